This design comes from an exercise in tuning for small area on the open sky130 flow, not from production work.
The RTL was checked by simulation tests, not by an equivalence proof against the original design.
The runs stand in the order in which they began. Some may have run side by side, so a run need not build on the results above it, and the first need not be the original design.
Not every run is shown, and edits may drop behaviour that the tests do not exercise. The clock port is modelled as an ideal driver; clocking choices that lean on that would not hold on a real chip.

==> flow/design.v <==
`default_nettype none
module operand_mult_array (
    input  logic           CLK,
    input  logic           RST_N,
    input  logic           accept,
    input  logic [127:0]   operands,
    output logic [127:0]   products,
    output logic           products_valid
);
    localparam int LANES  = 4;
    localparam int OP_W   = 16;
    localparam int PROD_W = 2 * OP_W;
    localparam int HALF_W = OP_W / 2;
    localparam int PART_W = OP_W + HALF_W;
    logic [127:0]                    op_q;
    logic                            op_valid;
    logic [LANES*PART_W-1:0]         part_lo;
    logic [LANES*PART_W-1:0]         part_hi;
    logic                            part_valid;
    always_ff @(posedge CLK or negedge RST_N) begin
        if (!RST_N) begin
            op_valid       <= 1'b0;
            part_valid     <= 1'b0;
            products_valid <= 1'b0;
        end else begin
            op_valid       <= accept;
            part_valid     <= op_valid;
            products_valid <= part_valid;
        end
    end
    always_ff @(posedge CLK) begin
        if (accept) begin
            op_q <= operands;
        end
    end
    for (genvar i = 0; i < LANES; i++) begin : g_lane
        wire [OP_W-1:0] a = op_q[64 + OP_W*i +: OP_W];
        wire [OP_W-1:0] b = op_q[OP_W*i +: OP_W];
        always_ff @(posedge CLK) begin
            part_lo[PART_W*i +: PART_W] <= a * b[HALF_W-1:0];
            part_hi[PART_W*i +: PART_W] <= a * b[OP_W-1:HALF_W];
        end
        always_ff @(posedge CLK) begin
            products[PROD_W*i +: PROD_W] <= {part_hi[PART_W*i +: PART_W], {HALF_W{1'b0}}} + {{HALF_W{1'b0}}, part_lo[PART_W*i +: PART_W]};
        end
    end
endmodule
`default_nettype wire
`default_nettype none
module product_adder_tree (
    input  logic           CLK,
    input  logic           RST_N,
    input  logic [127:0]   products,
    input  logic           products_valid,
    output logic           result_valid,
    output logic [33:0]    result_sum
);
    localparam int PROD_W   = 32;
    localparam int PSUM_W   = PROD_W + 1;
    localparam int RESULT_W = PROD_W + 2;
    logic [127:0]                prod_q;
    logic                        prod_valid;
    logic [PSUM_W-1:0]           psum_01;
    logic [PSUM_W-1:0]           psum_23;
    logic                        psum_valid;
    logic [PSUM_W-1:0]           psum_01_q;
    logic [PSUM_W-1:0]           psum_23_q;
    logic                        psum_q_valid;
    logic [RESULT_W-1:0]         sum_q;
    logic                        sum_valid;
    always_ff @(posedge CLK or negedge RST_N) begin
        if (!RST_N) begin
            prod_valid   <= 1'b0;
            psum_valid   <= 1'b0;
            psum_q_valid <= 1'b0;
            sum_valid    <= 1'b0;
        end else begin
            prod_valid   <= products_valid;
            psum_valid   <= prod_valid;
            psum_q_valid <= psum_valid;
            sum_valid    <= psum_q_valid;
        end
    end
    always_ff @(posedge CLK) begin
        if (products_valid) begin
            prod_q <= products;
        end
        psum_01   <= {1'b0, prod_q[31:0]}  + {1'b0, prod_q[63:32]};
        psum_23   <= {1'b0, prod_q[95:64]} + {1'b0, prod_q[127:96]};
        psum_01_q <= psum_01;
        psum_23_q <= psum_23;
        sum_q     <= {1'b0, psum_01_q} + {1'b0, psum_23_q};
    end
    assign result_valid = sum_valid;
    assign result_sum   = sum_q;
endmodule
`default_nettype wire
`default_nettype none
module result_buffer_ctrl #(
    parameter int BUF_DEPTH = 64,
    parameter int AW        = 6,
    parameter int DW        = 34
) (
    input  logic           CLK,
    input  logic           RST_N,
    input  logic           en_mac,
    input  logic           en_block_read,
    input  logic           result_valid,
    input  logic [DW-1:0]  result_sum,
    input  logic [DW-1:0]  rd_data,
    output logic           accept,
    output logic           rdy_mac,
    output logic           rdy_block_read,
    output logic           wr_en,
    output logic [AW-1:0]  wr_addr_o,
    output logic [DW-1:0]  wr_data,
    output logic           rd_en,
    output logic [AW-1:0]  rd_addr_o,
    output logic           mem_val_valid,
    output logic [DW-1:0]  mem_val_data
);
    localparam logic [AW:0]   FILL_MAX  = BUF_DEPTH;
    localparam logic [AW-1:0] LAST_ADDR = BUF_DEPTH - 1;
    localparam logic [1:0] IDLE    = 2'b00;
    localparam logic [1:0] WRITING = 2'b01;
    localparam logic [1:0] FULL    = 2'b10;
    localparam logic [1:0] READING = 2'b11;
    logic [1:0]    state;
    logic [1:0]    state_nxt;
    logic [AW:0]   acc_cnt;
    logic [AW-1:0] wr_addr;
    logic [AW-1:0] rd_addr;
    logic          wr_fire;
    logic          rd_fire;
    logic          rd_valid_q;
    assign rdy_mac = ((state == IDLE) || (state == WRITING)) && (acc_cnt < FILL_MAX);
    assign rdy_block_read = (state == FULL);
    assign accept         = en_mac && rdy_mac;
    assign wr_fire = result_valid && (state == WRITING);
    assign rd_fire = (state == READING);
    assign wr_en     = wr_fire;
    assign wr_addr_o = wr_addr;
    assign wr_data   = result_sum;
    assign rd_en     = rd_fire;
    assign rd_addr_o = rd_addr;
    always_comb begin
        state_nxt = state;
        case (state)
            IDLE: begin
                if (accept) begin
                    state_nxt = WRITING;
                end
            end
            WRITING: begin
                if (wr_fire && (wr_addr == LAST_ADDR)) begin
                    state_nxt = FULL;
                end
            end
            FULL: begin
                if (en_block_read) begin
                    state_nxt = READING;
                end
            end
            READING: begin
                if (rd_addr == LAST_ADDR) begin
                    state_nxt = IDLE;
                end
            end
            default: state_nxt = IDLE;
        endcase
    end
    always_ff @(posedge CLK or negedge RST_N) begin
        if (!RST_N) begin
            state <= IDLE;
        end else begin
            state <= state_nxt;
        end
    end
    always_ff @(posedge CLK or negedge RST_N) begin
        if (!RST_N) begin
            acc_cnt <= '0;
            wr_addr <= '0;
            rd_addr <= '0;
        end else begin
            if (state == READING) begin
                acc_cnt <= '0;
            end else if (accept) begin
                acc_cnt <= acc_cnt + 1'b1;
            end
            if (wr_fire) begin
                wr_addr <= wr_addr + 1'b1;
            end
            if (rd_fire) begin
                rd_addr <= rd_addr + 1'b1;
            end
        end
    end
    always_ff @(posedge CLK or negedge RST_N) begin
        if (!RST_N) begin
            rd_valid_q    <= 1'b0;
            mem_val_valid <= 1'b0;
        end else begin
            rd_valid_q    <= rd_fire;
            mem_val_valid <= rd_valid_q;
        end
    end
    always_ff @(posedge CLK) begin
        mem_val_data <= rd_data;
    end
endmodule
`default_nettype wire
`default_nettype none
module result_ram #(
    parameter int BUF_DEPTH = 64,
    parameter int AW        = 6,
    parameter int DW        = 34
) (
    input  logic           CLK,
    input  logic           wr_en,
    input  logic [AW-1:0]  wr_addr,
    input  logic [DW-1:0]  wr_data,
    input  logic           rd_en,
    input  logic [AW-1:0]  rd_addr,
    output logic [DW-1:0]  rd_data
);
    logic [DW-1:0] mem [BUF_DEPTH];
    always_ff @(posedge CLK) begin
        if (wr_en) begin
            mem[wr_addr] <= wr_data;
        end
    end
    always_ff @(posedge CLK) begin
        if (rd_en) begin
            rd_data <= mem[rd_addr];
        end
    end
endmodule
`default_nettype wire
`default_nettype none
module mac_buff_top (
    input  logic           CLK,
    input  logic           RST_N,
    input  logic           en_mac,
    input  logic [127:0]   operands,
    input  logic           en_block_read,
    output logic           rdy_mac,
    output logic           rdy_block_read,
    output logic           mem_val_valid,
    output logic [33:0]    mem_val_data
);
    localparam int BUF_DEPTH = 64;
    localparam int AW        = 6;
    localparam int DW        = 34;
    logic           accept;
    logic [127:0]   products;
    logic           products_valid;
    logic           result_valid;
    logic [DW-1:0]  result_sum;
    logic           wr_en;
    logic [AW-1:0]  wr_addr;
    logic [DW-1:0]  wr_data;
    logic           rd_en;
    logic [AW-1:0]  rd_addr;
    logic [DW-1:0]  rd_data;
    operand_mult_array u_mult (
        .CLK            (CLK),
        .RST_N          (RST_N),
        .accept         (accept),
        .operands       (operands),
        .products       (products),
        .products_valid (products_valid)
    );
    product_adder_tree u_adder (
        .CLK            (CLK),
        .RST_N          (RST_N),
        .products       (products),
        .products_valid (products_valid),
        .result_valid   (result_valid),
        .result_sum     (result_sum)
    );
    result_buffer_ctrl #(
        .BUF_DEPTH (BUF_DEPTH),
        .AW        (AW),
        .DW        (DW)
    ) u_ctrl (
        .CLK            (CLK),
        .RST_N          (RST_N),
        .en_mac         (en_mac),
        .en_block_read  (en_block_read),
        .result_valid   (result_valid),
        .result_sum     (result_sum),
        .rd_data        (rd_data),
        .accept         (accept),
        .rdy_mac        (rdy_mac),
        .rdy_block_read (rdy_block_read),
        .wr_en          (wr_en),
        .wr_addr_o      (wr_addr),
        .wr_data        (wr_data),
        .rd_en          (rd_en),
        .rd_addr_o      (rd_addr),
        .mem_val_valid  (mem_val_valid),
        .mem_val_data   (mem_val_data)
    );
    result_ram #(
        .BUF_DEPTH (BUF_DEPTH),
        .AW        (AW),
        .DW        (DW)
    ) u_ram (
        .CLK     (CLK),
        .wr_en   (wr_en),
        .wr_addr (wr_addr),
        .wr_data (wr_data),
        .rd_en   (rd_en),
        .rd_addr (rd_addr),
        .rd_data (rd_data)
    );
endmodule
`default_nettype wire
==> flow/run.sh <==
#!/bin/bash
# synth_recipe.tcl (not shown) runs the flow's synth.tcl, then flattens the netlist and writes it again
# the make line also repeats each setting of config.mk as NAME=value (left out here)
make -C /OpenROAD-flow-scripts/flow DESIGN_CONFIG=/design/flow/config.mk WORK_HOME=/design/flow/orfs CLKGATE_MAP_FILE= SYNTH_SCRIPT=/design/flow/synth_recipe.tcl finish
==> flow/config.mk <==
export PLATFORM = sky130hd
export DESIGN_NAME = mac_buff_top
export DESIGN_NICKNAME = mac_buff_top
export VERILOG_FILES = /design/flow/design.v
export SDC_FILE = /design/flow/constraint.sdc
export NUM_CORES = 4
export LEC_CHECK = 0
export CAP_MARGIN = 20
export CORE_MARGIN = 2
export CORE_UTILIZATION = 40
export SLEW_MARGIN = 20
==> flow/constraint.sdc <==
create_clock -name core_clock -period 6.0 [get_ports {CLK}]
set_input_delay 1.2000 -clock core_clock [delete_from_list [all_inputs] [get_ports {CLK}]]
set_output_delay 1.2000 -clock core_clock [all_outputs]
set_load 0.01 [all_outputs]
==> results of run 1 <==
==> sequential cells by signal (all words and copies together), names as in the netlist, 34 cells and up <==
register             flops
u_ram.rd_data           34
u_ram.mem             2176
u_mult.part_lo          96
u_ctrl.mem_val_data     34
u_adder.prod_q         128
u_mult.op_q            128
u_mult.part_hi          96
u_adder.sum_q           34
u_mult.products        128
==> worst max-delay path: cells and delay by family, from the launching register on <==
kind	cells	cell delay, ns
AO/OA/AOI/OAI	7	1.68
XOR/XNOR	1	0.12
adder cells (fa/ha/maj)	5	2.33
buffers and inverters	3	0.14
flip-flops	1	0.73
AND/OR/NAND/NOR	2	0.23
==> synth_stat cells, types with 21 or more instances <==
library cell / instances
sky130_fd_sc_hd__a211oi_1: 99
sky130_fd_sc_hd__a21o_1: 107
sky130_fd_sc_hd__a21oi_1: 298
sky130_fd_sc_hd__a31oi_1: 26
sky130_fd_sc_hd__and2_1: 870
sky130_fd_sc_hd__and3_1: 40
sky130_fd_sc_hd__buf_2: 54
sky130_fd_sc_hd__clkbuf_1: 232
sky130_fd_sc_hd__dfrtp_1: 30
sky130_fd_sc_hd__dfxtp_1: 520
sky130_fd_sc_hd__edfxtp_1: 2466
sky130_fd_sc_hd__fa_1: 679
sky130_fd_sc_hd__ha_1: 520
sky130_fd_sc_hd__inv_1: 879
sky130_fd_sc_hd__mux2i_1: 86
sky130_fd_sc_hd__mux4_2: 630
sky130_fd_sc_hd__nand2_1: 309
sky130_fd_sc_hd__nand2b_1: 43
sky130_fd_sc_hd__nand3_1: 78
sky130_fd_sc_hd__nor2_1: 246
sky130_fd_sc_hd__nor2b_1: 129
sky130_fd_sc_hd__nor3_1: 39
sky130_fd_sc_hd__o21a_1: 35
sky130_fd_sc_hd__o21ai_0: 120
sky130_fd_sc_hd__o21ai_1: 21
sky130_fd_sc_hd__o21bai_1: 28
sky130_fd_sc_hd__xnor2_1: 231
sky130_fd_sc_hd__xor2_1: 90
==> per-stage QoR <==
| stage | std cells | hold WS [ns] | utilization |
|---|---|---|---|
| after detailed placement | 13900 | 0.312 | 0.425 |
| after floorplan | 9171 | 0.310 | - |
| after global routing | 14500 | 0.328 | 0.454 |
| after CTS | 14500 | 0.323 | 0.454 |
| after global placement | 13900 | 0.312 | 0.425 |
| final | 14500 | 0.310 | 0.454 |
==> kinds of logic (layout without fill, tap and decap cells) <==
group                    Yosys count  after routing
flip-flops                      3016           3016
AND/OR/NAND/NOR                 1830           1830
adder cells (fa/ha/maj)         1199           1199
multiplexers                     718            718
buffers and inverters           1223           1794
AO/OA/AOI/OAI                    864            864
XOR/XNOR                         321            321
other                              0              5
==> worst paths after layout <==
kind                                              start                              end  slack [ns]  cells past startpoint
setup / recovery              u_mult.op_q[35]$_DFFE_PP_       u_mult.part_lo[70]$_DFF_P_        0.63                     18
min in group asynchronous                         RST_N    u_ctrl.wr_addr[0]$_DFFE_PN0P_        0.39                      2
hold / removal             u_adder.psum_valid$_DFF_PN0_   u_adder.psum_q_valid$_DFF_PN0_        0.31                      0
max in group asynchronous                         RST_N  u_mult.products_valid$_DFF_PN0_        5.06                      2
hold reg to reg            u_adder.psum_valid$_DFF_PN0_   u_adder.psum_q_valid$_DFF_PN0_        0.31                      0
setup reg to reg              u_mult.op_q[35]$_DFFE_PP_       u_mult.part_lo[70]$_DFF_P_        0.63                     18
==> area by class of cell <==
cell class / instances / share of cell area
inverter: 880 / 0.0204
tap: 4751 / 0.0367
timing repair buffer: 323 / 0.0194
antenna: 5 / 0.0000773
sequential: 3016 / 0.527
clock buffer: 429 / 0.0548
clock inverter: 162 / 0.00804
multi-input combinational: 4932 / 0.333
==> metal layers <==
layer,vias to the layer above,share of wire
li1,33800,-
met1,40100,0.43
met2,1998,0.50
met3,477,0.052
met4,8,0.026
met5,-,0.00015
==> qor.tcl, run 1 <==
set qor(pin_count_of_the_biggest_net_entering_global_routing) 136
set qor(grt_util_all_layers) 0.187
set qor(synth_largest_area_cell) {sky130_fd_sc_hd__edfxtp_1}
set qor(critPathCaptureType) {flip-flop}
set qor(crit_required_ns) 6.75
set qor(synth.area.top_cells) {sky130_fd_sc_hd__edfxtp_1, sky130_fd_sc_hd__mux4_2, sky130_fd_sc_hd__fa_1}
set qor(worst_path_max_delay_cell) {sky130_fd_sc_hd__edfxtp_1}
set qor(layout-drive-gt1-share) 0.144
set qor(period_utilisation_layout) 0.896
set qor(fp-row-count) 219
set qor(detail-route-antenna-nets) 0
set qor(post-synth-top-area-fraction) 0.516
set qor(busiest_layer) {met2}
set qor(final-max-slew-violation-count) 0
set qor(layout.cell_area.non_filler_sq_mm) 0.162
set qor(crit_chain) {nand2_1 > fa_1 > fa_1 > inv_1 > fa_1 > inv_1 > fa_1 > inv_1 > ha_1 > nand2_1 > o21ai_0 > a41oi_1 > o21ai_0 > a21oi_1 > a211oi_1 > a21o_1 > a21oi_1 > xnor2_1}
set qor(timing.fmax_mhz) 186
set qor(ys_seq_area_frac) 0.594
set qor(synth.cell_area_sq_mm) 0.144
set qor(htree_num_levels) 5
set qor(synth_async_sr_flop_share) 0.00995
set qor(clock-root-buffer) {sky130_fd_sc_hd__clkbuf_16}
set qor(rsz0062_at_grt) {false}
set qor(ctsLongestPathBuffers) 4
set qor(vias) 76400
set qor(worst_pin_slew_ns) 1.15
set qor(cts_tree) {built}
set qor(layout.filler_cells) 30800
set qor(synth.distinct_cells) 87
set qor(firstDrtPassIters) 5
set qor(area_growth_syn_to_layout_pct) 12.8
set qor(status) {complete, no violations}
set qor(placed_area_sq_mm) 0.152
set qor(wirelength_microns) 340000
set qor(post_synth_fa_ha_maj_area_fraction) 0.140
set qor(drt-initial-drc-count) 6027
set qor(post_synth_mux_area_share) 0.105
set qor(drt_wl_cell_microns) 23.5
set qor(worst-setup-path-type) {flip-flop to flip-flop}
set qor(synthesis.nets) 10500
set qor(floorplan.initialDensity) 0.403
set qor(clkSlewWorstSetupHoldPaths_ns) 0.06
set qor(finalHoldViolations) 0
set qor(seq_area_sq_mm) 0.0854
set qor(io-pin-count) 169
set qor(core_area_sq_mm) 0.356
set qor(port_buffers) 168
set qor(layout_min_cycle_time_ns) 5.37
set qor(globalRoute.totalOverflow) 0
set qor(multi_input_area_sq_mm) 0.0540
set qor(cts_setup_buffers) 0
set qor(dieWidth_microns) 603
set qor(finalNetCount) 10800
set qor(number_of_enable_type_register_cells_in_the_synthesized_netlist) 2466
set qor(cts_buffers) 323
set qor(cts.repair.resized) 0
set qor(clock_sinks) 3016
set qor(grt_antenna_before_repair) 28
set qor(cp_data_arrival_time_ns) 6.13
set qor(number_of_global_route_vias_before_repair) 81000
set qor(post_drt_via_cell_ratio) 5.27
set qor(synth_ff_type) {sky130_fd_sc_hd__edfxtp_1}
set qor(area_fraction_in_compound_gates_after_synthesis) 0.0387
set qor(synth_comb_area_leader) {adder cells}
set qor(crit_top_cell) {sky130_fd_sc_hd__fa_1}
set qor(warnings_from_yosys) 4
set qor(layout.cells.most_common_list) {sky130_fd_sc_hd__edfxtp_1, sky130_fd_sc_hd__inv_1, sky130_fd_sc_hd__and2_1}
set qor(grtUsageMet1) 0.253
set qor(grt_first_pass_wirelength_microns) 515000
set qor(die-height_microns) 603
set qor(critPathMaxStageDelay_ns) 0.73
set qor(timing.slew.headroom) 0.229
set qor(preCtsSetupSlack_ns) 0.650
set qor(dieArea_sq_mm) 0.364
set qor(timing.final.setup_violations) 0
set qor(critPathLaunchType) {flip-flop}
set qor(layout.cells.most_common) {sky130_fd_sc_hd__edfxtp_1}
set qor(hold_path_class) {flip-flop to flip-flop}
set qor(grt_met2_usage) 0.319
set qor(global_route.usage.met3) 0.0235
set qor(ys_seq_elements) 3016
set qor(synth-xor-area-share) 0.0196
set qor(min_setup_slack_post_route_ns) 0.625
set qor(route.detailed.drc) 0
set qor(max_cap_viol_count) 0
set qor(clock_skew_ns) 0.0774
set qor(hpwlAfterDp_microns) 222000
set qor(syn_area_per_cell_sq_um) 15.7
set qor(tns_ns) 0
set qor(synth_simple_gate_area_frac) 0.0693
set qor(place.gp.congestion) 0.863
set qor(clk-insertion-delay-late_ns) 0.93
set qor(worstPathMaxFanout) 16
set qor(post_cts_hold_buffer_count) 0
set qor(netlist_instances) 9171
Power of run 1 is not shown: default switching activity piles up to over one toggle a cycle in this logic, so the estimate is an artifact.
--- run 2: outline of the changes from run 1 ---
flow/design.v: 318 -> 2173 lines; modules unchanged: 0
  operand_mult_array: edited, 46 -> 2035 lines, shown in part
  product_adder_tree: edited, 47 -> 7 lines
  result_buffer_ctrl: edited, 112 -> 61 lines
  result_ram: edited, 25 -> 17 lines
  mac_buff_top: edited, 78 -> 43 lines
==> module operand_mult_array, changes in run 2, first 47 of 2074 lines <==
@@ -1,46 +1,2035 @@
 module operand_mult_array (
     input  logic           CLK,
-    input  logic           RST_N,
-    input  logic           accept,
     input  logic [127:0]   operands,
-    output logic [127:0]   products,
-    output logic           products_valid
+    output logic [33:0]    sum_a,
+    output logic [33:0]    sum_b
 );
-    localparam int LANES  = 4;
-    localparam int OP_W   = 16;
-    localparam int PROD_W = 2 * OP_W;
-    localparam int HALF_W = OP_W / 2;
-    localparam int PART_W = OP_W + HALF_W;
-    logic [127:0]                    op_q;
-    logic                            op_valid;
-    logic [LANES*PART_W-1:0]         part_lo;
-    logic [LANES*PART_W-1:0]         part_hi;
-    logic                            part_valid;
-    always_ff @(posedge CLK or negedge RST_N) begin
-        if (!RST_N) begin
-            op_valid       <= 1'b0;
-            part_valid     <= 1'b0;
-            products_valid <= 1'b0;
-        end else begin
-            op_valid       <= accept;
-            part_valid     <= op_valid;
-            products_valid <= part_valid;
-        end
-    end
+    logic [127:0] op_q;
     always_ff @(posedge CLK) begin
-        if (accept) begin
-            op_q <= operands;
-        end
+        op_q <= operands;
     end
-    for (genvar i = 0; i < LANES; i++) begin : g_lane
-        wire [OP_W-1:0] a = op_q[64 + OP_W*i +: OP_W];
-        wire [OP_W-1:0] b = op_q[OP_W*i +: OP_W];
-        always_ff @(posedge CLK) begin
-            part_lo[PART_W*i +: PART_W] <= a * b[HALF_W-1:0];
-            part_hi[PART_W*i +: PART_W] <= a * b[OP_W-1:HALF_W];
-        end
-        always_ff @(posedge CLK) begin
==> module product_adder_tree as of run 2 <==
module product_adder_tree (
    input  logic [33:0]    sum_a,
    input  logic [33:0]    sum_b,
    output logic [33:0]    result_sum
);
    assign result_sum = sum_a + sum_b;
endmodule
==> module result_buffer_ctrl as of run 2 <==
module result_buffer_ctrl #(
    parameter int AW = 6
) (
    input  logic           CLK,
    input  logic           RST_N,
    input  logic           en_mac,
    input  logic           en_block_read,
    output logic           rdy_mac,
    output logic           rdy_block_read,
    output logic           mem_val_valid,
    output logic           shift
);
    localparam logic [1:0] IDLE    = 2'b00;
    localparam logic [1:0] WRITING = 2'b01;
    localparam logic [1:0] FULL    = 2'b10;
    localparam logic [1:0] READING = 2'b11;
    logic [1:0]    state;
    logic [AW:0]   acc_cnt;
    logic [AW-1:0] addr;
    logic [6:0]    vld;
    logic          rd_valid_q;
    logic          accept;
    logic          wr_fire;
    logic          rd_fire;
    logic          last;
    assign rdy_mac        = ~state[1] & ~acc_cnt[AW];
    assign rdy_block_read = (state == FULL);
    assign accept         = en_mac & rdy_mac;
    assign wr_fire        = vld[6] & (state == WRITING);
    assign rd_fire        = (state == READING);
    assign last           = &addr;
    assign shift = vld[1] | mem_val_valid;
    always_ff @(posedge CLK or negedge RST_N) begin
        if (!RST_N) begin
            state      <= IDLE;
            acc_cnt    <= '0;
            addr       <= '0;
            vld        <= '0;
            rd_valid_q <= 1'b0;
            mem_val_valid <= 1'b0;
        end else begin
            vld        <= {vld[5:0], accept};
            rd_valid_q <= rd_fire;
            mem_val_valid <= rd_valid_q;
            case (state)
                IDLE:    if (accept) state <= WRITING;
                WRITING: if (wr_fire && last) state <= FULL;
                FULL:    if (en_block_read) state <= READING;
                default: if (last) state <= IDLE;
            endcase
            if (rd_fire) begin
                acc_cnt <= '0;
            end else if (accept) begin
                acc_cnt <= acc_cnt + 1'b1;
            end
            if (wr_fire || rd_fire) begin
                addr <= addr + 1'b1;
            end
        end
    end
endmodule
==> module result_ram as of run 2 <==
module result_ram #(
    parameter int BUF_DEPTH = 64,
    parameter int DW        = 34
) (
    input  logic           CLK,
    input  logic           shift,
    input  logic [DW-1:0]  wr_data,
    output logic [DW-1:0]  rd_data
);
    logic [DW*BUF_DEPTH-1:0] mem;
    always_ff @(posedge CLK) begin
        if (shift) begin
            mem <= {mem[DW*(BUF_DEPTH-1)-1:0], wr_data};
        end
    end
    assign rd_data = mem[DW*(BUF_DEPTH-1) +: DW];
endmodule
==> module mac_buff_top as of run 2 <==
module mac_buff_top (
    input  logic           CLK,
    input  logic           RST_N,
    input  logic           en_mac,
    input  logic [127:0]   operands,
    input  logic           en_block_read,
    output logic           rdy_mac,
    output logic           rdy_block_read,
    output logic           mem_val_valid,
    output logic [33:0]    mem_val_data
);
    logic [33:0] sum_a;
    logic [33:0] sum_b;
    logic [33:0] result_sum;
    logic        shift;
    operand_mult_array u_mult (
        .CLK      (CLK),
        .operands (operands),
        .sum_a    (sum_a),
        .sum_b    (sum_b)
    );
    product_adder_tree u_adder (
        .sum_a      (sum_a),
        .sum_b      (sum_b),
        .result_sum (result_sum)
    );
    result_buffer_ctrl u_ctrl (
        .CLK            (CLK),
        .RST_N          (RST_N),
        .en_mac         (en_mac),
        .en_block_read  (en_block_read),
        .rdy_mac        (rdy_mac),
        .rdy_block_read (rdy_block_read),
        .mem_val_valid  (mem_val_valid),
        .shift          (shift)
    );
    result_ram u_ram (
        .CLK     (CLK),
        .shift   (shift),
        .wr_data (result_sum),
        .rd_data (mem_val_data)
    );
endmodule
==> run 2 against run 1 <==
Non-clock buffer count rose by 86. Register-to-register slack worse by 0.36 ns. Synthesized cell count fell by 40%. First-iteration DRC count down 32%. Via count shrank 41%. Sequential share of layout area increased by 9.7 points. Critical path depth shrank 3. Clock-buffer cell count is 134 lower. Final cell count down 36%. Routed wire length decreased by 41%.
==> qor.tcl, run 2 <==
set qor(status) {complete, no violations}
set qor(drt-initial-drc-count) 4111 ;# -32%
set qor(dieWidth_microns) 498 ;# -17%
set qor(rr_worst_depth) 15 ;# -3
set qor(dieArea_sq_mm) 0.248 ;# -32%
set qor(post_drt_via_cell_ratio) 4.90 ;# -7.0%
set qor(critPathCaptureType) {flip-flop}
set qor(io-pin-count) 169 ;# unchanged
set qor(timing.final.setup_violations) 0 ;# unchanged
set qor(drt_wl_cell_microns) 21.6 ;# -8.1%
set qor(pin_count_of_the_biggest_net_entering_global_routing) 185 ;# +36%
set qor(synth_commonest_cells) {sky130_fd_sc_hd__edfxtp_1, sky130_fd_sc_hd__fa_1, sky130_fd_sc_hd__inv_1, sky130_fd_sc_hd__a22oi_1, sky130_fd_sc_hd__xor2_1}
set qor(place.gp.congestion) 0.891 ;# +3.3%
set qor(number_of_enable_type_register_cells_in_the_synthesized_netlist) 2176 ;# -12%
set qor(netlist_instances) 5534 ;# -40%
set qor(timing.slew.headroom) 0.257 ;# +0.0282
set qor(grt_antenna_before_repair) 4 ;# -86%
set qor(htree_num_levels) 4 ;# -1
set qor(clk-insertion-delay-late_ns) 0.90 ;# -0.03 ns
set qor(crit_required_ns) 6.70 ;# -0.05 ns
set qor(cp_data_arrival_time_ns) 6.43 ;# +0.30 ns
set qor(layout.cells.most_common_list) {sky130_fd_sc_hd__edfxtp_1, sky130_fd_sc_hd__fa_1, sky130_fd_sc_hd__inv_1}
set qor(yosys.cell_count.top_type) {sky130_fd_sc_hd__edfxtp_1}
set qor(clock-root-buffer) {sky130_fd_sc_hd__clkbuf_16}
set qor(firstDrtPassIters) 6 ;# +1
set qor(finalCoreUtilization) 0.460 ;# +0.00571
set qor(finalNetCount) 6660 ;# -38%
set qor(largest_registers_in_the_final_layout) {u_ram.mem x2176, u_mult.op_q x128}
set qor(crit-reg2reg-launch) {u_mult.op_q[7]$_DFF_P_}
set qor(hold_path_class) {input port to asynchronous set/reset pin}
set qor(floorplan.initialDensity) 0.402 ;# -0.000801
set qor(warnings_from_yosys) 3 ;# -1
set qor(ctsLongestPathBuffers) 3 ;# -1
set qor(clkSlewWorstSetupHoldPaths_ns) 0.06 ;# about the same
set qor(largest_reg_flops) 2176 ;# unchanged
set qor(synth.distinct_cells) 60 ;# -31%
set qor(post_cts_hold_buffer_count) 0 ;# unchanged
set qor(synth.area.top_cells) {sky130_fd_sc_hd__edfxtp_1, sky130_fd_sc_hd__fa_1, sky130_fd_sc_hd__dfxtp_1}
set qor(cts_buffers) 232 ;# -28%
set qor(finalHoldViolations) 0 ;# unchanged
set qor(detail-route-antenna-nets) 0 ;# unchanged
set qor(rsz0062_at_grt) {false}
set qor(fp-row-count) 181 ;# -17%
set qor(synth_ff_type) {sky130_fd_sc_hd__edfxtp_1}
set qor(grt_util_all_layers) 0.160 ;# -0.0267
set qor(clock_sinks) 2396 ;# -21%
set qor(tns_ns) 0 ;# unchanged
set qor(clock_skew_ns) 0.0898 ;# +0.0125 ns
set qor(ys_seq_area_frac) 0.715 ;# +0.121
set qor(layout.cells.most_common) {sky130_fd_sc_hd__edfxtp_1}
set qor(cts_tree) {built}
set qor(worstPathMaxFanout) 10 ;# -6
set qor(top_register) {u_ram.mem}
set qor(layout-drive-gt1-share) 0.103 ;# -0.0404
set qor(hpwlAfterDp_microns) 140000 ;# -37%
set qor(layout.cell_area.non_filler_sq_mm) 0.112 ;# -31%
set qor(timing.fmax_mhz) 175 ;# -6.2%
set qor(layout_min_cycle_time_ns) 5.73 ;# +0.356 ns
set qor(synthesis.nets) 6362 ;# -39%
set qor(number_of_global_route_vias_before_repair) 46600 ;# -43%
set qor(vias) 45200 ;# -41%
set qor(area_growth_syn_to_layout_pct) 14.4
set qor(route.detailed.drc) 0 ;# unchanged
set qor(max_cap_viol_count) 0 ;# unchanged
set qor(period_utilisation_layout) 0.955 ;# +0.0593
set qor(final-max-slew-violation-count) 0 ;# unchanged
set qor(critical_path.endpoint) {u_mult.sum_b[13]$_DFF_P_}
set qor(syn_area_per_cell_sq_um) 17.7 ;# +13%
set qor(setup_slack_reg_to_reg_ns) 0.27 ;# -0.36 ns
set qor(globalRoute.totalOverflow) 0 ;# unchanged
set qor(worst_pin_slew_ns) 1.09 ;# -0.0672 ns
set qor(synth.cell_area_sq_mm) 0.0978 ;# -32%
set qor(wirelength_microns) 199000 ;# -41%
set qor(layout.filler_cells) 20900 ;# -32%
set qor(worst-setup-path-type) {flip-flop to flip-flop}
set qor(core_area_sq_mm) 0.243 ;# -32%
set qor(ys_seq_elements) 2396 ;# -21%
set qor(placed_area_sq_mm) 0.104 ;# -31%
set qor(port_buffers) 168 ;# unchanged
set qor(synth_largest_area_cell) {sky130_fd_sc_hd__edfxtp_1}
set qor(die-height_microns) 498 ;# -17%
set qor(grt_first_pass_wirelength_microns) 300000 ;# -42%
set qor(crit-reg2reg-capture) {u_mult.sum_b[13]$_DFF_P_}
set qor(critPathLaunchType) {flip-flop}
set qor(post-synth-top-area-fraction) 0.668 ;# +0.153
set qor(crit_path_start) {u_mult.op_q[7]$_DFF_P_}
set qor(synth_async_sr_flop_share) 0.0100 ;# +0.0000697
## run 2: changes by cell type after synthesis, moves of 187 or more
cell / before / now
sky130_fd_sc_hd__a22oi_1: 0 / 420
sky130_fd_sc_hd__inv_1: 879 / 430
sky130_fd_sc_hd__nor2_1: 246 / 59
sky130_fd_sc_hd__edfxtp_1: 2466 / 2176
sky130_fd_sc_hd__and2_1: 870 / 47
sky130_fd_sc_hd__a21oi_1: 298 / 95
sky130_fd_sc_hd__dfxtp_1: 520 / 196
sky130_fd_sc_hd__ha_1: 520 / 105
sky130_fd_sc_hd__xor2_1: 90 / 313
sky130_fd_sc_hd__mux4_2: 630 / 0
## run 2: worst min path at each step
stage,start,to,slack [ns],cells past startpoint
4_1_cts,u_ram.mem[1005]$_DFFE_PP_,u_ram.mem[1039]$_DFFE_PP_,0.32,0
6_report,RST_N,u_ctrl.addr[4]$_DFFE_PN0P_,0.31,1
3_3_place_gp,u_ctrl.vld[0]$_DFF_PN0_,u_ctrl.vld[1]$_DFF_PN0_,0.33,0
3_5_place_dp,u_ctrl.rd_valid_q$_DFF_PN0_,u_ctrl.mem_val_valid$_DFF_PN0_,0.34,0
2_1_floorplan,u_ctrl.rd_valid_q$_DFF_PN0_,u_ctrl.mem_val_valid$_DFF_PN0_,0.33,0
5_1_grt,RST_N,u_ctrl.addr[5]$_DFFE_PN0P_,0.28,1
## run 2: metal layers
| layer | routed length, microns | global-route usage |
|---|---|---|
| met1 | 88100 | 0.222 |
| met2 | 94200 | 0.256 |
| met3 | 10000 | 0.0287 |
| met4 | 6850 | 0.0557 |
| met5 | 7 | 0 |
## run 2: what timing repair did
action                     CTS  global route
hold endpoints to repair     0             0
resized for setup            0             1
setup endpoints to repair    0             2
setup buffers                0             0
## run 2: worst max-delay path: stages, from the launching register on
cell	delay, ns
sky130_fd_sc_hd__dfxtp_1	0.44
sky130_fd_sc_hd__ha_1	0.36
sky130_fd_sc_hd__buf_4	0.23
sky130_fd_sc_hd__a22oi_1	0.20
sky130_fd_sc_hd__xor2_1	0.21
sky130_fd_sc_hd__fa_1	0.48
sky130_fd_sc_hd__fa_1	0.69
sky130_fd_sc_hd__fa_1	0.46
sky130_fd_sc_hd__fa_1	0.49
sky130_fd_sc_hd__inv_1	0.05
sky130_fd_sc_hd__fa_1	0.51
sky130_fd_sc_hd__inv_1	0.05
sky130_fd_sc_hd__fa_1	0.39
sky130_fd_sc_hd__fa_1	0.52
sky130_fd_sc_hd__inv_1	0.06
sky130_fd_sc_hd__fa_1	0.47
## run 2: area by class of cell
| class | instances | area [sq um] | area share |
|---|---|---|---|
| multi-input cells | 2359 | 24900 | 0.222 |
| diodes | 2 | 5.00 | 0.0000447 |
| inverters | 434 | 1630 | 0.0146 |
| flip-flops and latches | 2396 | 69900 | 0.625 |
| well taps | 3202 | 4010 | 0.0358 |
| clock buffers | 295 | 6220 | 0.0556 |
| repair buffers | 409 | 3710 | 0.0332 |
| clock inverters | 137 | 1560 | 0.0139 |
## run 2: logic make-up after synthesis
family,Yosys count,share of synthesized area
buffers and inverters,779,0.0316
multiplexers,5,0.000538
flip-flops,2396,0.715
XOR/XNOR,553,0.0495
adder cells (fa/ha/maj),696,0.134
AND/OR/NAND/NOR,443,0.0223
AO/OA/AOI/OAI,662,0.0469
## run 2: per-stage QoR
step | setup WS, ns | hold WS, ns | cells
5_1_grt | 0.0230 | 0.282 | 9232
6_report | 0.270 | 0.308 | 9234
3_3_place_gp | 0.252 | 0.332 | 8799
2_1_floorplan | -10.59 | 0.331 | 5534
3_5_place_dp | 0.224 | 0.336 | 8799
4_1_cts | 0.208 | 0.324 | 9231
Power of run 2 is not shown: the default activity estimate is doubtful for this run.
==> run 3: changes to the inputs <==
==> flow/flow/run.sh (new file) <==
#!/bin/bash
set -euo pipefail
CTS="-sink_clustering_enable -repair_clock_nets -dont_use_dummy_load"
CTS="$CTS -buf_list sky130_fd_sc_hd__clkbuf_16"
CTS="$CTS -sink_clustering_size 26 -sink_clustering_max_diameter 120"
bash standard.sh "CTS_ARGS=$CTS" finish > standard_make.log 2>&1
==> flow/standard.sh (new file) <==
#!/bin/bash
# synth_recipe.tcl (not shown) runs the flow's synth.tcl, then flattens the netlist and writes it again
# the make line also repeats each setting of config.mk as NAME=value (left out here)
make -C /OpenROAD-flow-scripts/flow DESIGN_CONFIG=/design/flow/config.mk WORK_HOME=/design/flow/orfs CLKGATE_MAP_FILE= SYNTH_SCRIPT=/design/flow/synth_recipe.tcl "${@:-finish}"
removed: flow/run.sh
==> run 3 against run 2 <==
Fmax is 1.6% lower. Via count is 2.3% lower. Routed wire length is 1.9% lower. Register-to-register slack worse by 0.096 ns. Global-route usage is 0.40 points lower. Critical path depth is 1 higher. Worst hold slack better by 0.040 ns. Sequential share of layout area is 3.0 points higher. Non-clock buffer count is 1 lower. Synthesized cell count stayed put. Sequential cell count stayed put. Cell area is 4.5% lower. Critical path type unchanged.
==> qor.tcl, run 3 <==
set qor(status) {complete, no violations}
set qor(largest_registers_in_the_final_layout) {u_ram.mem x2176, u_mult.op_q x128}
set qor(grt_util_all_layers) 0.156 ;# -0.00401
set qor(synth_commonest_cells) {sky130_fd_sc_hd__edfxtp_1, sky130_fd_sc_hd__fa_1, sky130_fd_sc_hd__inv_1, sky130_fd_sc_hd__a22oi_1, sky130_fd_sc_hd__xor2_1}
set qor(syn_area_per_cell_sq_um) 17.7 ;# unchanged
set qor(clk-insertion-delay-late_ns) 0.77 ;# -0.13 ns
set qor(route.detailed.drc) 0 ;# unchanged
set qor(area_growth_syn_to_layout_pct) 9.22
set qor(wirelength_microns) 195000 ;# -1.9%
set qor(maxUsedRoutingLayer) {met5}
set qor(place.gp.congestion) 0.891 ;# unchanged
set qor(floorplan.initialDensity) 0.402 ;# unchanged
set qor(synth.distinct_cells) 60 ;# unchanged
set qor(largest_reg_flops) 2176 ;# unchanged
set qor(crit_buf_inv) 5 ;# +1
set qor(place.detailed.instances) 8799 ;# unchanged
set qor(wl_met2_microns) 92800 ;# -1.4%
set qor(period_utilisation_layout) 0.971 ;# +0.0160
set qor(post-synth-top-area-fraction) 0.668 ;# unchanged
set qor(crit_chain) {ha_1 > buf_4 > a22oi_1 > xnor2_1 > ha_1 > inv_1 > fa_1 > fa_1 > fa_1 > inv_1 > fa_1 > inv_1 > fa_1 > fa_1 > inv_1 > fa_1}
set qor(wl_met1_microns) 87000 ;# -1.2%
set qor(yosys.cell_count.top_type) {sky130_fd_sc_hd__edfxtp_1}
set qor(firstDrtPassIters) 6 ;# unchanged
set qor(rsz0062_at_grt) {false}
set qor(number_of_global_route_vias_before_repair) 45000 ;# -3.4%
set qor(post_cts_hold_buffer_count) 0 ;# unchanged
set qor(post_drt_via_cell_ratio) 4.96 ;# +1.2%
set qor(cp_data_arrival_time_ns) 6.37 ;# -0.06 ns
set qor(number_of_enable_type_register_cells_in_the_synthesized_netlist) 2176 ;# unchanged
set qor(hold_path_class) {flip-flop to flip-flop}
set qor(ctsLongestPathBuffers) 3 ;# unchanged
set qor(crit_top_cell) {sky130_fd_sc_hd__fa_1}
set qor(met3_length_microns) 8750 ;# -13%
set qor(htree_num_levels) 3 ;# -1
set qor(clock_skew_ns) 0.115 ;# +0.0248 ns
set qor(warnings_from_yosys) 3 ;# unchanged
set qor(core_area_sq_mm) 0.243 ;# unchanged
set qor(pin_count_of_the_biggest_net_entering_global_routing) 185 ;# unchanged
set qor(dieWidth_microns) 498 ;# unchanged
set qor(detail-route-antenna-nets) 0 ;# unchanged
set qor(drt_wl_cell_microns) 21.9 ;# +1.7%
set qor(hold_ws_ns) 0.348 ;# +0.0400 ns
set qor(worst-setup-path-type) {flip-flop to flip-flop}
set qor(synth_ff_type) {sky130_fd_sc_hd__edfxtp_1}
set qor(clkSlewWorstSetupHoldPaths_ns) 0.09 ;# +0.03 ns
set qor(worst_path_max_delay_cell) {sky130_fd_sc_hd__fa_1}
set qor(die-height_microns) 498 ;# unchanged
set qor(instances_no_fill) 8909 ;# -3.5%
set qor(grt_first_pass_wirelength_microns) 293000 ;# -2.3%
set qor(layout-drive-gt1-share) 0.0669 ;# -0.0365
set qor(timing.fmax_mhz) 172 ;# -1.6%
set qor(layout.cell_area.non_filler_sq_mm) 0.107 ;# -4.5%
set qor(layout.cells.most_common) {sky130_fd_sc_hd__edfxtp_1}
set qor(synthesis.nets) 6362 ;# unchanged
set qor(top_register) {u_ram.mem}
set qor(timing.final.setup_violations) 0 ;# unchanged
set qor(layout.filler_cells) 21300 ;# +1.9%
set qor(cts_setup_buffers) 0 ;# unchanged
set qor(drt-initial-drc-count) 4283 ;# +4.2%
set qor(dieArea_sq_mm) 0.248 ;# unchanged
set qor(vias) 44200 ;# -2.3%
set qor(io-pin-count) 169 ;# unchanged
set qor(synth.cell_area_sq_mm) 0.0978 ;# unchanged
set qor(port_buffers) 168 ;# unchanged
set qor(ys_seq_elements) 2396 ;# unchanged
set qor(clock_sinks) 2396 ;# unchanged
set qor(synth_largest_area_cell) {sky130_fd_sc_hd__edfxtp_1}
set qor(cts_buffers) 109 ;# -53%
set qor(grt_antenna_before_repair) 4 ;# unchanged
set qor(cts_tree) {built}
set qor(placed_area_sq_mm) 0.104 ;# unchanged
set qor(globalRoute.totalOverflow) 0 ;# unchanged
set qor(final-max-slew-violation-count) 0 ;# unchanged
set qor(synth.area.top_cells) {sky130_fd_sc_hd__edfxtp_1, sky130_fd_sc_hd__fa_1, sky130_fd_sc_hd__dfxtp_1}
set qor(max_cap_viol_count) 0 ;# unchanged
set qor(finalNetCount) 6536 ;# -1.9%
set qor(tns_ns) 0 ;# unchanged
set qor(synth_async_sr_flop_share) 0.0100 ;# unchanged
set qor(critPathMaxStageDelay_ns) 0.56 ;# -0.13 ns
set qor(ys_seq_area_frac) 0.715 ;# unchanged
set qor(critPathCaptureType) {flip-flop}
set qor(worstPathMaxFanout) 9 ;# -1
set qor(crit_required_ns) 6.54 ;# -0.16 ns
set qor(layout.cells.most_common_list) {sky130_fd_sc_hd__edfxtp_1, sky130_fd_sc_hd__fa_1, sky130_fd_sc_hd__inv_1}
set qor(netlist_instances) 5534 ;# unchanged
set qor(hpwlAfterDp_microns) 140000 ;# unchanged
set qor(worst_pin_slew_ns) 1.10 ;# +0.0167 ns
set qor(critPathLaunchType) {flip-flop}
set qor(layout_min_cycle_time_ns) 5.83 ;# +0.0961 ns
set qor(setup_slack_reg_to_reg_ns) 0.17 ;# -0.10 ns
set qor(fp-row-count) 181 ;# unchanged
set qor(clock-root-buffer) {sky130_fd_sc_hd__clkbuf_16}
set qor(timing.critical_path.max_delay_family) {adder cells}
set qor(timing.slew.headroom) 0.246 ;# -0.0114
set qor(finalHoldViolations) 0 ;# unchanged
run 3: path summary, 6_finish.rpt:
check / startpoint / to / cells past startpoint
max: u_mult.op_q[23]$_DFF_P_ / u_mult.sum_b[15]$_DFF_P_ / 16
min: u_ram.mem[512]$_DFFE_PP_ / u_ram.mem[546]$_DFFE_PP_ / 0
max reg2reg: u_mult.op_q[23]$_DFF_P_ / u_mult.sum_b[15]$_DFF_P_ / 16
min reg2reg: u_ram.mem[512]$_DFFE_PP_ / u_ram.mem[546]$_DFFE_PP_ / 0
max in group asynchronous: RST_N / u_ctrl.state[0]$_DFFE_PN0P_ / 1
min in group asynchronous: RST_N / u_ctrl.vld[2]$_DFF_PN0_ / 1
run 3: repair_timing:
| item | 4_1_cts | 5_1_grt |
|---|---|---|
| gates resized for setup | 0 | 1 |
| endpoints found under the setup margin | 0 | 1 |
| hold endpoints to repair | 0 | 0 |
run 3: cell type report:
cell class                      instances  area (sq um)  share of cell area
Timing Repair Buffer                  408          3680              0.0345
Antenna cell                            1          2.50           0.0000234
Tap cell                             3202          4010              0.0375
Multi-Input combinational cell       2359         24900               0.233
Sequential cell                      2396         69900               0.654
Inverter                              434          1630              0.0153
Clock buffer                          109          2730              0.0255
run 3: cell families (layout without fill, tap and decap cells):
group | count (synthesis) | in the layout | share of synthesized area
DFF | 2396 | 2396 | 0.715
buffers and inverters | 779 | 951 | 0.0316
adders and majority gates | 696 | 696 | 0.134
AOI/OAI and AO/OA | 662 | 662 | 0.0469
xor gates and xnor gates | 553 | 553 | 0.0495
and+or+nand+nor | 443 | 443 | 0.0223
muxes | 5 | 5 | 0.000538
other | 0 | 1 | 0
run 3: worst register-to-register path: stages, from the launching register on:
cell,delay (ns)
sky130_fd_sc_hd__dfxtp_1,0.50
sky130_fd_sc_hd__ha_1,0.42
sky130_fd_sc_hd__buf_4,0.21
sky130_fd_sc_hd__a22oi_1,0.46
sky130_fd_sc_hd__xnor2_1,0.18
sky130_fd_sc_hd__ha_1,0.25
sky130_fd_sc_hd__inv_1,0.07
sky130_fd_sc_hd__fa_1,0.43
sky130_fd_sc_hd__fa_1,0.55
sky130_fd_sc_hd__fa_1,0.56
sky130_fd_sc_hd__inv_1,0.05
sky130_fd_sc_hd__fa_1,0.49
sky130_fd_sc_hd__inv_1,0.05
sky130_fd_sc_hd__fa_1,0.39
sky130_fd_sc_hd__fa_1,0.51
sky130_fd_sc_hd__inv_1,0.05
sky130_fd_sc_hd__fa_1,0.45
run 3: metrics by stage:
stage / setup slack [ns] / util
after global routing: 0.0124 / 0.439
after global placement: 0.252 / 0.428
final: 0.173 / 0.439
after CTS: 0.212 / 0.439
after detailed placement: 0.224 / 0.428
after floorplan: -10.59 / -
run 3: metal layers:
layer | track usage | vias to the layer above
met2 | 0.253 | 1075
met1 | 0.220 | 23000
met5 | 0 | -
met3 | 0.0210 | 271
li1 | - | 19800
met4 | 0.0508 | 2
Power of run 3 is not shown: the default activity estimate is doubtful for this run.
==> run 4: changes to the inputs <==
--- a/flow/config.mk
+++ b/flow/config.mk
@@ -8,4 +8,5 @@
 export CAP_MARGIN = 20
 export CORE_MARGIN = 2
 export CORE_UTILIZATION = 40
+export GPL_TIMING_DRIVEN = 0
 export SLEW_MARGIN = 20
==> run 4 against run 3 <==
Still clean. Final cell count increased by 1.3%. Clock-buffer cell count shrank 3. Area after synthesis unchanged. Worst setup slack lost 0.079 ns. Global-route usage rose by 2.6 points. Sequential share of layout area decreased by 0.83 points. Utilization up 0.63 points. Synthesized cell count unchanged. Clock skew is 0.021 ns higher. First-iteration DRC count decreased by 14%. Critical endpoint is now u_mult.sum_b[17]$_DFF_P_.
==> qor.tcl, run 4 <==
set qor(status) {complete, no violations}
set qor(timing.final.setup_violations) 0 ;# unchanged
set qor(drt_wl_cell_microns) 25.3 ;# +15%
set qor(crit_chain) {nand2_1 > o21ai_4 > clkbuf_8 > a22oi_1 > xor2_1 > fa_1 > fa_2 > fa_1 > fa_1 > inv_1 > fa_1 > inv_1 > fa_1 > fa_1 > inv_1 > fa_1}
set qor(largest_registers_in_the_final_layout) {u_ram.mem x2176, u_mult.op_q x128}
set qor(ys_seq_area_frac) 0.715 ;# unchanged
set qor(timing.slew.headroom) 0.237 ;# -0.00883
set qor(grt_first_pass_wirelength_microns) 328000 ;# +12%
set qor(post-synth-top-area-fraction) 0.668 ;# unchanged
set qor(grt_met2_usage) 0.304 ;# +0.0516
set qor(cp_data_arrival_time_ns) 6.50 ;# +0.13 ns
set qor(critPathLaunchType) {flip-flop}
set qor(clock_sinks) 2396 ;# unchanged
set qor(final-max-slew-violation-count) 0 ;# unchanged
set qor(synthesis.nets) 6362 ;# unchanged
set qor(htree_num_levels) 3 ;# unchanged
set qor(synth_async_sr_flop_share) 0.0100 ;# unchanged
set qor(layout_min_cycle_time_ns) 5.91 ;# +0.0788 ns
set qor(crit_path_start) {u_mult.op_q[21]$_DFF_P_}
set qor(worst_pin_slew_ns) 1.14 ;# +0.0418 ns
set qor(path_depth) 16 ;# unchanged
set qor(post_cts_hold_buffer_count) 0 ;# unchanged
set qor(io-pin-count) 169 ;# unchanged
set qor(number_of_enable_type_register_cells_in_the_synthesized_netlist) 2176 ;# unchanged
set qor(synth_commonest_cells) {sky130_fd_sc_hd__edfxtp_1, sky130_fd_sc_hd__fa_1, sky130_fd_sc_hd__inv_1, sky130_fd_sc_hd__a22oi_1, sky130_fd_sc_hd__xor2_1}
set qor(crit-reg2reg-launch) {u_mult.op_q[21]$_DFF_P_}
set qor(crit_top_cell) {sky130_fd_sc_hd__fa_1}
set qor(layout.cells.most_common_list) {sky130_fd_sc_hd__edfxtp_1, sky130_fd_sc_hd__fa_1, sky130_fd_sc_hd__inv_1}
set qor(layout.cell_area.non_filler_sq_mm) 0.108 ;# +1.4%
set qor(layout.filler_cells) 21300 ;# +0.14%
set qor(grtUsageMet1) 0.252 ;# +0.0318
set qor(max_cap_viol_count) 0 ;# unchanged
set qor(hpwlAfterDp_microns) 168000 ;# +20%
set qor(worstPathMaxFanout) 10 ;# +1
set qor(area_growth_syn_to_layout_pct) 10.8
set qor(grt_util_all_layers) 0.183 ;# +0.0261
set qor(grt_antenna_before_repair) 3 ;# -1
set qor(placed_area_sq_mm) 0.105 ;# +0.47%
set qor(crit-reg2reg-capture) {u_mult.sum_b[17]$_DFF_P_}
set qor(route.detailed.drc) 0 ;# unchanged
set qor(synth.cell_area_sq_mm) 0.0978 ;# unchanged
set qor(setup_slack_reg_to_reg_ns) 0.09 ;# -0.08 ns
set qor(largest_reg_flops) 2176 ;# unchanged
set qor(post_drt_via_cell_ratio) 4.95 ;# about the same
set qor(dieWidth_microns) 498 ;# unchanged
set qor(synth_largest_area_cell) {sky130_fd_sc_hd__edfxtp_1}
set qor(finalHoldViolations) 0 ;# unchanged
set qor(diodes) 0 ;# -1
set qor(netlist_instances) 5534 ;# unchanged
set qor(period_utilisation_layout) 0.984 ;# +0.0131
set qor(detail-route-antenna-nets) 0 ;# unchanged
set qor(clk-insertion-delay-late_ns) 0.79 ;# +0.02 ns
set qor(warnings_from_yosys) 3 ;# unchanged
set qor(critical_path.endpoint) {u_mult.sum_b[17]$_DFF_P_}
set qor(clock-root-buffer) {sky130_fd_sc_hd__clkbuf_16}
set qor(core_area_sq_mm) 0.243 ;# unchanged
set qor(crit_required_ns) 6.59 ;# +0.05 ns
set qor(syn_area_per_cell_sq_um) 17.7 ;# unchanged
set qor(hold_path_class) {flip-flop to flip-flop}
set qor(yosys.cell_count.top_type) {sky130_fd_sc_hd__edfxtp_1}
set qor(finalNetCount) 6653 ;# +1.8%
set qor(number_of_global_route_vias_before_repair) 46400 ;# +3.1%
set qor(synth_ff_type) {sky130_fd_sc_hd__edfxtp_1}
set qor(layout.cells.most_common) {sky130_fd_sc_hd__edfxtp_1}
set qor(critPathMaxStageDelay_ns) 0.63 ;# +0.07 ns
set qor(port_buffers) 168 ;# unchanged
set qor(timing.critical_path.max_delay_family) {adder cells}
set qor(floorplan.initialDensity) 0.402 ;# unchanged
set qor(drt-initial-drc-count) 3675 ;# -14%
set qor(ys_seq_elements) 2396 ;# unchanged
set qor(clock_skew_ns) 0.135 ;# +0.0208 ns
set qor(wirelength_microns) 228000 ;# +17%
set qor(place.gp.congestion) 0.892 ;# about the same
set qor(tns_ns) 0 ;# unchanged
set qor(vias) 44700 ;# +1.2%
set qor(synth.distinct_cells) 60 ;# unchanged
set qor(worst-setup-path-type) {flip-flop to flip-flop}
set qor(pin_count_of_the_biggest_net_entering_global_routing) 63 ;# -66%
set qor(layout-drive-gt1-share) 0.0941 ;# +0.0272
set qor(crit_buf_inv) 4 ;# -1
set qor(top_register) {u_ram.mem}
set qor(synth.area.top_cells) {sky130_fd_sc_hd__edfxtp_1, sky130_fd_sc_hd__fa_1, sky130_fd_sc_hd__dfxtp_1}
set qor(fp-row-count) 181 ;# unchanged
set qor(globalRoute.totalOverflow) 0 ;# unchanged
set qor(die-height_microns) 498 ;# unchanged
set qor(rr_worst_depth) 16 ;# unchanged
set qor(cts_buffers) 106 ;# -2.8%
set qor(global_route.usage.met3) 0.0212 ;# +0.000180
set qor(busiest_layer) {met2}
set qor(ctsLongestPathBuffers) 3 ;# unchanged
set qor(cts_tree) {built}
set qor(clkSlewWorstSetupHoldPaths_ns) 0.10 ;# about the same
set qor(timing.fmax_mhz) 169 ;# -1.3%
set qor(firstDrtPassIters) 5 ;# -1
set qor(worst_path_max_delay_cell) {sky130_fd_sc_hd__fa_1}
set qor(dieArea_sq_mm) 0.248 ;# unchanged
set qor(critPathCaptureType) {flip-flop}
==> run 4: final cells by class <==
cell class / count / area [sq um] / area share
multi-input cells: 2359 / 25300 / 0.233
clock buffers: 106 / 2650 / 0.0245
repair buffers: 245 / 3010 / 0.0278
plain buffers: 283 / 1760 / 0.0163
flip-flops and latches: 2396 / 70000 / 0.646
well taps: 3202 / 4010 / 0.0370
inverters: 434 / 1640 / 0.0151
==> run 4: timing repair <==
item / CTS / global route
gates resized for setup: 317 / 220
setup endpoints to repair: 46 / 19
pin swaps: 9 / 28
setup buffers: 11 / 22
==> run 4: kinds of logic (layout without fill, tap and decap cells) <==
logic type               after synthesis  count (layout)  synth area share
XOR/XNOR                             553             553            0.0495
AND/OR/NAND/NOR                      443             443            0.0223
adder cells (fa/ha/maj)              696             696             0.134
buffers and inverters                779            1068            0.0316
multiplexers                           5               5          0.000538
AO/OA/AOI/OAI                        662             662            0.0469
flip-flops                          2396            2396             0.715
==> run 4: per-layer routing <==
layer,vias to the layer above,share of wire
met5,-,0.00034
met4,2,0.035
met3,227,0.032
met2,855,0.48
met1,23600,0.45
li1,20000,-
==> run 4: worst min path at each step <==
stage	from	endpoint	slack [ns]	depth (start not counted)
final	u_ram.mem[1273]$_DFFE_PP_	u_ram.mem[1307]$_DFFE_PP_	0.30	0
after global routing	u_ram.mem[1538]$_DFFE_PP_	u_ram.mem[1572]$_DFFE_PP_	0.30	0
after detailed placement	u_ctrl.vld[0]$_DFF_PN0_	u_ctrl.vld[1]$_DFF_PN0_	0.33	0
after CTS	u_ram.mem[1273]$_DFFE_PP_	u_ram.mem[1307]$_DFFE_PP_	0.28	0
after global placement	u_ctrl.rd_valid_q$_DFF_PN0_	u_ctrl.mem_val_valid$_DFF_PN0_	0.33	0
after floorplan	u_ctrl.rd_valid_q$_DFF_PN0_	u_ctrl.mem_val_valid$_DFF_PN0_	0.33	0
==> run 4: through the flow <==
stage,std cells,setup WS (ns),hold slack (ns),util
4_1_cts,9016,0.00263,0.280,0.443
3_5_place_dp,8948,-1.12,0.335,0.430
6_report,9025,0.0946,0.298,0.445
5_1_grt,9025,-0.0178,0.298,0.445
2_1_floorplan,5534,-10.59,0.331,-
3_3_place_gp,8904,-15.67,0.333,0.425
Power of run 4 is not shown: the default activity estimate is doubtful for this run.
==> run 5: changes to the inputs <==
==> flow/flow/run.sh (replaced) <==
#!/bin/bash
# The standard layout (standard.sh) with two changes:
# - synthesis is synth_recipe.tcl with Yosys's generic abc pass skipped
#   inside synth (-noabc), so that extract_fa sees the adder tree as written;
#   the final liberty abc, flattening and renaming are unchanged
# - a leaner clock tree: clkbuf_16 only, larger sink clusters and no dummy
#   balancing loads
set -euo pipefail
HERE=$(cd "$(dirname "$0")" && pwd)
CTS="-sink_clustering_enable -repair_clock_nets -dont_use_dummy_load"
CTS="$CTS -buf_list sky130_fd_sc_hd__clkbuf_16"
CTS="$CTS -sink_clustering_size 26 -sink_clustering_max_diameter 120"
bash standard.sh "SYNTH_SCRIPT=$HERE/synth_noabc.tcl" "CTS_ARGS=$CTS" finish > standard_make.log 2>&1
==> flow/flow/synth_noabc.tcl (new file) <==
proc synth {args} { yosys synth -nofsm -noshare -noabc {*}$args }
source $::env(SCRIPTS_DIR)/synth.tcl
# left out here: clear keep_hierarchy, flatten, clean up, hide names made inside functions, write 1_2_yosys.v
--- a/flow/config.mk
+++ b/flow/config.mk
@@ -8,5 +8,4 @@
 export CAP_MARGIN = 20
 export CORE_MARGIN = 2
 export CORE_UTILIZATION = 40
-export GPL_TIMING_DRIVEN = 0
 export SLEW_MARGIN = 20
==> run 5 against run 4 <==
Utilization down 0.59 points. Area after synthesis down 1.1%. Final cell count down 4.9%. Global-route usage down 2.4 points. Critical path depth down 5. Worst setup slack better by 0.17 ns. Clock skew up 0.017 ns. First-iteration DRC count up 15%. Highest routed layer unchanged. Die area down 1.1%.
==> qor.tcl, run 5 <==
set qor(drt_wl_cell_microns) 22.9 ;# -9.6%
set qor(finalHoldViolations) 0 ;# unchanged
set qor(worstPathMaxFanout) 11 ;# +1
set qor(route.detailed.drc) 0 ;# unchanged
set qor(crit_chain) {ha_1 > a22oi_1 > xnor2_1 > fa_1 > fa_1 > fa_1 > fa_1 > fa_1 > fa_1 > fa_1 > fa_1}
set qor(worst_path_max_delay_cell) {sky130_fd_sc_hd__fa_1}
set qor(vias) 43100 ;# -3.5%
set qor(rsz0062_at_grt) {false}
set qor(synth.area.top_cells) {sky130_fd_sc_hd__edfxtp_1, sky130_fd_sc_hd__fa_1, sky130_fd_sc_hd__xnor2_1}
set qor(synth-xor-area-share) 0.0469 ;# -0.00262
set qor(cts.repair.resized) 0 ;# -100%
set qor(floorplan.initialDensity) 0.402 ;# about the same
set qor(tns_ns) 0 ;# unchanged
set qor(critPathMaxStageDelay_ns) 0.66 ;# +0.03 ns
set qor(crit_path_start) {u_mult.op_q[9]$_DFF_P_}
set qor(synth_async_sr_flop_share) 0.0100 ;# unchanged
set qor(detail-route-antenna-nets) 0 ;# unchanged
set qor(layout_min_cycle_time_ns) 5.74 ;# -0.167 ns
set qor(synth_comb_area_leader) {adder cells}
set qor(die-height_microns) 496 ;# -0.54%
set qor(cts_buffers) 108 ;# +1.9%
set qor(ys_seq_elements) 2396 ;# unchanged
set qor(synthesis.nets) 6048 ;# -4.9%
set qor(synth_commonest_cells) {sky130_fd_sc_hd__edfxtp_1, sky130_fd_sc_hd__fa_1, sky130_fd_sc_hd__xnor2_1, sky130_fd_sc_hd__a22oi_1, sky130_fd_sc_hd__clkbuf_1}
set qor(grtUsageMet1) 0.216 ;# -0.0362
set qor(timing.final.setup_violations) 0 ;# unchanged
set qor(period_utilisation_layout) 0.956 ;# -0.0278
set qor(post_synth_fa_ha_maj_area_fraction) 0.139 ;# +0.00469
set qor(global_route.usage.met3) 0.0197 ;# -0.00147
set qor(netlist_instances) 5203 ;# -6.0%
set qor(fp-row-count) 180 ;# -0.55%
set qor(area_fraction_in_compound_gates_after_synthesis) 0.0467 ;# -0.000220
set qor(hold_ws_ns) 0.331 ;# +0.0325 ns
set qor(layout.filler_cells) 20800 ;# -2.3%
set qor(timing.slew.headroom) 0.194 ;# -0.0433
set qor(cts_setup_buffers) 0 ;# -11
set qor(clk-insertion-delay-late_ns) 0.83 ;# +0.04 ns
set qor(hpwlAfterDp_microns) 141000 ;# -16%
set qor(status) {complete, no violations}
set qor(clock-root-buffer) {sky130_fd_sc_hd__clkbuf_16}
set qor(clkSlewWorstSetupHoldPaths_ns) 0.09 ;# about the same
set qor(worst-setup-path-type) {flip-flop to flip-flop}
set qor(synth_largest_area_cell) {sky130_fd_sc_hd__edfxtp_1}
set qor(synth_ff_type) {sky130_fd_sc_hd__edfxtp_1}
set qor(worst_pin_slew_ns) 1.21 ;# +0.0609 ns
set qor(post_cts_hold_buffer_count) 0 ;# unchanged
set qor(top_register) {u_ram.mem}
set qor(port_buffers) 168 ;# unchanged
set qor(cts_tree) {built}
set qor(crit_top_cell) {sky130_fd_sc_hd__fa_1}
set qor(dieArea_sq_mm) 0.246 ;# -1.1%
set qor(crit_required_ns) 6.56 ;# -0.03 ns
set qor(layout.cells.most_common) {sky130_fd_sc_hd__edfxtp_1}
set qor(area_growth_syn_to_layout_pct) 9.31
set qor(dieWidth_microns) 496 ;# -0.54%
set qor(layout.cells.most_common_list) {sky130_fd_sc_hd__edfxtp_1, sky130_fd_sc_hd__fa_1, sky130_fd_sc_hd__xnor2_1}
set qor(globalRoute.totalOverflow) 0 ;# unchanged
set qor(number_of_global_route_vias_before_repair) 44000 ;# -5.1%
set qor(io-pin-count) 169 ;# unchanged
set qor(grt_util_all_layers) 0.159 ;# -0.0239
set qor(grt_antenna_before_repair) 7 ;# +4
set qor(firstDrtPassIters) 8 ;# +3
set qor(busiest_layer) {met2}
set qor(place.gp.congestion) 0.908 ;# +1.8%
set qor(max_cap_viol_count) 0 ;# unchanged
set qor(yosys.cell_count.top_type) {sky130_fd_sc_hd__edfxtp_1}
set qor(clock_sinks) 2396 ;# unchanged
set qor(drt-initial-drc-count) 4231 ;# +15%
set qor(critPathLaunchType) {flip-flop}
set qor(largest_registers_in_the_final_layout) {u_ram.mem x2176, u_mult.op_q x128}
set qor(cp_data_arrival_time_ns) 6.30 ;# -0.20 ns
set qor(number_of_enable_type_register_cells_in_the_synthesized_netlist) 2176 ;# unchanged
set qor(pin_count_of_the_biggest_net_entering_global_routing) 226 ;# +260%
set qor(clock_skew_ns) 0.152 ;# +0.0169 ns
set qor(final-max-slew-violation-count) 0 ;# unchanged
set qor(grt_first_pass_wirelength_microns) 290000 ;# -12%
set qor(synth.cell_area_sq_mm) 0.0967 ;# -1.1%
set qor(post_drt_via_cell_ratio) 5.03 ;# +1.5%
set qor(crit-reg2reg-launch) {u_mult.op_q[9]$_DFF_P_}
set qor(critPathCaptureType) {flip-flop}
set qor(layout-drive-gt1-share) 0.0723 ;# -0.0218
set qor(ctsLongestPathBuffers) 3 ;# unchanged
set qor(ys_seq_area_frac) 0.723 ;# +0.00789
set qor(finalNetCount) 6241 ;# -6.2%
set qor(htree_num_levels) 3 ;# unchanged
set qor(timing.fmax_mhz) 174 ;# +2.9%
set qor(synth_simple_gate_area_frac) 0.0221 ;# -0.000193
set qor(syn_area_per_cell_sq_um) 18.6 ;# +5.2%
set qor(post_synth_mux_area_share) 0.00188 ;# +0.00134
set qor(hold_path_class) {input port to asynchronous set/reset pin}
set qor(synth.distinct_cells) 59 ;# -1.7%
set qor(wirelength_microns) 196000 ;# -14%
set qor(core_area_sq_mm) 0.241 ;# -1.1%
set qor(warnings_from_yosys) 3 ;# unchanged
set qor(grt_met2_usage) 0.258 ;# -0.0460
set qor(largest_reg_flops) 2176 ;# unchanged
set qor(post-synth-top-area-fraction) 0.676 ;# +0.00738
run 5: through the flow:
step,utilization,instance area (sq um),std cells,setup WS (ns)
6_report,0.439,106000,8580,0.261
5_1_grt,0.439,106000,8579,0.0914
4_1_cts,0.439,106000,8578,0.0996
3_5_place_dp,0.428,103000,8470,0.211
3_3_place_gp,0.428,103000,8470,0.245
2_1_floorplan,-,96700,5203,-10.59
run 5: layout make-up:
type / instances / area, sq um / share of cell area
flip-flops and latches: 2396 / 69900 / 0.661
multi-input cells: 2318 / 24800 / 0.235
repair buffers: 409 / 3690 / 0.0349
well taps: 3185 / 3990 / 0.0377
inverters: 163 / 612 / 0.00579
clock buffers: 108 / 2700 / 0.0256
diodes: 1 / 2.50 / 0.0000237
run 5: layer usage:
layer	routed length, microns	vias up
met2	94400	1081
met3	7980	259
met1	84400	22600
met5	21	-
li1	-	19100
met4	9310	4
run 5: worst paths after layout:
| kind | endpoint | slack (ns) | cells after the start |
|---|---|---|---|
| min | u_ctrl.addr[4]$_DFFE_PN0P_ | 0.33 | 1 |
| min reg2reg | u_ram.mem[1117]$_DFFE_PP_ | 0.34 | 0 |
| min in group core_clock | u_ram.mem[1117]$_DFFE_PP_ | 0.34 | 0 |
| max in group asynchronous | u_ctrl.addr[1]$_DFFE_PN0P_ | 5.25 | 1 |
| max | u_mult.sum_b[22]$_DFF_P_ | 0.26 | 11 |
| max reg2reg | u_mult.sum_b[22]$_DFF_P_ | 0.26 | 11 |
run 5: worst max-delay path, delay by kind of cell (launching register included):
family,cells,cell delay (ns)
flops,1,0.36
xor+xnor,1,0.25
compound gates,1,0.19
fa+ha+maj,9,4.74
run 5: cell families (layout without fill, tap and decap cells):
| logic type | count (synthesis) | count (layout) |
|---|---|---|
| buffers and inverters | 489 | 680 |
| multiplexers | 18 | 18 |
| other | 0 | 1 |
| adder cells (fa/ha/maj) | 713 | 713 |
| AO/OA/AOI/OAI | 632 | 632 |
| flip-flops | 2396 | 2396 |
| XOR/XNOR | 518 | 518 |
| AND/OR/NAND/NOR | 437 | 437 |
Power of run 5 is not shown: the default activity estimate is doubtful for this run.
==> run 6: changes to the inputs <==
--- a/flow/config.mk
+++ b/flow/config.mk
@@ -7,5 +7,5 @@
 export LEC_CHECK = 0
 export CAP_MARGIN = 20
 export CORE_MARGIN = 2
-export CORE_UTILIZATION = 40
+export CORE_UTILIZATION = 60
 export SLEW_MARGIN = 20
==> run 6 against run 5 <==
Area after synthesis unchanged. Final cell count shrank 12%. Worst setup slack gained 0.021 ns. Die area shrank 33%. Sequential share of layout area increased by 0.99 points. Register-to-register slack gained 0.02 ns. Still clean. Non-clock buffer count is 22 lower. Largest cell class unchanged. Via count shrank 0.50%. Routed wire length is 6.5% lower. Highest routed layer is now met4. Clock skew decreased by 0.061 ns. Sequential cell count did not move.
==> qor.tcl, run 6 <==
set qor(status) {complete, no violations}
set qor(critPathCaptureType) {flip-flop}
set qor(drt-initial-drc-count) 4136 ;# -2.2%
set qor(timing.fmax_mhz) 175 ;# +0.37%
set qor(finalHoldViolations) 0 ;# unchanged
set qor(finalNetCount) 6216 ;# -0.40%
set qor(grt_antenna_before_repair) 12 ;# +5
set qor(critPathMaxStageDelay_ns) 0.64 ;# -0.02 ns
set qor(core_area_sq_mm) 0.160 ;# -33%
set qor(layout.filler_cells) 11100 ;# -46%
set qor(cts_buffers) 105 ;# -2.8%
set qor(worst_pin_slew_ns) 1.15 ;# -0.0555 ns
set qor(hpwlAfterDp_microns) 129000 ;# -8.5%
set qor(critPathLaunchType) {flip-flop}
set qor(crit_required_ns) 6.56 ;# about the same
set qor(ys_seq_elements) 2396 ;# unchanged
set qor(hold_path_class) {flip-flop to flip-flop}
set qor(layout.cells.most_common_list) {sky130_fd_sc_hd__edfxtp_1, sky130_fd_sc_hd__fa_1, sky130_fd_sc_hd__xnor2_1}
set qor(crit_buf_inv) 0 ;# unchanged
set qor(max_cap_viol_count) 0 ;# unchanged
set qor(worst-setup-path-type) {flip-flop to flip-flop}
set qor(top_register) {u_ram.mem}
set qor(grt_util_all_layers) 0.224 ;# +0.0650
set qor(largest_registers_in_the_final_layout) {u_ram.mem x2176, u_mult.op_q x128}
set qor(firstDrtPassIters) 5 ;# -3
set qor(synth.cell_area_sq_mm) 0.0967 ;# unchanged
set qor(synth_largest_area_cell) {sky130_fd_sc_hd__edfxtp_1}
set qor(route.detailed.drc) 0 ;# unchanged
set qor(worstPathMaxFanout) 13 ;# +2
set qor(globalRoute.totalOverflow) 0 ;# unchanged
set qor(synth.area.top_cells) {sky130_fd_sc_hd__edfxtp_1, sky130_fd_sc_hd__fa_1, sky130_fd_sc_hd__xnor2_1}
set qor(synth.distinct_cells) 59 ;# unchanged
set qor(netlist_instances) 5203 ;# unchanged
set qor(crit_chain) {ha_1 > a22oi_1 > xnor2_1 > fa_1 > fa_1 > fa_1 > fa_1 > fa_1 > fa_1 > fa_1 > fa_1}
set qor(clkSlewWorstSetupHoldPaths_ns) 0.10 ;# about the same
set qor(vias) 42900 ;# -0.50%
set qor(finalCoreUtilization) 0.649 ;# +0.210
set qor(timing.final.setup_violations) 0 ;# unchanged
set qor(detail-route-antenna-nets) 0 ;# unchanged
set qor(post-synth-top-area-fraction) 0.676 ;# unchanged
set qor(fp-row-count) 147 ;# -18%
set qor(number_of_global_route_vias_before_repair) 42500 ;# -3.4%
set qor(crit_top_cell) {sky130_fd_sc_hd__fa_1}
set qor(ctsLongestPathBuffers) 3 ;# unchanged
set qor(cp_data_arrival_time_ns) 6.28 ;# -0.02 ns
set qor(rsz0062_at_grt) {false}
set qor(worst_path_max_delay_cell) {sky130_fd_sc_hd__ha_1}
set qor(post_cts_hold_buffer_count) 0 ;# unchanged
set qor(clock-root-buffer) {sky130_fd_sc_hd__clkbuf_16}
set qor(number_of_enable_type_register_cells_in_the_synthesized_netlist) 2176 ;# unchanged
set qor(period_utilisation_layout) 0.953 ;# -0.00353
set qor(post_drt_via_cell_ratio) 5.70 ;# +13%
set qor(synthesis.nets) 6048 ;# unchanged
set qor(yosys.cell_count.top_type) {sky130_fd_sc_hd__edfxtp_1}
set qor(dieArea_sq_mm) 0.164 ;# -33%
set qor(area_growth_syn_to_layout_pct) 7.69
set qor(cts_tree) {built}
set qor(clk-insertion-delay-late_ns) 0.77 ;# -0.06 ns
set qor(tns_ns) 0 ;# unchanged
set qor(floorplan.initialDensity) 0.603 ;# +0.201
set qor(timing.slew.headroom) 0.233 ;# +0.0397
set qor(pin_count_of_the_biggest_net_entering_global_routing) 213 ;# -5.8%
set qor(wirelength_microns) 183000 ;# -6.5%
set qor(timing.critical_path.max_delay_family) {adder cells}
set qor(synth_commonest_cells) {sky130_fd_sc_hd__edfxtp_1, sky130_fd_sc_hd__fa_1, sky130_fd_sc_hd__xnor2_1, sky130_fd_sc_hd__a22oi_1, sky130_fd_sc_hd__clkbuf_1}
set qor(drt_wl_cell_microns) 24.3 ;# +6.5%
set qor(cts.repair.resized) 0 ;# unchanged
set qor(final-max-slew-violation-count) 0 ;# unchanged
set qor(cts_setup_buffers) 0 ;# unchanged
set qor(htree_num_levels) 3 ;# unchanged
set qor(layout_min_cycle_time_ns) 5.72 ;# -0.0212 ns
set qor(synth_ff_type) {sky130_fd_sc_hd__edfxtp_1}
set qor(place.gp.congestion) 0.953 ;# +5.0%
set qor(die-height_microns) 405 ;# -18%
set qor(largest_reg_flops) 2176 ;# unchanged
set qor(ys_seq_area_frac) 0.723 ;# unchanged
set qor(layout.cells.most_common) {sky130_fd_sc_hd__edfxtp_1}
set qor(syn_area_per_cell_sq_um) 18.6 ;# unchanged
set qor(dieWidth_microns) 405 ;# -18%
set qor(layout-drive-gt1-share) 0.0678 ;# -0.00451
set qor(port_buffers) 168 ;# unchanged
set qor(clock_skew_ns) 0.0909 ;# -0.0615 ns
set qor(io-pin-count) 169 ;# unchanged
set qor(warnings_from_yosys) 3 ;# unchanged
set qor(synth_async_sr_flop_share) 0.0100 ;# unchanged
set qor(placed_area_sq_mm) 0.101 ;# -1.4%
set qor(layout.cell_area.non_filler_sq_mm) 0.104 ;# -1.5%
set qor(seq_area_sq_mm) 0.0699 ;# unchanged
set qor(clock_sinks) 2396 ;# unchanged
set qor(grt_first_pass_wirelength_microns) 269000 ;# -7.1%
set qor(multi_input_area_sq_mm) 0.0248 ;# about the same
==> run 6: changes by cell type in the layout (fill, tap and decap cells not counted), sizes merged <==
cell / change
buf: -22
clkbuf: -3
diode: +4
==> run 6: logic make-up (layout without fill, tap and decap cells) <==
group,after synthesis,in the layout,share of synthesized area
and+or+nand+nor,437,437,0.0221
other,0,5,0
adders and majority gates,713,713,0.139
AOI/OAI and AO/OA,632,632,0.0467
xor gates and xnor gates,518,518,0.0469
DFF,2396,2396,0.723
muxes,18,18,0.00188
buffers and inverters,489,655,0.0207
==> run 6: final cells by class <==
| cell class | count | share of cell area |
|---|---|---|
| diodes | 5 | 0.000120 |
| inverters | 163 | 0.00588 |
| well taps | 2160 | 0.0260 |
| flip-flops and latches | 2396 | 0.671 |
| multi-input cells | 2318 | 0.238 |
| repair buffers | 387 | 0.0334 |
| clock buffers | 105 | 0.0252 |
==> run 6: worst register-to-register path: cells and delay by family (launching register included) <==
kind	cells	cell delay [ns]
fa+ha+maj	9	4.74
flops	1	0.37
xor+xnor	1	0.24
compound gates	1	0.21
==> run 6: final timing paths <==
kind	start	to	cells past startpoint	slack, ns
setup / recovery	u_mult.op_q[7]$_DFF_P_	u_mult.sum_b[13]$_DFF_P_	11	0.28
hold / removal	u_ctrl.vld[4]$_DFF_PN0_	u_ctrl.vld[5]$_DFF_PN0_	0	0.36
setup reg to reg	u_mult.op_q[7]$_DFF_P_	u_mult.sum_b[13]$_DFF_P_	11	0.28
hold reg to reg	u_ctrl.vld[4]$_DFF_PN0_	u_ctrl.vld[5]$_DFF_PN0_	0	0.36
max in group asynchronous	RST_N	u_ctrl.acc_cnt[4]$_DFFE_PN0P_	1	5.22
min in group asynchronous	RST_N	u_ctrl.addr[5]$_DFFE_PN0P_	1	0.40
==> run 6: stage by stage <==
stage	worst slack [ns]	hold slack, ns	cells
6_report	0.282	0.356	7534
2_1_floorplan	-10.59	0.331	5203
3_3_place_gp	0.350	0.333	7423
3_5_place_dp	0.302	0.335	7424
4_1_cts	0.286	0.360	7529
5_1_grt	0.0810	0.353	7529
==> run 6: routing by layer <==
layer,vias up,global-route usage,share of wire
met3,346,0.0314,0.049
met5,-,0,0
li1,19100,-,-
met2,1249,0.338,0.46
met1,22200,0.318,0.43
met4,0,0.126,0.065
Power of run 6 is not shown: the default activity estimate is doubtful for this run.
==> run 7: changes to the inputs <==
--- a/flow/design.v
+++ b/flow/design.v
@@ -2041,7 +2041,97 @@
     input  logic [33:0]    sum_b,
     output logic [33:0]    result_sum
 );
-    assign result_sum = sum_a + sum_b;
+    wire [33:0] prop = sum_a ^ sum_b;
+    wire [33:0] gen  = sum_a & sum_b;
+    wire g1 = gen[1] | (prop[1] & gen[0]);
+    wire g2 = gen[3] | (prop[3] & gen[2]);
+    wire p2 = prop[3] & prop[2];
+    wire g3 = gen[5] | (prop[5] & gen[4]);
+    wire p3 = prop[5] & prop[4];
+    wire g4 = gen[7] | (prop[7] & gen[6]);
+    wire p4 = prop[7] & prop[6];
+    wire g5 = gen[9] | (prop[9] & gen[8]);
+    wire p5 = prop[9] & prop[8];
+    wire g6 = gen[11] | (prop[11] & gen[10]);
+    wire p6 = prop[11] & prop[10];
+    wire g7 = gen[13] | (prop[13] & gen[12]);
+    wire p7 = prop[13] & prop[12];
+    wire g8 = gen[15] | (prop[15] & gen[14]);
+    wire p8 = prop[15] & prop[14];
+    wire g9 = gen[17] | (prop[17] & gen[16]);
+    wire p9 = prop[17] & prop[16];
+    wire g10 = gen[19] | (prop[19] & gen[18]);
+    wire p10 = prop[19] & prop[18];
+    wire g11 = gen[21] | (prop[21] & gen[20]);
+    wire p11 = prop[21] & prop[20];
+    wire g12 = gen[23] | (prop[23] & gen[22]);
+    wire p12 = prop[23] & prop[22];
+    wire g13 = gen[25] | (prop[25] & gen[24]);
+    wire p13 = prop[25] & prop[24];
+    wire g14 = gen[27] | (prop[27] & gen[26]);
+    wire p14 = prop[27] & prop[26];
+    wire g15 = gen[29] | (prop[29] & gen[28]);
+    wire p15 = prop[29] & prop[28];
+    wire g16 = gen[31] | (prop[31] & gen[30]);
+    wire p16 = prop[31] & prop[30];
+    wire g17 = gen[33] | (prop[33] & gen[32]);
+    wire p17 = prop[33] & prop[32];
+    wire g18 = g2 | (p2 & g1);
+    wire g19 = g4 | (p4 & g3);
+    wire p19 = p4 & p3;
+    wire g20 = g6 | (p6 & g5);
+    wire p20 = p6 & p5;
+    wire g21 = g8 | (p8 & g7);
+    wire p21 = p8 & p7;
+    wire g22 = g10 | (p10 & g9);
+    wire p22 = p10 & p9;
+    wire g23 = g12 | (p12 & g11);
+    wire p23 = p12 & p11;
+    wire g24 = g14 | (p14 & g13);
+    wire p24 = p14 & p13;
+    wire g25 = g16 | (p16 & g15);
+    wire p25 = p16 & p15;
+    wire g26 = g19 | (p19 & g18);
+    wire g27 = g21 | (p21 & g20);
+    wire p27 = p21 & p20;
+    wire g28 = g23 | (p23 & g22);
+    wire p28 = p23 & p22;
+    wire g29 = g25 | (p25 & g24);
+    wire p29 = p25 & p24;
+    wire g30 = g27 | (p27 & g26);
+    wire g31 = g29 | (p29 & g28);
+    wire p31 = p29 & p28;
+    wire g32 = g31 | (p31 & g30);
+    wire g33 = g28 | (p28 & g30);
+    wire g34 = g20 | (p20 & g26);
+    wire g35 = g22 | (p22 & g30);
+    wire g36 = g24 | (p24 & g33);
+    wire g37 = g3 | (p3 & g18);
+    wire g38 = g5 | (p5 & g26);
+    wire g39 = g7 | (p7 & g34);
+    wire g40 = g9 | (p9 & g30);
+    wire g41 = g11 | (p11 & g35);
+    wire g42 = g13 | (p13 & g33);
+    wire g43 = g15 | (p15 & g36);
+    wire g44 = g17 | (p17 & g32);
+    wire g45 = gen[2] | (prop[2] & g1);
+    wire g46 = gen[4] | (prop[4] & g18);
+    wire g47 = gen[6] | (prop[6] & g37);
+    wire g48 = gen[8] | (prop[8] & g26);
+    wire g49 = gen[10] | (prop[10] & g38);
+    wire g50 = gen[12] | (prop[12] & g34);
+    wire g51 = gen[14] | (prop[14] & g39);
+    wire g52 = gen[16] | (prop[16] & g30);
+    wire g53 = gen[18] | (prop[18] & g40);
+    wire g54 = gen[20] | (prop[20] & g35);
+    wire g55 = gen[22] | (prop[22] & g41);
+    wire g56 = gen[24] | (prop[24] & g33);
+    wire g57 = gen[26] | (prop[26] & g42);
+    wire g58 = gen[28] | (prop[28] & g36);
+    wire g59 = gen[30] | (prop[30] & g43);
+    wire g60 = gen[32] | (prop[32] & g32);
+    wire [33:0] cin = {g60, g32, g59, g43, g58, g36, g57, g42, g56, g33, g55, g41, g54, g35, g53, g40, g52, g30, g51, g39, g50, g34, g49, g38, g48, g26, g47, g37, g46, g18, g45, g1, gen[0], 1'b0};
+    assign result_sum = prop ^ cin;
 endmodule
 `default_nettype wire
 `default_nettype none
==> run 7 against run 6 <==
Synthesized cell count is 2.6% lower. Non-clock buffer count decreased by 13. Routed wire length fell by 2.1%. Critical endpoint is now u_mult.sum_b[18]$_DFF_P_. Final cell count shrank 3.1%. Worst setup slack worse by 0.076 ns. Fmax is 1.3% lower. Register-to-register slack worse by 0.08 ns. Largest cell class unchanged. Via count down 2.9%. Clock-buffer cell count is 1 lower. Cell area fell by 0.78%. Global-route usage decreased by 0.26 points. Area after synthesis shrank 0.64%.
==> qor.tcl, run 7 <==
set qor(clock_sinks) 2396 ;# unchanged
set qor(synth_async_sr_flop_share) 0.0100 ;# unchanged
set qor(path_depth) 12 ;# +1
set qor(timing.final.setup_violations) 0 ;# unchanged
set qor(worst-setup-path-type) {flip-flop to flip-flop}
set qor(cp_data_arrival_time_ns) 6.34 ;# +0.06 ns
set qor(rr_worst_depth) 12 ;# +1
set qor(cts_setup_buffers) 0 ;# unchanged
set qor(number_of_global_route_vias_before_repair) 41700 ;# -1.9%
set qor(largest_registers_in_the_final_layout) {u_ram.mem x2176, u_mult.op_q x128}
set qor(finalNetCount) 6091 ;# -2.0%
set qor(layout.cells.most_common_list) {sky130_fd_sc_hd__edfxtp_1, sky130_fd_sc_hd__fa_1, sky130_fd_sc_hd__xnor2_1}
set qor(synthesis.nets) 5927 ;# -2.0%
set qor(timing.fmax_mhz) 173 ;# -1.3%
set qor(grt_first_pass_wirelength_microns) 264000 ;# -1.9%
set qor(top_register) {u_ram.mem}
set qor(hold_path_class) {flip-flop to flip-flop}
set qor(finalHoldViolations) 0 ;# unchanged
set qor(fp-row-count) 146 ;# -0.68%
set qor(layout_min_cycle_time_ns) 5.79 ;# +0.0765 ns
set qor(max_cap_viol_count) 0 ;# unchanged
set qor(crit_chain) {nand2b_1 > o21ai_1 > a22oi_1 > xnor2_1 > fa_1 > fa_1 > fa_1 > fa_1 > fa_1 > fa_1 > fa_1 > fa_1}
set qor(cts_buffers) 104 ;# -0.95%
set qor(die-height_microns) 404 ;# -0.32%
set qor(dieArea_sq_mm) 0.163 ;# -0.63%
set qor(status) {complete, no violations}
set qor(critPathCaptureType) {flip-flop}
set qor(place.gp.congestion) 0.900 ;# -5.5%
set qor(worstPathMaxFanout) 9 ;# -4
set qor(htree_num_levels) 3 ;# unchanged
set qor(firstDrtPassIters) 6 ;# +1
set qor(ys_seq_area_frac) 0.727 ;# +0.00463
set qor(synth.cell_area_sq_mm) 0.0961 ;# -0.64%
set qor(post_drt_via_cell_ratio) 5.71 ;# +0.17%
set qor(largest_reg_flops) 2176 ;# unchanged
set qor(worst_path_max_delay_cell) {sky130_fd_sc_hd__o21ai_1}
set qor(grt_util_all_layers) 0.221 ;# -0.00259
set qor(clock-root-buffer) {sky130_fd_sc_hd__clkbuf_16}
set qor(pin_count_of_the_biggest_net_entering_global_routing) 212 ;# -0.47%
set qor(globalRoute.totalOverflow) 0 ;# unchanged
set qor(clock_skew_ns) 0.106 ;# +0.0153 ns
set qor(rsz0062_at_grt) {false}
set qor(number_of_enable_type_register_cells_in_the_synthesized_netlist) 2176 ;# unchanged
set qor(crit_required_ns) 6.55 ;# about the same
set qor(drt-initial-drc-count) 4058 ;# -1.9%
set qor(tns_ns) 0 ;# unchanged
set qor(layout.filler_cells) 10700 ;# -3.9%
set qor(clkSlewWorstSetupHoldPaths_ns) 0.10 ;# about the same
set qor(instances_no_fill) 7303 ;# -3.1%
set qor(synth_commonest_cells) {sky130_fd_sc_hd__edfxtp_1, sky130_fd_sc_hd__fa_1, sky130_fd_sc_hd__xnor2_1, sky130_fd_sc_hd__a22oi_1, sky130_fd_sc_hd__clkbuf_1}
set qor(crit_top_cell) {sky130_fd_sc_hd__fa_1}
set qor(hold_ws_ns) 0.350 ;# -0.00574 ns
set qor(multi_input_area_sq_mm) 0.0243 ;# -2.2%
set qor(timing.critical_path.max_delay_family) {adder cells}
set qor(io-pin-count) 169 ;# unchanged
set qor(ctsLongestPathBuffers) 3 ;# unchanged
set qor(layout-drive-gt1-share) 0.0665 ;# -0.00126
set qor(dieWidth_microns) 404 ;# -0.32%
set qor(yosys.cell_count.top_type) {sky130_fd_sc_hd__edfxtp_1}
set qor(detail-route-antenna-nets) 0 ;# unchanged
set qor(syn_area_per_cell_sq_um) 19.0 ;# +2.0%
set qor(timing.hold.worst_path_depth) 0 ;# unchanged
set qor(warnings_from_yosys) 3 ;# unchanged
set qor(critPathMaxStageDelay_ns) 0.66 ;# +0.02 ns
set qor(synth_largest_area_cell) {sky130_fd_sc_hd__edfxtp_1}
set qor(clk-insertion-delay-late_ns) 0.77 ;# about the same
set qor(floorplan.initialDensity) 0.605 ;# +0.00235
set qor(critPathLaunchType) {flip-flop}
set qor(grt_antenna_before_repair) 15 ;# +3
set qor(timing.slew.headroom) 0.208 ;# -0.0254
set qor(vias) 41700 ;# -2.9%
set qor(hpwlAfterDp_microns) 127000 ;# -1.3%
set qor(post-synth-top-area-fraction) 0.680 ;# +0.00433
set qor(wirelength_microns) 179000 ;# -2.1%
set qor(cts_tree) {built}
set qor(layout.cells.most_common) {sky130_fd_sc_hd__edfxtp_1}
set qor(worst_pin_slew_ns) 1.19 ;# +0.0381 ns
set qor(netlist_instances) 5068 ;# -2.6%
set qor(core_area_sq_mm) 0.159 ;# -1.0%
set qor(crit_buf_inv) 0 ;# unchanged
set qor(synth.distinct_cells) 50 ;# -15%
set qor(drt_wl_cell_microns) 24.6 ;# +0.99%
set qor(seq_area_sq_mm) 0.0699 ;# unchanged
set qor(synth_ff_type) {sky130_fd_sc_hd__edfxtp_1}
set qor(ys_seq_elements) 2396 ;# unchanged
set qor(synth.area.top_cells) {sky130_fd_sc_hd__edfxtp_1, sky130_fd_sc_hd__fa_1, sky130_fd_sc_hd__xnor2_1}
set qor(area_growth_syn_to_layout_pct) 7.53
set qor(port_buffers) 168 ;# unchanged
set qor(route.detailed.drc) 0 ;# unchanged
set qor(final-max-slew-violation-count) 0 ;# unchanged
set qor(place.detailed.instances) 7198 ;# -3.0%
set qor(period_utilisation_layout) 0.966 ;# +0.0127
-- run 7: worst reg2reg max path: cells and delay by family (launching register included) --
kind	cells	cell delay [ns]
AOI/OAI and AO/OA	2	0.84
DFF	1	0.45
adders and majority gates	8	4.02
xor gates and xnor gates	1	0.26
and+or+nand+nor	1	0.09
-- run 7: worst paths after layout --
kind / startpoint / slack (ns) / to
worst max-delay path: u_mult.op_q[25]$_DFF_P_ / 0.21 / u_mult.sum_b[18]$_DFF_P_
worst min-delay path: u_ctrl.rd_valid_q$_DFF_PN0_ / 0.35 / u_ctrl.mem_val_valid$_DFF_PN0_
worst max register to register: u_mult.op_q[25]$_DFF_P_ / 0.21 / u_mult.sum_b[18]$_DFF_P_
worst min register to register: u_ctrl.rd_valid_q$_DFF_PN0_ / 0.35 / u_ctrl.mem_val_valid$_DFF_PN0_
max in group asynchronous: RST_N / 5.26 / u_ctrl.acc_cnt[0]$_DFFE_PN0P_
min in group asynchronous: RST_N / 0.39 / u_ctrl.acc_cnt[6]$_DFFE_PN0P_
-- run 7: area by class of cell --
class / instances / area share
inverter: 157 / 0.00570
antenna: 1 / 0.0000242
timing repair buffer: 374 / 0.0328
sequential: 2396 / 0.676
clock buffer: 104 / 0.0252
multi-input combinational: 2199 / 0.235
tap: 2072 / 0.0251
-- run 7: through the flow --
step	worst slack [ns]	cell area, sq um	utilization
floorplan	-10.59	96100	-
global placement	0.366	101000	0.634
detailed placement	0.268	101000	0.634
CTS	0.251	103000	0.651
global route	0.0236	103000	0.651
finish	0.206	103000	0.651
-- run 7: what timing repair did --
item,in CTS,in global routing
resized for setup,0,1
hold buffers,0,0
setup endpoints to repair,0,1
-- run 7: per-layer routing --
metal,part of all wire,GRT usage
met4,0.053,0.103
met2,0.46,0.336
met5,0.00036,0
met3,0.050,0.0316
met1,0.44,0.323
-- run 7: kinds of logic (layout without fill, tap and decap cells) --
group,count (synthesis),after routing,synth area share
DFF,2396,2396,0.727
adders and majority gates,727,727,0.143
AOI/OAI and AO/OA,557,557,0.0416
xor gates and xnor gates,504,504,0.0459
buffers and inverters,473,635,0.0202
and+or+nand+nor,394,394,0.0202
muxes,17,17,0.00178
other,0,1,0
Power of run 7 is not shown: the default activity estimate is doubtful for this run.
==> run 8: changes to the inputs <==
==> flow/config.mk (replaced) <==
export PLATFORM = sky130hd
export DESIGN_NAME = mac_buff_top
export DESIGN_NICKNAME = mac_buff_top
export VERILOG_FILES = /design/flow/design.v
export SDC_FILE = /design/flow/constraint.sdc
export NUM_CORES = 4
export LEC_CHECK = 0
export CAP_MARGIN = 10
export CORE_MARGIN = 2
export CORE_UTILIZATION = 70
export SLEW_MARGIN = 10
==> run 8 against run 7 <==
Clock-buffer cell count down 1. First-iteration DRC count up 83%. Critical path depth down 1. Synthesized cell count unchanged. Non-clock buffer count up 8. Global-route usage up 11 points. Routed wire length up 28%. Worst hold slack better by 0.0092 ns. Via count up 11%. Area after synthesis unchanged. Worst setup slack worse by 0.12 ns. Utilization up 11 points.
==> qor.tcl, run 8 <==
set qor(status) {complete, no violations}
set qor(dieArea_sq_mm) 0.140 ;# -14%
set qor(min_setup_slack_post_route_ns) 0.0847 ;# -0.121 ns
set qor(hold_path.startpoint) {u_ram.mem[1565]$_DFFE_PP_}
set qor(warnings_from_yosys) 3 ;# unchanged
set qor(cts_setup_buffers) 0 ;# unchanged
set qor(wirelength_microns) 230000 ;# +28%
set qor(ys_seq_area_frac) 0.727 ;# unchanged
set qor(max_cap_viol_count) 0 ;# unchanged
set qor(clock_skew_ns) 0.132 ;# +0.0260 ns
set qor(layout_min_cycle_time_ns) 5.92 ;# +0.121 ns
set qor(firstDrtPassIters) 12 ;# +6
set qor(synth.cell_area_sq_mm) 0.0961 ;# unchanged
set qor(rsz0062_at_grt) {false}
set qor(floorplan.initialDensity) 0.707 ;# +0.102
set qor(preCtsSetupSlack_ns) 0.344 ;# +0.0761 ns
set qor(synth_ff_type) {sky130_fd_sc_hd__edfxtp_1}
set qor(worst-setup-path-type) {flip-flop to flip-flop}
set qor(setup_slack_reg_to_reg_ns) 0.08 ;# -0.12 ns
set qor(synth_commonest_cells) {sky130_fd_sc_hd__edfxtp_1, sky130_fd_sc_hd__fa_1, sky130_fd_sc_hd__xnor2_1, sky130_fd_sc_hd__a22oi_1, sky130_fd_sc_hd__clkbuf_1}
set qor(synth_async_sr_flop_share) 0.0100 ;# unchanged
set qor(detail-route-antenna-nets) 0 ;# unchanged
set qor(ctsLongestPathBuffers) 3 ;# unchanged
set qor(critPathLaunchType) {flip-flop}
set qor(number_of_enable_type_register_cells_in_the_synthesized_netlist) 2176 ;# unchanged
set qor(clkSlewWorstSetupHoldPaths_ns) 0.10 ;# about the same
set qor(hpwlAfterDp_microns) 145000 ;# +14%
set qor(number_of_global_route_vias_before_repair) 47300 ;# +14%
set qor(fp-row-count) 135 ;# -7.5%
set qor(top_register) {u_ram.mem}
set qor(final-max-slew-violation-count) 0 ;# unchanged
set qor(drt_wl_cell_microns) 32.7 ;# +33%
set qor(cts_buffers) 103 ;# -0.96%
set qor(netlist_instances) 5068 ;# unchanged
set qor(place.gp.congestion) 0.944 ;# +4.8%
set qor(synth_largest_area_cell) {sky130_fd_sc_hd__edfxtp_1}
set qor(route.detailed.drc) 0 ;# unchanged
set qor(clock_sinks) 2396 ;# unchanged
set qor(ys_seq_elements) 2396 ;# unchanged
set qor(syn_area_per_cell_sq_um) 19.0 ;# unchanged
set qor(synthesis.nets) 5927 ;# unchanged
set qor(largest_reg_flops) 2176 ;# unchanged
set qor(layout.cell_area.non_filler_sq_mm) 0.103 ;# -0.35%
set qor(post-synth-top-area-fraction) 0.680 ;# unchanged
set qor(die-height_microns) 374 ;# -7.3%
set qor(crit_required_ns) 6.54 ;# about the same
set qor(timing.slew.headroom) 0.216 ;# +0.00847
set qor(dieWidth_microns) 374 ;# -7.3%
set qor(pin_count_of_the_biggest_net_entering_global_routing) 214 ;# +0.94%
set qor(htree_num_levels) 3 ;# unchanged
set qor(cts.repair.resized) 0 ;# unchanged
set qor(synth.distinct_cells) 50 ;# unchanged
set qor(layout-drive-gt1-share) 0.0674 ;# +0.000866
set qor(cts_tree) {built}
set qor(port_buffers) 168 ;# unchanged
set qor(clk-insertion-delay-late_ns) 0.79 ;# +0.02 ns
set qor(crit-reg2reg-launch) {u_mult.op_q[55]$_DFF_P_}
set qor(post_drt_via_cell_ratio) 6.58 ;# +15%
set qor(yosys.cell_count.top_type) {sky130_fd_sc_hd__edfxtp_1}
set qor(grt_util_all_layers) 0.333 ;# +0.112
set qor(core_area_sq_mm) 0.136 ;# -14%
set qor(holdPathEnd) {u_ram.mem[1599]$_DFFE_PP_}
set qor(io-pin-count) 169 ;# unchanged
set qor(rr_worst_depth) 11 ;# -1
set qor(layout.cells.most_common) {sky130_fd_sc_hd__edfxtp_1}
set qor(critPathCaptureType) {flip-flop}
set qor(timing.hold.worst_path_depth) 0 ;# unchanged
set qor(area_growth_syn_to_layout_pct) 7.16
set qor(grt_antenna_before_repair) 16 ;# +1
set qor(globalRoute.totalOverflow) 0 ;# unchanged
set qor(finalNetCount) 6098 ;# +0.11%
set qor(grt_first_pass_wirelength_microns) 330000 ;# +25%
set qor(period_utilisation_layout) 0.986 ;# +0.0202
set qor(vias) 46200 ;# +11%
set qor(worst_pin_slew_ns) 1.18 ;# -0.0127 ns
set qor(largest_registers_in_the_final_layout) {u_ram.mem x2176, u_mult.op_q x128}
set qor(post_cts_hold_buffer_count) 0 ;# unchanged
set qor(crit-reg2reg-capture) {u_mult.sum_a[19]$_DFF_P_}
set qor(synth.area.top_cells) {sky130_fd_sc_hd__edfxtp_1, sky130_fd_sc_hd__fa_1, sky130_fd_sc_hd__xnor2_1}
set qor(timing.fmax_mhz) 169 ;# -2.1%
set qor(clock-root-buffer) {sky130_fd_sc_hd__clkbuf_16}
set qor(drt-initial-drc-count) 7410 ;# +83%
set qor(finalHoldViolations) 0 ;# unchanged
set qor(timing.final.setup_violations) 0 ;# unchanged
set qor(worstPathMaxFanout) 11 ;# +2
set qor(layout.cells.most_common_list) {sky130_fd_sc_hd__edfxtp_1, sky130_fd_sc_hd__fa_1, sky130_fd_sc_hd__xnor2_1}
set qor(cp_data_arrival_time_ns) 6.45 ;# +0.11 ns
set qor(placed_area_sq_mm) 0.100 ;# -0.35%
set qor(hold_path_class) {flip-flop to flip-flop}
set qor(tns_ns) 0 ;# unchanged
## run 8: cell counts after synthesis
No cell type changed its count.
## run 8: area by class of cell
type	count	area, sq um
multi-input combinational	2199	24300
fill	7161	32800
timing repair buffer	382	3400
antenna	9	22.5
sequential	2396	69900
tap	1781	2230
clock buffer	103	2580
inverter	157	589
## run 8: per-stage QoR
stage,cells,hold WS (ns),utilization
after detailed placement,6915,0.335,0.739
final,7027,0.360,0.758
after floorplan,5068,0.331,-
after global routing,7019,0.355,0.758
after CTS,7018,0.342,0.758
after global placement,6915,0.332,0.739
## run 8: kinds of logic (layout without fill, tap and decap cells)
logic type	count (synthesis)	in the layout	synth area share
simple gates	394	394	0.0202
mux	17	17	0.00178
buf+inv	473	642	0.0202
flops	2396	2396	0.727
xor+xnor	504	504	0.0459
compound gates	557	557	0.0416
other cells	0	9	0
fa+ha+maj	727	727	0.143
## run 8: worst max path at each step
stage                                          end  slack, ns                      startpoint
after floorplan             u_ram.mem[0]$_DFFE_PP_     -10.59  u_ctrl.mem_val_valid$_DFF_PN0_
after global placement    u_mult.sum_b[16]$_DFF_P_       0.35         u_mult.op_q[25]$_DFF_P_
after detailed placement  u_mult.sum_b[16]$_DFF_P_       0.34         u_mult.op_q[25]$_DFF_P_
after CTS                 u_mult.sum_a[19]$_DFF_P_       0.33          u_mult.op_q[9]$_DFF_P_
after global routing      u_mult.sum_a[19]$_DFF_P_       0.07         u_mult.op_q[55]$_DFF_P_
final                     u_mult.sum_a[19]$_DFF_P_       0.08         u_mult.op_q[55]$_DFF_P_
## run 8: critical path, cell delays in order (launching register included)
cell and delay [ns]:
sky130_fd_sc_hd__dfxtp_1 0.50, sky130_fd_sc_hd__ha_1 0.21, sky130_fd_sc_hd__nand2b_1 0.52, sky130_fd_sc_hd__inv_2 0.41
sky130_fd_sc_hd__xnor2_1 0.32, sky130_fd_sc_hd__fa_1 0.55, sky130_fd_sc_hd__fa_1 0.76, sky130_fd_sc_hd__fa_1 0.48
sky130_fd_sc_hd__fa_1 0.45, sky130_fd_sc_hd__fa_1 0.55, sky130_fd_sc_hd__fa_1 0.53, sky130_fd_sc_hd__fa_1 0.43
## run 8: per-layer routing
metal | wire length, microns | share of wire | GRT usage | vias to the layer above
li1 | - | - | - | 18600
met1 | 82400 | 0.36 | 0.437 | 23600
met2 | 110000 | 0.48 | 0.526 | 3215
met3 | 20900 | 0.091 | 0.0738 | 870
met4 | 16600 | 0.072 | 0.187 | 10
met5 | 74 | 0.00032 | 0.00103 | -
Power of run 8 is not shown: the default activity estimate is doubtful for this run.
==> run 9: changes to the inputs <==
--- a/flow/design.v
+++ b/flow/design.v
@@ -2135,9 +2135,7 @@
 endmodule
 `default_nettype wire
 `default_nettype none
-module result_buffer_ctrl #(
-    parameter int AW = 6
-) (
+module result_buffer_ctrl (
     input  logic           CLK,
     input  logic           RST_N,
     input  logic           en_mac,
@@ -2152,46 +2150,37 @@
     localparam logic [1:0] FULL    = 2'b10;
     localparam logic [1:0] READING = 2'b11;
     logic [1:0]    state;
-    logic [AW:0]   acc_cnt;
-    logic [AW-1:0] addr;
+    logic [6:0]    cnt;
     logic [6:0]    vld;
     logic          rd_valid_q;
     logic          accept;
-    logic          wr_fire;
-    logic          rd_fire;
-    logic          last;
-    assign rdy_mac        = ~state[1] & ~acc_cnt[AW];
+    logic          reading;
+    logic          last_wr;
+    assign rdy_mac        = ~state[1] & ~cnt[6];
     assign rdy_block_read = (state == FULL);
     assign accept         = en_mac & rdy_mac;
-    assign wr_fire        = vld[6] & (state == WRITING);
-    assign rd_fire        = (state == READING);
-    assign last           = &addr;
+    assign reading        = (state == READING);
+    assign last_wr        = vld[6] & cnt[6] & ~|vld[5:0];
     assign shift = vld[1] | mem_val_valid;
     always_ff @(posedge CLK or negedge RST_N) begin
         if (!RST_N) begin
-            state      <= IDLE;
-            acc_cnt    <= '0;
-            addr       <= '0;
-            vld        <= '0;
-            rd_valid_q <= 1'b0;
+            state         <= IDLE;
+            cnt           <= '0;
+            vld           <= '0;
+            rd_valid_q    <= 1'b0;
             mem_val_valid <= 1'b0;
         end else begin
-            vld        <= {vld[5:0], accept};
-            rd_valid_q <= rd_fire;
+            vld           <= {vld[5:0], accept};
+            rd_valid_q    <= reading;
             mem_val_valid <= rd_valid_q;
             case (state)
                 IDLE:    if (accept) state <= WRITING;
-                WRITING: if (wr_fire && last) state <= FULL;
+                WRITING: if (last_wr) state <= FULL;
                 FULL:    if (en_block_read) state <= READING;
-                default: if (last) state <= IDLE;
+                default: if (&cnt[5:0]) state <= IDLE;
             endcase
-            if (rd_fire) begin
-                acc_cnt <= '0;
-            end else if (accept) begin
-                acc_cnt <= acc_cnt + 1'b1;
-            end
-            if (wr_fire || rd_fire) begin
-                addr <= addr + 1'b1;
+            if (accept || reading) begin
+                cnt <= cnt + 1'b1;
             end
         end
     end
==> flow/config.mk (replaced) <==
export PLATFORM = sky130hd
export DESIGN_NAME = mac_buff_top
export DESIGN_NICKNAME = mac_buff_top
export VERILOG_FILES = /design/flow/design.v
export SDC_FILE = /design/flow/constraint.sdc
export NUM_CORES = 4
export LEC_CHECK = 0
export CAP_MARGIN = 20
export CORE_MARGIN = 2
export CORE_UTILIZATION = 60
export SLEW_MARGIN = 20
==> run 9 against run 8 <==
Still clean on timing, DRC and antenna. Final cell count grew 3.7%. Worst hold slack is essentially flat. Clock skew shrank 0.048 ns. Synthesized cell count shrank 0.36%. Non-clock buffer count shrank 3. Global-route usage shrank 11 points. Critical path depth grew 1. Utilization shrank 11 points. First-iteration DRC count shrank 44%. Critical path type unchanged. Critical endpoint is now u_mult.sum_b[22]$_DFF_P_.
==> qor.tcl, run 9 <==
set qor(clock_skew_ns) 0.0841 ;# -0.0481 ns
set qor(fp-row-count) 146 ;# +8.1%
set qor(largest_registers_in_the_final_layout) {u_ram.mem x2176, u_mult.op_q x128}
set qor(globalRoute.totalOverflow) 0 ;# unchanged
set qor(floorplan.initialDensity) 0.605 ;# -0.103
set qor(final-max-slew-violation-count) 0 ;# unchanged
set qor(warnings_from_yosys) 3 ;# unchanged
set qor(synth_commonest_cells) {sky130_fd_sc_hd__edfxtp_1, sky130_fd_sc_hd__fa_1, sky130_fd_sc_hd__xnor2_1, sky130_fd_sc_hd__a22oi_1, sky130_fd_sc_hd__clkbuf_1}
set qor(worst_pin_slew_ns) 1.12 ;# -0.0584 ns
set qor(timing.slew.headroom) 0.255 ;# +0.0389
set qor(hpwlAfterDp_microns) 128000 ;# -12%
set qor(io-pin-count) 169 ;# unchanged
set qor(cp_data_arrival_time_ns) 6.36 ;# -0.09 ns
set qor(clock-root-buffer) {sky130_fd_sc_hd__clkbuf_16}
set qor(tns_ns) 0 ;# unchanged
set qor(critPathCaptureType) {flip-flop}
set qor(clock_sinks) 2390 ;# -0.25%
set qor(finalHoldViolations) 0 ;# unchanged
set qor(area_growth_syn_to_layout_pct) 7.53
set qor(rsz0062_at_grt) {false}
set qor(finalCoreUtilization) 0.650 ;# -0.108
set qor(finalNetCount) 6076 ;# -0.36%
set qor(core_area_sq_mm) 0.159 ;# +17%
set qor(ys_seq_area_frac) 0.727 ;# about the same
set qor(layout-drive-gt1-share) 0.0669 ;# -0.000495
set qor(route.detailed.drc) 0 ;# unchanged
set qor(pin_count_of_the_biggest_net_entering_global_routing) 212 ;# -0.93%
set qor(layout.cells.most_common) {sky130_fd_sc_hd__edfxtp_1}
set qor(clkSlewWorstSetupHoldPaths_ns) 0.10 ;# about the same
set qor(grt_util_all_layers) 0.222 ;# -0.111
set qor(netlist_instances) 5050 ;# -0.36%
set qor(clk-insertion-delay-late_ns) 0.76 ;# -0.03 ns
set qor(port_buffers) 168 ;# unchanged
set qor(max_cap_viol_count) 0 ;# unchanged
set qor(worstPathMaxFanout) 17 ;# +6
set qor(dieWidth_microns) 404 ;# +7.8%
set qor(post_drt_via_cell_ratio) 5.74 ;# -13%
set qor(hold_path_class) {flip-flop to flip-flop}
set qor(yosys.cell_count.top_type) {sky130_fd_sc_hd__edfxtp_1}
set qor(cts_tree) {built}
set qor(largest_reg_flops) 2176 ;# unchanged
set qor(synth.cell_area_sq_mm) 0.0959 ;# -0.19%
set qor(ys_seq_elements) 2390 ;# -0.25%
set qor(timing.final.setup_violations) 0 ;# unchanged
set qor(crit_required_ns) 6.59 ;# +0.05 ns
set qor(detail-route-antenna-nets) 0 ;# unchanged
set qor(layout.cell_area.non_filler_sq_mm) 0.103 ;# +0.15%
set qor(timing.fmax_mhz) 173 ;# +2.6%
set qor(period_utilisation_layout) 0.961 ;# -0.0247
set qor(synth_async_sr_flop_share) 0.00753 ;# -0.00249
set qor(vias) 41800 ;# -9.5%
set qor(post-synth-top-area-fraction) 0.681 ;# +0.00131
set qor(number_of_enable_type_register_cells_in_the_synthesized_netlist) 2176 ;# unchanged
set qor(die-height_microns) 404 ;# +7.8%
set qor(drt_wl_cell_microns) 24.8 ;# -24%
set qor(critPathLaunchType) {flip-flop}
set qor(htree_num_levels) 3 ;# unchanged
set qor(cts_setup_buffers) 0 ;# unchanged
set qor(syn_area_per_cell_sq_um) 19.0 ;# +0.16%
set qor(synthesis.nets) 5908 ;# -0.32%
set qor(grt_antenna_before_repair) 7 ;# -9
set qor(status) {complete, no violations}
set qor(worst-setup-path-type) {flip-flop to flip-flop}
set qor(place.gp.congestion) 0.889 ;# -5.8%
set qor(number_of_global_route_vias_before_repair) 41300 ;# -13%
set qor(grt_first_pass_wirelength_microns) 265000 ;# -20%
set qor(synth_largest_area_cell) {sky130_fd_sc_hd__edfxtp_1}
set qor(placed_area_sq_mm) 0.101 ;# +0.15%
set qor(drt-initial-drc-count) 4177 ;# -44%
set qor(synth_ff_type) {sky130_fd_sc_hd__edfxtp_1}
set qor(firstDrtPassIters) 6 ;# -6
set qor(synth.distinct_cells) 49 ;# -2.0%
set qor(ctsLongestPathBuffers) 3 ;# unchanged
set qor(top_register) {u_ram.mem}
set qor(cts_buffers) 103 ;# unchanged
set qor(layout_min_cycle_time_ns) 5.77 ;# -0.148 ns
set qor(dieArea_sq_mm) 0.163 ;# +16%
set qor(layout.cells.most_common_list) {sky130_fd_sc_hd__edfxtp_1, sky130_fd_sc_hd__fa_1, sky130_fd_sc_hd__xnor2_1}
set qor(synth.area.top_cells) {sky130_fd_sc_hd__edfxtp_1, sky130_fd_sc_hd__fa_1, sky130_fd_sc_hd__xnor2_1}
set qor(wirelength_microns) 181000 ;# -21%
[run 9: cell types whose count changed in the layout (fill, tap and decap cells not counted), sizes merged, moves of 3 or more]
cell    before  now
nand3       52   47
o21ai       79   82
xnor2      462  459
inv        155  158
nand4        3    6
o31ai        4    1
diode        9    1
o21bai       1    4
nor2        16    8
dfrtp       24   18
buf        214  211
[run 9: what timing repair did]
action / 4_1_cts / 5_1_grt
hold buffers: 0 / 0
endpoints found under the setup margin: 0 / 1
gates resized for setup: 0 / 1
[run 9: final timing paths]
path,from,end,slack [ns],cells past startpoint
hold / removal,u_ram.mem[1566]$_DFFE_PP_,u_ram.mem[1600]$_DFFE_PP_,0.36,0
max in group asynchronous,RST_N,u_ctrl.state[0]$_DFFE_PN0P_,4.64,1
min in group asynchronous,RST_N,u_ctrl.cnt[5]$_DFFE_PN0P_,0.88,1
hold reg to reg,u_ram.mem[1566]$_DFFE_PP_,u_ram.mem[1600]$_DFFE_PP_,0.36,0
setup / recovery,u_mult.op_q[21]$_DFF_P_,u_mult.sum_b[22]$_DFF_P_,0.23,12
setup reg to reg,u_mult.op_q[21]$_DFF_P_,u_mult.sum_b[22]$_DFF_P_,0.23,12
[run 9: routing by layer]
layer / vias to the layer above / wire, microns / share of wire / GRT usage
li1: 18500 / - / - / -
met1: 21800 / 78500 / 0.43 / 0.326
met2: 1233 / 84400 / 0.47 / 0.342
met3: 307 / 9410 / 0.052 / 0.0307
met4: 6 / 8440 / 0.047 / 0.0926
met5: - / 34 / 0.00019 / 0
[run 9: final cells by class]
type,count,area (sq um)
Sequential cell,2390,69700
Clock buffer,103,2580
Antenna cell,1,2.50
Multi-Input combinational cell,2185,24200
Timing Repair Buffer,379,3450
Fill cell,10800,55400
Inverter,159,597
Tap cell,2072,2590
[run 9: stage by stage]
step	worst slack [ns]	hold WS [ns]	instances
CTS	0.219	0.349	7287
finish	0.233	0.359	7289
global route	0.000717	0.363	7288
global placement	0.299	0.340	7184
detailed placement	0.275	0.337	7184
floorplan	-10.66	0.331	5050
[run 9: worst max-delay path, stage by stage, from the launching register on]
cell and delay, ns:
sky130_fd_sc_hd__dfxtp_1 0.40, sky130_fd_sc_hd__ha_1 0.21, sky130_fd_sc_hd__nand2b_1 0.19, sky130_fd_sc_hd__inv_2 0.48, sky130_fd_sc_hd__xnor2_1 0.22, sky130_fd_sc_hd__fa_1 0.48
sky130_fd_sc_hd__fa_1 0.51, sky130_fd_sc_hd__fa_1 0.66, sky130_fd_sc_hd__fa_1 0.49, sky130_fd_sc_hd__fa_1 0.46, sky130_fd_sc_hd__fa_1 0.52, sky130_fd_sc_hd__fa_1 0.53
sky130_fd_sc_hd__fa_1 0.48
[run 9: kinds of logic after synthesis]
logic type | after synthesis | synth area share
AND/OR/NAND/NOR | 384 | 0.0198
adder cells (fa/ha/maj) | 726 | 0.143
flip-flops | 2390 | 0.727
XOR/XNOR | 500 | 0.0457
buffers and inverters | 475 | 0.0209
multiplexers | 18 | 0.00190
AO/OA/AOI/OAI | 557 | 0.0415
Power of run 9 is not shown: the default activity estimate is doubtful for this run.
==> run 10: changes to the inputs <==
==> flow/flow/run.sh (replaced) <==
#!/bin/bash
# The standard layout (standard.sh) with these changes:
# - synthesis is synth_recipe.tcl with Yosys's generic abc pass skipped
#   inside synth (-noabc), so that extract_fa sees the adder tree as written;
#   the final liberty abc, flattening and renaming are unchanged
# - input and output ports get the smallest buffer (buf_1) instead of the
#   delay cell buffer_ports picks by default; every port is still buffered
# - a leaner clock tree: clkbuf_16 only, larger sink clusters and no dummy
#   balancing loads
set -euo pipefail
HERE=$(cd "$(dirname "$0")" && pwd)
CTS="-sink_clustering_enable -repair_clock_nets -dont_use_dummy_load"
CTS="$CTS -buf_list sky130_fd_sc_hd__clkbuf_16"
CTS="$CTS -sink_clustering_size 26 -sink_clustering_max_diameter 120"
bash standard.sh "SYNTH_SCRIPT=$HERE/synth_noabc.tcl" "CTS_ARGS=$CTS" \
    "BUFFER_PORTS_ARGS=-buffer_cell sky130_fd_sc_hd__buf_1" finish > standard_make.log 2>&1
==> run 10 against run 9 <==
Sequential cell count did not move. Critical endpoint is now u_mult.sum_b[18]$_DFF_P_. Worst hold slack got worse by 0.0021 ns. Highest routed layer unchanged. Still clean. Cell area fell by 0.97%. Sequential share of layout area rose by 0.66 points.
==> qor.tcl, run 10 <==
set qor(status) {complete, no violations}
set qor(vias) 41500 ;# -0.71%
set qor(clk-insertion-delay-late_ns) 0.77 ;# about the same
set qor(cts_buffers) 105 ;# +1.9%
set qor(crit_buf_inv) 0 ;# -1
set qor(rsz0062_at_grt) {false}
set qor(synth_ff_type) {sky130_fd_sc_hd__edfxtp_1}
set qor(crit-reg2reg-capture) {u_mult.sum_b[18]$_DFF_P_}
set qor(core_area_sq_mm) 0.159 ;# unchanged
set qor(worstPathMaxFanout) 11 ;# -6
set qor(globalRoute.totalOverflow) 0 ;# unchanged
set qor(crit_chain) {ha_1 > a22oi_1 > xnor2_1 > fa_1 > fa_1 > fa_1 > fa_1 > fa_1 > fa_1 > fa_1 > fa_1}
set qor(critPathCaptureType) {flip-flop}
set qor(crit_required_ns) 6.55 ;# -0.04 ns
set qor(pin_count_of_the_biggest_net_entering_global_routing) 178 ;# -16%
set qor(clock_skew_ns) 0.123 ;# +0.0385 ns
set qor(final-max-slew-violation-count) 0 ;# unchanged
set qor(detail-route-antenna-nets) 0 ;# unchanged
set qor(crit_top_cell) {sky130_fd_sc_hd__fa_1}
set qor(layout-drive-gt1-share) 0.0667 ;# -0.000179
set qor(instances_no_fill) 7291 ;# +0.027%
set qor(netlist_instances) 5050 ;# unchanged
set qor(yosys.cell_count.top_type) {sky130_fd_sc_hd__edfxtp_1}
set qor(timing.slew.headroom) 0.316 ;# +0.0603
set qor(wirelength_microns) 180000 ;# -0.40%
set qor(number_of_global_route_vias_before_repair) 41200 ;# -0.085%
set qor(synth.cell_area_sq_mm) 0.0959 ;# unchanged
set qor(hold_path_class) {flip-flop to flip-flop}
set qor(crit_path_start) {u_mult.op_q[23]$_DFF_P_}
set qor(htree_num_levels) 3 ;# unchanged
set qor(synth_commonest_cells) {sky130_fd_sc_hd__edfxtp_1, sky130_fd_sc_hd__fa_1, sky130_fd_sc_hd__xnor2_1, sky130_fd_sc_hd__a22oi_1, sky130_fd_sc_hd__clkbuf_1}
set qor(tns_ns) 0 ;# unchanged
set qor(largest_registers_in_the_final_layout) {u_ram.mem x2176, u_mult.op_q x128}
set qor(ys_seq_area_frac) 0.727 ;# unchanged
set qor(cts_tree) {built}
set qor(path_depth) 11 ;# -1
set qor(synth.distinct_cells) 49 ;# unchanged
set qor(timing.final.setup_violations) 0 ;# unchanged
set qor(place.detailed.instances) 7181 ;# -0.042%
set qor(drt_wl_cell_microns) 24.7 ;# -0.43%
set qor(layout.cells.most_common_list) {sky130_fd_sc_hd__edfxtp_1, sky130_fd_sc_hd__fa_1, sky130_fd_sc_hd__xnor2_1}
set qor(top_register) {u_ram.mem}
set qor(worst-setup-path-type) {flip-flop to flip-flop}
set qor(synthesis.nets) 5908 ;# unchanged
set qor(synth.area.top_cells) {sky130_fd_sc_hd__edfxtp_1, sky130_fd_sc_hd__fa_1, sky130_fd_sc_hd__xnor2_1}
set qor(area_growth_syn_to_layout_pct) 6.49
set qor(worst_pin_slew_ns) 1.03 ;# -0.0904 ns
set qor(post_drt_via_cell_ratio) 5.70 ;# -0.73%
set qor(timing.fmax_mhz) 169 ;# -2.2%
set qor(grt_antenna_before_repair) 10 ;# +3
set qor(fp-row-count) 146 ;# unchanged
set qor(route.detailed.drc) 0 ;# unchanged
set qor(dieWidth_microns) 404 ;# unchanged
set qor(firstDrtPassIters) 8 ;# +2
set qor(warnings_from_yosys) 3 ;# unchanged
set qor(io-pin-count) 169 ;# unchanged
set qor(max_cap_viol_count) 0 ;# unchanged
set qor(number_of_enable_type_register_cells_in_the_synthesized_netlist) 2176 ;# unchanged
set qor(largest_reg_flops) 2176 ;# unchanged
set qor(syn_area_per_cell_sq_um) 19.0 ;# unchanged
set qor(timing.critical_path.max_delay_family) {adder cells}
set qor(post-synth-top-area-fraction) 0.681 ;# unchanged
set qor(period_utilisation_layout) 0.983 ;# +0.0221
set qor(critPathLaunchType) {flip-flop}
set qor(place.gp.congestion) 0.902 ;# +1.5%
set qor(layout.cells.most_common) {sky130_fd_sc_hd__edfxtp_1}
set qor(synth_async_sr_flop_share) 0.00753 ;# unchanged
set qor(post_cts_hold_buffer_count) 0 ;# unchanged
set qor(floorplan.initialDensity) 0.605 ;# unchanged
set qor(hpwlAfterDp_microns) 128000 ;# about the same
set qor(ys_seq_elements) 2390 ;# unchanged
set qor(clkSlewWorstSetupHoldPaths_ns) 0.10 ;# about the same
set qor(clock_sinks) 2390 ;# unchanged
set qor(setup_slack_reg_to_reg_ns) 0.10 ;# -0.13 ns
set qor(layout_min_cycle_time_ns) 5.90 ;# +0.133 ns
set qor(synth_largest_area_cell) {sky130_fd_sc_hd__edfxtp_1}
set qor(port_buffers) 168 ;# unchanged
set qor(clock-root-buffer) {sky130_fd_sc_hd__clkbuf_16}
set qor(dieArea_sq_mm) 0.163 ;# unchanged
set qor(crit-reg2reg-launch) {u_mult.op_q[23]$_DFF_P_}
set qor(worst_path_max_delay_cell) {sky130_fd_sc_hd__ha_1}
set qor(rr_worst_depth) 11 ;# -1
set qor(finalHoldViolations) 0 ;# unchanged
set qor(die-height_microns) 404 ;# unchanged
set qor(critical_path.endpoint) {u_mult.sum_b[18]$_DFF_P_}
set qor(cp_data_arrival_time_ns) 6.45 ;# +0.09 ns
set qor(critPathMaxStageDelay_ns) 0.59 ;# -0.07 ns
set qor(finalNetCount) 6075 ;# -0.016%
set qor(drt-initial-drc-count) 4160 ;# -0.41%
set qor(layout.filler_cells) 10900 ;# +0.54%
set qor(grt_util_all_layers) 0.222 ;# -0.000357
set qor(ctsLongestPathBuffers) 3 ;# unchanged
set qor(grt_first_pass_wirelength_microns) 264000 ;# -0.28%
[run 10: cell counts after synthesis]
No cell type changed its count.
[run 10: per-layer routing]
| layer | wire, microns | global-route usage |
|---|---|---|
| met1 | 80100 | 0.327 |
| met2 | 82700 | 0.339 |
| met3 | 8810 | 0.0335 |
| met4 | 8440 | 0.0912 |
| met5 | 13 | 0 |
[run 10: worst min path at each step]
stage	endpoint	cells after the start	start
finish	u_ctrl.mem_val_valid$_DFF_PN0_	0	u_ctrl.rd_valid_q$_DFF_PN0_
floorplan	u_ctrl.mem_val_valid$_DFF_PN0_	0	u_ctrl.rd_valid_q$_DFF_PN0_
global route	u_ram.mem[1438]$_DFFE_PP_	0	u_ram.mem[1404]$_DFFE_PP_
global placement	u_ctrl.mem_val_valid$_DFF_PN0_	0	u_ctrl.rd_valid_q$_DFF_PN0_
detailed placement	u_ctrl.mem_val_valid$_DFF_PN0_	0	u_ctrl.rd_valid_q$_DFF_PN0_
CTS	u_ram.mem[1438]$_DFFE_PP_	0	u_ram.mem[1404]$_DFFE_PP_
[run 10: cell families (layout without fill, tap and decap cells)]
logic type | after synthesis | after routing | share of synthesized area
compound gates | 557 | 557 | 0.0415
xor+xnor | 500 | 500 | 0.0457
fa+ha+maj | 726 | 726 | 0.143
buf+inv | 475 | 640 | 0.0209
flops | 2390 | 2390 | 0.727
mux | 18 | 18 | 0.00190
other cells | 0 | 4 | 0
simple gates | 384 | 384 | 0.0198
[run 10: final cells by class]
type / instances / area [sq um] / area share
Multi-Input combinational cell: 2185 / 24200 / 0.237
Sequential cell: 2390 / 69700 / 0.683
Antenna cell: 4 / 10.0 / 0.0000980
Timing Repair Buffer: 376 / 2390 / 0.0234
Clock buffer: 105 / 2630 / 0.0257
Tap cell: 2072 / 2590 / 0.0254
Inverter: 159 / 597 / 0.00584
[run 10: what timing repair did]
item                       in CTS  in global routing
setup endpoints to repair       0                  9
resized for setup               0                  1
setup buffers                   0                  0
[run 10: metrics by stage]
stage / area, sq um / utilization / hold slack [ns] / worst slack [ns]
detailed placement: 99400 / 0.627 / 0.336 / 0.261
global placement: 99400 / 0.627 / 0.334 / 0.325
global route: 102000 / 0.644 / 0.344 / 0.0124
CTS: 102000 / 0.644 / 0.347 / 0.133
finish: 102000 / 0.644 / 0.357 / 0.100
floorplan: 95900 / - / 0.331 / -10.66
Power of run 10 is not shown: the default activity estimate is doubtful for this run.
## Run 11: large edit since run 10, in outline
flow/design.v: 2252 -> 2252 lines; modules unchanged: 4
  operand_mult_array: edited, 2035 -> 2035 lines, shown in part
==> module operand_mult_array, changes in run 11, first 39 of 2437 lines <==
@@ -744,22 +744,22 @@
     wire p734 = op_q[125] & op_q[63];
     wire p735 = op_q[126] & op_q[63];
     wire p736 = op_q[127] & op_q[63];
-    wire s737 = p16 ^ p35 ^ p54;
-    wire c738 = (p16 & p35) | (p54 & (p16 ^ p35));
-    wire s739 = p73 ^ p92 ^ p111;
-    wire c740 = (p73 & p92) | (p111 & (p73 ^ p92));
+    wire s737 = l0d6neg129 ^ l1d6neg313 ^ l2d6neg497;
+    wire c738 = (l0d6neg129 & l1d6neg313) | (l2d6neg497 & (l0d6neg129 ^ l1d6neg313));
+    wire s739 = l3d6neg681 ^ p16 ^ p35;
+    wire c740 = (l3d6neg681 & p16) | (p35 & (l3d6neg681 ^ p16));
     wire s741 = p17 ^ p36 ^ p55;
     wire c742 = (p17 & p36) | (p55 & (p17 ^ p36));
-    wire s743 = p18 ^ p37 ^ p56;
-    wire c744 = (p18 & p37) | (p56 & (p18 ^ p37));
-    wire s745 = p75 ^ p94 ^ p113;
-    wire c746 = (p75 & p94) | (p113 & (p75 ^ p94));
-    wire s747 = p132 ^ p151 ^ l0d7neg150;
-    wire c748 = (p132 & p151) | (l0d7neg150 & (p132 ^ p151));
-    wire s749 = p202 ^ p221 ^ p240;
-    wire c750 = (p202 & p221) | (p240 & (p202 ^ p221));
-    wire s751 = p259 ^ p278;
-    wire c752 = p259 & p278;
+    wire s743 = l0d7neg150 ^ l1d7neg334 ^ l2d7neg518;
+    wire c744 = (l0d7neg150 & l1d7neg334) | (l2d7neg518 & (l0d7neg150 ^ l1d7neg334));
+    wire s745 = l3d7neg702 ^ p18 ^ p37;
+    wire c746 = (l3d7neg702 & p18) | (p37 & (l3d7neg702 ^ p18));
+    wire s747 = p56 ^ p75 ^ p94;
+    wire c748 = (p56 & p75) | (p94 & (p56 ^ p75));
+    wire s749 = p113 ^ p132 ^ p151;
+    wire c750 = (p113 & p132) | (p151 & (p113 ^ p132));
+    wire s751 = p202 ^ p221;
+    wire c752 = p202 & p221;
     wire s753 = p19 ^ p38 ^ p57;
     wire c754 = (p19 & p38) | (p57 & (p19 ^ p38));
     wire s755 = p76 ^ p95 ^ p114;
@@ -770,96 +770,96 @@
     wire c760 = (p222 & p241) | (p260 & (p222 ^ p241));
==> run 11 against run 10 <==
Still clean on timing, DRC and antenna. Cell area decreased by 0.24%. Clock-buffer cell count is 2 lower. Routed wire length increased by 5.0%. First-iteration DRC count increased by 6.2%. Global-route usage up 1.3 points. Die area is 0.39% lower. Critical path depth up 1. Worst setup slack gained 0.28 ns. Non-clock buffer count rose by 26. Critical path type unchanged. Largest cell class unchanged.
==> qor.tcl, run 11 <==
set qor(synth.distinct_cells) 51 ;# +4.1%
set qor(dieArea_sq_mm) 0.162 ;# -0.39%
set qor(number_of_global_route_vias_before_repair) 41400 ;# +0.33%
set qor(fp-row-count) 146 ;# unchanged
set qor(seq_area_sq_mm) 0.0697 ;# unchanged
set qor(synth_ff_type) {sky130_fd_sc_hd__edfxtp_1}
set qor(ctsLongestPathBuffers) 3 ;# unchanged
set qor(yosys.cell_count.top_type) {sky130_fd_sc_hd__edfxtp_1}
set qor(globalRoute.totalOverflow) 0 ;# unchanged
set qor(synth_commonest_cells) {sky130_fd_sc_hd__edfxtp_1, sky130_fd_sc_hd__fa_1, sky130_fd_sc_hd__xnor2_1, sky130_fd_sc_hd__a22oi_1, sky130_fd_sc_hd__clkbuf_1}
set qor(dieWidth_microns) 403 ;# -0.20%
set qor(timing.fmax_mhz) 178 ;# +5.0%
set qor(clk-insertion-delay-late_ns) 0.74 ;# -0.03 ns
set qor(drt_wl_cell_microns) 26.0 ;# +5.4%
set qor(ys_seq_elements) 2390 ;# unchanged
set qor(layout.cells.most_common_list) {sky130_fd_sc_hd__edfxtp_1, sky130_fd_sc_hd__fa_1, sky130_fd_sc_hd__xnor2_1}
set qor(grt_util_all_layers) 0.235 ;# +0.0126
set qor(placed_area_sq_mm) 0.0993 ;# -0.16%
set qor(hold_path_class) {flip-flop to flip-flop}
set qor(number_of_enable_type_register_cells_in_the_synthesized_netlist) 2176 ;# unchanged
set qor(crit_chain) {ha_1 > nand2b_1 > inv_2 > xnor2_1 > fa_1 > fa_1 > fa_1 > fa_1 > fa_1 > fa_1 > fa_1 > fa_1}
set qor(synth-xor-area-share) 0.0463 ;# +0.000640
set qor(synth.area.top_cells) {sky130_fd_sc_hd__edfxtp_1, sky130_fd_sc_hd__fa_1, sky130_fd_sc_hd__xnor2_1}
set qor(period_utilisation_layout) 0.937 ;# -0.0468
set qor(hpwlAfterDp_microns) 135000 ;# +5.5%
set qor(rr_worst_depth) 12 ;# +1
set qor(grt_antenna_before_repair) 14 ;# +4
set qor(setup_slack_reg_to_reg_ns) 0.38 ;# +0.28 ns
set qor(post-synth-top-area-fraction) 0.684 ;# +0.00271
set qor(area_growth_syn_to_layout_pct) 6.66
set qor(worst-setup-path-type) {flip-flop to flip-flop}
set qor(ys_seq_area_frac) 0.730 ;# +0.00290
set qor(cp_data_arrival_time_ns) 6.17 ;# -0.28 ns
set qor(post_synth_mux_area_share) 0.000341 ;# -0.00156
set qor(clock-root-buffer) {sky130_fd_sc_hd__clkbuf_16}
set qor(clock_skew_ns) 0.0796 ;# -0.0429 ns
set qor(finalNetCount) 6048 ;# -0.44%
set qor(crit_required_ns) 6.55 ;# about the same
set qor(synth_largest_area_cell) {sky130_fd_sc_hd__edfxtp_1}
set qor(area_fraction_in_compound_gates_after_synthesis) 0.0414 ;# -0.000136
set qor(worst_path_max_delay_cell) {sky130_fd_sc_hd__fa_1}
set qor(post_synth_fa_ha_maj_area_fraction) 0.143 ;# about the same
set qor(clkSlewWorstSetupHoldPaths_ns) 0.10 ;# about the same
set qor(cts_tree) {built}
set qor(crit-reg2reg-launch) {u_mult.op_q[7]$_DFF_P_}
set qor(crit_top_cell) {sky130_fd_sc_hd__fa_1}
set qor(crit-reg2reg-capture) {u_mult.sum_b[20]$_DFF_P_}
set qor(syn_area_per_cell_sq_um) 19.1 ;# +0.70%
set qor(firstDrtPassIters) 6 ;# -2
set qor(layout_min_cycle_time_ns) 5.62 ;# -0.281 ns
set qor(drt-initial-drc-count) 4416 ;# +6.2%
set qor(critPathCaptureType) {flip-flop}
set qor(largest_registers_in_the_final_layout) {u_ram.mem x2176, u_mult.op_q x128}
set qor(die-height_microns) 403 ;# -0.20%
set qor(synth_async_sr_flop_share) 0.00753 ;# unchanged
set qor(layout.cells.most_common) {sky130_fd_sc_hd__edfxtp_1}
set qor(cts.repair.resized) 0 ;# unchanged
set qor(worst_pin_slew_ns) 1.11 ;# +0.0882 ns
set qor(synthesis.nets) 5848 ;# -1.0%
set qor(floorplan.initialDensity) 0.604 ;# -0.00101
set qor(netlist_instances) 4995 ;# -1.1%
set qor(largest_reg_flops) 2176 ;# unchanged
set qor(place.gp.congestion) 0.909 ;# +0.74%
set qor(timing.slew.headroom) 0.257 ;# -0.0588
set qor(synth_simple_gate_area_frac) 0.0217 ;# +0.00186
set qor(worstPathMaxFanout) 17 ;# +6
set qor(warnings_from_yosys) 3 ;# unchanged
set qor(multi_input_area_sq_mm) 0.0242 ;# -0.13%
set qor(tns_ns) 0 ;# unchanged
set qor(layout.cell_area.non_filler_sq_mm) 0.102 ;# -0.24%
set qor(timing.final.setup_violations) 0 ;# unchanged
set qor(io-pin-count) 169 ;# unchanged
set qor(vias) 41900 ;# +0.92%
set qor(cts_setup_buffers) 0 ;# unchanged
set qor(layout-drive-gt1-share) 0.0738 ;# +0.00702
set qor(critPathMaxStageDelay_ns) 0.53 ;# -0.06 ns
set qor(detail-route-antenna-nets) 0 ;# unchanged
set qor(synth_comb_area_leader) {adder cells}
set qor(status) {complete, no violations}
set qor(max_cap_viol_count) 0 ;# unchanged
set qor(top_register) {u_ram.mem}
set qor(core_area_sq_mm) 0.158 ;# -0.23%
set qor(critical_path.endpoint) {u_mult.sum_b[20]$_DFF_P_}
set qor(pin_count_of_the_biggest_net_entering_global_routing) 185 ;# +3.9%
set qor(critPathLaunchType) {flip-flop}
set qor(wirelength_microns) 189000 ;# +5.0%
set qor(grt_first_pass_wirelength_microns) 276000 ;# +4.4%
set qor(layout.filler_cells) 10900 ;# +0.43%
set qor(finalHoldViolations) 0 ;# unchanged
set qor(route.detailed.drc) 0 ;# unchanged
set qor(timing.hold.worst_path_depth) 0 ;# unchanged
set qor(synth.cell_area_sq_mm) 0.0955 ;# -0.40%
set qor(clock_sinks) 2390 ;# unchanged
set qor(htree_num_levels) 3 ;# unchanged
set qor(port_buffers) 168 ;# unchanged
set qor(final-max-slew-violation-count) 0 ;# unchanged
set qor(rsz0062_at_grt) {false}
set qor(post_cts_hold_buffer_count) 0 ;# unchanged
set qor(crit_path_start) {u_mult.op_q[7]$_DFF_P_}
set qor(cts_buffers) 103 ;# -1.9%
set qor(post_drt_via_cell_ratio) 5.77 ;# +1.2%
-- run 11: changes by cell type after synthesis, moves of 29 or more --
cell / delta
sky130_fd_sc_hd__buf_2: -30
sky130_fd_sc_hd__clkbuf_1: +29
sky130_fd_sc_hd__inv_1: -72
sky130_fd_sc_hd__nand2_1: +33
-- run 11: area by class of cell --
| type | instances | area share |
|---|---|---|
| diodes | 4 | 0.0000983 |
| clock buffers | 103 | 0.0253 |
| inverters | 87 | 0.00321 |
| multi-input cells | 2211 | 0.237 |
| flip-flops and latches | 2390 | 0.684 |
| well taps | 2072 | 0.0254 |
| repair buffers | 402 | 0.0245 |
-- run 11: how the worst min path moves through the flow --
stage | end | slack (ns) | from
after floorplan | u_ctrl.mem_val_valid$_DFF_PN0_ | 0.33 | u_ctrl.rd_valid_q$_DFF_PN0_
after global placement | u_ctrl.mem_val_valid$_DFF_PN0_ | 0.33 | u_ctrl.rd_valid_q$_DFF_PN0_
after detailed placement | u_ctrl.mem_val_valid$_DFF_PN0_ | 0.34 | u_ctrl.rd_valid_q$_DFF_PN0_
after CTS | u_ram.mem[1271]$_DFFE_PP_ | 0.34 | u_ram.mem[1237]$_DFFE_PP_
after global routing | u_ram.mem[48]$_DFFE_PP_ | 0.35 | u_ram.mem[14]$_DFFE_PP_
final | u_ram.mem[48]$_DFFE_PP_ | 0.35 | u_ram.mem[14]$_DFFE_PP_
-- run 11: worst max-delay path: cells and delay by family (launching register included) --
kind                     cells  cell delay [ns]
adder cells (fa/ha/maj)      9             4.22
flip-flops                   1             0.36
buffers and inverters        1             0.52
XOR/XNOR                     1             0.20
AND/OR/NAND/NOR              1             0.20
-- run 11: cell families after synthesis --
group                    after synthesis
AO/OA/AOI/OAI                        555
XOR/XNOR                             505
AND/OR/NAND/NOR                      427
multiplexers                           3
flip-flops                          2390
buffers and inverters                394
adder cells (fa/ha/maj)              721
-- run 11: routing by layer --
| layer | track usage | up-vias | wire length (microns) |
|---|---|---|---|
| met4 | 0.0662 | 8 | 5400 |
| met1 | 0.368 | 21800 | 87200 |
| met3 | 0.0479 | 284 | 13700 |
| met2 | 0.339 | 1400 | 82700 |
| li1 | - | 18500 | - |
| met5 | 0 | - | 49 |
-- run 11: through the flow --
| stage | hold slack (ns) | util | worst slack [ns] | cells |
|---|---|---|---|---|
| detailed placement | 0.336 | 0.628 | 0.367 | 7162 |
| floorplan | 0.331 | - | -10.66 | 4995 |
| global placement | 0.332 | 0.628 | 0.397 | 7162 |
| finish | 0.352 | 0.644 | 0.381 | 7269 |
| global route | 0.348 | 0.644 | 0.137 | 7267 |
| CTS | 0.341 | 0.644 | 0.358 | 7265 |
Power of run 11 is not shown: the default activity estimate is doubtful for this run.
==> run 12: changes to the inputs <==
--- a/flow/flow/run.sh
+++ b/flow/flow/run.sh
@@ -11,6 +11,6 @@
 HERE=$(cd "$(dirname "$0")" && pwd)
 CTS="-sink_clustering_enable -repair_clock_nets -dont_use_dummy_load"
 CTS="$CTS -buf_list sky130_fd_sc_hd__clkbuf_16"
-CTS="$CTS -sink_clustering_size 26 -sink_clustering_max_diameter 120"
+CTS="$CTS -sink_clustering_size 32 -sink_clustering_max_diameter 120"
 bash standard.sh "SYNTH_SCRIPT=$HERE/synth_noabc.tcl" "CTS_ARGS=$CTS" \
     "BUFFER_PORTS_ARGS=-buffer_cell sky130_fd_sc_hd__buf_1" finish > standard_make.log 2>&1
==> run 12 against run 11 <==
Fmax decreased by 0.50%. Clock skew is 0.033 ns higher. Cell area is 0.42% lower. Largest cell class unchanged. Critical path type unchanged. Die area unchanged.
==> qor.tcl, run 12 <==
set qor(status) {complete, no violations}
set qor(grt_util_all_layers) 0.234 ;# -0.000835
set qor(pin_count_of_the_biggest_net_entering_global_routing) 185 ;# unchanged
set qor(largest_registers_in_the_final_layout) {u_ram.mem x2176, u_mult.op_q x128}
set qor(clk-insertion-delay-late_ns) 0.77 ;# +0.03 ns
set qor(place.detailed.instances) 7162 ;# unchanged
set qor(critPathLaunchType) {flip-flop}
set qor(ctsLongestPathBuffers) 3 ;# unchanged
set qor(clkSlewWorstSetupHoldPaths_ns) 0.11 ;# about the same
set qor(worst-setup-path-type) {flip-flop to flip-flop}
set qor(clock-root-buffer) {sky130_fd_sc_hd__clkbuf_16}
set qor(yosys.cell_count.top_type) {sky130_fd_sc_hd__edfxtp_1}
set qor(port_buffers) 168 ;# unchanged
set qor(hold_path_class) {flip-flop to flip-flop}
set qor(synth_async_sr_flop_share) 0.00753 ;# unchanged
set qor(drt-initial-drc-count) 4415 ;# -0.023%
set qor(die-height_microns) 403 ;# unchanged
set qor(critPathCaptureType) {flip-flop}
set qor(final-max-slew-violation-count) 0 ;# unchanged
set qor(timing.slew.headroom) 0.222 ;# -0.0351
set qor(wirelength_microns) 188000 ;# -0.39%
set qor(htree_num_levels) 3 ;# unchanged
set qor(warnings_from_yosys) 3 ;# unchanged
set qor(place.gp.congestion) 0.909 ;# unchanged
set qor(fp-row-count) 146 ;# unchanged
set qor(route.detailed.drc) 0 ;# unchanged
set qor(largest_reg_flops) 2176 ;# unchanged
set qor(core_area_sq_mm) 0.158 ;# unchanged
set qor(rsz0062_at_grt) {false}
set qor(layout-drive-gt1-share) 0.0707 ;# -0.00304
set qor(layout.filler_cells) 11000 ;# +0.38%
set qor(tns_ns) 0 ;# unchanged
set qor(clock_sinks) 2390 ;# unchanged
set qor(synth_ff_type) {sky130_fd_sc_hd__edfxtp_1}
set qor(post_cts_hold_buffer_count) 0 ;# unchanged
set qor(detail-route-antenna-nets) 0 ;# unchanged
set qor(number_of_enable_type_register_cells_in_the_synthesized_netlist) 2176 ;# unchanged
set qor(layout_min_cycle_time_ns) 5.65 ;# +0.0281 ns
set qor(synth.distinct_cells) 51 ;# unchanged
set qor(cts_buffers) 86 ;# -17%
set qor(ys_seq_area_frac) 0.730 ;# unchanged
set qor(dieArea_sq_mm) 0.162 ;# unchanged
set qor(instances_no_fill) 7252 ;# -0.23%
set qor(globalRoute.totalOverflow) 0 ;# unchanged
set qor(finalNetCount) 6031 ;# -0.28%
set qor(hpwlAfterDp_microns) 135000 ;# unchanged
set qor(max_cap_viol_count) 0 ;# unchanged
set qor(finalCoreUtilization) 0.641 ;# -0.00269
set qor(post_drt_via_cell_ratio) 5.78 ;# +0.16%
set qor(synthesis.nets) 5848 ;# unchanged
set qor(layout.cells.most_common_list) {sky130_fd_sc_hd__edfxtp_1, sky130_fd_sc_hd__fa_1, sky130_fd_sc_hd__xnor2_1}
set qor(dieWidth_microns) 403 ;# unchanged
set qor(cts_setup_buffers) 0 ;# unchanged
set qor(syn_area_per_cell_sq_um) 19.1 ;# unchanged
set qor(hold_ws_ns) 0.348 ;# -0.00447 ns
set qor(timing.final.setup_violations) 0 ;# unchanged
set qor(grt_antenna_before_repair) 13 ;# -1
set qor(period_utilisation_layout) 0.941 ;# +0.00468
set qor(cts_tree) {built}
set qor(grt_first_pass_wirelength_microns) 275000 ;# -0.32%
set qor(firstDrtPassIters) 8 ;# +2
set qor(floorplan.initialDensity) 0.604 ;# unchanged
set qor(synth_commonest_cells) {sky130_fd_sc_hd__edfxtp_1, sky130_fd_sc_hd__fa_1, sky130_fd_sc_hd__xnor2_1, sky130_fd_sc_hd__a22oi_1, sky130_fd_sc_hd__clkbuf_1}
set qor(drt_wl_cell_microns) 26.0 ;# -0.16%
set qor(timing.fmax_mhz) 177 ;# -0.50%
set qor(top_register) {u_ram.mem}
set qor(clock_skew_ns) 0.113 ;# +0.0330 ns
set qor(cp_data_arrival_time_ns) 6.18 ;# about the same
set qor(crit_required_ns) 6.53 ;# -0.02 ns
set qor(worstPathMaxFanout) 17 ;# unchanged
set qor(synth_largest_area_cell) {sky130_fd_sc_hd__edfxtp_1}
set qor(synth.cell_area_sq_mm) 0.0955 ;# unchanged
set qor(setup_slack_reg_to_reg_ns) 0.35 ;# -0.03 ns
set qor(finalHoldViolations) 0 ;# unchanged
set qor(area_growth_syn_to_layout_pct) 6.22
set qor(synth.area.top_cells) {sky130_fd_sc_hd__edfxtp_1, sky130_fd_sc_hd__fa_1, sky130_fd_sc_hd__xnor2_1}
set qor(vias) 41900 ;# -0.079%
set qor(io-pin-count) 169 ;# unchanged
set qor(worst_pin_slew_ns) 1.17 ;# +0.0526 ns
set qor(ys_seq_elements) 2390 ;# unchanged
set qor(number_of_global_route_vias_before_repair) 41200 ;# -0.48%
set qor(layout.cells.most_common) {sky130_fd_sc_hd__edfxtp_1}
set qor(cts.repair.resized) 0 ;# unchanged
set qor(netlist_instances) 4995 ;# unchanged
set qor(post-synth-top-area-fraction) 0.684 ;# unchanged
-- run 12: cells by family (layout without fill, tap and decap cells) --
| kind of cell | after synthesis | in the layout | synth area share |
|---|---|---|---|
| muxes | 3 | 3 | 0.000341 |
| xor gates and xnor gates | 505 | 505 | 0.0463 |
| adders and majority gates | 721 | 721 | 0.143 |
| buffers and inverters | 394 | 575 | 0.0172 |
| AOI/OAI and AO/OA | 555 | 555 | 0.0414 |
| and+or+nand+nor | 427 | 427 | 0.0217 |
| DFF | 2390 | 2390 | 0.730 |
| other | 0 | 4 | 0 |
-- run 12: critical path, stage by stage (launching register included) --
cell and delay [ns]:
sky130_fd_sc_hd__dfxtp_1 0.36, sky130_fd_sc_hd__ha_1 0.21, sky130_fd_sc_hd__nand2b_1 0.20, sky130_fd_sc_hd__inv_2 0.51, sky130_fd_sc_hd__xnor2_1 0.20, sky130_fd_sc_hd__fa_1 0.47
sky130_fd_sc_hd__fa_1 0.51, sky130_fd_sc_hd__fa_1 0.55, sky130_fd_sc_hd__fa_1 0.52, sky130_fd_sc_hd__fa_1 0.52, sky130_fd_sc_hd__fa_1 0.46, sky130_fd_sc_hd__fa_1 0.50
sky130_fd_sc_hd__fa_1 0.47
-- run 12: cell type report --
cell class | count | area, sq um | share of cell area
Inverter | 87 | 327 | 0.00322
Tap cell | 2072 | 2590 | 0.0256
Clock buffer | 86 | 2150 | 0.0212
Multi-Input combinational cell | 2211 | 24200 | 0.238
Sequential cell | 2390 | 69700 | 0.687
Timing Repair Buffer | 402 | 2500 | 0.0246
Antenna cell | 4 | 10.0 | 0.0000987
-- run 12: final timing paths --
path,endpoint,depth (start not counted),start
setup / recovery,u_mult.sum_b[17]$_DFF_P_,12,u_mult.op_q[7]$_DFF_P_
hold / removal,u_ram.mem[730]$_DFFE_PP_,0,u_ram.mem[696]$_DFFE_PP_
setup reg to reg,u_mult.sum_b[17]$_DFF_P_,12,u_mult.op_q[7]$_DFF_P_
hold reg to reg,u_ram.mem[730]$_DFFE_PP_,0,u_ram.mem[696]$_DFFE_PP_
max in group asynchronous,u_ctrl.cnt[5]$_DFFE_PN0P_,1,RST_N
min in group asynchronous,u_ctrl.vld[1]$_DFF_PN0_,1,RST_N
-- run 12: per-stage QoR --
stage	worst slack [ns]	cell area (sq um)
final	0.353	101000
after global routing	0.117	101000
after global placement	0.397	99300
after detailed placement	0.367	99300
after floorplan	-10.66	95500
after CTS	0.316	101000
-- run 12: layer usage --
layer  global-route usage  vias to the layer above  wire length (microns)
li1                     -                    18400                      -
met1                0.366                    21800                  86800
met2                0.337                     1392                  82200
met3               0.0504                      267                  13700
met4               0.0637                       10                   5600
met5                    0                        -                     57
Power of run 12 is not shown: the default activity estimate is doubtful for this run.
==> run 13: changes to the inputs <==
--- a/flow/design.v
+++ b/flow/design.v
@@ -1,6 +1,7 @@
 `default_nettype none
 module operand_mult_array (
     input  logic           CLK,
+    input  logic           load,
     input  logic [127:0]   operands,
     output logic [33:0]    sum_a,
     output logic [33:0]    sum_b
@@ -2030,8 +2031,10 @@
     wire s2019 = c1884 ^ c1886 ^ c1952;
     wire c2020 = (c1884 & c1886) | (c1952 & (c1884 ^ c1886));
     always_ff @(posedge CLK) begin
-        sum_a <= {c2018, c2016, c2014, c2012, c2010, c2008, c2006, c2004, c2002, c2000, c1998, c1996, c1994, c1992, c1990, c1988, c1986, c1984, c1982, c1980, c1978, c1976, c1974, c1972, c1970, c1968, c1966, c1964, c1962, c1960, c1958, c1956, c1954, s1953};
-        sum_b <= {s2019, s2017, s2015, s2013, s2011, s2009, s2007, s2005, s2003, s2001, s1999, s1997, s1995, s1993, s1991, s1989, s1987, s1985, s1983, s1981, s1979, s1977, s1975, s1973, s1971, s1969, s1967, s1965, s1963, s1961, s1959, s1957, s1955, s1759};
+        if (load) begin
+            sum_a <= {c2018, c2016, c2014, c2012, c2010, c2008, c2006, c2004, c2002, c2000, c1998, c1996, c1994, c1992, c1990, c1988, c1986, c1984, c1982, c1980, c1978, c1976, c1974, c1972, c1970, c1968, c1966, c1964, c1962, c1960, c1958, c1956, c1954, s1953};
+            sum_b <= {s2019, s2017, s2015, s2013, s2011, s2009, s2007, s2005, s2003, s2001, s1999, s1997, s1995, s1993, s1991, s1989, s1987, s1985, s1983, s1981, s1979, s1977, s1975, s1973, s1971, s1969, s1967, s1965, s1963, s1961, s1959, s1957, s1955, s1759};
+        end
     end
 endmodule
 `default_nettype wire
@@ -2143,6 +2146,7 @@
     output logic           rdy_mac,
     output logic           rdy_block_read,
     output logic           mem_val_valid,
+    output logic           load,
     output logic           shift
 );
     localparam logic [1:0] IDLE    = 2'b00;
@@ -2161,7 +2165,8 @@
     assign accept         = en_mac & rdy_mac;
     assign reading        = (state == READING);
     assign last_wr        = vld[6] & cnt[6] & ~|vld[5:0];
-    assign shift = vld[1] | mem_val_valid;
+    assign load  = vld[0];
+    assign shift = vld[0] | mem_val_valid;
     always_ff @(posedge CLK or negedge RST_N) begin
         if (!RST_N) begin
             state         <= IDLE;
@@ -2196,13 +2201,13 @@
     input  logic [DW-1:0]  wr_data,
     output logic [DW-1:0]  rd_data
 );
-    logic [DW*BUF_DEPTH-1:0] mem;
+    logic [DW*(BUF_DEPTH-1)-1:0] mem;
     always_ff @(posedge CLK) begin
         if (shift) begin
-            mem <= {mem[DW*(BUF_DEPTH-1)-1:0], wr_data};
+            mem <= {mem[DW*(BUF_DEPTH-2)-1:0], wr_data};
         end
     end
-    assign rd_data = mem[DW*(BUF_DEPTH-1) +: DW];
+    assign rd_data = mem[DW*(BUF_DEPTH-2) +: DW];
 endmodule
 `default_nettype wire
 `default_nettype none
@@ -2220,9 +2225,11 @@
     logic [33:0] sum_a;
     logic [33:0] sum_b;
     logic [33:0] result_sum;
+    logic        load;
     logic        shift;
     operand_mult_array u_mult (
         .CLK      (CLK),
+        .load     (load),
         .operands (operands),
         .sum_a    (sum_a),
         .sum_b    (sum_b)
@@ -2240,6 +2247,7 @@
         .rdy_mac        (rdy_mac),
         .rdy_block_read (rdy_block_read),
         .mem_val_valid  (mem_val_valid),
+        .load           (load),
         .shift          (shift)
     );
     result_ram u_ram (
--- a/flow/flow/run.sh
+++ b/flow/flow/run.sh
@@ -11,6 +11,6 @@
 HERE=$(cd "$(dirname "$0")" && pwd)
 CTS="-sink_clustering_enable -repair_clock_nets -dont_use_dummy_load"
 CTS="$CTS -buf_list sky130_fd_sc_hd__clkbuf_16"
-CTS="$CTS -sink_clustering_size 32 -sink_clustering_max_diameter 120"
+CTS="$CTS -sink_clustering_size 26 -sink_clustering_max_diameter 120"
 bash standard.sh "SYNTH_SCRIPT=$HERE/synth_noabc.tcl" "CTS_ARGS=$CTS" \
     "BUFFER_PORTS_ARGS=-buffer_cell sky130_fd_sc_hd__buf_1" finish > standard_make.log 2>&1
==> run 13 against run 12 <==
Still clean. First-iteration DRC count down 0.32%. Area after synthesis down 0.33%. Sequential share of layout area down 0.78 points. Cell area up 0.66%. Critical path type unchanged.
==> qor.tcl, run 13 <==
set qor(status) {complete, no violations}
set qor(cp_data_arrival_time_ns) 6.23 ;# +0.05 ns
set qor(critPathCaptureType) {flip-flop}
set qor(max_cap_viol_count) 0 ;# unchanged
set qor(largest_reg_flops) 2142 ;# -1.6%
set qor(clock-root-buffer) {sky130_fd_sc_hd__clkbuf_16}
set qor(grt_util_all_layers) 0.242 ;# +0.00802
set qor(drt-initial-drc-count) 4401 ;# -0.32%
set qor(firstDrtPassIters) 5 ;# -3
set qor(final-max-slew-violation-count) 0 ;# unchanged
set qor(period_utilisation_layout) 0.974 ;# +0.0327
set qor(rr_worst_depth) 11 ;# -1
set qor(maxUsedRoutingLayer) {met4}
set qor(placed_area_sq_mm) 0.0995 ;# +0.20%
set qor(clkSlewWorstSetupHoldPaths_ns) 0.09 ;# -0.02 ns
set qor(post_drt_via_cell_ratio) 5.78 ;# +0.14%
set qor(worst-setup-path-type) {flip-flop to flip-flop}
set qor(layout.cells.most_common_list) {sky130_fd_sc_hd__edfxtp_1, sky130_fd_sc_hd__fa_1, sky130_fd_sc_hd__xnor2_1}
set qor(vias) 42000 ;# +0.25%
set qor(fp-row-count) 146 ;# unchanged
set qor(cts.repair.resized) 0 ;# unchanged
set qor(layout.cells.most_common) {sky130_fd_sc_hd__edfxtp_1}
set qor(instances_no_fill) 7260 ;# +0.11%
set qor(rsz0062_at_grt) {false}
set qor(htree_num_levels) 3 ;# unchanged
set qor(place.gp.congestion) 0.944 ;# +3.8%
set qor(layout.cell_area.non_filler_sq_mm) 0.102 ;# +0.66%
set qor(warnings_from_yosys) 3 ;# unchanged
set qor(setup_slack_reg_to_reg_ns) 0.16 ;# -0.20 ns
set qor(post-synth-top-area-fraction) 0.697 ;# +0.0130
set qor(synth.area.top_cells) {sky130_fd_sc_hd__edfxtp_1, sky130_fd_sc_hd__fa_1, sky130_fd_sc_hd__xnor2_1}
set qor(layout.filler_cells) 10600 ;# -2.9%
set qor(crit-reg2reg-launch) {u_mult.op_q[9]$_DFF_P_}
set qor(detail-route-antenna-nets) 0 ;# unchanged
set qor(route.detailed.drc) 0 ;# unchanged
set qor(hold_path_class) {flip-flop to flip-flop}
set qor(ctsLongestPathBuffers) 3 ;# unchanged
set qor(yosys.cell_count.top_type) {sky130_fd_sc_hd__edfxtp_1}
set qor(synth_async_sr_flop_share) 0.00764 ;# +0.000109
set qor(die-height_microns) 402 ;# -0.16%
set qor(timing.fmax_mhz) 171 ;# -3.4%
set qor(wl_met2_microns) 86800 ;# +5.6%
set qor(preCtsSetupSlack_ns) 0.262 ;# -0.105 ns
set qor(synthesis.nets) 5786 ;# -1.1%
set qor(cts_buffers) 104 ;# +21%
set qor(place.detailed.instances) 7151 ;# -0.15%
set qor(largest_registers_in_the_final_layout) {u_ram.mem x2142, u_mult.op_q x128}
set qor(dieWidth_microns) 402 ;# -0.16%
set qor(clk-insertion-delay-late_ns) 0.79 ;# +0.02 ns
set qor(cts_setup_buffers) 0 ;# unchanged
set qor(ys_seq_area_frac) 0.729 ;# -0.00118
set qor(clock_skew_ns) 0.149 ;# +0.0364 ns
set qor(synth.cell_area_sq_mm) 0.0952 ;# -0.33%
set qor(worstPathMaxFanout) 9 ;# -8
set qor(layout-drive-gt1-share) 0.0829 ;# +0.0122
set qor(pin_count_of_the_biggest_net_entering_global_routing) 140 ;# -24%
set qor(finalHoldViolations) 0 ;# unchanged
set qor(drt_wl_cell_microns) 26.7 ;# +2.8%
set qor(netlist_instances) 4933 ;# -1.2%
set qor(clock_sinks) 2356 ;# -1.4%
set qor(timing.final.setup_violations) 0 ;# unchanged
set qor(hpwlAfterDp_microns) 139000 ;# +3.3%
set qor(synth_largest_area_cell) {sky130_fd_sc_hd__edfxtp_1}
set qor(cts_tree) {built}
set qor(tns_ns) 0 ;# unchanged
set qor(floorplan.initialDensity) 0.602 ;# -0.00128
set qor(worst_pin_slew_ns) 1.07 ;# -0.0951 ns
set qor(wl_met1_microns) 88100 ;# +1.5%
set qor(port_buffers) 168 ;# unchanged
set qor(number_of_enable_type_register_cells_in_the_synthesized_netlist) 2210 ;# +1.6%
set qor(crit_required_ns) 6.39 ;# -0.14 ns
set qor(crit_path_start) {u_mult.op_q[9]$_DFF_P_}
set qor(critical_path.endpoint) {u_mult.sum_a[18]$_DFFE_PP_}
set qor(crit-reg2reg-capture) {u_mult.sum_a[18]$_DFFE_PP_}
set qor(layout_min_cycle_time_ns) 5.84 ;# +0.196 ns
set qor(finalNetCount) 6039 ;# +0.13%
set qor(timing.slew.headroom) 0.285 ;# +0.0634
set qor(ys_seq_elements) 2356 ;# -1.4%
set qor(io-pin-count) 169 ;# unchanged
set qor(post_cts_hold_buffer_count) 0 ;# unchanged
set qor(dieArea_sq_mm) 0.162 ;# -0.33%
set qor(min_setup_slack_post_route_ns) 0.156 ;# -0.196 ns
set qor(number_of_global_route_vias_before_repair) 41800 ;# +1.5%
set qor(area_growth_syn_to_layout_pct) 7.27
set qor(core_area_sq_mm) 0.158 ;# -0.12%
set qor(wirelength_microns) 194000 ;# +2.9%
set qor(critPathLaunchType) {flip-flop}
set qor(syn_area_per_cell_sq_um) 19.3 ;# +0.93%
set qor(grt_first_pass_wirelength_microns) 282000 ;# +2.5%
set qor(timing.hold.worst_path_depth) 0 ;# unchanged
set qor(met3_length_microns) 12400 ;# -9.6%
set qor(synth_ff_type) {sky130_fd_sc_hd__edfxtp_1}
set qor(globalRoute.totalOverflow) 0 ;# unchanged
set qor(top_register) {u_ram.mem}
set qor(synth_commonest_cells) {sky130_fd_sc_hd__edfxtp_1, sky130_fd_sc_hd__fa_1, sky130_fd_sc_hd__xnor2_1, sky130_fd_sc_hd__a22oi_1, sky130_fd_sc_hd__clkbuf_1}
set qor(grt_antenna_before_repair) 9 ;# -4
set qor(synth.distinct_cells) 50 ;# -2.0%
## run 13: cell count changes in the layout (fill, tap and decap cells not counted), moves of 18 or more
cell,delta
sky130_fd_sc_hd__dfxtp_1,-68
sky130_fd_sc_hd__buf_4,+39
sky130_fd_sc_hd__edfxtp_1,+34
sky130_fd_sc_hd__nand2_1,-29
sky130_fd_sc_hd__clkbuf_16,+18
## run 13: logic make-up (layout without fill, tap and decap cells)
kind of cell	Yosys count	after routing	synth area share
buffers and inverters	393	644	0.0172
DFF	2356	2356	0.729
xor gates and xnor gates	505	505	0.0465
other	0	4	0
and+or+nand+nor	384	384	0.0197
muxes	18	18	0.00192
adders and majority gates	721	721	0.144
AOI/OAI and AO/OA	556	556	0.0423
## run 13: worst max-delay path, cell delays in order (launching register included)
cell,delay [ns]
sky130_fd_sc_hd__dfxtp_1,0.42
sky130_fd_sc_hd__ha_1,0.64
sky130_fd_sc_hd__a22oi_1,0.19
sky130_fd_sc_hd__xnor2_1,0.18
sky130_fd_sc_hd__fa_1,0.51
sky130_fd_sc_hd__fa_1,0.56
sky130_fd_sc_hd__fa_1,0.51
sky130_fd_sc_hd__fa_1,0.52
sky130_fd_sc_hd__fa_1,0.57
sky130_fd_sc_hd__fa_1,0.46
sky130_fd_sc_hd__fa_1,0.50
sky130_fd_sc_hd__fa_1,0.43
## run 13: cell type report
type | instances | area, sq um | share of cell area
flip-flops and latches | 2356 | 69400 | 0.679
multi-input cells | 2184 | 24200 | 0.237
repair buffers | 452 | 3010 | 0.0295
clock buffers | 104 | 2600 | 0.0255
well taps | 2072 | 2590 | 0.0254
inverters | 88 | 330 | 0.00323
diodes | 4 | 10.0 | 0.0000980
## run 13: metrics by stage
step / hold slack, ns / util
6_report: 0.356 / 0.646
5_1_grt: 0.358 / 0.646
4_1_cts: 0.347 / 0.646
3_5_place_dp: 0.336 / 0.630
3_3_place_gp: 0.333 / 0.630
2_1_floorplan: 0.331 / -
## run 13: layer usage
| metal | vias up | global-route usage |
|---|---|---|
| met5 | - | 0 |
| met4 | 0 | 0.0772 |
| met3 | 271 | 0.0409 |
| met2 | 1298 | 0.360 |
| met1 | 22000 | 0.372 |
| li1 | 18400 | - |
## run 13: how the worst min path moves through the flow
stage                                start                             end  slack (ns)
4_1_cts           u_ram.mem[916]$_DFFE_PP_        u_ram.mem[950]$_DFFE_PP_        0.35
5_1_grt          u_ram.mem[1449]$_DFFE_PP_       u_ram.mem[1483]$_DFFE_PP_        0.36
2_1_floorplan  u_ctrl.rd_valid_q$_DFF_PN0_  u_ctrl.mem_val_valid$_DFF_PN0_        0.33
3_3_place_gp   u_ctrl.rd_valid_q$_DFF_PN0_  u_ctrl.mem_val_valid$_DFF_PN0_        0.33
6_report         u_ram.mem[1478]$_DFFE_PP_       u_ram.mem[1512]$_DFFE_PP_        0.36
3_5_place_dp   u_ctrl.rd_valid_q$_DFF_PN0_  u_ctrl.mem_val_valid$_DFF_PN0_        0.34
Power of run 13 is not shown: the default activity estimate is doubtful for this run.
==> run 14: too many edits to list; what changed since run 13 <==
flow/design.v: 2260 -> 2238 lines; modules unchanged: 4
  operand_mult_array: edited, 2038 -> 2016 lines, shown in part
==> module operand_mult_array as of run 14, first 34 of 2016 lines <==
module operand_mult_array (
    input  logic           CLK,
    input  logic           load,
    input  logic [127:0]   operands,
    output logic [33:0]    sum_a,
    output logic [33:0]    sum_b
);
    logic [127:0] op_q;
    always_ff @(posedge CLK) begin
        op_q <= operands;
    end
    wire l0d0one1 = op_q[0];
    wire l0d0two2 = op_q[1] & ~op_q[0];
    wire l0d0neg3 = op_q[1];
    wire p4 = ((l0d0one1 & op_q[64])) ^ l0d0neg3;
    wire p5 = ((l0d0one1 & op_q[65]) | (l0d0two2 & op_q[64])) ^ l0d0neg3;
    wire p6 = ((l0d0one1 & op_q[66]) | (l0d0two2 & op_q[65])) ^ l0d0neg3;
    wire p7 = ((l0d0one1 & op_q[67]) | (l0d0two2 & op_q[66])) ^ l0d0neg3;
    wire p8 = ((l0d0one1 & op_q[68]) | (l0d0two2 & op_q[67])) ^ l0d0neg3;
    wire p9 = ((l0d0one1 & op_q[69]) | (l0d0two2 & op_q[68])) ^ l0d0neg3;
    wire p10 = ((l0d0one1 & op_q[70]) | (l0d0two2 & op_q[69])) ^ l0d0neg3;
    wire p11 = ((l0d0one1 & op_q[71]) | (l0d0two2 & op_q[70])) ^ l0d0neg3;
    wire p12 = ((l0d0one1 & op_q[72]) | (l0d0two2 & op_q[71])) ^ l0d0neg3;
    wire p13 = ((l0d0one1 & op_q[73]) | (l0d0two2 & op_q[72])) ^ l0d0neg3;
    wire p14 = ((l0d0one1 & op_q[74]) | (l0d0two2 & op_q[73])) ^ l0d0neg3;
    wire p15 = ((l0d0one1 & op_q[75]) | (l0d0two2 & op_q[74])) ^ l0d0neg3;
    wire p16 = ((l0d0one1 & op_q[76]) | (l0d0two2 & op_q[75])) ^ l0d0neg3;
    wire p17 = ((l0d0one1 & op_q[77]) | (l0d0two2 & op_q[76])) ^ l0d0neg3;
    wire p18 = ((l0d0one1 & op_q[78]) | (l0d0two2 & op_q[77])) ^ l0d0neg3;
    wire p19 = ((l0d0one1 & op_q[79]) | (l0d0two2 & op_q[78])) ^ l0d0neg3;
    wire p20 = ((l0d0two2 & op_q[79])) ^ l0d0neg3;
    wire p21 = ~l0d0neg3;
    wire l0d1one22 = op_q[2] ^ op_q[1];
    wire l0d1two23 = (op_q[3] & ~op_q[2] & ~op_q[1]) | (~op_q[3] & op_q[2] & op_q[1]);
--- a/flow/flow/run.sh
+++ b/flow/flow/run.sh
@@ -11,6 +11,6 @@
 HERE=$(cd "$(dirname "$0")" && pwd)
 CTS="-sink_clustering_enable -repair_clock_nets -dont_use_dummy_load"
 CTS="$CTS -buf_list sky130_fd_sc_hd__clkbuf_16"
-CTS="$CTS -sink_clustering_size 26 -sink_clustering_max_diameter 120"
+CTS="$CTS -sink_clustering_size 32 -sink_clustering_max_diameter 120"
 bash standard.sh "SYNTH_SCRIPT=$HERE/synth_noabc.tcl" "CTS_ARGS=$CTS" \
     "BUFFER_PORTS_ARGS=-buffer_cell sky130_fd_sc_hd__buf_1" finish > standard_make.log 2>&1
==> run 14 against run 13 <==
Highest routed layer is now met5. Routed wire length is 2.9% lower. Global-route usage shrank 0.53 points. Register-to-register slack gained 0.06 ns. Utilization down 0.18 points. Largest cell class unchanged. Die area is 0.80% lower. Critical endpoint is now u_mult.sum_b[18]$_DFFE_PP_.
==> qor.tcl, run 14 <==
set qor(status) {complete, no violations}
set qor(detail-route-antenna-nets) 0 ;# unchanged
set qor(synth_largest_area_cell) {sky130_fd_sc_hd__edfxtp_1}
set qor(port_buffers) 168 ;# unchanged
set qor(synth.distinct_cells) 49 ;# -2.0%
set qor(clock_sinks) 2356 ;# unchanged
set qor(hold_path_class) {flip-flop to flip-flop}
set qor(tns_ns) 0 ;# unchanged
set qor(hold_path.startpoint) {u_ram.mem[790]$_DFFE_PP_}
set qor(worstPathMaxFanout) 13 ;# +4
set qor(grt_first_pass_wirelength_microns) 277000 ;# -1.9%
set qor(area_growth_syn_to_layout_pct) 6.61
set qor(ys_seq_elements) 2356 ;# unchanged
set qor(finalNetCount) 5889 ;# -2.5%
set qor(cp_data_arrival_time_ns) 6.20 ;# -0.03 ns
set qor(largest_reg_flops) 2142 ;# unchanged
set qor(layout.cells.most_common_list) {sky130_fd_sc_hd__edfxtp_1, sky130_fd_sc_hd__fa_1, sky130_fd_sc_hd__xnor2_1}
set qor(number_of_enable_type_register_cells_in_the_synthesized_netlist) 2210 ;# unchanged
set qor(cts.repair.resized) 0 ;# unchanged
set qor(diodes) 0 ;# -4
set qor(yosys.cell_count.top_type) {sky130_fd_sc_hd__edfxtp_1}
set qor(drt-initial-drc-count) 4095 ;# -7.0%
set qor(synth_comb_area_leader) {adder cells}
set qor(area_fraction_in_compound_gates_after_synthesis) 0.0432 ;# +0.000851
set qor(dieArea_sq_mm) 0.161 ;# -0.80%
set qor(synth_async_sr_flop_share) 0.00764 ;# unchanged
set qor(hpwlAfterDp_microns) 133000 ;# -4.2%
set qor(crit_required_ns) 6.42 ;# +0.03 ns
set qor(clkSlewWorstSetupHoldPaths_ns) 0.11 ;# +0.02 ns
set qor(synth_commonest_cells) {sky130_fd_sc_hd__edfxtp_1, sky130_fd_sc_hd__fa_1, sky130_fd_sc_hd__xnor2_1, sky130_fd_sc_hd__a22oi_1, sky130_fd_sc_hd__clkbuf_1}
set qor(clock_skew_ns) 0.0906 ;# -0.0584 ns
set qor(cts_setup_buffers) 0 ;# unchanged
set qor(synth.cell_area_sq_mm) 0.0944 ;# -0.81%
set qor(place.gp.congestion) 0.947 ;# +0.40%
set qor(pin_count_of_the_biggest_net_entering_global_routing) 185 ;# +32%
set qor(post_synth_fa_ha_maj_area_fraction) 0.143 ;# -0.000279
set qor(grt_util_all_layers) 0.237 ;# -0.00526
set qor(rsz0062_at_grt) {false}
set qor(top_register) {u_ram.mem}
set qor(layout_min_cycle_time_ns) 5.79 ;# -0.0581 ns
set qor(post_drt_via_cell_ratio) 5.84 ;# +0.94%
set qor(netlist_instances) 4837 ;# -1.9%
set qor(synthesis.nets) 5682 ;# -1.8%
set qor(grt_antenna_before_repair) 4 ;# -5
set qor(final-max-slew-violation-count) 0 ;# unchanged
set qor(route.detailed.drc) 0 ;# unchanged
set qor(drt_wl_cell_microns) 26.5 ;# -0.70%
set qor(post_cts_hold_buffer_count) 0 ;# unchanged
set qor(crit-reg2reg-launch) {u_mult.op_q[61]$_DFF_P_}
set qor(crit_path_start) {u_mult.op_q[61]$_DFF_P_}
set qor(clock-root-buffer) {sky130_fd_sc_hd__clkbuf_16}
set qor(die-height_microns) 401 ;# -0.40%
set qor(synth_ff_type) {sky130_fd_sc_hd__edfxtp_1}
set qor(ys_seq_area_frac) 0.735 ;# +0.00598
set qor(period_utilisation_layout) 0.964 ;# -0.00968
set qor(dieWidth_microns) 401 ;# -0.40%
set qor(wirelength_microns) 188000 ;# -2.9%
set qor(worst_pin_slew_ns) 0.995 ;# -0.0770 ns
set qor(largest_registers_in_the_final_layout) {u_ram.mem x2142, u_mult.op_q x128}
set qor(finalHoldViolations) 0 ;# unchanged
set qor(warnings_from_yosys) 3 ;# unchanged
set qor(vias) 41400 ;# -1.3%
set qor(layout-drive-gt1-share) 0.0748 ;# -0.00818
set qor(firstDrtPassIters) 7 ;# +2
set qor(timing.slew.headroom) 0.334 ;# +0.0491
set qor(synth_simple_gate_area_frac) 0.0193 ;# -0.000448
set qor(cts_tree) {built}
set qor(timing.final.setup_violations) 0 ;# unchanged
set qor(layout.cells.most_common) {sky130_fd_sc_hd__edfxtp_1}
set qor(core_area_sq_mm) 0.156 ;# -1.1%
set qor(critPathCaptureType) {flip-flop}
set qor(number_of_global_route_vias_before_repair) 41700 ;# -0.15%
set qor(floorplan.initialDensity) 0.605 ;# +0.00202
set qor(htree_num_levels) 3 ;# unchanged
set qor(globalRoute.totalOverflow) 0 ;# unchanged
set qor(max_cap_viol_count) 0 ;# unchanged
set qor(timing.fmax_mhz) 173 ;# +1.0%
set qor(io-pin-count) 169 ;# unchanged
set qor(ctsLongestPathBuffers) 3 ;# unchanged
set qor(post-synth-top-area-fraction) 0.703 ;# +0.00572
set qor(fp-row-count) 145 ;# -0.68%
set qor(synth.area.top_cells) {sky130_fd_sc_hd__edfxtp_1, sky130_fd_sc_hd__fa_1, sky130_fd_sc_hd__xnor2_1}
set qor(syn_area_per_cell_sq_um) 19.5 ;# +1.2%
set qor(worst-setup-path-type) {flip-flop to flip-flop}
set qor(critPathLaunchType) {flip-flop}
set qor(post_synth_mux_area_share) 0.00193 ;# +0.0000157
set qor(synth-xor-area-share) 0.0403 ;# -0.00611
set qor(clk-insertion-delay-late_ns) 0.76 ;# -0.03 ns
set qor(cts_buffers) 85 ;# -18%
[run 14: cell types whose count changed after synthesis, moves of 5 or more]
| cell | previous run | this run |
|---|---|---|
| sky130_fd_sc_hd__xor2_1 | 46 | 41 |
| sky130_fd_sc_hd__nand2_1 | 190 | 181 |
| sky130_fd_sc_hd__and2_1 | 43 | 52 |
| sky130_fd_sc_hd__clkbuf_1 | 233 | 239 |
| sky130_fd_sc_hd__xnor2_1 | 459 | 394 |
| sky130_fd_sc_hd__buf_2 | 27 | 22 |
| sky130_fd_sc_hd__a22oi_1 | 420 | 364 |
| sky130_fd_sc_hd__fa_1 | 620 | 615 |
| sky130_fd_sc_hd__a22o_1 | 15 | 71 |
| sky130_fd_sc_hd__nand2b_1 | 55 | 47 |
[run 14: cell type report]
type | instances | area (sq um)
well taps | 2058 | 2570
repair buffers | 425 | 2830
fillers | 10600 | 55500
inverters | 86 | 323
flip-flops and latches | 2356 | 69400
clock buffers | 85 | 2130
multi-input cells | 2090 | 23400
[run 14: metrics by stage]
step                      hold slack, ns   util  cells  area (sq um)  setup slack [ns]
after floorplan                    0.331      -   4837         94400            -10.97
after global placement             0.336  0.631   7014         98500             0.286
after detailed placement           0.345  0.631   7015         98500             0.316
after CTS                          0.342  0.644   7100        101000             0.277
after global routing               0.362  0.644   7100        101000           0.00168
final                              0.360  0.644   7100        101000             0.214
[run 14: metal layers]
layer	up-vias	global-route usage	share of wire
met1	21700	0.360	0.45
met4	4	0.0803	0.038
met3	312	0.0437	0.067
met2	1413	0.350	0.44
li1	18000	-	-
met5	-	0	0.00013
[run 14: path summary, 6_finish.rpt]
| check | to | slack (ns) | cells past startpoint |
|---|---|---|---|
| min | u_ram.mem[824]$_DFFE_PP_ | 0.36 | 0 |
| max reg2reg | u_mult.sum_b[18]$_DFFE_PP_ | 0.21 | 10 |
| min reg2reg | u_ram.mem[824]$_DFFE_PP_ | 0.36 | 0 |
| min in group asynchronous | u_ctrl.cnt[5]$_DFFE_PN0P_ | 0.53 | 1 |
| max in group asynchronous | u_ctrl.vld[0]$_DFF_PN0_ | 4.78 | 1 |
| max | u_mult.sum_b[18]$_DFFE_PP_ | 0.21 | 10 |
[run 14: cells by family (layout without fill, tap and decap cells)]
family                     Yosys count  in the layout
and+or+nand+nor                    372            372
muxes                               18             18
xor gates and xnor gates           435            435
adders and majority gates          713            713
DFF                               2356           2356
buffers and inverters              391            596
AOI/OAI and AO/OA                  552            552
[run 14: worst max-delay path, cell delays in order (launching register included)]
cell and delay [ns]:
sky130_fd_sc_hd__dfxtp_1 0.48, sky130_fd_sc_hd__ha_1 0.78, sky130_fd_sc_hd__a22o_1 0.27, sky130_fd_sc_hd__fa_1 0.43, sky130_fd_sc_hd__fa_1 0.52, sky130_fd_sc_hd__fa_1 0.46
sky130_fd_sc_hd__fa_1 0.57, sky130_fd_sc_hd__fa_1 0.55, sky130_fd_sc_hd__fa_1 0.46, sky130_fd_sc_hd__fa_1 0.49, sky130_fd_sc_hd__fa_1 0.49
Power of run 14 is not shown: the default activity estimate is doubtful for this run.
==> run 15: changes to the inputs <==
--- a/flow/design.v
+++ b/flow/design.v
@@ -1,7 +1,6 @@
 `default_nettype none
 module operand_mult_array (
     input  logic           CLK,
-    input  logic           load,
     input  logic [127:0]   operands,
     output logic [33:0]    sum_a,
     output logic [33:0]    sum_b
@@ -2009,10 +2008,8 @@
     wire s1997 = 1'b1 ^ c1930;
     wire c1998 = 1'b1 & c1930;
     always_ff @(posedge CLK) begin
-        if (load) begin
-            sum_a <= {c1996, c1994, c1992, c1990, c1988, c1986, c1984, c1982, c1980, c1978, c1976, c1974, c1972, c1970, c1968, c1966, c1964, c1962, c1960, c1958, c1956, c1954, c1952, c1950, c1948, c1946, c1944, c1942, c1940, c1938, c1936, c1934, c1932, s1931};
-            sum_b <= {s1997, s1995, s1993, s1991, s1989, s1987, s1985, s1983, s1981, s1979, s1977, s1975, s1973, s1971, s1969, s1967, s1965, s1963, s1961, s1959, s1957, s1955, s1953, s1951, s1949, s1947, s1945, s1943, s1941, s1939, s1937, s1935, s1933, s1741};
-        end
+        sum_a <= {c1996, c1994, c1992, c1990, c1988, c1986, c1984, c1982, c1980, c1978, c1976, c1974, c1972, c1970, c1968, c1966, c1964, c1962, c1960, c1958, c1956, c1954, c1952, c1950, c1948, c1946, c1944, c1942, c1940, c1938, c1936, c1934, c1932, s1931};
+        sum_b <= {s1997, s1995, s1993, s1991, s1989, s1987, s1985, s1983, s1981, s1979, s1977, s1975, s1973, s1971, s1969, s1967, s1965, s1963, s1961, s1959, s1957, s1955, s1953, s1951, s1949, s1947, s1945, s1943, s1941, s1939, s1937, s1935, s1933, s1741};
     end
 endmodule
 `default_nettype wire
@@ -2124,7 +2121,6 @@
     output logic           rdy_mac,
     output logic           rdy_block_read,
     output logic           mem_val_valid,
-    output logic           load,
     output logic           shift
 );
     localparam logic [1:0] IDLE    = 2'b00;
@@ -2143,8 +2139,7 @@
     assign accept         = en_mac & rdy_mac;
     assign reading        = (state == READING);
     assign last_wr        = vld[6] & cnt[6] & ~|vld[5:0];
-    assign load  = vld[0];
-    assign shift = vld[0] | mem_val_valid;
+    assign shift = vld[1] | mem_val_valid;
     always_ff @(posedge CLK or negedge RST_N) begin
         if (!RST_N) begin
             state         <= IDLE;
@@ -2179,13 +2174,13 @@
     input  logic [DW-1:0]  wr_data,
     output logic [DW-1:0]  rd_data
 );
-    logic [DW*(BUF_DEPTH-1)-1:0] mem;
+    logic [DW*BUF_DEPTH-1:0] mem;
     always_ff @(posedge CLK) begin
         if (shift) begin
-            mem <= {mem[DW*(BUF_DEPTH-2)-1:0], wr_data};
+            mem <= {mem[DW*(BUF_DEPTH-1)-1:0], wr_data};
         end
     end
-    assign rd_data = mem[DW*(BUF_DEPTH-2) +: DW];
+    assign rd_data = mem[DW*(BUF_DEPTH-1) +: DW];
 endmodule
 `default_nettype wire
 `default_nettype none
@@ -2203,11 +2198,9 @@
     logic [33:0] sum_a;
     logic [33:0] sum_b;
     logic [33:0] result_sum;
-    logic        load;
     logic        shift;
     operand_mult_array u_mult (
         .CLK      (CLK),
-        .load     (load),
         .operands (operands),
         .sum_a    (sum_a),
         .sum_b    (sum_b)
@@ -2225,7 +2218,6 @@
         .rdy_mac        (rdy_mac),
         .rdy_block_read (rdy_block_read),
         .mem_val_valid  (mem_val_valid),
-        .load           (load),
         .shift          (shift)
     );
     result_ram u_ram (
==> run 15 against run 14 <==
Worst setup slack improved by 0.057 ns. Routed wire length down 2.9%. Register-to-register slack better by 0.06 ns. Largest cell class unchanged.
==> qor.tcl, run 15 <==
set qor(htree_num_levels) 3 ;# unchanged
set qor(ys_seq_area_frac) 0.735 ;# about the same
set qor(layout.cell_area.non_filler_sq_mm) 0.101 ;# about the same
set qor(place.gp.congestion) 0.933 ;# -1.6%
set qor(period_utilisation_layout) 0.955 ;# -0.00954
set qor(rsz0062_at_grt) {false}
set qor(placed_area_sq_mm) 0.0986 ;# about the same
set qor(number_of_enable_type_register_cells_in_the_synthesized_netlist) 2176 ;# -1.5%
set qor(finalNetCount) 5900 ;# +0.19%
set qor(clock_sinks) 2390 ;# +1.4%
set qor(layout-drive-gt1-share) 0.0695 ;# -0.00531
set qor(fp-row-count) 145 ;# unchanged
set qor(largest_reg_flops) 2176 ;# +1.6%
set qor(synth_ff_type) {sky130_fd_sc_hd__edfxtp_1}
set qor(cts_buffers) 87 ;# +2.4%
set qor(grt_met2_usage) 0.338 ;# -0.0122
set qor(clk-insertion-delay-late_ns) 0.76 ;# about the same
set qor(detail-route-antenna-nets) 0 ;# unchanged
set qor(drt_wl_cell_microns) 25.7 ;# -3.0%
set qor(crit_required_ns) 6.55 ;# +0.13 ns
set qor(area_growth_syn_to_layout_pct) 6.29
set qor(critPathLaunchType) {flip-flop}
set qor(die-height_microns) 401 ;# +0.19%
set qor(wirelength_microns) 183000 ;# -2.9%
set qor(tns_ns) 0 ;# unchanged
set qor(largest_registers_in_the_final_layout) {u_ram.mem x2176, u_mult.op_q x128}
set qor(synth_largest_area_cell) {sky130_fd_sc_hd__edfxtp_1}
set qor(globalRoute.totalOverflow) 0 ;# unchanged
set qor(hpwlAfterDp_microns) 130000 ;# -2.9%
set qor(layout.filler_cells) 10700 ;# +0.94%
set qor(synth.area.top_cells) {sky130_fd_sc_hd__edfxtp_1, sky130_fd_sc_hd__fa_1, sky130_fd_sc_hd__dfxtp_1}
set qor(worst_pin_slew_ns) 0.997 ;# +0.00208 ns
set qor(finalCoreUtilization) 0.644 ;# -0.000926
set qor(post_drt_via_cell_ratio) 5.78 ;# -0.93%
set qor(timing.final.setup_violations) 0 ;# unchanged
set qor(ctsLongestPathBuffers) 3 ;# unchanged
set qor(busiest_layer) {met1}
set qor(clkSlewWorstSetupHoldPaths_ns) 0.12 ;# about the same
set qor(cts_tree) {built}
set qor(timing.slew.headroom) 0.335 ;# +0.000867
set qor(netlist_instances) 4873 ;# +0.74%
set qor(max_cap_viol_count) 0 ;# unchanged
set qor(core_area_sq_mm) 0.157 ;# +0.23%
set qor(io-pin-count) 169 ;# unchanged
set qor(route.detailed.drc) 0 ;# unchanged
set qor(timing.fmax_mhz) 175 ;# +1.0%
set qor(layout_min_cycle_time_ns) 5.73 ;# -0.0572 ns
set qor(clock_skew_ns) 0.0971 ;# +0.00647 ns
set qor(global_route.usage.met3) 0.0451 ;# +0.00134
set qor(grt_antenna_before_repair) 5 ;# +1
set qor(cp_data_arrival_time_ns) 6.27 ;# +0.07 ns
set qor(dieArea_sq_mm) 0.161 ;# +0.39%
set qor(synth_commonest_cells) {sky130_fd_sc_hd__edfxtp_1, sky130_fd_sc_hd__fa_1, sky130_fd_sc_hd__xnor2_1, sky130_fd_sc_hd__a22oi_1, sky130_fd_sc_hd__clkbuf_1}
set qor(cts.repair.resized) 0 ;# unchanged
set qor(top_register) {u_ram.mem}
set qor(dieWidth_microns) 401 ;# +0.19%
set qor(cts_setup_buffers) 0 ;# unchanged
set qor(final-max-slew-violation-count) 0 ;# unchanged
set qor(drt-initial-drc-count) 4263 ;# +4.1%
set qor(yosys.cell_count.top_type) {sky130_fd_sc_hd__edfxtp_1}
set qor(critPathCaptureType) {flip-flop}
set qor(number_of_global_route_vias_before_repair) 40700 ;# -2.5%
set qor(finalHoldViolations) 0 ;# unchanged
set qor(worstPathMaxFanout) 16 ;# +3
set qor(post-synth-top-area-fraction) 0.689 ;# -0.0135
set qor(synth_async_sr_flop_share) 0.00753 ;# -0.000109
set qor(layout.cells.most_common_list) {sky130_fd_sc_hd__edfxtp_1, sky130_fd_sc_hd__fa_1, sky130_fd_sc_hd__xnor2_1}
set qor(port_buffers) 168 ;# unchanged
set qor(synthesis.nets) 5718 ;# +0.63%
set qor(syn_area_per_cell_sq_um) 19.5 ;# -0.35%
set qor(vias) 41100 ;# -0.76%
set qor(grtUsageMet1) 0.346 ;# -0.0140
set qor(pin_count_of_the_biggest_net_entering_global_routing) 193 ;# +4.3%
set qor(grt_util_all_layers) 0.228 ;# -0.00838
set qor(worst-setup-path-type) {flip-flop to flip-flop}
set qor(warnings_from_yosys) 3 ;# unchanged
set qor(status) {complete, no violations}
set qor(hold_path_class) {flip-flop to flip-flop}
set qor(layout.cells.most_common) {sky130_fd_sc_hd__edfxtp_1}
set qor(post_cts_hold_buffer_count) 0 ;# unchanged
set qor(ys_seq_elements) 2390 ;# +1.4%
set qor(clock-root-buffer) {sky130_fd_sc_hd__clkbuf_16}
set qor(grt_first_pass_wirelength_microns) 269000 ;# -3.0%
set qor(synth.cell_area_sq_mm) 0.0948 ;# +0.39%
set qor(synth.distinct_cells) 51 ;# +4.1%
set qor(firstDrtPassIters) 6 ;# -1
set qor(floorplan.initialDensity) 0.605 ;# +0.000973
==> run 15: cell types whose count changed after synthesis, moves of 2 or more <==
cell	before	now
sky130_fd_sc_hd__edfxtp_1	2210	2176
sky130_fd_sc_hd__o21ai_0	50	48
sky130_fd_sc_hd__nand2_1	181	184
sky130_fd_sc_hd__dfxtp_1	128	196
sky130_fd_sc_hd__clkbuf_1	239	204
sky130_fd_sc_hd__mux2_2	2	0
sky130_fd_sc_hd__nor2_1	10	8
sky130_fd_sc_hd__buf_2	22	55
sky130_fd_sc_hd__o21a_1	1	3
==> run 15: path summary, 6_finish.rpt <==
path | endpoint | cells after the start | slack, ns | startpoint
worst max-delay path | u_mult.sum_b[19]$_DFF_P_ | 10 | 0.27 | u_mult.op_q[45]$_DFF_P_
worst min-delay path | u_ram.mem[56]$_DFFE_PP_ | 0 | 0.36 | u_ram.mem[22]$_DFFE_PP_
worst max register to register | u_mult.sum_b[19]$_DFF_P_ | 10 | 0.27 | u_mult.op_q[45]$_DFF_P_
worst min register to register | u_ram.mem[56]$_DFFE_PP_ | 0 | 0.36 | u_ram.mem[22]$_DFFE_PP_
max in group asynchronous | u_ctrl.state[1]$_DFFE_PN0P_ | 1 | 4.82 | RST_N
min in group asynchronous | u_ctrl.vld[5]$_DFF_PN0_ | 1 | 0.60 | RST_N
==> run 15: layout make-up <==
type	instances	area, sq um	share of cell area
clock buffers	87	2180	0.0216
diodes	1	2.50	0.0000248
multi-input cells	2094	23400	0.233
well taps	2058	2570	0.0256
flip-flops and latches	2390	69700	0.692
inverters	85	319	0.00317
repair buffers	397	2540	0.0252
==> run 15: critical path: stages, from the launching register on <==
cell	delay (ns)
sky130_fd_sc_hd__dfxtp_1	0.37
sky130_fd_sc_hd__ha_1	0.81
sky130_fd_sc_hd__a22o_1	0.34
sky130_fd_sc_hd__fa_1	0.47
sky130_fd_sc_hd__fa_1	0.52
sky130_fd_sc_hd__fa_1	0.46
sky130_fd_sc_hd__fa_1	0.57
sky130_fd_sc_hd__fa_1	0.55
sky130_fd_sc_hd__fa_1	0.47
sky130_fd_sc_hd__fa_1	0.50
sky130_fd_sc_hd__fa_1	0.50
==> run 15: layer usage <==
| layer | vias up | part of all wire |
|---|---|---|
| met1 | 21600 | 0.45 |
| met4 | 4 | 0.035 |
| met3 | 293 | 0.067 |
| met5 | - | 0.00015 |
| met2 | 1229 | 0.44 |
| li1 | 18100 | - |
==> run 15: cell families (layout without fill, tap and decap cells) <==
group / after synthesis / in the layout / synth area share
AOI/OAI and AO/OA: 553 / 553 / 0.0428
xor gates and xnor gates: 435 / 435 / 0.0402
adders and majority gates: 713 / 713 / 0.143
buffers and inverters: 389 / 569 / 0.0175
DFF: 2390 / 2390 / 0.735
muxes: 17 / 17 / 0.00181
other: 0 / 1 / 0
and+or+nand+nor: 376 / 376 / 0.0195
==> run 15: through the flow <==
step	hold slack [ns]	instances	setup slack, ns
after CTS	0.361	7111	0.343
after global routing	0.364	7111	0.134
after global placement	0.333	7024	0.377
after floorplan	0.331	4873	-10.66
after detailed placement	0.342	7024	0.392
final	0.362	7112	0.272
Power of run 15 is not shown: the default activity estimate is doubtful for this run.
==> run 16: changes to the inputs <==
--- a/flow/flow/run.sh
+++ b/flow/flow/run.sh
@@ -5,6 +5,9 @@
 #   the final liberty abc, flattening and renaming are unchanged
 # - input and output ports get the smallest buffer (buf_1) instead of the
 #   delay cell buffer_ports picks by default; every port is still buffered
+# - timing-driven global placement keeps its net weighting but not the
+#   resizer's virtual buffering (GPL_KEEP_OVERFLOW=0); later repair steps
+#   still fix every real violation
 # - a leaner clock tree: clkbuf_16 only, larger sink clusters and no dummy
 #   balancing loads
 set -euo pipefail
@@ -13,4 +16,4 @@
 CTS="$CTS -buf_list sky130_fd_sc_hd__clkbuf_16"
 CTS="$CTS -sink_clustering_size 32 -sink_clustering_max_diameter 120"
 bash standard.sh "SYNTH_SCRIPT=$HERE/synth_noabc.tcl" "CTS_ARGS=$CTS" \
-    "BUFFER_PORTS_ARGS=-buffer_cell sky130_fd_sc_hd__buf_1" finish > standard_make.log 2>&1
+    "BUFFER_PORTS_ARGS=-buffer_cell sky130_fd_sc_hd__buf_1" GPL_KEEP_OVERFLOW=0 finish > standard_make.log 2>&1
==> run 16 against run 15 <==
Worst hold slack lost 0.0012 ns. Routed wire length is 2.9% higher. Critical path depth is 1 higher. Register-to-register slack worse by 0.14 ns. Via count fell by 0.76%. Cell area down 0.43%.
==> qor.tcl, run 16 <==
set qor(status) {complete, no violations}
set qor(timing.fmax_mhz) 171 ;# -2.3%
set qor(finalHoldViolations) 0 ;# unchanged
set qor(core_area_sq_mm) 0.157 ;# unchanged
set qor(grt_antenna_before_repair) 2 ;# -3
set qor(crit-reg2reg-launch) {u_mult.op_q[11]$_DFF_P_}
set qor(globalRoute.totalOverflow) 0 ;# unchanged
set qor(dieArea_sq_mm) 0.161 ;# unchanged
set qor(post-synth-top-area-fraction) 0.689 ;# unchanged
set qor(period_utilisation_layout) 0.977 ;# +0.0227
set qor(final-max-slew-violation-count) 0 ;# unchanged
set qor(htree_num_levels) 3 ;# unchanged
set qor(clock_skew_ns) 0.0784 ;# -0.0187 ns
set qor(worst-setup-path-type) {flip-flop to flip-flop}
set qor(fp-row-count) 145 ;# unchanged
set qor(largest_registers_in_the_final_layout) {u_ram.mem x2176, u_mult.op_q x128}
set qor(clk-insertion-delay-late_ns) 0.77 ;# about the same
set qor(synth_commonest_cells) {sky130_fd_sc_hd__edfxtp_1, sky130_fd_sc_hd__fa_1, sky130_fd_sc_hd__xnor2_1, sky130_fd_sc_hd__a22oi_1, sky130_fd_sc_hd__clkbuf_1}
set qor(crit-reg2reg-capture) {u_mult.sum_b[18]$_DFF_P_}
set qor(top_register) {u_ram.mem}
set qor(ys_seq_area_frac) 0.735 ;# unchanged
set qor(route.detailed.drc) 0 ;# unchanged
set qor(number_of_enable_type_register_cells_in_the_synthesized_netlist) 2176 ;# unchanged
set qor(synth_ff_type) {sky130_fd_sc_hd__edfxtp_1}
set qor(max_cap_viol_count) 0 ;# unchanged
set qor(yosys.cell_count.top_type) {sky130_fd_sc_hd__edfxtp_1}
set qor(layout-drive-gt1-share) 0.0471 ;# -0.0223
set qor(clock_sinks) 2390 ;# unchanged
set qor(clock-root-buffer) {sky130_fd_sc_hd__clkbuf_16}
set qor(timing.final.setup_violations) 0 ;# unchanged
set qor(rsz0062_at_grt) {false}
set qor(cp_data_arrival_time_ns) 6.54 ;# +0.27 ns
set qor(die-height_microns) 401 ;# unchanged
set qor(critical_path.endpoint) {u_mult.sum_b[18]$_DFF_P_}
set qor(firstDrtPassIters) 6 ;# unchanged
set qor(hpwlAfterDp_microns) 127000 ;# -2.1%
set qor(crit_required_ns) 6.67 ;# +0.12 ns
set qor(timing.slew.headroom) 0.151 ;# -0.184
set qor(largest_reg_flops) 2176 ;# unchanged
set qor(rr_worst_depth) 11 ;# +1
set qor(cts_buffers) 86 ;# -1.1%
set qor(io-pin-count) 169 ;# unchanged
set qor(pin_count_of_the_biggest_net_entering_global_routing) 62 ;# -68%
set qor(drt_wl_cell_microns) 27.1 ;# +5.4%
set qor(worst_pin_slew_ns) 1.27 ;# +0.274 ns
set qor(layout.cells.most_common) {sky130_fd_sc_hd__edfxtp_1}
set qor(warnings_from_yosys) 3 ;# unchanged
set qor(area_growth_syn_to_layout_pct) 5.83
set qor(floorplan.initialDensity) 0.605 ;# unchanged
set qor(setup_slack_reg_to_reg_ns) 0.14 ;# -0.14 ns
set qor(synth_largest_area_cell) {sky130_fd_sc_hd__edfxtp_1}
set qor(clkSlewWorstSetupHoldPaths_ns) 0.11 ;# about the same
set qor(worstPathMaxFanout) 16 ;# unchanged
set qor(cts_setup_buffers) 0 ;# unchanged
set qor(place.gp.congestion) 0.917 ;# -1.6%
set qor(grt_util_all_layers) 0.235 ;# +0.00701
set qor(syn_area_per_cell_sq_um) 19.5 ;# unchanged
set qor(critPathLaunchType) {flip-flop}
set qor(cts_tree) {built}
set qor(detail-route-antenna-nets) 0 ;# unchanged
set qor(hold_path_class) {flip-flop to flip-flop}
set qor(synth.cell_area_sq_mm) 0.0948 ;# unchanged
set qor(ys_seq_elements) 2390 ;# unchanged
set qor(crit_path_start) {u_mult.op_q[11]$_DFF_P_}
set qor(layout.cells.most_common_list) {sky130_fd_sc_hd__edfxtp_1, sky130_fd_sc_hd__fa_1, sky130_fd_sc_hd__xnor2_1}
set qor(synth_async_sr_flop_share) 0.00753 ;# unchanged
set qor(finalCoreUtilization) 0.641 ;# -0.00279
set qor(synth.area.top_cells) {sky130_fd_sc_hd__edfxtp_1, sky130_fd_sc_hd__fa_1, sky130_fd_sc_hd__dfxtp_1}
set qor(critPathCaptureType) {flip-flop}
set qor(synthesis.nets) 5718 ;# unchanged
set qor(vias) 40800 ;# -0.76%
set qor(post_cts_hold_buffer_count) 0 ;# unchanged
set qor(dieWidth_microns) 401 ;# unchanged
set qor(synth.distinct_cells) 51 ;# unchanged
set qor(finalNetCount) 5727 ;# -2.9%
set qor(ctsLongestPathBuffers) 3 ;# unchanged
set qor(port_buffers) 168 ;# unchanged
set qor(layout_min_cycle_time_ns) 5.86 ;# +0.136 ns
set qor(post_drt_via_cell_ratio) 5.88 ;# +1.7%
set qor(netlist_instances) 4873 ;# unchanged
set qor(number_of_global_route_vias_before_repair) 40900 ;# +0.54%
set qor(grt_first_pass_wirelength_microns) 275000 ;# +2.3%
set qor(wirelength_microns) 188000 ;# +2.9%
set qor(drt-initial-drc-count) 4191 ;# -1.7%
[run 16: metal layers]
metal  routed length [microns]  vias to the layer above  global-route usage
li1                          -                    17700                   -
met4                      5530                        0              0.0652
met5                         0                        -                   0
met1                     85800                    21500               0.361
met2                     83600                     1387               0.347
met3                     13300                      258              0.0497
[run 16: cell type report]
class	instances	area [sq um]
repair buffers	225	1940
clock buffers	86	2150
multi-input cells	2094	23600
fillers	10500	56200
diodes	5	12.5
well taps	2058	2570
flip-flops and latches	2390	69800
inverters	85	324
[run 16: stage by stage]
| stage | cells | hold slack, ns | instance area (sq um) | setup WS [ns] | setup TNS, ns |
|---|---|---|---|---|---|
| after detailed placement | 6852 | 0.339 | 98100 | -0.380 | -3.98 |
| after global placement | 6795 | 0.335 | 96700 | -16.03 | - |
| after floorplan | 4873 | 0.331 | 94800 | -10.66 | - |
| after CTS | 6938 | 0.364 | 100000 | 0.0225 | 0 |
| final | 6943 | 0.361 | 100000 | 0.136 | 0 |
| after global routing | 6938 | 0.378 | 100000 | 0.0242 | 0 |
[run 16: worst min path at each step]
stage / endpoint / slack [ns] / start / cells after the start
after floorplan: u_ctrl.mem_val_valid$_DFF_PN0_ / 0.33 / u_ctrl.rd_valid_q$_DFF_PN0_ / 0
after global placement: u_ctrl.mem_val_valid$_DFF_PN0_ / 0.33 / u_ctrl.rd_valid_q$_DFF_PN0_ / 0
after detailed placement: u_ctrl.mem_val_valid$_DFF_PN0_ / 0.34 / u_ctrl.rd_valid_q$_DFF_PN0_ / 0
after CTS: u_ctrl.mem_val_valid$_DFF_PN0_ / 0.36 / u_ctrl.rd_valid_q$_DFF_PN0_ / 0
after global routing: u_ctrl.mem_val_valid$_DFF_PN0_ / 0.38 / u_ctrl.rd_valid_q$_DFF_PN0_ / 0
final: u_ctrl.mem_val_valid$_DFF_PN0_ / 0.36 / u_ctrl.rd_valid_q$_DFF_PN0_ / 0
[run 16: critical path, stage by stage, from the launching register on]
cell                      delay, ns
sky130_fd_sc_hd__dfxtp_1       0.41
sky130_fd_sc_hd__ha_1          0.80
sky130_fd_sc_hd__a22oi_1       0.21
sky130_fd_sc_hd__xnor2_1       0.21
sky130_fd_sc_hd__fa_1          0.60
sky130_fd_sc_hd__fa_1          0.55
sky130_fd_sc_hd__fa_1          0.47
sky130_fd_sc_hd__fa_1          0.56
sky130_fd_sc_hd__fa_1          0.54
sky130_fd_sc_hd__fa_1          0.46
sky130_fd_sc_hd__fa_1          0.49
sky130_fd_sc_hd__fa_1          0.54
[run 16: cell families after synthesis]
group,after synthesis,synth area share
flip-flops,2390,0.735
adder cells (fa/ha/maj),713,0.143
buffers and inverters,389,0.0175
multiplexers,17,0.00181
AO/OA/AOI/OAI,553,0.0428
AND/OR/NAND/NOR,376,0.0195
XOR/XNOR,435,0.0402
[run 16: timing repair]
| action | 4_1_cts | 5_1_grt |
|---|---|---|
| gates cloned | 0 | 0 |
| gates resized for setup | 6 | 11 |
| setup endpoints to repair | 18 | 14 |
Power of run 16 is not shown: the default activity estimate is doubtful for this run.
==> run 17: changes to the inputs <==
==> flow/design.v: back to that of run 14 <==
--- a/flow/config.mk
+++ b/flow/config.mk
@@ -8,4 +8,5 @@
 export CAP_MARGIN = 20
 export CORE_MARGIN = 2
 export CORE_UTILIZATION = 60
+export SETUP_SLACK_MARGIN = 0.1
 export SLEW_MARGIN = 20
==> run 17 against run 16 <==
Cell area barely moved. Final cell count fell by 0.33%. Global-route usage rose by 0.30 points. Via count rose by 0.12%. Largest cell class unchanged.
==> qor.tcl, run 17 <==
set qor(grt_first_pass_wirelength_microns) 279000 ;# +1.4%
set qor(status) {complete, no violations}
set qor(synth_simple_gate_area_frac) 0.0193 ;# -0.000268
set qor(synth_comb_area_leader) {adder cells}
set qor(ys_seq_area_frac) 0.735 ;# about the same
set qor(route.detailed.drc) 0 ;# unchanged
set qor(wirelength_microns) 189000 ;# +0.56%
set qor(layout.cells.most_common_list) {sky130_fd_sc_hd__edfxtp_1, sky130_fd_sc_hd__fa_1, sky130_fd_sc_hd__xnor2_1}
set qor(layout_min_cycle_time_ns) 5.82 ;# -0.0458 ns
set qor(area_growth_syn_to_layout_pct) 6.20
set qor(io-pin-count) 169 ;# unchanged
set qor(crit-reg2reg-capture) {u_mult.sum_b[21]$_DFFE_PP_}
set qor(synth.distinct_cells) 49 ;# -3.9%
set qor(finalNetCount) 5707 ;# -0.35%
set qor(yosys.cell_count.top_type) {sky130_fd_sc_hd__edfxtp_1}
set qor(instances_no_fill) 6920 ;# -0.33%
set qor(area_fraction_in_compound_gates_after_synthesis) 0.0432 ;# +0.000420
set qor(core_area_sq_mm) 0.156 ;# -0.23%
set qor(rr_worst_depth) 13 ;# +2
set qor(synth_async_sr_flop_share) 0.00764 ;# +0.000109
set qor(place.gp.congestion) 0.939 ;# +2.4%
set qor(drt_wl_cell_microns) 27.4 ;# +0.90%
set qor(cp_data_arrival_time_ns) 6.18 ;# -0.36 ns
set qor(worst_pin_slew_ns) 1.29 ;# +0.0152 ns
set qor(vias) 40900 ;# +0.12%
set qor(max_cap_viol_count) 0 ;# unchanged
set qor(hold_path_class) {input port to asynchronous set/reset pin}
set qor(crit_required_ns) 6.36 ;# -0.31 ns
set qor(grt_util_all_layers) 0.238 ;# +0.00300
set qor(ctsLongestPathBuffers) 3 ;# unchanged
set qor(synth.cell_area_sq_mm) 0.0944 ;# -0.39%
set qor(netlist_instances) 4837 ;# -0.74%
set qor(warnings_from_yosys) 3 ;# unchanged
set qor(number_of_global_route_vias_before_repair) 41400 ;# +1.2%
set qor(number_of_enable_type_register_cells_in_the_synthesized_netlist) 2210 ;# +1.6%
set qor(place.detailed.instances) 6820 ;# -0.47%
set qor(synth_ff_type) {sky130_fd_sc_hd__edfxtp_1}
set qor(syn_area_per_cell_sq_um) 19.5 ;# +0.35%
set qor(firstDrtPassIters) 5 ;# -1
set qor(clk-insertion-delay-late_ns) 0.75 ;# -0.02 ns
set qor(synth_commonest_cells) {sky130_fd_sc_hd__edfxtp_1, sky130_fd_sc_hd__fa_1, sky130_fd_sc_hd__xnor2_1, sky130_fd_sc_hd__a22oi_1, sky130_fd_sc_hd__clkbuf_1}
set qor(final-max-slew-violation-count) 0 ;# unchanged
set qor(synthesis.nets) 5682 ;# -0.63%
set qor(worst-setup-path-type) {flip-flop to flip-flop}
set qor(synth_largest_area_cell) {sky130_fd_sc_hd__edfxtp_1}
set qor(dieArea_sq_mm) 0.161 ;# -0.39%
set qor(floorplan.initialDensity) 0.605 ;# -0.000973
set qor(globalRoute.totalOverflow) 0 ;# unchanged
set qor(post-synth-top-area-fraction) 0.703 ;# +0.0135
set qor(largest_registers_in_the_final_layout) {u_ram.mem x2142, u_mult.op_q x128}
set qor(htree_num_levels) 3 ;# unchanged
set qor(post_synth_mux_area_share) 0.00193 ;# +0.000126
set qor(layout-drive-gt1-share) 0.0593 ;# +0.0121
set qor(hpwlAfterDp_microns) 127000 ;# -0.22%
set qor(clkSlewWorstSetupHoldPaths_ns) 0.12 ;# about the same
set qor(rsz0062_at_grt) {true}
set qor(grt_antenna_before_repair) 3 ;# +1
set qor(cts_tree) {built}
set qor(period_utilisation_layout) 0.970 ;# -0.00763
set qor(largest_reg_flops) 2142 ;# -1.6%
set qor(critPathLaunchType) {flip-flop}
set qor(clock-root-buffer) {sky130_fd_sc_hd__clkbuf_16}
set qor(dieWidth_microns) 401 ;# -0.19%
set qor(timing.final.setup_violations) 0 ;# unchanged
set qor(detail-route-antenna-nets) 0 ;# unchanged
set qor(post_drt_via_cell_ratio) 5.91 ;# +0.46%
set qor(die-height_microns) 401 ;# -0.19%
set qor(port_buffers) 168 ;# unchanged
set qor(timing.slew.headroom) 0.141 ;# -0.0102
set qor(synth.area.top_cells) {sky130_fd_sc_hd__edfxtp_1, sky130_fd_sc_hd__fa_1, sky130_fd_sc_hd__xnor2_1}
set qor(layout.cells.most_common) {sky130_fd_sc_hd__edfxtp_1}
set qor(crit_path_start) {u_mult.op_q[5]$_DFF_P_}
set qor(critPathCaptureType) {flip-flop}
set qor(cts_buffers) 84 ;# -2.3%
set qor(finalHoldViolations) 0 ;# unchanged
set qor(clock_skew_ns) 0.137 ;# +0.0590 ns
set qor(timing.fmax_mhz) 172 ;# +0.79%
set qor(clock_sinks) 2356 ;# -1.4%
set qor(layout.filler_cells) 10500 ;# -0.71%
set qor(post_synth_fa_ha_maj_area_fraction) 0.143 ;# +0.000562
set qor(drt-initial-drc-count) 4196 ;# +0.12%
set qor(fp-row-count) 145 ;# unchanged
set qor(pin_count_of_the_biggest_net_entering_global_routing) 72 ;# +16%
set qor(setup_slack_reg_to_reg_ns) 0.18 ;# +0.05 ns
set qor(synth-xor-area-share) 0.0403 ;# +0.000158
set qor(top_register) {u_ram.mem}
set qor(worstPathMaxFanout) 15 ;# -1
set qor(ys_seq_elements) 2356 ;# -1.4%
set qor(crit-reg2reg-launch) {u_mult.op_q[5]$_DFF_P_}
run 17: cell count changes in the layout (fill, tap and decap cells not counted), moves of 5 or more:
| cell | delta |
|---|---|
| sky130_fd_sc_hd__buf_4 | +11 |
| sky130_fd_sc_hd__buf_16 | -5 |
| sky130_fd_sc_hd__buf_12 | +8 |
| sky130_fd_sc_hd__dfxtp_1 | -90 |
| sky130_fd_sc_hd__edfxtp_1 | +34 |
| sky130_fd_sc_hd__dfxtp_2 | +20 |
| sky130_fd_sc_hd__o21ai_4 | +5 |
| sky130_fd_sc_hd__ha_2 | +12 |
| sky130_fd_sc_hd__inv_4 | +9 |
| sky130_fd_sc_hd__inv_2 | -12 |
| sky130_fd_sc_hd__ha_1 | -15 |
run 17: worst max-delay path, stage by stage (launching register included):
cell and delay [ns]:
sky130_fd_sc_hd__dfxtp_1 0.53, sky130_fd_sc_hd__nand2b_1 0.12, sky130_fd_sc_hd__o21ai_2 0.30, sky130_fd_sc_hd__buf_8 0.22, sky130_fd_sc_hd__a22oi_1 0.10, sky130_fd_sc_hd__xnor2_1 0.20, sky130_fd_sc_hd__fa_1 0.41, sky130_fd_sc_hd__fa_1 0.51
sky130_fd_sc_hd__fa_1 0.57, sky130_fd_sc_hd__fa_1 0.52, sky130_fd_sc_hd__fa_1 0.53, sky130_fd_sc_hd__fa_1 0.47, sky130_fd_sc_hd__fa_1 0.51, sky130_fd_sc_hd__fa_1 0.47
run 17: worst max-delay path by stage:
stage,end
global route,u_mult.sum_b[21]$_DFFE_PP_
detailed placement,u_mult.sum_b[20]$_DFFE_PP_
CTS,u_mult.sum_a[21]$_DFFE_PP_
global placement,u_ram.mem[418]$_DFFE_PP_
floorplan,u_ram.mem[0]$_DFFE_PP_
finish,u_mult.sum_b[21]$_DFFE_PP_
run 17: cell type report:
type / count / area (sq um) / area share
Sequential cell: 2356 / 69500 / 0.693
Clock buffer: 84 / 2100 / 0.0210
Inverter: 86 / 369 / 0.00368
Multi-Input combinational cell: 2090 / 23700 / 0.236
Tap cell: 2058 / 2570 / 0.0257
Antenna cell: 2 / 5.00 / 0.0000499
Timing Repair Buffer: 244 / 2100 / 0.0210
run 17: kinds of logic (layout without fill, tap and decap cells):
family | after synthesis | count (layout)
mux | 18 | 18
compound gates | 552 | 552
buf+inv | 391 | 414
xor+xnor | 435 | 435
flops | 2356 | 2356
simple gates | 372 | 372
fa+ha+maj | 713 | 713
other cells | 0 | 2
run 17: through the flow:
| step | TNS (ns) | util | hold slack [ns] | setup slack (ns) | cell area [sq um] |
|---|---|---|---|---|---|
| after floorplan | - | - | 0.331 | -10.97 | 94400 |
| after global placement | - | 0.617 | 0.334 | -16.12 | 96300 |
| after CTS | 0 | 0.641 | 0.354 | 0.0856 | 100000 |
| after detailed placement | -7.72 | 0.626 | 0.336 | -0.568 | 97800 |
| final | 0 | 0.642 | 0.349 | 0.181 | 100000 |
| after global routing | 0 | 0.642 | 0.313 | 0.0590 | 100000 |
run 17: repair_timing:
item,in CTS,in global routing
gates resized for setup,46,40
hold buffers,0,0
pin swaps,1,2
setup buffers,3,9
setup endpoints to repair,28,17
run 17: layer usage:
metal,GRT usage,vias up,part of all wire
met2,0.355,1413,0.45
met4,0.0670,0,0.028
li1,-,17700,-
met1,0.366,21500,0.45
met5,0,-,0
met3,0.0457,269,0.070
Power of run 17 is not shown: the default activity estimate is doubtful for this run.
==> run 18: changes to the inputs <==
--- a/flow/config.mk
+++ b/flow/config.mk
@@ -8,5 +8,5 @@
 export CAP_MARGIN = 20
 export CORE_MARGIN = 2
 export CORE_UTILIZATION = 60
-export SETUP_SLACK_MARGIN = 0.1
+export SETUP_SLACK_MARGIN = 0.05
 export SLEW_MARGIN = 20
==> run 18 against run 17 <==
Final cell count is the same. Synthesized cell count is the same. Critical path depth shrank 2. Critical endpoint unchanged. Highest routed layer unchanged.
==> qor.tcl, run 18 <==
set qor(synth.distinct_cells) 49 ;# unchanged
set qor(io-pin-count) 169 ;# unchanged
set qor(die-height_microns) 401 ;# unchanged
set qor(layout.filler_cells) 10500 ;# +0.019%
set qor(clock_sinks) 2356 ;# unchanged
set qor(netlist_instances) 4837 ;# unchanged
set qor(drt-initial-drc-count) 4178 ;# -0.43%
set qor(pin_count_of_the_biggest_net_entering_global_routing) 72 ;# unchanged
set qor(ys_seq_area_frac) 0.735 ;# unchanged
set qor(cts_buffers) 84 ;# unchanged
set qor(clock-root-buffer) {sky130_fd_sc_hd__clkbuf_16}
set qor(post_synth_mux_area_share) 0.00193 ;# unchanged
set qor(tns_ns) 0 ;# unchanged
set qor(vias) 40900 ;# +0.078%
set qor(number_of_global_route_vias_before_repair) 41400 ;# -0.0048%
set qor(grt_antenna_before_repair) 2 ;# -1
set qor(area_fraction_in_compound_gates_after_synthesis) 0.0432 ;# unchanged
set qor(synth_largest_area_cell) {sky130_fd_sc_hd__edfxtp_1}
set qor(hold_path_class) {input port to asynchronous set/reset pin}
set qor(post-synth-top-area-fraction) 0.703 ;# unchanged
set qor(layout.cell_area.non_filler_sq_mm) 0.100 ;# about the same
set qor(clk-insertion-delay-late_ns) 0.75 ;# about the same
set qor(dieArea_sq_mm) 0.161 ;# unchanged
set qor(layout.cells.most_common) {sky130_fd_sc_hd__edfxtp_1}
set qor(min_setup_slack_post_route_ns) 0.0782 ;# -0.103 ns
set qor(synth.area.top_cells) {sky130_fd_sc_hd__edfxtp_1, sky130_fd_sc_hd__fa_1, sky130_fd_sc_hd__xnor2_1}
set qor(worst_pin_slew_ns) 1.30 ;# +0.0169 ns
set qor(grt_util_all_layers) 0.238 ;# unchanged
set qor(seq_area_sq_mm) 0.0694 ;# about the same
set qor(finalNetCount) 5708 ;# +0.018%
set qor(timing.slew.headroom) 0.130 ;# -0.0113
set qor(post_drt_via_cell_ratio) 5.91 ;# about the same
set qor(globalRoute.totalOverflow) 0 ;# unchanged
set qor(core_area_sq_mm) 0.156 ;# unchanged
set qor(layout-drive-gt1-share) 0.0574 ;# -0.00186
set qor(worst-setup-path-type) {flip-flop to flip-flop}
set qor(worstPathMaxFanout) 18 ;# +3
set qor(finalHoldViolations) 0 ;# unchanged
set qor(rsz0062_at_grt) {true}
set qor(wirelength_microns) 189000 ;# about the same
set qor(clkSlewWorstSetupHoldPaths_ns) 0.11 ;# about the same
set qor(cp_data_arrival_time_ns) 6.28 ;# +0.10 ns
set qor(critPathCaptureType) {flip-flop}
set qor(synth.cell_area_sq_mm) 0.0944 ;# unchanged
set qor(synth_simple_gate_area_frac) 0.0193 ;# unchanged
set qor(syn_area_per_cell_sq_um) 19.5 ;# unchanged
set qor(critPathLaunchType) {flip-flop}
set qor(detail-route-antenna-nets) 0 ;# unchanged
set qor(crit_required_ns) 6.36 ;# about the same
set qor(timing.final.setup_violations) 0 ;# unchanged
set qor(hpwlAfterDp_microns) 127000 ;# unchanged
set qor(warnings_from_yosys) 3 ;# unchanged
set qor(synthesis.nets) 5682 ;# unchanged
set qor(place.gp.congestion) 0.939 ;# unchanged
set qor(fp-row-count) 145 ;# unchanged
set qor(finalCoreUtilization) 0.642 ;# about the same
set qor(synth-xor-area-share) 0.0403 ;# unchanged
set qor(top_register) {u_ram.mem}
set qor(synth_async_sr_flop_share) 0.00764 ;# unchanged
set qor(ys_seq_elements) 2356 ;# unchanged
set qor(period_utilisation_layout) 0.987 ;# +0.0172
set qor(drt_wl_cell_microns) 27.4 ;# about the same
set qor(port_buffers) 168 ;# unchanged
set qor(largest_registers_in_the_final_layout) {u_ram.mem x2142, u_mult.op_q x128}
set qor(dieWidth_microns) 401 ;# unchanged
set qor(largest_reg_flops) 2142 ;# unchanged
set qor(floorplan.initialDensity) 0.605 ;# unchanged
set qor(placed_area_sq_mm) 0.0978 ;# unchanged
set qor(layout.cells.most_common_list) {sky130_fd_sc_hd__edfxtp_1, sky130_fd_sc_hd__fa_1, sky130_fd_sc_hd__xnor2_1}
set qor(area_growth_syn_to_layout_pct) 6.16 ;# about the same
set qor(timing.fmax_mhz) 169 ;# -1.7%
set qor(synth_comb_area_leader) {adder cells}
set qor(htree_num_levels) 3 ;# unchanged
set qor(number_of_enable_type_register_cells_in_the_synthesized_netlist) 2210 ;# unchanged
set qor(max_cap_viol_count) 0 ;# unchanged
set qor(yosys.cell_count.top_type) {sky130_fd_sc_hd__edfxtp_1}
set qor(preCtsSetupSlack_ns) -0.568 ;# unchanged
set qor(multi_input_area_sq_mm) 0.0236 ;# -0.12%
set qor(post_cts_hold_buffer_count) 0 ;# unchanged
set qor(post_synth_fa_ha_maj_area_fraction) 0.143 ;# unchanged
set qor(status) {complete, no violations}
set qor(synth_commonest_cells) {sky130_fd_sc_hd__edfxtp_1, sky130_fd_sc_hd__fa_1, sky130_fd_sc_hd__xnor2_1, sky130_fd_sc_hd__a22oi_1, sky130_fd_sc_hd__clkbuf_1}
set qor(ctsLongestPathBuffers) 3 ;# unchanged
set qor(layout_min_cycle_time_ns) 5.92 ;# +0.103 ns
set qor(grt_first_pass_wirelength_microns) 279000 ;# unchanged
set qor(clock_skew_ns) 0.138 ;# +0.0000340 ns
set qor(route.detailed.drc) 0 ;# unchanged
set qor(final-max-slew-violation-count) 0 ;# unchanged
set qor(firstDrtPassIters) 6 ;# +1
set qor(cts_tree) {built}
set qor(synth_ff_type) {sky130_fd_sc_hd__edfxtp_1}
## run 18: what timing repair did
action	in CTS	in global routing
pin swaps	0	3
setup endpoints to repair	28	17
resized for setup	35	38
setup buffers	1	12
## run 18: final cells by class
type                            instances  share of cell area
Antenna cell                            1           0.0000250
Clock buffer                           84              0.0210
Inverter                               86             0.00361
Multi-Input combinational cell       2090               0.236
Sequential cell                      2356               0.693
Tap cell                             2058              0.0257
Timing Repair Buffer                  245              0.0211
## run 18: routing by layer
layer  vias up  wire length, microns  GRT usage
met5         -                     0          0
met4         0                  5070     0.0652
met3       264                 12800     0.0439
met2      1397                 85200      0.356
met1     21600                 86300      0.367
li1      17700                     -          -
## run 18: path summary, 6_finish.rpt
check | from | end | slack [ns] | depth (start not counted)
setup reg to reg | u_mult.op_q[36]$_DFF_P_ | u_mult.sum_b[21]$_DFFE_PP_ | 0.08 | 11
min in group core_clock | u_ram.mem[919]$_DFFE_PP_ | u_ram.mem[953]$_DFFE_PP_ | 0.36 | 0
hold / removal | RST_N | u_ctrl.cnt[1]$_DFFE_PN0P_ | 0.35 | 1
setup / recovery | u_mult.op_q[36]$_DFF_P_ | u_mult.sum_b[21]$_DFFE_PP_ | 0.08 | 11
max in group asynchronous | RST_N | u_ctrl.vld[2]$_DFF_PN0_ | 5.17 | 2
hold reg to reg | u_ram.mem[919]$_DFFE_PP_ | u_ram.mem[953]$_DFFE_PP_ | 0.36 | 0
## run 18: cell families (layout without fill, tap and decap cells)
group | Yosys count | in the layout
AOI/OAI and AO/OA | 552 | 552
xor gates and xnor gates | 435 | 435
adders and majority gates | 713 | 713
buffers and inverters | 391 | 415
DFF | 2356 | 2356
muxes | 18 | 18
other | 0 | 1
and+or+nand+nor | 372 | 372
## run 18: critical path: stages (launching register included)
cell	delay, ns
sky130_fd_sc_hd__dfxtp_1	0.71
sky130_fd_sc_hd__ha_1	0.24
sky130_fd_sc_hd__nand2b_1	0.49
sky130_fd_sc_hd__inv_4	0.33
sky130_fd_sc_hd__xnor2_1	0.35
sky130_fd_sc_hd__fa_1	0.48
sky130_fd_sc_hd__fa_1	0.52
sky130_fd_sc_hd__fa_1	0.45
sky130_fd_sc_hd__fa_1	0.53
sky130_fd_sc_hd__fa_1	0.47
sky130_fd_sc_hd__fa_1	0.51
sky130_fd_sc_hd__fa_1	0.47
## run 18: through the flow
step	hold slack, ns	cells
after floorplan	0.331	4837
after global placement	0.334	6758
after detailed placement	0.336	6820
after CTS	0.354	6905
after global routing	0.313	6919
final	0.349	6920
Power of run 18 is not shown: the default activity estimate is doubtful for this run.

separate check: timing with driven ports:
In the flow no input, the clock included, has a driving cell. The finished layouts below were timed again as built, in two steps.
Step 1 assumes that a clkbuf_16 drives the clock port and a buf_2 every other input.
Step 2 moves the port delays by t, midway between the first and last clock arrival at a register: inputs arrive t later, outputs are due t later. That takes back most of the time a late clock gives input paths.
Slacks: ideal / step 1 / step 2; pairs: ideal / step 1.
| run | t, ns | setup slack, ns | worst setup path at the end | worst data-port slew with drivers (ns) | cell pins on the clock port's net |
|---|---|---|---|---|---|
| run 1 | 0.988 | 0.625 / 0.625 / 0.625 | register to register | 0.11 | 1 |
| run 2 | 0.940 | 0.270 / 0.270 / 0.270 | register to register | 0.12 | 1 |
| run 3 | 0.815 | 0.173 / 0.173 / 0.173 | register to register | 0.12 | 1 |
| run 4 | 0.815 | 0.095 / 0.095 / 0.095 | register to register | 0.04 | 1 |
| run 5 | 0.846 | 0.261 / 0.261 / 0.261 | register to register | 0.11 | 1 |
| run 6 | 0.801 | 0.282 / 0.282 / 0.282 | register to register | 0.10 | 1 |
| run 7 | 0.803 | 0.206 / 0.206 / 0.206 | register to register | 0.12 | 1 |
| run 8 | 0.817 | 0.085 / 0.085 / 0.085 | register to register | 0.20 | 1 |
| run 9 | 0.804 | 0.233 / 0.233 / 0.233 | register to register | 0.11 | 1 |
| run 10 | 0.797 | 0.100 / 0.100 / 0.100 | register to register | 0.10 | 1 |
| run 11 | 0.781 | 0.381 / 0.381 / 0.381 | register to register | 0.17 | 1 |
| run 12 | 0.800 | 0.353 / 0.353 / 0.353 | register to register | 0.19 | 1 |
| run 13 | 0.807 | 0.156 / 0.156 / 0.156 | register to register | 0.13 | 1 |
| run 14 | 0.796 | 0.214 / 0.214 / 0.214 | register to register | 0.14 | 1 |
| run 15 | 0.786 | 0.272 / 0.272 / 0.272 | register to register | 0.14 | 1 |
| run 16 | 0.796 | 0.136 / 0.136 / 0.136 | register to register | 0.07 | 1 |
| run 17 | 0.765 | 0.181 / 0.181 / 0.181 | register to register | 0.06 | 1 |
| run 18 | 0.766 | 0.078 / 0.078 / 0.078 | register to register | 0.07 | 1 |
After both steps setup and hold are still met in every run listed.
